What follows belongs to an exercise in optimizing a design on an open flow for small area, a short achievable clock period and few clock cycles per item; a production flow would make more cautious choices. Where RTL was checked, it was by simulation tests only, not by an equivalence proof against the original. The runs stand in the order in which they began. Some may have run side by side, so a run need not build on the results above it, and the first need not be the original design. The series may have gaps, and a smaller design here may also do less where the tests do not look. Only the layout flow was run in runs 2, 4, 7 and 8; the RTL was not checked for function there.

### flow/design.v
package stfir_pkg;
  localparam int TAPS_DEF       = 8;
  localparam int BLINK_HALF_DEF = 48000;
  localparam int PHASE_W  = 24;
  localparam int STEP_W   = 21;
  localparam int AMP_W    = 15;
  localparam int SAMPLE_W = 16;
  localparam int COEF_W   = 16;
  localparam int CFG_IDX_W = 2;
  localparam int CFG_DATA_W = STEP_W;
  localparam int ACC_W   = 38;
  localparam int LO_W    = 19;
  localparam int HI_W    = ACC_W - LO_W;
  localparam int PLO_W   = LO_W + AMP_W;
  localparam int PHI_W   = HI_W + AMP_W + 1;
  localparam int SUM_W   = PHI_W + LO_W;
  localparam int FRAC_SH = 36;
  localparam int Q_W     = SUM_W - FRAC_SH;
  localparam logic [STEP_W-1:0] STEP_RST = STEP_W'(15729);
  localparam logic [AMP_W-1:0]  AMP_RST  = AMP_W'(16384);
  localparam logic signed [PHASE_W-1:0] PHASE_ONE = PHASE_W'(1048576);
  localparam logic signed [PHASE_W-1:0] PHASE_TWO = PHASE_W'(2097152);
  typedef enum logic [CFG_IDX_W-1:0] {
    CFG_PHASE_STEP = 2'd0,
    CFG_AMPLITUDE  = 2'd1
  } cfg_idx_t;
  typedef enum logic [2:0] {
    ST_IDLE,
    ST_WRITE,
    ST_RUN,
    ST_DRAIN,
    ST_SCALE,
    ST_SUM,
    ST_FIN
  } state_t;
  function automatic logic [COEF_W-1:0] coef_of(input logic [3:0] k);
    logic [COEF_W-1:0] c;
    case (k)
      4'd0, 4'd7: c = COEF_W'(655);
      4'd1, 4'd6: c = COEF_W'(3277);
      4'd2, 4'd5: c = COEF_W'(7864);
      4'd3, 4'd4: c = COEF_W'(20972);
      default:    c = '0;
    endcase
    coef_of = c;
  endfunction
endpackage
module stfir_ram #(
  parameter int DATA_W = 24,
  parameter int DEPTH  = 8
) (
  input  logic                     clk,
  input  logic                     we,
  input  logic [$clog2(DEPTH)-1:0] waddr,
  input  logic [DATA_W-1:0]        wdata,
  input  logic [$clog2(DEPTH)-1:0] raddr,
  output logic [DATA_W-1:0]        rdata
);
  logic [DATA_W-1:0] mem [DEPTH];
  logic [DATA_W-1:0] rdata_r;
  always_ff @(posedge clk) begin
    if (we) begin
      mem[waddr] <= wdata;
    end
    rdata_r <= mem[raddr];
  end
  assign rdata = rdata_r;
endmodule
import stfir_pkg::*;
module sawtooth_tone_fir_generator #(
  parameter int TAPS       = stfir_pkg::TAPS_DEF,
  parameter int BLINK_HALF = stfir_pkg::BLINK_HALF_DEF
) (
  input  logic                                 clk,
  input  logic                                 rst_n,
  input  logic                                 cfg_we,
  input  logic [stfir_pkg::CFG_IDX_W-1:0]      cfg_index,
  input  logic [stfir_pkg::CFG_DATA_W-1:0]     cfg_wdata,
  input  logic                                 in_valid,
  output logic                                 in_stall,
  input  logic                                 in_slot_tick,
  output logic                                 out_valid,
  input  logic                                 out_stall,
  output logic signed [stfir_pkg::SAMPLE_W-1:0] out_sample_out,
  output logic                                 out_led_on
);
  localparam int AW    = $clog2(TAPS);
  localparam int CNT_W = $clog2(2 * BLINK_HALF);
  localparam int PROD_W = COEF_W + 1 + PHASE_W;
  localparam logic [CNT_W:0] HALF_C = (CNT_W + 1)'(BLINK_HALF);
  localparam logic [CNT_W:0] FULL_C = (CNT_W + 1)'(2 * BLINK_HALF);
  localparam logic [AW-1:0] LAST_A = AW'(TAPS - 1);
  localparam logic signed [SUM_W-1:0] BIAS = SUM_W'((64'd1 << FRAC_SH) - 64'd1);
  localparam logic signed [Q_W-1:0] SAT_HI = Q_W'(32767);
  localparam logic signed [Q_W-1:0] SAT_LO = {{(Q_W - 16){1'b1}}, 16'h8000};
  stfir_pkg::state_t state_r, state_nxt;
  logic [STEP_W-1:0] phase_step_r, phase_step_nxt;
  logic [AMP_W-1:0]  amp_r, amp_nxt;
  logic signed [PHASE_W-1:0] saw_phase_r, saw_phase_nxt;
  logic [AW-1:0]     wpos_r, wpos_nxt;
  logic signed [SAMPLE_W-1:0] held_r, held_nxt;
  logic [CNT_W-1:0]  slot_cnt_r, slot_cnt_nxt;
  logic              led_r, led_nxt;
  logic [TAPS-1:0]   ring_vld_r, ring_vld_nxt;
  logic              out_valid_r, out_valid_nxt;
  logic signed [SAMPLE_W-1:0] out_sample_r, out_sample_nxt;
  logic              out_led_r, out_led_nxt;
  logic              skid_valid_r, skid_valid_nxt;
  logic signed [SAMPLE_W-1:0] skid_sample_r, skid_sample_nxt;
  logic              skid_led_r, skid_led_nxt;
  logic [AW-1:0]     rd_addr_r, rd_addr_nxt;
  logic [AW-1:0]     iss_cnt_r, iss_cnt_nxt;
  logic              d_vld_r, d_vld_nxt;
  logic [AW-1:0]     d_k_r;
  logic              rd_vld_r;
  logic              p_vld_r;
  logic signed [ACC_W-1:0] prod_r;
  logic signed [ACC_W-1:0] acc_r, acc_nxt;
  logic [PLO_W-1:0]  p_lo_r;
  logic signed [PHI_W-1:0] p_hi_r;
  logic signed [SUM_W-1:0] sum_r;
  logic              ram_we;
  logic signed [PHASE_W-1:0] ram_rdata;
  logic signed [PHASE_W-1:0] tap_data;
  logic signed [PROD_W-1:0]  tap_prod;
  logic [COEF_W-1:0] coef_k;
  logic              in_take, tick, pop;
  logic [CNT_W:0]    cnt_inc;
  logic signed [PHASE_W-1:0] phase_sum;
  logic signed [SUM_W-1:0]   sum_biased;
  logic signed [Q_W-1:0]     q_val;
  stfir_ram #(
    .DATA_W(PHASE_W),
    .DEPTH (TAPS)
  ) u_ring (
    .clk  (clk),
    .we   (ram_we),
    .waddr(wpos_r),
    .wdata(saw_phase_r),
    .raddr(rd_addr_r),
    .rdata(ram_rdata)
  );
  assign in_stall = (state_r != ST_IDLE) || skid_valid_r;
  assign in_take  = in_valid && !in_stall;
  assign tick     = in_take && in_slot_tick;
  assign pop      = out_valid_r && !out_stall;
  assign cnt_inc  = {1'b0, slot_cnt_r} + (CNT_W + 1)'(1);
  assign phase_sum = saw_phase_r + $signed({{(PHASE_W - STEP_W){1'b0}}, phase_step_r});
  assign tap_data = rd_vld_r ? ram_rdata : '0;
  assign coef_k   = stfir_pkg::coef_of(4'(d_k_r));
  assign tap_prod = $signed({1'b0, coef_k}) * tap_data;
  assign sum_biased = sum_r + (sum_r[SUM_W-1] ? BIAS : '0);
  assign q_val      = sum_biased[SUM_W-1:FRAC_SH];
  always_comb begin
    state_nxt       = state_r;
    phase_step_nxt  = phase_step_r;
    amp_nxt         = amp_r;
    saw_phase_nxt   = saw_phase_r;
    wpos_nxt        = wpos_r;
    held_nxt        = held_r;
    slot_cnt_nxt    = slot_cnt_r;
    led_nxt         = led_r;
    ring_vld_nxt    = ring_vld_r;
    out_valid_nxt   = out_valid_r;
    out_sample_nxt  = out_sample_r;
    out_led_nxt     = out_led_r;
    skid_valid_nxt  = skid_valid_r;
    skid_sample_nxt = skid_sample_r;
    skid_led_nxt    = skid_led_r;
    rd_addr_nxt     = rd_addr_r;
    iss_cnt_nxt     = iss_cnt_r;
    d_vld_nxt       = 1'b0;
    acc_nxt         = p_vld_r ? acc_r + prod_r : acc_r;
    ram_we          = 1'b0;
    if (cfg_we) begin
      unique case (cfg_index)
        CFG_PHASE_STEP: phase_step_nxt = cfg_wdata[STEP_W-1:0];
        CFG_AMPLITUDE:  amp_nxt = cfg_wdata[AMP_W-1:0];
        default: ;
      endcase
    end
    if (tick) begin
      if (cnt_inc == HALF_C) begin
        led_nxt      = 1'b0;
        slot_cnt_nxt = cnt_inc[CNT_W-1:0];
      end else if (cnt_inc >= FULL_C) begin
        led_nxt      = 1'b1;
        slot_cnt_nxt = '0;
      end else begin
        slot_cnt_nxt = cnt_inc[CNT_W-1:0];
      end
    end
    if (skid_valid_r) begin
      if (pop) begin
        out_sample_nxt = skid_sample_r;
        out_led_nxt    = skid_led_r;
        skid_valid_nxt = 1'b0;
      end
    end else if (tick) begin
      if (out_valid_r && !pop) begin
        skid_valid_nxt  = 1'b1;
        skid_sample_nxt = held_r;
        skid_led_nxt    = led_nxt;
      end else begin
        out_valid_nxt  = 1'b1;
        out_sample_nxt = held_r;
        out_led_nxt    = led_nxt;
      end
    end else if (pop) begin
      out_valid_nxt = 1'b0;
    end
    unique case (state_r)
      ST_IDLE: begin
        if (tick && slot_cnt_r[0]) begin
          saw_phase_nxt = (phase_sum > PHASE_ONE) ? phase_sum - PHASE_TWO : phase_sum;
          state_nxt     = ST_WRITE;
        end
      end
      ST_WRITE: begin
        ram_we               = 1'b1;
        ring_vld_nxt[wpos_r] = 1'b1;
        rd_addr_nxt          = wpos_r;
        iss_cnt_nxt          = '0;
        wpos_nxt             = (wpos_r == LAST_A) ? '0 : wpos_r + AW'(1);
        acc_nxt              = '0;
        state_nxt            = ST_RUN;
      end
      ST_RUN: begin
        d_vld_nxt   = 1'b1;
        rd_addr_nxt = (rd_addr_r == LAST_A) ? '0 : rd_addr_r + AW'(1);
        iss_cnt_nxt = iss_cnt_r + AW'(1);
        if (iss_cnt_r == LAST_A) begin
          state_nxt = ST_DRAIN;
        end
      end
      ST_DRAIN: begin
        if (!d_vld_r && !p_vld_r) begin
          state_nxt = ST_SCALE;
        end
      end
      ST_SCALE: begin
        state_nxt = ST_SUM;
      end
      ST_SUM: begin
        state_nxt = ST_FIN;
      end
      ST_FIN: begin
        if (q_val > SAT_HI) begin
          held_nxt = SAT_HI[SAMPLE_W-1:0];
        end else if (q_val < SAT_LO) begin
          held_nxt = SAT_LO[SAMPLE_W-1:0];
        end else begin
          held_nxt = q_val[SAMPLE_W-1:0];
        end
        state_nxt = ST_IDLE;
      end
      default: state_nxt = ST_IDLE;
    endcase
  end
  always_ff @(posedge clk) begin
    if (!rst_n) begin
      state_r      <= ST_IDLE;
      phase_step_r <= STEP_RST;
      amp_r        <= AMP_RST;
      saw_phase_r  <= '0;
      wpos_r       <= '0;
      held_r       <= '0;
      slot_cnt_r   <= '0;
      led_r        <= 1'b0;
      ring_vld_r   <= '0;
      out_valid_r  <= 1'b0;
      skid_valid_r <= 1'b0;
      d_vld_r      <= 1'b0;
      p_vld_r      <= 1'b0;
    end else begin
      state_r      <= state_nxt;
      phase_step_r <= phase_step_nxt;
      amp_r        <= amp_nxt;
      saw_phase_r  <= saw_phase_nxt;
      wpos_r       <= wpos_nxt;
      held_r       <= held_nxt;
      slot_cnt_r   <= slot_cnt_nxt;
      led_r        <= led_nxt;
      ring_vld_r   <= ring_vld_nxt;
      out_valid_r  <= out_valid_nxt;
      skid_valid_r <= skid_valid_nxt;
      d_vld_r      <= d_vld_nxt;
      p_vld_r      <= d_vld_r;
    end
  end
  always_ff @(posedge clk) begin
    out_sample_r  <= out_sample_nxt;
    out_led_r     <= out_led_nxt;
    skid_sample_r <= skid_sample_nxt;
    skid_led_r    <= skid_led_nxt;
    rd_addr_r     <= rd_addr_nxt;
    iss_cnt_r     <= iss_cnt_nxt;
    d_k_r         <= iss_cnt_r;
    rd_vld_r      <= ring_vld_r[rd_addr_r];
    prod_r        <= $signed(tap_prod[ACC_W-1:0]);
    acc_r         <= acc_nxt;
    p_lo_r        <= PLO_W'(acc_r[LO_W-1:0]) * PLO_W'(amp_r);
    p_hi_r        <= $signed({{(PHI_W - HI_W){acc_r[ACC_W-1]}}, acc_r[ACC_W-1:LO_W]}) * $signed({1'b0, amp_r});
    sum_r         <= ($signed({{(SUM_W - PHI_W){p_hi_r[PHI_W-1]}}, p_hi_r}) <<< LO_W)
                     + $signed({{(SUM_W - PLO_W){1'b0}}, p_lo_r});
  end
  assign out_valid      = out_valid_r;
  assign out_sample_out = out_sample_r;
  assign out_led_on     = out_led_r;
endmodule
### flow/run.sh
#!/bin/bash
# synth_recipe.tcl (not shown) runs the flow's synth.tcl, then flattens the netlist and writes it again
# the make line also repeats each setting of config.mk as NAME=value (left out here)
make -C /OpenROAD-flow-scripts/flow DESIGN_CONFIG=/design/flow/config.mk WORK_HOME=/design/flow/orfs CLKGATE_MAP_FILE= SYNTH_SCRIPT=/design/flow/synth_recipe.tcl finish
### flow/config.mk
export PLATFORM = sky130hd
export DESIGN_NAME = sawtooth_tone_fir_generator
export DESIGN_NICKNAME = sawtooth_tone_fir_generator
export VERILOG_FILES = /design/flow/design.v
export SDC_FILE = /design/flow/constraint.sdc
export NUM_CORES = 4
export LEC_CHECK = 0
export CAP_MARGIN = 20
export CORE_MARGIN = 2
export CORE_UTILIZATION = 40
export SLEW_MARGIN = 20
### flow/constraint.sdc
create_clock -name core_clock -period 8.5 [get_ports {clk}]
set_input_delay 1.7000 -clock core_clock [delete_from_list [all_inputs] [get_ports {clk}]]
set_output_delay 1.7000 -clock core_clock [all_outputs]
set_load 0.01 [all_outputs]
==> summary.txt, run 1 <==
The sum of routed wire length over all layers came out at between 100000 and 150000 microns. The initial antenna violation count came out at 6. The compound-cell area share of the yosys netlist is 0.0730.

The net count of the finished layout is 6819. Of all flip-flops after synthesis, the portion carrying an async set or reset was 0. Counting flops with a built-in enable in the synthesized netlist gives 232.

The detailed placer's ending HPWL is 100000 microns. The largest buffer count on any clock path came out at 3. The sequential area share after synthesis came out at 0.249. The worst-case headroom to the max-slew limit came out at 0.233. The count of buffers added on input and output ports is 47. Across the run, the number of max-cap violations was 0.

The area of the core is 138000 sq um. In this design, the stage delay of the slowest critical-path cell is 0.56 ns. The layout filler cell count is 13200.

The initial cell density of the core is 0.404. The count of final setup violators is 0. For the finished layout, the period the worst path requires is 7.73 ns. TritonCTS built the clock tree. The path with the worst hold slack has its endpoint at sum_r[6]. The final-report hold violation count is 0. The worst setup path is of the register to register kind. The worst clock skew on the final layout came out at 0.0396 ns.

The pin count of the biggest net entering global routing is 88. In the final layout, the share of cells above drive strength 1 is 0.0551. STA classifies the critical path endpoint as a register. The worst min-delay path category is register to register.

The first detailed-routing pass ran for 5 iterations. The number of global-route vias before repair was around 40000. The arrival time at the worst endpoint came out at 8.29 ns.

The routability congestion estimate from global placement came out at 0.898. The post-cts sizing count came out at 0. In this run the mean area of a mapped cell was 9.94 sq um.

Static timing analysis puts the maximum clock frequency at 129 MHz. The critical path goes through buf_4 > and2_0 > fa_1 > inv_1 > fa_1 > fa_1 > inv_1 > fa_1 > fa_1 > inv_1 > fa_1 > inv_1 > ha_1 > nand3_1 > nor2_1 > o2111ai_1 > nand3_1 > a31oi_1 > o2111ai_1 > nand2_1 > o311ai_0 > a21oi_1 > xnor2_1. The DRC violation count after routing is 0.

The total number of placement rows is 136. The number of warning messages in the yosys log is 2. The cell area after synthesis came out at approximately 56000 sq um.

From left edge to right edge, the die measures 377 microns. The combined global-route utilization of all metal layers is 0.187. Counting every sink on the clock net gives 577. Once the clock tree was built, the setup fixing pass inserted 0 buffers. The average wire per standard cell came out at 17.5 microns.

The run finished with no timing, DRC or antenna violations. Hold repair after CTS inserted 0 buffers. The clock tree synthesis step divided the H-tree into 3 levels. The worst setup slack for register-to-register paths came out at around 0.77 ns. The die span in y came out at 377 microns.

The startpoint identified for the worst hold timing path is p_lo_r[6]. The post-detailed-route via-to-cell ratio is 5.07. The simple logic cell fraction of the synthesized area is 0.133. The clock-pin slew of the registers on the worst-case setup and hold paths came out at 0.06 ns. The overall overflow remaining after global route came out at 0.

The post-synthesis adder-cell area fraction came out at 0.389. The antenna violation net count after detailed routing came out at 0. The final cycle utilization of the critical path came out at 0.910. The largest family of logic cells by synthesized area is adder cells. Setup repair after global routing left no endpoint under its margin. The global-route wire length before repair came out at 212000 microns. The sum of negative setup slack is 0 ns.

Among cell families on the critical path, the largest total delay comes from adder cells. The number of distinct library cells after synthesis is 85. The worst path buffer plus inverter count came out at 5. The flip-flop and latch count after synthesis is roughly 580. The most numerous cell type found on the critical path is sky130_fd_sc_hd__fa_1.

The full die area came out at 142000 sq um. The xor/xnor share of the synthesized area came out at 0.0337. The initial DRC count came out at 2012. From synthesis to final layout, the design area changed by 8.66%.

0 antenna diodes ended up in the layout. The number of nets produced by synthesis came out at 6872. The clock network latency to the later pin of the worst-skew pair is 0.68 ns. The synthesized netlist cell count is 5600. The startpoint identified for the worst register-to-register timing path is rd_vld_r. Among all flip-flop cells after synthesis, the most frequent one is sky130_fd_sc_hd__dfxtp_1. Clock tree synthesis selected as its root buffer the cell sky130_fd_sc_hd__clkbuf_16. For the worst setup path, the data required time is 9.06 ns. The number of instances on the worst hold path is 0. The fraction of synthesized area in multiplexers is 0.0344.

The count of cells along the worst register-to-register path is 23. The number of buffers added by the clock tree synthesis step came out at 69. The via count is about 38000.

The highest fanout seen on the critical path is 87. The final count of pins violating max slew is 0. The transition time of the tightest slew-check pin is 1.14 ns.

The I/O pin total came out at 48. In this run the critical register-to-register path is captured at prod_r[37]. The worst setup path is launched from a register.

The critical-path cell with the highest stage delay is sky130_fd_sc_hd__and2_0.
-- layer usage --
metal,wire (microns),track usage,up-vias,share of wire
li1,-,-,17700,-
met1,57400,0.251,18900,0.44
met2,63800,0.320,703,0.49
met3,5070,0.0220,169,0.039
met4,2890,0.0497,2,0.022
met5,13,0,-,0.00010
-- synth_stat cells, types with 14 or more instances --
library cell	instances	area, sq um
sky130_fd_sc_hd__nand2_1	603	2260
sky130_fd_sc_hd__o21a_1	25	188
sky130_fd_sc_hd__a21oi_1	238	1190
sky130_fd_sc_hd__clkbuf_1	217	815
sky130_fd_sc_hd__nand3_1	62	310
sky130_fd_sc_hd__nor2b_1	18	113
sky130_fd_sc_hd__nand4_1	22	138
sky130_fd_sc_hd__inv_1	1059	3980
sky130_fd_sc_hd__edfxtp_1	232	6970
sky130_fd_sc_hd__fa_1	814	16300
sky130_fd_sc_hd__a31oi_1	18	113
sky130_fd_sc_hd__nor2_1	184	691
sky130_fd_sc_hd__mux2i_1	28	280
sky130_fd_sc_hd__dfxtp_1	345	6910
sky130_fd_sc_hd__ha_1	429	5370
sky130_fd_sc_hd__and3_1	146	913
sky130_fd_sc_hd__and2_1	332	2080
sky130_fd_sc_hd__or3_1	17	106
sky130_fd_sc_hd__o211ai_1	14	105
sky130_fd_sc_hd__nor3_1	44	220
sky130_fd_sc_hd__o21bai_1	17	128
sky130_fd_sc_hd__mux2_2	45	507
sky130_fd_sc_hd__a211oi_1	26	195
sky130_fd_sc_hd__xor2_1	59	517
sky130_fd_sc_hd__a21o_1	65	488
sky130_fd_sc_hd__nand2b_1	20	125
sky130_fd_sc_hd__mux4_2	50	1130
sky130_fd_sc_hd__o21ai_0	124	621
sky130_fd_sc_hd__nor4_1	14	87.6
sky130_fd_sc_hd__xnor2_1	155	1360
-- per-stage QoR --
| stage | setup WS (ns) | instance area (sq um) | utilization | instances | hold WS, ns |
|---|---|---|---|---|---|
| 5_1_grt | 0.478 | 60500 | 0.439 | 7398 | 0.304 |
| 6_report | 0.767 | 60500 | 0.439 | 7398 | 0.320 |
| 3_3_place_gp | 0.947 | 58100 | 0.421 | 7270 | 0.311 |
| 4_1_cts | 0.905 | 60500 | 0.439 | 7398 | 0.308 |
| 2_1_floorplan | 1.83 | 55700 | - | 5600 | 0.310 |
| 3_5_place_dp | 0.936 | 58100 | 0.421 | 7270 | 0.312 |
-- area by class of cell --
| cell class | count | area [sq um] | share of cell area |
|---|---|---|---|
| clock buffer | 84 | 1840 | 0.0305 |
| timing repair buffer | 107 | 987 | 0.0163 |
| inverter | 1061 | 3980 | 0.0659 |
| sequential | 577 | 13900 | 0.229 |
| multi-input combinational | 3731 | 37000 | 0.611 |
| clock inverter | 44 | 562 | 0.00929 |
| tap | 1794 | 2240 | 0.0371 |
-- cell families after synthesis --
| group | after synthesis |
|---|---|
| simple gates | 1508 |
| mux | 123 |
| xor+xnor | 214 |
| fa+ha+maj | 1243 |
| buf+inv | 1292 |
| compound gates | 643 |
| flops | 577 |
-- flip-flops by register name (all words and copies together) (netlist names), 16 cells and up --
signal and cells:
p_hi_r 35, phase_step_r 21, prod_r 38, acc_r 38, sum_r 54, held_r 16, skid_sample_r 16, saw_phase_r 24
out_sample_r 16, u_ring.rdata_r 24, p_lo_r 34, slot_cnt_r 17, u_ring.mem 192
-- cells in the final DEF, fill, tap and decap left out, drive strengths merged, types with 15 or more instances in the layout --
cell type      instances
nor3                  45
a21oi                240
mux2i                 28
nand4                 22
and2                 334
nand2b                20
o21ai                128
nor4                  15
nor2b                 18
or3                   17
inv                 1064
a31oi                 18
edfxtp               232
and3                 146
mux4                  50
fa                   814
nand2                603
nor2                 184
xor2                  59
o21bai                17
xnor2                155
buf                   60
clkbuf                84
a211oi                27
nand3                 62
clkdlybuf4s50         47
o21a                  25
clkinv                30
a21o                  65
dfxtp                345
mux2                  45
ha                   429
-- worst reg2reg max path, delay by kind of cell (launching register included) --
kind / cells / cell delay (ns)
and+or+nand+nor: 5 / 1.39
buffers and inverters: 5 / 0.82
DFF: 1 / 0.36
adders and majority gates: 7 / 3.45
AOI/OAI and AO/OA: 5 / 1.39
xor gates and xnor gates: 1 / 0.26
-- worst max-delay path by stage --
| stage | start | endpoint | slack (ns) | cells after the start |
|---|---|---|---|---|
| final | rd_vld_r | prod_r[37] | 0.77 | 23 |
| after global routing | rd_vld_r | prod_r[37] | 0.48 | 23 |
| after CTS | rd_vld_r | prod_r[37] | 0.91 | 23 |
| after detailed placement | rd_vld_r | prod_r[37] | 0.94 | 23 |
| after global placement | rd_vld_r | prod_r[37] | 0.95 | 23 |
| after floorplan | rd_vld_r | prod_r[36] | 1.83 | 26 |
Testbench counts, summed over its fixed seeds: cycles 62,008, items 8,000.
Power of run 1 is not shown: the default activity estimate is doubtful for this run.
==> run 2: changes to the inputs <==
==> flow/design.v (replaced) <==
package stfir_pkg;
  localparam int TAPS_DEF       = 8;
  localparam int BLINK_HALF_DEF = 48000;
  localparam int PHASE_W  = 24;
  localparam int STEP_W   = 21;
  localparam int AMP_W    = 15;
  localparam int SAMPLE_W = 16;
  localparam int COEF_W   = 16;
  localparam int CFG_IDX_W = 2;
  localparam int CFG_DATA_W = STEP_W;
  localparam int ACC_W   = 38;
  localparam int LO_W    = 19;
  localparam int HI_W    = ACC_W - LO_W;
  localparam int PLO_W   = LO_W + AMP_W;
  localparam int PHI_W   = HI_W + AMP_W + 1;
  localparam int SUM_W   = PHI_W + LO_W;
  localparam int FRAC_SH = 36;
  localparam int Q_W     = SUM_W - FRAC_SH;
  localparam logic [STEP_W-1:0] STEP_RST = STEP_W'(15729);
  localparam logic [AMP_W-1:0]  AMP_RST  = AMP_W'(16384);
  localparam logic signed [PHASE_W-1:0] PHASE_ONE = PHASE_W'(1048576);
  localparam logic signed [PHASE_W-1:0] PHASE_TWO = PHASE_W'(2097152);
  typedef enum logic [CFG_IDX_W-1:0] {
    CFG_PHASE_STEP = 2'd0,
    CFG_AMPLITUDE  = 2'd1
  } cfg_idx_t;
  typedef enum logic [2:0] {
    ST_IDLE,
    ST_WRITE,
    ST_RUN,
    ST_DRAIN,
    ST_SCALE,
    ST_SUM,
    ST_FIN
  } state_t;
  function automatic logic [COEF_W-1:0] coef_of(input logic [3:0] k);
    logic [COEF_W-1:0] c;
    case (k)
      4'd0, 4'd7: c = COEF_W'(655);
      4'd1, 4'd6: c = COEF_W'(3277);
      4'd2, 4'd5: c = COEF_W'(7864);
      4'd3, 4'd4: c = COEF_W'(20972);
      default:    c = '0;
    endcase
    coef_of = c;
  endfunction
endpackage
module stfir_ram #(
  parameter int DATA_W = 24,
  parameter int DEPTH  = 8
) (
  input  logic                     clk,
  input  logic                     we,
  input  logic [$clog2(DEPTH)-1:0] waddr,
  input  logic [DATA_W-1:0]        wdata,
  input  logic [$clog2(DEPTH)-1:0] raddr,
  output logic [DATA_W-1:0]        rdata
);
  logic [DATA_W-1:0] mem [DEPTH];
  logic [DATA_W-1:0] rdata_r;
  always_ff @(posedge clk) begin
    if (we) begin
      mem[waddr] <= wdata;
    end
    rdata_r <= mem[raddr];
  end
  assign rdata = rdata_r;
endmodule
import stfir_pkg::*;
module sawtooth_tone_fir_generator #(
  parameter int TAPS       = stfir_pkg::TAPS_DEF,
  parameter int BLINK_HALF = stfir_pkg::BLINK_HALF_DEF
) (
  input  logic                                 clk,
  input  logic                                 rst_n,
  input  logic                                 cfg_we,
  input  logic [stfir_pkg::CFG_IDX_W-1:0]      cfg_index,
  input  logic [stfir_pkg::CFG_DATA_W-1:0]     cfg_wdata,
  input  logic                                 in_valid,
  output logic                                 in_stall,
  input  logic                                 in_slot_tick,
  output logic                                 out_valid,
  input  logic                                 out_stall,
  output logic signed [stfir_pkg::SAMPLE_W-1:0] out_sample_out,
  output logic                                 out_led_on
);
  localparam int CNT_W = $clog2(2 * BLINK_HALF);
  localparam logic [CNT_W:0] HALF_C = (CNT_W + 1)'(BLINK_HALF);
  localparam logic [CNT_W:0] FULL_C = (CNT_W + 1)'(2 * BLINK_HALF);
  localparam int PW = 22;
  logic [STEP_W-1:0] step_r;
  logic [AMP_W-1:0]  amp_r;
  logic signed [PW-1:0] ph_r, h2_r, h3_r, h4_r, h5_r, h6_r, h7_r;
  logic [CNT_W-1:0]  slot_cnt_r;
  logic              led_r;
  logic              blk_r;
  logic              upd_r;
  logic signed [SAMPLE_W-1:0] held_r;
  logic              out_valid_r, out_led_r, skid_valid_r, skid_led_r;
  logic signed [SAMPLE_W-1:0] out_sample_r, skid_sample_r;
  logic signed [ACC_W-1:0] s1_acc;
  logic signed [SAMPLE_W-1:0] s2_q;
  logic              in_take, tick, odd_tick, pop;
  logic [CNT_W:0]    cnt_inc;
  logic              led_new;
  logic [CNT_W-1:0]  cnt_new;
  logic signed [PW:0] psum;
  logic signed [PW-1:0] a0;
  logic signed [SAMPLE_W-1:0] smp;
  assign in_stall = skid_valid_r || (blk_r && slot_cnt_r[0]);
  assign in_take  = in_valid && !in_stall;
  assign tick     = in_take && in_slot_tick;
  assign odd_tick = tick && slot_cnt_r[0];
  assign pop      = out_valid_r && !out_stall;
  assign psum = $signed({ph_r[PW-1], ph_r}) + $signed({2'b00, step_r});
  assign a0   = (psum > $signed((PW + 1)'(1048576))) ? PW'(psum - (PW + 1)'(2097152)) : PW'(psum);
  logic signed [ACC_W-1:0] e0, e1, e2, e3;
  assign e0 = ACC_W'($signed(a0))   + ACC_W'($signed(ph_r));
  assign e1 = ACC_W'($signed(h2_r)) + ACC_W'($signed(h7_r));
  assign e2 = ACC_W'($signed(h3_r)) + ACC_W'($signed(h6_r));
  assign e3 = ACC_W'($signed(h4_r)) + ACC_W'($signed(h5_r));
  logic signed [SUM_W-1:0] prod, bias;
  assign bias = s1_acc[ACC_W-1] ? $signed(SUM_W'((64'd1 << FRAC_SH) - 64'd1)) : $signed(SUM_W'(0));
  assign prod = $signed(s1_acc) * $signed({1'b0, amp_r}) + bias;
  always_ff @(posedge clk) begin
    s1_acc <= (e0 <<< 9) + (e0 <<< 7) + (e0 <<< 4) - e0
            + (e1 <<< 12) - (e1 <<< 10) + (e1 <<< 8) - (e1 <<< 6) + (e1 <<< 4) - (e1 <<< 2) + e1
            + (e2 <<< 13) - (e2 <<< 8) - (e2 <<< 6) - (e2 <<< 3)
            + (e3 <<< 14) + (e3 <<< 12) + (e3 <<< 9) - (e3 <<< 4) - (e3 <<< 2);
    s2_q   <= prod[FRAC_SH +: SAMPLE_W];
  end
  assign smp = upd_r ? s2_q : held_r;
  assign cnt_inc = {1'b0, slot_cnt_r} + (CNT_W + 1)'(1);
  always_comb begin
    led_new = led_r;
    cnt_new = cnt_inc[CNT_W-1:0];
    if (cnt_inc == HALF_C) begin
      led_new = 1'b0;
    end else if (cnt_inc >= FULL_C) begin
      led_new = 1'b1;
      cnt_new = '0;
    end
  end
  always_ff @(posedge clk) begin
    if (!rst_n) begin
      step_r       <= STEP_RST;
      amp_r        <= AMP_RST;
      ph_r         <= '0;
      h2_r         <= '0;
      h3_r         <= '0;
      h4_r         <= '0;
      h5_r         <= '0;
      h6_r         <= '0;
      h7_r         <= '0;
      slot_cnt_r   <= '0;
      led_r        <= 1'b0;
      blk_r        <= 1'b0;
      upd_r        <= 1'b0;
      held_r       <= '0;
      out_valid_r  <= 1'b0;
      skid_valid_r <= 1'b0;
    end else begin
      blk_r <= cfg_we;
      upd_r <= odd_tick;
      if (cfg_we && cfg_index == CFG_PHASE_STEP) step_r <= cfg_wdata[STEP_W-1:0];
      if (cfg_we && cfg_index == CFG_AMPLITUDE)  amp_r  <= cfg_wdata[AMP_W-1:0];
      if (upd_r) held_r <= s2_q;
      if (odd_tick) begin
        ph_r <= a0;
        h2_r <= ph_r;
        h3_r <= h2_r;
        h4_r <= h3_r;
        h5_r <= h4_r;
        h6_r <= h5_r;
        h7_r <= h6_r;
      end
      if (tick) begin
        slot_cnt_r <= cnt_new;
        led_r      <= led_new;
      end
      if (skid_valid_r) begin
        if (pop) skid_valid_r <= 1'b0;
      end else if (tick) begin
        if (out_valid_r && !pop) skid_valid_r <= 1'b1;
        else out_valid_r <= 1'b1;
      end else if (pop) begin
        out_valid_r <= 1'b0;
      end
    end
  end
  always_ff @(posedge clk) begin
    if (skid_valid_r) begin
      if (pop) begin
        out_sample_r <= skid_sample_r;
        out_led_r    <= skid_led_r;
      end
    end else if (tick) begin
      if (out_valid_r && !pop) begin
        skid_sample_r <= smp;
        skid_led_r    <= led_new;
      end else begin
        out_sample_r <= smp;
        out_led_r    <= led_new;
      end
    end
  end
  assign out_valid      = out_valid_r;
  assign out_sample_out = out_sample_r;
  assign out_led_on     = out_led_r;
endmodule
==> summary.txt, run 2 <==
The total number of placement rows came out at 126 (-7.4%). The number of flip-flops under the largest register name is 38 (-80%). The initial DRC count was 1963 (-2.4%). The largest total area in the synthesized netlist belongs to sky130_fd_sc_hd__fa_1. The count of final setup violators came out at 21 (+21). The worst setup path is captured at a register. The violated checks flagged are negative setup slack. The worst-case headroom to the max-slew limit came out at 0.304 (+0.0706). The min-delay analysis places its worst path in the category register to register.

The fraction of layout instances using a drive strength above 1 came out at 0.150 (+0.0948). The average wire per standard cell came out at 18.5 microns (+5.8%). The fraction of registers with async set/reset is 0 (unchanged). The final worst-path setup slack is -0.911 ns (-1.68 ns). The die boundary width came out at 349 microns (-7.6%). The achievable clock frequency came out at 106 MHz (-18%). The delay of the slowest cell on the worst path came out at 0.51 ns (-0.05 ns). The most common cell in the synthesized netlist is sky130_fd_sc_hd__inv_1. The post-detailed-route via-to-cell ratio came out at 4.97 (-2.1%).

The average footprint of a synthesized cell was 9.72 sq um (-2.2%). The number of warning messages in the yosys log came to 1 (-1). The final-report hold violation count is 0 (unchanged). The overall overflow remaining after global route is 0 (unchanged). The via count is 34400 (-8.4%). The worst clock skew on the final layout came out at 0.0270 ns (-0.0126 ns). The die span in y was 349 microns (-7.6%). The clock network latency to the later pin of the worst-skew pair is 0.59 ns (-0.09 ns). The worst path required time is 8.98 ns (-0.08 ns). The routability congestion estimate from global placement is 0.930 (+3.7%).

The full die area is 121000 sq um (-15%). The final count of pins violating max slew came out at 0 (unchanged). In the synthesized netlist, the cells that appear most often are sky130_fd_sc_hd__inv_1 (1179), sky130_fd_sc_hd__fa_1 (996), sky130_fd_sc_hd__nand2_1 (507). The pin count of the biggest net entering global routing is 155 (+76%). Ranked by flip-flop count, first place goes to s1_acc.

In the post-synthesis netlist, the biggest area contributors are sky130_fd_sc_hd__fa_1 (42%), sky130_fd_sc_hd__dfxtp_1 (12%), sky130_fd_sc_hd__ha_1 (9.3%). The cell area after synthesis came out at 47500 sq um (-15%). The antenna violation net count after detailed routing came out at 0 (unchanged). The layout filler cell count is 11200 (-15%). The root buffer cell chosen for the clock tree is sky130_fd_sc_hd__clkbuf_16. The sequential area share after synthesis is 0.140 (-0.109). The area of the core is 118000 sq um (-14%). The flip-flop and latch count after synthesis came out at 316 (-45%). The number of buffers added by the clock tree synthesis step is 37 (-46%). The number of global-route vias before repair was 36600 (-7.4%). The count of TritonRoute iterations in the first routing pass came out at 6 (+1). The final cycle utilization of the critical path came out at 1.11 (+0.197). The share of the synthesized area in the top cell type came to 0.420 (+0.127). The most common cell after layout, fill and taps aside is sky130_fd_sc_hd__inv_1. The number of nets produced by synthesis came out at 6261 (-8.9%). The run finished, with violations left. The initial cell density of the core was 0.403 (-0.00120).

Setup repair after global routing could not meet its margin everywhere. The minimum clock period after layout is 9.41 ns (+1.68 ns). The clock-pin slew of the registers on the worst-case setup and hold paths came out at 0.07 ns (about the same). The final cell area excluding filler cells came out at 55600 sq um (-8.0%). The initial antenna violation count is 0 (-6). The startpoint identified for the worst hold timing path is step_r[9]. STA classifies the critical path startpoint as a register. The synthesis-to-layout area growth is 17.2%.

The largest buffer count on any clock path came out at 3 (unchanged). The origin of the critical flop-to-flop path is step_r[0]. The detailed placer's ending HPWL is 106000 microns (+6.2%). The instance area at placement came out at 53300 sq um (-8.2%). The number of buffers added on ports came out at 47 (unchanged). The sum of routed wire length over all layers is 128000 microns (-0.99%). The synthesized netlist cell count is 4882 (-13%). The combined global-route utilization of all metal layers came out at 0.216 (+0.0286). The total number of clock tree sinks came out at 316 (-45%).

The max-cap check violation count is 0 (unchanged). The critical path in this run is classified as register to register. The number of synthesized flops with an enable pin came to 34 (-85%). The maximum level of the CTS H-tree is 2 (-1). The final core utilization was 0.472 (+0.0330). The slowest stage of the critical path belongs to the cell sky130_fd_sc_hd__fa_1. The arrival time at the worst endpoint is 9.89 ns (+1.60 ns). The global-route wire length before repair came out at 204000 microns (-3.5%). The transition time of the tightest slew-check pin is 1.04 ns (-0.0954 ns).

The leading register cell type out of synthesis is sky130_fd_sc_hd__dfxtp_1. The most numerous cell type found on the critical path is sky130_fd_sc_hd__fa_1. The I/O pin total came out at 48 (unchanged). TritonCTS built the clock tree. In the layout the commonest cells are sky130_fd_sc_hd__inv_1 (1174), sky130_fd_sc_hd__fa_1 (991), sky130_fd_sc_hd__buf_4 (537). The start point of the critical path is step_r[0]. The highest fanout seen on the critical path was 4 (-95%). The number of distinct library cells after synthesis is 82 (-3.5%).

The hold buffer count at CTS is 0 (unchanged). The DRC violation count after routing came out at 0 (unchanged). The net count of the finished layout came out at 6733 (-1.3%).
[run 2: changes by cell type in the layout (fill, tap and decap cells not counted), sizes merged, moves of 50 or more]
cell	previous run	this run
a22o	4	149
edfxtp	232	34
dfxtp	345	282
ha	429	354
inv	1064	1183
and3	146	21
fa	814	996
mux4	50	0
nand2	603	507
buf	60	551
a21oi	240	123
nor2	184	80
and2	334	246
[run 2: what timing repair did]
item	in CTS	in global routing
pin swaps	104	47
gates resized for setup	107	31
setup buffers	29	5
setup endpoints to repair	22	22
[run 2: layer usage]
metal	vias up	global-route usage	routed length, microns
li1	15900	-	-
met1	17500	0.296	57300
met2	788	0.348	58800
met3	176	0.0373	6970
met4	0	0.0690	4850
met5	-	0	0
[run 2: path summary, 6_finish.rpt]
path	slack (ns)	cells past startpoint	endpoint
setup / recovery	-0.91	35	s1_acc[37]
hold / removal	0.47	2	step_r[9]
setup reg to reg	-0.91	35	s1_acc[37]
hold reg to reg	0.47	2	step_r[9]
[run 2: cells by family after synthesis]
kind of cell | synth area share
XOR/XNOR | 0.0328
AO/OA/AOI/OAI | 0.0933
flip-flops | 0.140
multiplexers | 0.00804
buffers and inverters | 0.106
adder cells (fa/ha/maj) | 0.513
AND/OR/NAND/NOR | 0.106
[run 2: through the flow]
| stage | TNS, ns | hold WS [ns] | cells | setup slack, ns |
|---|---|---|---|---|
| 5_1_grt | -18.24 | 0.507 | 6918 | -1.27 |
| 4_1_cts | -11.13 | 0.478 | 6915 | -1.01 |
| 3_3_place_gp | -13.79 | 0.461 | 6820 | -1.05 |
| 2_1_floorplan | -4.66 | 0.447 | 4882 | -0.720 |
| 6_report | -10.80 | 0.472 | 6920 | -0.911 |
| 3_5_place_dp | -17.48 | 0.468 | 6820 | -1.21 |
[run 2: critical path, delay by kind of cell (launching register included)]
kind                     cells  cell delay (ns)
buffers and inverters        4             0.28
XOR/XNOR                     2             0.28
AND/OR/NAND/NOR              6             1.70
adder cells (fa/ha/maj)     11             4.45
flip-flops                   1             0.35
AO/OA/AOI/OAI               12             2.28
[run 2: cell type report]
| type | instances | area, sq um | share of cell area |
|---|---|---|---|
| inverters | 1180 | 4430 | 0.0797 |
| diodes | 2 | 5.00 | 0.0000900 |
| repair buffers | 597 | 4680 | 0.0841 |
| clock buffers | 47 | 1030 | 0.0186 |
| well taps | 1536 | 1920 | 0.0345 |
| multi-input cells | 3222 | 36600 | 0.657 |
| clock inverters | 20 | 317 | 0.00569 |
| flip-flops and latches | 316 | 6680 | 0.120 |
Power of run 2 is not shown: the default activity estimate is doubtful for this run.
--- run 3: outline of the changes from run 2 ---
flow/design.v: 210 -> 2765 lines; modules unchanged: 1
  stfir_fir: new, 1277 lines, not shown
  stfir_mul: new, 1269 lines, shown in part
  sawtooth_tone_fir_generator: edited, 141 -> 150 lines
==> module stfir_mul as of run 3, first 34 of 1269 lines <==
module stfir_mul (
  input  logic signed [37:0] a,
  input  logic [14:0] amp,
  output logic signed [15:0] q
);
  wire one0 = amp[0] ^ 1'b0;
  wire two0 = (amp[1] & ~amp[0] & ~1'b0) | (~amp[1] & amp[0] & 1'b0);
  wire neg0 = amp[1];
  wire [38:0] pp0;
  assign pp0[0] = ((one0 & a[0]) | (two0 & 1'b0)) ^ neg0;
  assign pp0[1] = ((one0 & a[1]) | (two0 & a[0])) ^ neg0;
  assign pp0[2] = ((one0 & a[2]) | (two0 & a[1])) ^ neg0;
  assign pp0[3] = ((one0 & a[3]) | (two0 & a[2])) ^ neg0;
  assign pp0[4] = ((one0 & a[4]) | (two0 & a[3])) ^ neg0;
  assign pp0[5] = ((one0 & a[5]) | (two0 & a[4])) ^ neg0;
  assign pp0[6] = ((one0 & a[6]) | (two0 & a[5])) ^ neg0;
  assign pp0[7] = ((one0 & a[7]) | (two0 & a[6])) ^ neg0;
  assign pp0[8] = ((one0 & a[8]) | (two0 & a[7])) ^ neg0;
  assign pp0[9] = ((one0 & a[9]) | (two0 & a[8])) ^ neg0;
  assign pp0[10] = ((one0 & a[10]) | (two0 & a[9])) ^ neg0;
  assign pp0[11] = ((one0 & a[11]) | (two0 & a[10])) ^ neg0;
  assign pp0[12] = ((one0 & a[12]) | (two0 & a[11])) ^ neg0;
  assign pp0[13] = ((one0 & a[13]) | (two0 & a[12])) ^ neg0;
  assign pp0[14] = ((one0 & a[14]) | (two0 & a[13])) ^ neg0;
  assign pp0[15] = ((one0 & a[15]) | (two0 & a[14])) ^ neg0;
  assign pp0[16] = ((one0 & a[16]) | (two0 & a[15])) ^ neg0;
  assign pp0[17] = ((one0 & a[17]) | (two0 & a[16])) ^ neg0;
  assign pp0[18] = ((one0 & a[18]) | (two0 & a[17])) ^ neg0;
  assign pp0[19] = ((one0 & a[19]) | (two0 & a[18])) ^ neg0;
  assign pp0[20] = ((one0 & a[20]) | (two0 & a[19])) ^ neg0;
  assign pp0[21] = ((one0 & a[21]) | (two0 & a[20])) ^ neg0;
  assign pp0[22] = ((one0 & a[22]) | (two0 & a[21])) ^ neg0;
  assign pp0[23] = ((one0 & a[23]) | (two0 & a[22])) ^ neg0;
  assign pp0[24] = ((one0 & a[24]) | (two0 & a[23])) ^ neg0;
==> module sawtooth_tone_fir_generator as of run 3 <==
module sawtooth_tone_fir_generator #(
  parameter int TAPS       = stfir_pkg::TAPS_DEF,
  parameter int BLINK_HALF = stfir_pkg::BLINK_HALF_DEF
) (
  input  logic                                 clk,
  input  logic                                 rst_n,
  input  logic                                 cfg_we,
  input  logic [stfir_pkg::CFG_IDX_W-1:0]      cfg_index,
  input  logic [stfir_pkg::CFG_DATA_W-1:0]     cfg_wdata,
  input  logic                                 in_valid,
  output logic                                 in_stall,
  input  logic                                 in_slot_tick,
  output logic                                 out_valid,
  input  logic                                 out_stall,
  output logic signed [stfir_pkg::SAMPLE_W-1:0] out_sample_out,
  output logic                                 out_led_on
);
  localparam int CNT_W = $clog2(2 * BLINK_HALF);
  localparam logic [CNT_W:0] HALF_C = (CNT_W + 1)'(BLINK_HALF);
  localparam logic [CNT_W:0] FULL_C = (CNT_W + 1)'(2 * BLINK_HALF);
  localparam int PW = 22;
  localparam int EW = PW + 1;
  logic [STEP_W-1:0] step_r;
  logic [AMP_W-1:0]  amp_r;
  logic signed [PW-1:0] pn_r, ph_r, h2_r, h3_r, h4_r, h5_r, h6_r;
  logic signed [EW-1:0] e0_r, e1_r, e2_r, e3_r;
  logic [CNT_W-1:0]  slot_cnt_r;
  logic              led_r;
  logic              b1_r, b2_r, b3_r;
  logic              upd_r;
  logic signed [SAMPLE_W-1:0] held_r;
  logic              out_valid_r, out_led_r, skid_valid_r, skid_led_r;
  logic signed [SAMPLE_W-1:0] out_sample_r, skid_sample_r;
  logic signed [ACC_W-1:0] s1_acc, fir_acc;
  logic signed [SAMPLE_W-1:0] s2_q, mul_q;
  logic              in_take, tick, odd_tick, pop, step_we;
  logic [CNT_W:0]    cnt_inc;
  logic              led_new;
  logic [CNT_W-1:0]  cnt_new;
  logic signed [PW-1:0] pbase, pnn, ex, ey;
  logic signed [PW:0]   psum;
  logic signed [SAMPLE_W-1:0] smp;
  assign in_stall = skid_valid_r || ((b1_r || b2_r || b3_r) && slot_cnt_r[0]);
  assign in_take  = in_valid && !in_stall;
  assign tick     = in_take && in_slot_tick;
  assign odd_tick = tick && slot_cnt_r[0];
  assign pop      = out_valid_r && !out_stall;
  assign step_we  = cfg_we && cfg_index == CFG_PHASE_STEP;
  assign pbase = b1_r ? ph_r : pn_r;
  assign psum  = $signed({pbase[PW-1], pbase}) + $signed({2'b00, step_r});
  assign pnn   = (psum > $signed((PW + 1)'(1048576))) ? PW'(psum - (PW + 1)'(2097152)) : PW'(psum);
  assign ex    = b2_r ? pn_r : pnn;
  assign ey    = b2_r ? ph_r : pn_r;
  stfir_fir u_fir (.e0(e0_r), .e1(e1_r), .e2(e2_r), .e3(e3_r), .acc(fir_acc));
  stfir_mul u_mul (.a(s1_acc), .amp(amp_r), .q(mul_q));
  always_ff @(posedge clk) begin
    s1_acc <= fir_acc;
    s2_q   <= mul_q;
  end
  assign smp = upd_r ? s2_q : held_r;
  assign cnt_inc = {1'b0, slot_cnt_r} + (CNT_W + 1)'(1);
  always_comb begin
    led_new = led_r;
    cnt_new = cnt_inc[CNT_W-1:0];
    if (cnt_inc == HALF_C) begin
      led_new = 1'b0;
    end else if (cnt_inc >= FULL_C) begin
      led_new = 1'b1;
      cnt_new = '0;
    end
  end
  always_ff @(posedge clk) begin
    if (!rst_n) begin
      step_r       <= STEP_RST;
      amp_r        <= AMP_RST;
      pn_r         <= PW'(STEP_RST);
      ph_r         <= '0;
      h2_r         <= '0;
      h3_r         <= '0;
      h4_r         <= '0;
      h5_r         <= '0;
      h6_r         <= '0;
      e0_r         <= EW'(STEP_RST);
      e1_r         <= '0;
      e2_r         <= '0;
      e3_r         <= '0;
      slot_cnt_r   <= '0;
      led_r        <= 1'b0;
      b1_r         <= 1'b0;
      b2_r         <= 1'b0;
      b3_r         <= 1'b0;
      upd_r        <= 1'b0;
      held_r       <= '0;
      out_valid_r  <= 1'b0;
      skid_valid_r <= 1'b0;
    end else begin
      b1_r  <= step_we;
      b2_r  <= b1_r;
      b3_r  <= b2_r;
      upd_r <= odd_tick;
      if (step_we) step_r <= cfg_wdata[STEP_W-1:0];
      if (cfg_we && cfg_index == CFG_AMPLITUDE) amp_r <= cfg_wdata[AMP_W-1:0];
      if (upd_r) held_r <= s2_q;
      if (odd_tick || b1_r) pn_r <= pnn;
      if (odd_tick || b2_r) e0_r <= $signed({ex[PW-1], ex}) + $signed({ey[PW-1], ey});
      if (odd_tick) begin
        ph_r <= pn_r;
        h2_r <= ph_r;
        h3_r <= h2_r;
        h4_r <= h3_r;
        h5_r <= h4_r;
        h6_r <= h5_r;
        e1_r <= $signed({ph_r[PW-1], ph_r}) + $signed({h6_r[PW-1], h6_r});
        e2_r <= $signed({h2_r[PW-1], h2_r}) + $signed({h5_r[PW-1], h5_r});
        e3_r <= $signed({h3_r[PW-1], h3_r}) + $signed({h4_r[PW-1], h4_r});
      end
      if (tick) begin
        slot_cnt_r <= cnt_new;
        led_r      <= led_new;
      end
      if (skid_valid_r) begin
        if (pop) skid_valid_r <= 1'b0;
      end else if (tick) begin
        if (out_valid_r && !pop) skid_valid_r <= 1'b1;
        else out_valid_r <= 1'b1;
      end else if (pop) begin
        out_valid_r <= 1'b0;
      end
    end
  end
  always_ff @(posedge clk) begin
    if (skid_valid_r) begin
      if (pop) begin
        out_sample_r <= skid_sample_r;
        out_led_r    <= skid_led_r;
      end
    end else if (tick) begin
      if (out_valid_r && !pop) begin
        skid_sample_r <= smp;
        skid_led_r    <= led_new;
      end else begin
        out_sample_r <= smp;
        out_led_r    <= led_new;
      end
    end
  end
  assign out_valid      = out_valid_r;
  assign out_sample_out = out_sample_r;
  assign out_led_on     = out_led_r;
endmodule
==> summary.txt, run 3 <==
The highest fanout seen on the critical path came to 83 (+79). The final cycle utilization of the critical path came out at 0.820 (-0.287). The minimum clock period after layout came out at 6.97 ns (-2.44 ns).

The slowest stage of the critical path is the sky130_fd_sc_hd__dfxtp_4 cell. The initial DRC count is 3575 (+82%). The critical path goes through buf_4 > or3_1 > o211ai_1 > o21ai_0 > o21ai_0 > fa_1 > inv_1 > fa_1 > fa_1 > fa_1 > ha_1 > and3_1 > nand3_1 > a21o_1 > a31o_2 > a31oi_1 > o211ai_1 > a31oi_1 > a21o_1 > a21oi_1 > xnor2_1. The worst clock skew on the final layout came out at 0.0395 ns (+0.0125 ns). The I/O pin total is 48 (unchanged). The transition time of the tightest slew-check pin was 1.05 ns (+0.00990 ns).

The most frequent cell on the critical path is sky130_fd_sc_hd__fa_1. The number of distinct library cells after synthesis came out at 83 (+1.2%). The initial antenna violation count came out at 0 (unchanged). The post-detailed-route via-to-cell ratio was 5.51 (+11%). TritonCTS built the clock tree. The pin count of the biggest net entering global routing is 161 (+3.9%). The via count is 45300 (+32%).

The final-report hold violation count is 0 (unchanged). The flow ran to the end and the layout has no timing, DRC or antenna violations. The total number of clock tree sinks is 410 (+30%). The worst path required time came out at 9.00 ns (+0.02 ns). The sum of negative setup slack came to 0 ns (+10.80 ns). Setup repair after global routing left no endpoint under its margin.

The layout filler cell count came to 13200 (+18%). The arrival time at the worst endpoint came out at 7.46 ns (-2.43 ns). The number of warning messages in the yosys log is 1 (unchanged). The worst path buffer plus inverter count came out at 2 (-2).

The average wire per standard cell is 19.4 microns (+5.1%). The DRC violation count after routing came out at 0 (unchanged). The routability congestion estimate from global placement is 0.914 (-1.8%).

The final count of pins violating max slew came out at 0 (unchanged). The post-CTS setup buffer count came out at 0 (-100%). The fraction of layout instances using a drive strength above 1 is 0.0466 (-0.103). The cell family contributing the most delay on the critical path is adder cells. The die span in y is 366 microns (+5.1%).

The clock-pin slew of the registers on the worst-case setup and hold paths is 0.06 ns (about the same). The full die area came out at 134000 sq um (+10%). The max-cap check violation count came out at 0 (unchanged). The total inserted antenna cells is 0 (-2).

The most common cell after layout, fill and taps aside is sky130_fd_sc_hd__nand2_1. The achievable clock frequency is 144 MHz (+35%). The hold buffer count at CTS is 0 (unchanged). The count of final setup violators was 0 (-100%). The final core utilization came to 0.429 (-0.0431). The maximum level of the CTS H-tree came out at 2 (unchanged). The number of buffers added on ports came out at 47 (unchanged). The count of TritonRoute iterations in the first routing pass is 6 (unchanged).

The synthesized netlist cell count is 6767 (+39%). The overall overflow remaining after global route came to 0 (unchanged). The net count of the finished layout is 7348 (+9.1%). The register with the most flip-flops is s1_acc. The tree is rooted in a sky130_fd_sc_hd__clkbuf_16. The initial cell density of the core is 0.404 (+0.00174). The area of the core came out at 130000 sq um (+10%).

The synthesis-to-layout area growth is 6.03%. The delay of the slowest cell on the worst path came out at 0.92 ns (+0.41 ns). Counting instances in the post-synthesis netlist gives the leading cell types as sky130_fd_sc_hd__nand2_1 (932), sky130_fd_sc_hd__inv_1 (852), sky130_fd_sc_hd__a21oi_1 (695). The share of the synthesized area in the top cell type came to 0.243 (-0.177).

The number of buffers added by the clock tree synthesis step came out at 48 (+30%). The fraction of registers with async set/reset is 0 (unchanged). The flip-flop and latch count after synthesis came out at 410 (+30%).

The worst-case headroom to the max-slew limit is 0.296 (-0.00737). In the layout the commonest cells are sky130_fd_sc_hd__nand2_1 (931), sky130_fd_sc_hd__inv_1 (852), sky130_fd_sc_hd__a21oi_1 (695). The antenna violation net count after detailed routing came to 0 (unchanged). The combined global-route utilization of all metal layers came to 0.232 (+0.0168).

The number of synthesized flops with an enable pin is 34 (unchanged). The sum of routed wire length over all layers is 159000 microns (+25%). The post-cts sizing count is 0 (-100%). The sequential area share after synthesis came out at 0.163 (+0.0224). The cell type with the highest aggregate area in the netlist is sky130_fd_sc_hd__fa_1. The global-route wire length before repair came out at 251000 microns (+23%). The critical path capture point type is a register.

The die boundary width is 366 microns (+5.1%). The number of flip-flops under the largest register name is 38 (unchanged). The number of global-route vias before repair was 43500 (+19%).

The critical path is of the register to register type. The worst min-delay path category is register to register. The largest buffer count on any clock path came out at 3 (unchanged).

The worst setup path is launched from a register. The detailed placer's ending HPWL is 119000 microns (+12%). The most instantiated library cell after synthesis is sky130_fd_sc_hd__nand2_1. The average footprint of a synthesized cell is 7.76 sq um (-20%). The number of nets produced by synthesis is 7688 (+23%). The total number of placement rows came out at 132 (+4.8%).

For this run, the leading register cell type out of synthesis is sky130_fd_sc_hd__dfxtp_1. By area the synthesized netlist is led by sky130_fd_sc_hd__fa_1 (24%), sky130_fd_sc_hd__dfxtp_1 (14%), sky130_fd_sc_hd__nand2_1 (6.7%). The clock network latency to the later pin of the worst-skew pair is 0.62 ns (+0.03 ns). The cell area after synthesis came to 52500 sq um (+11%).
-- run 3: cell types whose count changed after synthesis, moves of 176 or more --
cell	previous run	this run
sky130_fd_sc_hd__clkbuf_1	150	402
sky130_fd_sc_hd__maj3_1	0	176
sky130_fd_sc_hd__and2_1	246	36
sky130_fd_sc_hd__nand2_1	507	932
sky130_fd_sc_hd__fa_1	996	636
sky130_fd_sc_hd__inv_1	1179	852
sky130_fd_sc_hd__a21oi_1	123	695
sky130_fd_sc_hd__o21ai_0	75	548
sky130_fd_sc_hd__nor2_1	79	420
-- run 3: path summary, 6_finish.rpt --
check	slack (ns)	cells past startpoint	endpoint	from
worst max-delay path	1.53	21	s2_q[15]	amp_r[9]
worst min-delay path	0.45	2	h4_r[11]	h3_r[11]
worst max register to register	1.53	21	s2_q[15]	amp_r[9]
worst min register to register	0.45	2	h4_r[11]	h3_r[11]
-- run 3: cell type report --
cell class	instances	area [sq um]	area share
Multi-Input combinational cell	4980	38700	0.696
Sequential cell	410	8600	0.155
Inverter	855	3220	0.0578
Tap cell	1742	2180	0.0392
Clock buffer	62	1330	0.0240
Timing Repair Buffer	132	1220	0.0219
Clock inverter	27	357	0.00641
-- run 3: logic make-up (layout without fill, tap and decap cells) --
logic type      Yosys count  after routing  share of synthesized area
compound gates         1810           1810                      0.201
xor+xnor                171            171                     0.0285
fa+ha+maj              1068           1068                      0.337
buf+inv                1377           1076                     0.0994
flops                   410            410                      0.163
mux                      94             94                     0.0199
simple gates           1837           1837                      0.151
-- run 3: routing by layer --
layer | global-route usage | vias to the layer above | part of all wire
met1 | 0.315 | 21800 | 0.44
met4 | 0.0769 | 0 | 0.035
met5 | 0 | - | 0
met2 | 0.390 | 1324 | 0.47
li1 | - | 21800 | -
met3 | 0.0204 | 295 | 0.053
-- run 3: metrics by stage --
step                      area, sq um  std cells  setup WS (ns)  hold slack (ns)
after detailed placement        54000       8119           1.61            0.455
after CTS                       55700       8208           1.57            0.451
after global placement          54000       8119           1.65            0.442
after floorplan                 52500       6767           2.70            0.432
after global routing            55700       8208           1.09            0.479
final                           55700       8208           1.53            0.454
-- run 3: worst register-to-register path: stages (launching register included) --
cell and delay, ns:
sky130_fd_sc_hd__dfxtp_4 0.92, sky130_fd_sc_hd__buf_4 0.78, sky130_fd_sc_hd__or3_1 0.26, sky130_fd_sc_hd__o211ai_1 0.08, sky130_fd_sc_hd__o21ai_0 0.10, sky130_fd_sc_hd__o21ai_0 0.13, sky130_fd_sc_hd__fa_1 0.51, sky130_fd_sc_hd__inv_1 0.05
sky130_fd_sc_hd__fa_1 0.41, sky130_fd_sc_hd__fa_1 0.54, sky130_fd_sc_hd__fa_1 0.43, sky130_fd_sc_hd__ha_1 0.38, sky130_fd_sc_hd__and3_1 0.20, sky130_fd_sc_hd__nand3_1 0.10, sky130_fd_sc_hd__a21o_1 0.20, sky130_fd_sc_hd__a31o_2 0.21
sky130_fd_sc_hd__a31oi_1 0.65, sky130_fd_sc_hd__o211ai_1 0.25, sky130_fd_sc_hd__a31oi_1 0.27, sky130_fd_sc_hd__a21o_1 0.19, sky130_fd_sc_hd__a21oi_1 0.09, sky130_fd_sc_hd__xnor2_1 0.12
Testbench counts for the RTL of run 3, summed over its fixed seeds: cycles 8,015, items 8,000.
Power of run 3 is not shown: the default activity estimate is doubtful for this run.
==> run 4: too many edits to list; what changed since run 3 <==
flow/design.v: 2765 -> 2606 lines; modules unchanged: 1
  stfir_fir: edited, 1277 -> 1061 lines, not shown
  stfir_mul: edited, 1269 -> 1243 lines, shown in part
  sawtooth_tone_fir_generator: edited, 150 -> 233 lines
==> module stfir_mul as of run 4, first 31 of 1243 lines <==
module stfir_mul (
  input  logic [37:0] a,
  input  logic [7:0]  one, two, neg,
  output logic [51:0] rs, rc
);
  wire [38:0] pp0;
  assign pp0[0] = ((one[0] & a[0]) | (two[0] & 1'b0)) ^ neg[0];
  assign pp0[1] = ((one[0] & a[1]) | (two[0] & a[0])) ^ neg[0];
  assign pp0[2] = ((one[0] & a[2]) | (two[0] & a[1])) ^ neg[0];
  assign pp0[3] = ((one[0] & a[3]) | (two[0] & a[2])) ^ neg[0];
  assign pp0[4] = ((one[0] & a[4]) | (two[0] & a[3])) ^ neg[0];
  assign pp0[5] = ((one[0] & a[5]) | (two[0] & a[4])) ^ neg[0];
  assign pp0[6] = ((one[0] & a[6]) | (two[0] & a[5])) ^ neg[0];
  assign pp0[7] = ((one[0] & a[7]) | (two[0] & a[6])) ^ neg[0];
  assign pp0[8] = ((one[0] & a[8]) | (two[0] & a[7])) ^ neg[0];
  assign pp0[9] = ((one[0] & a[9]) | (two[0] & a[8])) ^ neg[0];
  assign pp0[10] = ((one[0] & a[10]) | (two[0] & a[9])) ^ neg[0];
  assign pp0[11] = ((one[0] & a[11]) | (two[0] & a[10])) ^ neg[0];
  assign pp0[12] = ((one[0] & a[12]) | (two[0] & a[11])) ^ neg[0];
  assign pp0[13] = ((one[0] & a[13]) | (two[0] & a[12])) ^ neg[0];
  assign pp0[14] = ((one[0] & a[14]) | (two[0] & a[13])) ^ neg[0];
  assign pp0[15] = ((one[0] & a[15]) | (two[0] & a[14])) ^ neg[0];
  assign pp0[16] = ((one[0] & a[16]) | (two[0] & a[15])) ^ neg[0];
  assign pp0[17] = ((one[0] & a[17]) | (two[0] & a[16])) ^ neg[0];
  assign pp0[18] = ((one[0] & a[18]) | (two[0] & a[17])) ^ neg[0];
  assign pp0[19] = ((one[0] & a[19]) | (two[0] & a[18])) ^ neg[0];
  assign pp0[20] = ((one[0] & a[20]) | (two[0] & a[19])) ^ neg[0];
  assign pp0[21] = ((one[0] & a[21]) | (two[0] & a[20])) ^ neg[0];
  assign pp0[22] = ((one[0] & a[22]) | (two[0] & a[21])) ^ neg[0];
  assign pp0[23] = ((one[0] & a[23]) | (two[0] & a[22])) ^ neg[0];
  assign pp0[24] = ((one[0] & a[24]) | (two[0] & a[23])) ^ neg[0];
==> module sawtooth_tone_fir_generator as of run 4 <==
module sawtooth_tone_fir_generator #(
  parameter int TAPS       = stfir_pkg::TAPS_DEF,
  parameter int BLINK_HALF = stfir_pkg::BLINK_HALF_DEF
) (
  input  logic                                 clk,
  input  logic                                 rst_n,
  input  logic                                 cfg_we,
  input  logic [stfir_pkg::CFG_IDX_W-1:0]      cfg_index,
  input  logic [stfir_pkg::CFG_DATA_W-1:0]     cfg_wdata,
  input  logic                                 in_valid,
  output logic                                 in_stall,
  input  logic                                 in_slot_tick,
  output logic                                 out_valid,
  input  logic                                 out_stall,
  output logic signed [stfir_pkg::SAMPLE_W-1:0] out_sample_out,
  output logic                                 out_led_on
);
  localparam int CNT_W = $clog2(2 * BLINK_HALF);
  localparam logic [CNT_W:0] HALF_C = (CNT_W + 1)'(BLINK_HALF);
  localparam logic [CNT_W:0] FULL_C = (CNT_W + 1)'(2 * BLINK_HALF);
  localparam int PW = 22;
  localparam int EW = PW + 1;
  function automatic logic [23:0] booth_of(input logic [AMP_W-1:0] v);
    logic [16:0] x;
    logic [7:0]  one, two, neg;
    x = {1'b0, v, 1'b0};
    for (int j = 0; j < 8; j++) begin
      one[j] = x[2*j+1] ^ x[2*j];
      two[j] = (x[2*j+2] & ~x[2*j+1] & ~x[2*j]) | (~x[2*j+2] & x[2*j+1] & x[2*j]);
      neg[j] = x[2*j+2];
    end
    booth_of = {neg, two, one};
  endfunction
  logic [STEP_W-1:0] step_r;
  logic [23:0]       bth_r;
  logic signed [PW-1:0] pnn_r, pn_r, ph_r, h2_r, h3_r, h4_r, h5_r, h6_r, h7_r;
  logic [1:0]        lead_r;
  logic              rc1_r, rc2_r;
  logic signed [EW-1:0] e0_r, e1_r, e2_r, e3_r;
  logic signed [EW+1:0] e1x3_r;
  logic              ve_r, va_r, vb_r, vc_r;
  logic [ACC_W-1:0]  sa_r, ca_r;
  logic signed [ACC_W-1:0] acc_r;
  logic [51:0]       sc_r, cc_r;
  logic signed [SAMPLE_W-1:0] f0_r, f1_r;
  logic              fv0_r, fv1_r;
  logic              upd_r;
  logic signed [SAMPLE_W-1:0] held_r;
  logic [CNT_W-1:0]  slot_cnt_r;
  logic              led_r;
  logic              out_valid_r, out_led_r, skid_valid_r, skid_led_r;
  logic signed [SAMPLE_W-1:0] out_sample_r, skid_sample_r;
  logic              in_take, tick, odd_tick, pop, step_we, amp_we, flush, issue;
  logic [CNT_W:0]    cnt_inc;
  logic              led_new;
  logic [CNT_W-1:0]  cnt_new;
  logic signed [PW-1:0] pbase, pnext;
  logic signed [PW:0]   psum;
  logic signed [PW-1:0] x0, y0, x1, y1, x2, y2, x3, y3;
  logic signed [EW-1:0] e0_n, e1_n, e2_n, e3_n;
  logic [ACC_W-1:0]  fir_s, fir_c;
  logic [51:0]       mul_s, mul_c, prod;
  logic signed [SAMPLE_W-1:0] d_q, smp;
  logic              sel_r, sel_n, sel_a;
  assign in_stall = skid_valid_r || (slot_cnt_r[0] && !(fv0_r || vc_r));
  assign in_take  = in_valid && !in_stall;
  assign tick     = in_take && in_slot_tick;
  assign odd_tick = tick && slot_cnt_r[0];
  assign pop      = out_valid_r && !out_stall;
  assign step_we  = cfg_we && cfg_index == CFG_PHASE_STEP;
  assign amp_we   = cfg_we && cfg_index == CFG_AMPLITUDE;
  assign flush    = step_we || amp_we;
  assign pbase = rc1_r ? ph_r : (rc2_r ? pn_r : pnn_r);
  assign psum  = $signed({pbase[PW-1], pbase}) + $signed({2'b00, step_r});
  assign pnext = (psum > $signed((PW + 1)'(1048576))) ? PW'(psum - (PW + 1)'(2097152)) : PW'(psum);
  assign sel_r = lead_r == 2'd0;
  assign sel_n = lead_r == 2'd1;
  assign sel_a = lead_r == 2'd2;
  assign issue = !flush && ((sel_r && !rc1_r) || (sel_n && !rc1_r && !rc2_r) || (sel_a && odd_tick));
  always_comb begin
    x0 = pnext; y0 = pnn_r; x1 = pn_r; y1 = h5_r; x2 = ph_r; y2 = h4_r; x3 = h2_r; y3 = h3_r;
    if (sel_r) begin
      x0 = pn_r;  y0 = ph_r; x1 = h2_r; y1 = h7_r; x2 = h3_r; y2 = h6_r; x3 = h4_r; y3 = h5_r;
    end else if (sel_n) begin
      x0 = pnn_r; y0 = pn_r; x1 = ph_r; y1 = h6_r; x2 = h2_r; y2 = h5_r; x3 = h3_r; y3 = h4_r;
    end
  end
  assign e0_n = EW'(x0) + EW'(y0);
  assign e1_n = EW'(x1) + EW'(y1);
  assign e2_n = EW'(x2) + EW'(y2);
  assign e3_n = EW'(x3) + EW'(y3);
  stfir_fir u_fir (
    .e0(e0_r), .e1(e1_r), .e2(e2_r), .e3(e3_r), .e1x3(e1x3_r),
    .rs(fir_s), .rc(fir_c)
  );
  stfir_mul u_mul (
    .a(acc_r), .one(bth_r[7:0]), .two(bth_r[15:8]), .neg(bth_r[23:16]),
    .rs(mul_s), .rc(mul_c)
  );
  assign prod = sc_r + cc_r;
  assign d_q  = prod[FRAC_SH +: SAMPLE_W];
  always_ff @(posedge clk) begin
    if (issue) begin
      e0_r   <= e0_n;
      e1_r   <= e1_n;
      e2_r   <= e2_n;
      e3_r   <= e3_n;
      e1x3_r <= (EW + 2)'(x1) + (EW + 2)'(y1) + ((EW + 2)'(x1) <<< 1) + ((EW + 2)'(y1) <<< 1);
    end
    sa_r  <= fir_s;
    ca_r  <= fir_c;
    acc_r <= sa_r + ca_r;
    sc_r  <= mul_s;
    cc_r  <= mul_c;
  end
  assign smp = upd_r ? f0_r : held_r;
  assign cnt_inc = {1'b0, slot_cnt_r} + (CNT_W + 1)'(1);
  always_comb begin
    led_new = led_r;
    cnt_new = cnt_inc[CNT_W-1:0];
    if (cnt_inc == HALF_C) begin
      led_new = 1'b0;
    end else if (cnt_inc >= FULL_C) begin
      led_new = 1'b1;
      cnt_new = '0;
    end
  end
  always_ff @(posedge clk) begin
    if (!rst_n) begin
      step_r       <= STEP_RST;
      bth_r        <= booth_of(AMP_RST);
      pnn_r        <= PW'(2 * STEP_RST);
      pn_r         <= PW'(STEP_RST);
      ph_r         <= '0;
      h2_r         <= '0;
      h3_r         <= '0;
      h4_r         <= '0;
      h5_r         <= '0;
      h6_r         <= '0;
      h7_r         <= '0;
      lead_r       <= '0;
      rc1_r        <= 1'b0;
      rc2_r        <= 1'b0;
      ve_r         <= 1'b0;
      va_r         <= 1'b0;
      vb_r         <= 1'b0;
      vc_r         <= 1'b0;
      fv0_r        <= 1'b0;
      fv1_r        <= 1'b0;
      upd_r        <= 1'b0;
      held_r       <= '0;
      slot_cnt_r   <= '0;
      led_r        <= 1'b0;
      out_valid_r  <= 1'b0;
      skid_valid_r <= 1'b0;
    end else begin
      rc1_r <= step_we;
      rc2_r <= rc1_r;
      upd_r <= odd_tick;
      if (step_we) step_r <= cfg_wdata[STEP_W-1:0];
      if (amp_we)  bth_r  <= booth_of(cfg_wdata[AMP_W-1:0]);
      if (rc1_r) pn_r <= pnext;
      if (rc2_r) pnn_r <= pnext;
      if (odd_tick) begin
        pnn_r <= pnext;
        pn_r  <= pnn_r;
        ph_r  <= pn_r;
        h2_r  <= ph_r;
        h3_r  <= h2_r;
        h4_r  <= h3_r;
        h5_r  <= h4_r;
        h6_r  <= h5_r;
        h7_r  <= h6_r;
      end
      if (flush) lead_r <= '0;
      else lead_r <= lead_r + 2'(issue) - 2'(odd_tick);
      ve_r <= issue;
      va_r <= ve_r && !flush;
      vb_r <= va_r && !flush;
      vc_r <= vb_r && !flush;
      if (upd_r) held_r <= f0_r;
      if (flush) begin
        fv0_r <= 1'b0;
        fv1_r <= 1'b0;
      end else if (upd_r && !vc_r) begin
        fv0_r <= fv1_r;
        fv1_r <= 1'b0;
      end else if (!upd_r && vc_r) begin
        if (fv0_r) fv1_r <= 1'b1;
        else fv0_r <= 1'b1;
      end
      if (tick) begin
        slot_cnt_r <= cnt_new;
        led_r      <= led_new;
      end
      if (skid_valid_r) begin
        if (pop) skid_valid_r <= 1'b0;
      end else if (tick) begin
        if (out_valid_r && !pop) skid_valid_r <= 1'b1;
        else out_valid_r <= 1'b1;
      end else if (pop) begin
        out_valid_r <= 1'b0;
      end
    end
  end
  always_ff @(posedge clk) begin
    if (upd_r) begin
      if (vc_r && !fv1_r) f0_r <= d_q;
      else f0_r <= f1_r;
      if (vc_r && fv1_r) f1_r <= d_q;
    end else if (vc_r) begin
      if (fv0_r) f1_r <= d_q;
      else f0_r <= d_q;
    end
    if (skid_valid_r) begin
      if (pop) begin
        out_sample_r <= skid_sample_r;
        out_led_r    <= skid_led_r;
      end
    end else if (tick) begin
      if (out_valid_r && !pop) begin
        skid_sample_r <= smp;
        skid_led_r    <= led_new;
      end else begin
        out_sample_r <= smp;
        out_led_r    <= led_new;
      end
    end
  end
  assign out_valid      = out_valid_r;
  assign out_sample_out = out_sample_r;
  assign out_led_on     = out_led_r;
endmodule
--- a/flow/config.mk
+++ b/flow/config.mk
@@ -8,4 +8,5 @@
 export CAP_MARGIN = 20
 export CORE_MARGIN = 2
 export CORE_UTILIZATION = 40
+export SETUP_SLACK_MARGIN = 5
 export SLEW_MARGIN = 20
==> summary.txt, run 4 <==
The arrival time at the worst endpoint came out at 5.01 ns (-2.45 ns). The minimum clock period after layout came out at 4.59 ns (-2.38 ns). The count of TritonRoute iterations in the first routing pass is 6 (unchanged).

The global-route wire length before repair is 253000 microns (+0.98%). The count of final setup violators came to 0 (unchanged). The max-cap check violation count is 0 (unchanged). The worst setup slack for register-to-register paths was 3.91 ns (+2.38 ns).

The initial cell density of the core was 0.403 (-0.00119). STA classifies the critical path startpoint as a register. The die span in y is 379 microns (+3.5%). The share of the synthesized area in the top cell type came out at 0.220 (-0.0226). The TritonCTS clock tree is built. The sum of routed wire length over all layers is 166000 microns (+3.9%). The final cell area excluding filler cells was 65000 sq um (+17%).

The number of synthesized flops with an enable pin is 182 (+440%). The number of nets produced by synthesis was 6888 (-10%). The detailed placer's ending HPWL is 114000 microns (-4.2%). The number of warning messages in the yosys log came out at 1 (unchanged). The worst hold path belongs to the class register to register. The count of cells along the worst register-to-register path is 21 (unchanged). The number of global-route vias before repair is 42500 (-2.4%).

The antenna violation net count after detailed routing is 0 (unchanged). The biggest area contributor in the post-synthesis netlist is sky130_fd_sc_hd__fa_1. The die boundary width is 379 microns (+3.5%). The net count of the finished layout came out at 6939 (-5.6%).

The routability congestion estimate from global placement is 0.923 (+1.0%). The largest buffer count on any clock path is 3 (unchanged). The worst setup path is captured at a register. The achievable clock frequency came to 218 MHz (+52%). The total inserted antenna cells is 0 (unchanged). Setup repair after global routing could not meet its margin everywhere.

The final worst-path setup slack was 3.91 ns (+2.38 ns). The fraction of layout instances using a drive strength above 1 came to 0.142 (+0.0954). The total number of clock tree sinks was 688 (+68%). The final count of pins violating max slew came to 0 (unchanged).

The full die area is 144000 sq um (+7.1%). The synthesized netlist cell count is 5970 (-12%). In the layout the commonest cells are sky130_fd_sc_hd__inv_1 (836), sky130_fd_sc_hd__nand2_1 (734), sky130_fd_sc_hd__fa_1 (574).

The delay of the slowest cell on the worst path is 0.53 ns (-0.39 ns). Sorting the synthesized cells by area gives the leading types as sky130_fd_sc_hd__fa_1 (22%), sky130_fd_sc_hd__dfxtp_1 (18%), sky130_fd_sc_hd__edfxtp_1 (9.7%). Traced cell by cell, the critical path runs through buf_12 > buf_16 > mux2i_1 > o21ai_1 > inv_1 > fa_1 > fa_1 > inv_2 > ha_4 > nor2b_1 > o21a_1 > o21ai_2 > a21oi_2 > o21ai_2 > a21oi_2 > o211ai_1 > buf_4 > o211ai_1 > buf_4 > a2111oi_4 > nor3b_2. The instance area at placement is 58500 sq um (+8.4%). The pin count of the biggest net entering global routing is 104 (-35%). The fraction of registers with async set/reset is 0 (unchanged). The hold buffer count at CTS is 0 (unchanged). The sequential area share after synthesis was 0.277 (+0.114). The global routing usage on met1 is 0.312 (-0.00342). By instance count, the leading cell after synthesis is sky130_fd_sc_hd__inv_1. The path with the worst hold slack has its endpoint at vb_r. The transition time of the tightest slew-check pin is 1.10 ns (+0.0462 ns). The most common cell after layout, fill and taps aside is sky130_fd_sc_hd__inv_1.

The total number of placement rows is 137 (+3.8%). The type of the worst setup path is register to register. The average wire per standard cell was 20.8 microns (+7.1%). The initial antenna violation count is 4 (+4).

The clock-pin slew of the registers on the worst-case setup and hold paths is 0.07 ns (about the same). The worst path required time was 8.92 ns (-0.08 ns). The minimum setup slack after placement is 2.85 ns (+1.24 ns). The routing usage on met3 is 0.0346 (+0.0143). The DRC violation count after routing is 0 (unchanged). The smallest hold slack came to 0.459 ns (+0.00492 ns). The tree is rooted in a sky130_fd_sc_hd__clkbuf_16.

The final cycle utilization of the critical path came out at 0.540 (-0.280). The commonest cells after synthesis are sky130_fd_sc_hd__inv_1 (899), sky130_fd_sc_hd__nand2_1 (738), sky130_fd_sc_hd__fa_1 (618). The worst register-to-register path begins at lead_r[0].

The flip-flop and latch count after synthesis came out at 688 (+68%). The synthesis-to-layout area growth came out at 15.5%. In this run the critical register-to-register path is captured at e1x3_r[24]. The number of distinct library cells after synthesis is 85 (+2.4%). The launch point of the worst hold path is va_r. The maximum level of the CTS H-tree came out at 3 (+1). The I/O pin total came to 48 (unchanged). The clock network latency to the later pin of the worst-skew pair is 0.68 ns (+0.06 ns).

The number of instances on the worst hold path came out at 1 (-1). The post-detailed-route via-to-cell ratio came out at 5.36 (-2.8%). The area of the core is 140000 sq um (+7.5%).

The number of buffers added on ports is 47 (unchanged). The most used routing layer is met2. The slowest stage of the critical path is the sky130_fd_sc_hd__fa_1 cell. The cell area after synthesis is 56300 sq um (+7.2%). The final-report hold violation count is 0 (unchanged). The flow ran to the end and the layout has no timing, DRC or antenna violations. The layout filler cell count came out at 13200 (-0.51%). The worst-case headroom to the max-slew limit came out at 0.266 (-0.0300). The via count came out at 42700 (-5.7%). The number of buffers added by the clock tree synthesis step came out at 80 (+67%). The average footprint of a synthesized cell is 9.42 sq um (+21%). The sum of negative setup slack is 0 ns (unchanged).

The initial DRC count is 3643 (+1.9%). The leading register cell type out of synthesis is sky130_fd_sc_hd__dfxtp_1. The met2 track demand over resource was 0.369 (-0.0209). The highest fanout seen on the critical path is 6 (-93%). The worst clock skew on the final layout came out at 0.0222 ns (-0.0173 ns). The combined global-route utilization of all metal layers came out at 0.228 (-0.00454). The overall overflow remaining after global route is 0 (unchanged). The largest registers in the layout are cc_r (52), sc_r (52).
[run 4: repair_timing]
item | CTS | global route
resized for setup | 271 | 228
gates cloned | 14 | 2
pin swaps | 126 | 150
setup buffers | 112 | 83
hold endpoints to repair | 0 | 0
endpoints found under the setup margin | 431 | 202
[run 4: kinds of logic after synthesis]
group           after synthesis  share of synthesized area
xor+xnor                    444                     0.0691
mux                         244                     0.0445
simple gates               1164                     0.0899
fa+ha+maj                   889                      0.280
compound gates             1290                      0.155
buf+inv                    1251                     0.0837
flops                       688                      0.277
[run 4: critical path: cells and delay by family, from the launching register on]
| kind | cells | cell delay [ns] |
|---|---|---|
| AO/OA/AOI/OAI | 9 | 1.51 |
| adder cells (fa/ha/maj) | 3 | 1.25 |
| buffers and inverters | 6 | 0.81 |
| flip-flops | 1 | 0.40 |
| multiplexers | 1 | 0.13 |
| AND/OR/NAND/NOR | 2 | 0.21 |
[run 4: worst max path at each step]
stage	startpoint	end	slack, ns	depth (start not counted)
after floorplan	in_slot_tick	lead_r[1]	3.53	12
after detailed placement	rc1_r	e0_r[20]	2.85	21
after global placement	rc1_r	e0_r[20]	2.90	21
after CTS	rc2_r	e0_r[21]	4.01	20
final	lead_r[0]	e1x3_r[24]	3.91	21
after global routing	rc2_r	e0_r[20]	3.74	19
[run 4: final cells by class]
type,count,area (sq um),share of cell area
repair buffers,314,3260,0.0501
clock buffers,103,2280,0.0351
repair inverters,1,8.76,0.000135
well taps,1876,2350,0.0361
clock inverters,46,435,0.00670
inverters,902,3410,0.0525
flip-flops and latches,688,15700,0.241
multi-input cells,4034,37600,0.578
[run 4: through the flow]
step | utilization | instances
6_report | 0.466 | 7964
5_1_grt | 0.466 | 7964
4_1_cts | 0.455 | 7879
3_5_place_dp | 0.419 | 7604
3_3_place_gp | 0.419 | 7604
2_1_floorplan | - | 5970
[run 4: metal layers]
layer | part of all wire | wire length [microns]
met5 | 0.000078 | 13
met4 | 0.036 | 5950
met3 | 0.060 | 9980
met2 | 0.46 | 76400
met1 | 0.44 | 73400
Power of run 4 is not shown: the default activity estimate is doubtful for this run.
==> run 5: changes to the inputs <==
==> flow/design.v: back to that of run 3 <==
--- a/flow/config.mk
+++ b/flow/config.mk
@@ -8,5 +8,5 @@
 export CAP_MARGIN = 20
 export CORE_MARGIN = 2
 export CORE_UTILIZATION = 40
-export SETUP_SLACK_MARGIN = 5
+export SETUP_SLACK_MARGIN = 3.5
 export SLEW_MARGIN = 20
==> summary.txt, run 5 <==
The routability congestion estimate from global placement came out at 0.943 (+2.2%). The count of final setup violators came out at 0 (unchanged). The die boundary width is 366 microns (-3.4%). The initial antenna violation count came out at 4 (unchanged). The arrival time at the worst endpoint came out at 6.39 ns (+1.38 ns). The number of global-route vias before repair came out at 48000 (+13%). The minimum setup slack after placement was 1.54 ns (-1.31 ns).

The I/O pin total was 48 (unchanged). The antenna violation net count after detailed routing came out at 0 (unchanged). The share of the synthesized area in the top cell type is 0.243 (+0.0226). Counting flops per register, the top entry is s1_acc. The number of warning messages in the yosys log is 1 (unchanged). The worst clock skew on the final layout came to 0.0426 ns (+0.0203 ns). The detailed placer's ending HPWL came out at 123000 microns (+7.7%). The flip-flop and latch count after synthesis came out at 410 (-40%). The minimum clock period after layout came out at 5.84 ns (+1.25 ns).

STA classifies the critical path endpoint as a register. The clock-pin slew of the registers on the worst-case setup and hold paths is 0.06 ns (about the same). The final core utilization came out at 0.482 (+0.0165). The total number of clock tree sinks is 410 (-40%). The total number of placement rows is 132 (-3.6%). The number of synthesized flops with an enable pin came to 34 (-81%). The commonest cells after synthesis are sky130_fd_sc_hd__nand2_1 (932), sky130_fd_sc_hd__inv_1 (852), sky130_fd_sc_hd__a21oi_1 (695). The final worst-path setup slack came to 2.66 ns (-1.25 ns). The worst-case headroom to the max-slew limit was 0.320 (+0.0533). The simple logic cell fraction of the synthesized area is 0.151 (+0.0611). The fraction of registers with async set/reset came out at 0 (unchanged). The initial cell density of the core came out at 0.404 (+0.00119). The number of buffers added on ports is 47 (unchanged).

The cell area after synthesis is 52500 sq um (-6.7%). The hold buffer count at CTS is 0 (unchanged). The synthesized netlist cell count is 6767 (+13%). The final cycle utilization of the critical path is 0.687 (+0.148). The fraction of synthesized area in multiplexers came out at 0.0199 (-0.0246). The sum of negative setup slack is 0 ns (unchanged). The compound-cell area share of the yosys netlist is 0.201 (+0.0458).

Of all cell types, the one taking the most synthesized area is sky130_fd_sc_hd__fa_1. The final count of pins violating max slew was 0 (unchanged). The root buffer cell chosen for the clock tree is sky130_fd_sc_hd__clkbuf_16.

In the layout the commonest cells are sky130_fd_sc_hd__nand2_1 (926), sky130_fd_sc_hd__inv_1 (772), sky130_fd_sc_hd__a21oi_1 (657). The leading register cell type out of synthesis is sky130_fd_sc_hd__dfxtp_1. The initial DRC count is 5064 (+39%). The post-detailed-route via-to-cell ratio is 5.82 (+8.5%). The combined global-route utilization of all metal layers came out at 0.283 (+0.0554). The most instantiated library cell after synthesis is sky130_fd_sc_hd__nand2_1. The full die area came out at 134000 sq um (-6.6%).

The sequential area share after synthesis came out at 0.163 (-0.114). Yosys attributes the largest share of cell area to sky130_fd_sc_hd__fa_1 (24%), sky130_fd_sc_hd__dfxtp_1 (14%), sky130_fd_sc_hd__nand2_1 (6.7%). The highest fanout seen on the critical path is 14 (+8). The synthesis-to-layout area growth came out at 19.3%.

The xor/xnor share of the synthesized area came to 0.0285 (-0.0406). The largest buffer count on any clock path came out at 3 (unchanged). The overall overflow remaining after global route is 0 (unchanged).

The library cell used most frequently in the layout, excluding fill and tap cells, is sky130_fd_sc_hd__nand2_1. The number of nets produced by synthesis was 7688 (+12%). The clock network latency to the later pin of the worst-skew pair is 0.63 ns (-0.05 ns). The fraction of layout instances using a drive strength above 1 is 0.167 (+0.0248).

The pin count of the biggest net entering global routing came out at 114 (+9.6%). TritonCTS built the clock tree. The worst min-delay path category is register to register. The post-synthesis adder-cell area fraction was 0.337 (+0.0569). The worst setup path is launched from a register. The net count of the finished layout came out at 7695 (+11%). The die span in y came out at 366 microns (-3.4%). The max-cap check violation count came out at 0 (unchanged). The number of buffers added by the clock tree synthesis step is 48 (-40%). The flow ran to the end and the layout has no timing, DRC or antenna violations.

The transition time of the tightest slew-check pin came out at 1.02 ns (-0.0800 ns). The count of TritonRoute iterations in the first routing pass is 10 (+4). The area of the core was 130000 sq um (-7.0%). The type of the worst setup path is register to register. The achievable clock frequency is 171 MHz (-21%). The maximum level of the CTS H-tree is 2 (-1). The number of distinct library cells after synthesis is 83 (-2.4%).

Setup repair after global routing could not meet its margin everywhere. The sum of routed wire length over all layers came out at 198000 microns (+20%). The global-route wire length before repair came out at 295000 microns (+17%). The average wire per standard cell came out at 23.2 microns (+11%). The DRC violation count after routing came out at 0 (unchanged). The largest family of logic cells by synthesized area is adder cells. The final-report hold violation count is 0 (unchanged).

The worst path required time is 9.04 ns (+0.12 ns). The via count came to 49800 (+17%). The number of flip-flops under the largest register name came out at 38. The average footprint of a synthesized cell came to 7.76 sq um (-18%).
-- run 5: through the flow --
| step | std cells | hold slack (ns) | area (sq um) |
|---|---|---|---|
| final | 8556 | 0.451 | 62600 |
| after global routing | 8554 | 0.472 | 62600 |
| after CTS | 8478 | 0.455 | 61200 |
| after detailed placement | 8124 | 0.446 | 54500 |
| after global placement | 8123 | 0.442 | 54500 |
| after floorplan | 6767 | 0.432 | 53600 |
-- run 5: path summary, 6_finish.rpt --
| path | endpoint | slack, ns | startpoint | depth (start not counted) |
|---|---|---|---|---|
| setup / recovery | s2_q[15] | 2.66 | amp_r[9] | 22 |
| hold / removal | h6_r[11] | 0.45 | h5_r[11] | 2 |
| setup reg to reg | s2_q[15] | 2.66 | amp_r[9] | 22 |
| hold reg to reg | h6_r[11] | 0.45 | h5_r[11] | 2 |
-- run 5: kinds of logic after synthesis --
group / count (synthesis)
buf+inv: 1377
fa+ha+maj: 1068
compound gates: 1810
mux: 94
simple gates: 1837
flops: 410
xor+xnor: 171
-- run 5: per-layer routing --
metal  global-route usage  part of all wire
met5                    0           0.00038
met3               0.0556             0.099
met1                0.366              0.40
met4                0.144             0.065
met2                0.450              0.44
-- run 5: area by class of cell --
| type | count | area, sq um |
|---|---|---|
| antenna | 2 | 5.00 |
| clock buffer | 74 | 1430 |
| clock inverter | 14 | 158 |
| fill | 12500 | 67200 |
| inverter | 855 | 3360 |
| multi-input combinational | 4980 | 40500 |
| sequential | 410 | 8860 |
| tap | 1742 | 2180 |
| timing repair buffer | 477 | 6100 |
| timing repair inverter | 2 | 16.3 |
-- run 5: repair_timing --
| item | in CTS | in global routing |
|---|---|---|
| resized for setup | 537 | 188 |
| setup endpoints to repair | 46 | 47 |
| pin swaps | 138 | 97 |
| setup buffers | 218 | 67 |
| gates cloned | 48 | 9 |
-- run 5: critical path: stages (launching register included) --
cell and delay [ns]:
sky130_fd_sc_hd__dfxtp_4 0.43, sky130_fd_sc_hd__buf_4 0.17, sky130_fd_sc_hd__buf_6 0.12, sky130_fd_sc_hd__buf_16 0.16
sky130_fd_sc_hd__maj3_1 0.35, sky130_fd_sc_hd__o21ai_1 0.19, sky130_fd_sc_hd__fa_1 0.48, sky130_fd_sc_hd__fa_1 0.51
sky130_fd_sc_hd__inv_1 0.05, sky130_fd_sc_hd__fa_1 0.48, sky130_fd_sc_hd__inv_1 0.05, sky130_fd_sc_hd__fa_1 0.50
sky130_fd_sc_hd__inv_1 0.04, sky130_fd_sc_hd__ha_1 0.35, sky130_fd_sc_hd__o21a_1 0.21, sky130_fd_sc_hd__o211ai_1 0.43
sky130_fd_sc_hd__a22oi_2 0.22, sky130_fd_sc_hd__o211ai_1 0.22, sky130_fd_sc_hd__buf_4 0.19, sky130_fd_sc_hd__a31oi_4 0.09
sky130_fd_sc_hd__a21o_1 0.20, sky130_fd_sc_hd__a21oi_1 0.17, sky130_fd_sc_hd__xnor2_1 0.14
Testbench counts for the RTL of run 5, summed over its fixed seeds: cycles 8,015, items 8,000.
Power of run 5 is not shown: the default activity estimate is doubtful for this run.
==> run 6: too many edits to list; what changed since run 5 <==
flow/design.v: 2765 -> 2612 lines; modules unchanged: 1
  stfir_fir: edited, 1277 -> 1061 lines, not shown
  stfir_mul: edited, 1269 -> 1243 lines, shown in part
  sawtooth_tone_fir_generator: edited, 150 -> 239 lines
==> module stfir_mul as of run 6, first 31 of 1243 lines <==
module stfir_mul (
  input  logic [37:0] a,
  input  logic [7:0]  one, two, neg,
  output logic [51:0] rs, rc
);
  wire [38:0] pp0;
  assign pp0[0] = ((one[0] & a[0]) | (two[0] & 1'b0)) ^ neg[0];
  assign pp0[1] = ((one[0] & a[1]) | (two[0] & a[0])) ^ neg[0];
  assign pp0[2] = ((one[0] & a[2]) | (two[0] & a[1])) ^ neg[0];
  assign pp0[3] = ((one[0] & a[3]) | (two[0] & a[2])) ^ neg[0];
  assign pp0[4] = ((one[0] & a[4]) | (two[0] & a[3])) ^ neg[0];
  assign pp0[5] = ((one[0] & a[5]) | (two[0] & a[4])) ^ neg[0];
  assign pp0[6] = ((one[0] & a[6]) | (two[0] & a[5])) ^ neg[0];
  assign pp0[7] = ((one[0] & a[7]) | (two[0] & a[6])) ^ neg[0];
  assign pp0[8] = ((one[0] & a[8]) | (two[0] & a[7])) ^ neg[0];
  assign pp0[9] = ((one[0] & a[9]) | (two[0] & a[8])) ^ neg[0];
  assign pp0[10] = ((one[0] & a[10]) | (two[0] & a[9])) ^ neg[0];
  assign pp0[11] = ((one[0] & a[11]) | (two[0] & a[10])) ^ neg[0];
  assign pp0[12] = ((one[0] & a[12]) | (two[0] & a[11])) ^ neg[0];
  assign pp0[13] = ((one[0] & a[13]) | (two[0] & a[12])) ^ neg[0];
  assign pp0[14] = ((one[0] & a[14]) | (two[0] & a[13])) ^ neg[0];
  assign pp0[15] = ((one[0] & a[15]) | (two[0] & a[14])) ^ neg[0];
  assign pp0[16] = ((one[0] & a[16]) | (two[0] & a[15])) ^ neg[0];
  assign pp0[17] = ((one[0] & a[17]) | (two[0] & a[16])) ^ neg[0];
  assign pp0[18] = ((one[0] & a[18]) | (two[0] & a[17])) ^ neg[0];
  assign pp0[19] = ((one[0] & a[19]) | (two[0] & a[18])) ^ neg[0];
  assign pp0[20] = ((one[0] & a[20]) | (two[0] & a[19])) ^ neg[0];
  assign pp0[21] = ((one[0] & a[21]) | (two[0] & a[20])) ^ neg[0];
  assign pp0[22] = ((one[0] & a[22]) | (two[0] & a[21])) ^ neg[0];
  assign pp0[23] = ((one[0] & a[23]) | (two[0] & a[22])) ^ neg[0];
  assign pp0[24] = ((one[0] & a[24]) | (two[0] & a[23])) ^ neg[0];
==> module sawtooth_tone_fir_generator as of run 6 <==
module sawtooth_tone_fir_generator #(
  parameter int TAPS       = stfir_pkg::TAPS_DEF,
  parameter int BLINK_HALF = stfir_pkg::BLINK_HALF_DEF
) (
  input  logic                                 clk,
  input  logic                                 rst_n,
  input  logic                                 cfg_we,
  input  logic [stfir_pkg::CFG_IDX_W-1:0]      cfg_index,
  input  logic [stfir_pkg::CFG_DATA_W-1:0]     cfg_wdata,
  input  logic                                 in_valid,
  output logic                                 in_stall,
  input  logic                                 in_slot_tick,
  output logic                                 out_valid,
  input  logic                                 out_stall,
  output logic signed [stfir_pkg::SAMPLE_W-1:0] out_sample_out,
  output logic                                 out_led_on
);
  localparam int CNT_W = $clog2(2 * BLINK_HALF);
  localparam logic [CNT_W:0] HALF_C = (CNT_W + 1)'(BLINK_HALF);
  localparam logic [CNT_W:0] FULL_C = (CNT_W + 1)'(2 * BLINK_HALF);
  localparam int PW = 22;
  localparam int EW = PW + 1;
  function automatic logic [23:0] booth_of(input logic [AMP_W-1:0] v);
    logic [16:0] x;
    logic [7:0]  one, two, neg;
    x = {1'b0, v, 1'b0};
    for (int j = 0; j < 8; j++) begin
      one[j] = x[2*j+1] ^ x[2*j];
      two[j] = (x[2*j+2] & ~x[2*j+1] & ~x[2*j]) | (~x[2*j+2] & x[2*j+1] & x[2*j]);
      neg[j] = x[2*j+2];
    end
    booth_of = {neg, two, one};
  endfunction
  logic [STEP_W-1:0] step_r;
  logic [23:0]       bth_r;
  logic signed [PW-1:0] p3_r, pnn_r, pn_r, ph_r, h2_r, h3_r, h4_r, h5_r, h6_r, h7_r;
  logic [2:0]        lead_r;   
  logic              rc1_r, rc2_r, rc3_r;
  logic signed [EW-1:0] e0_r, e1_r, e2_r, e3_r;
  logic signed [EW+1:0] e1x3_r;
  logic              ve_r, va_r, vb_r, vc_r;
  logic [ACC_W-1:0]  sa_r, ca_r;
  logic signed [ACC_W-1:0] acc_r;
  logic [51:0]       sc_r, cc_r;
  logic signed [SAMPLE_W-1:0] f0_r, f1_r;
  logic              fv0_r, fv1_r;
  logic              upd_r;
  logic signed [SAMPLE_W-1:0] held_r;
  logic [CNT_W-1:0]  slot_cnt_r;
  logic              led_r;
  logic              out_valid_r, out_led_r, skid_valid_r, skid_led_r;
  logic signed [SAMPLE_W-1:0] out_sample_r, skid_sample_r;
  logic              in_take, tick, odd_tick, pop, step_we, amp_we, flush, issue;
  logic [CNT_W:0]    cnt_inc;
  logic              led_new;
  logic [CNT_W-1:0]  cnt_new;
  logic signed [PW-1:0] pbase, pnext;
  logic signed [PW:0]   psum;
  logic signed [PW-1:0] x0, y0, x1, y1, x2, y2, x3, y3;
  logic signed [EW-1:0] e0_n, e1_n, e2_n, e3_n;
  logic [ACC_W-1:0]  fir_s, fir_c;
  logic [51:0]       mul_s, mul_c, prod;
  logic signed [SAMPLE_W-1:0] d_q, smp;
  logic              sel_r, sel_n, sel_a;
  assign in_stall = skid_valid_r || (slot_cnt_r[0] && !(fv0_r || vc_r));
  assign in_take  = in_valid && !in_stall;
  assign tick     = in_take && in_slot_tick;
  assign odd_tick = tick && slot_cnt_r[0];
  assign pop      = out_valid_r && !out_stall;
  assign step_we  = cfg_we && cfg_index == CFG_PHASE_STEP;
  assign amp_we   = cfg_we && cfg_index == CFG_AMPLITUDE;
  assign flush    = step_we || amp_we;
  assign pbase = rc1_r ? ph_r : (rc2_r ? pn_r : (rc3_r ? pnn_r : p3_r));
  assign psum  = $signed({pbase[PW-1], pbase}) + $signed({2'b00, step_r});
  assign pnext = (psum > $signed((PW + 1)'(1048576))) ? PW'(psum - (PW + 1)'(2097152)) : PW'(psum);
  assign sel_r = lead_r[0];
  assign sel_n = lead_r[1];
  assign sel_a = lead_r[2];
  assign issue = !flush && ((sel_r && !rc1_r) || (sel_n && !rc1_r && !rc2_r) || (sel_a && odd_tick));
  always_comb begin
    x0 = p3_r;  y0 = pnn_r; x1 = pn_r; y1 = h5_r; x2 = ph_r; y2 = h4_r; x3 = h2_r; y3 = h3_r;
    if (sel_r) begin
      x0 = pn_r;  y0 = ph_r; x1 = h2_r; y1 = h7_r; x2 = h3_r; y2 = h6_r; x3 = h4_r; y3 = h5_r;
    end else if (sel_n) begin
      x0 = pnn_r; y0 = pn_r; x1 = ph_r; y1 = h6_r; x2 = h2_r; y2 = h5_r; x3 = h3_r; y3 = h4_r;
    end
  end
  assign e0_n = EW'(x0) + EW'(y0);
  assign e1_n = EW'(x1) + EW'(y1);
  assign e2_n = EW'(x2) + EW'(y2);
  assign e3_n = EW'(x3) + EW'(y3);
  stfir_fir u_fir (
    .e0(e0_r), .e1(e1_r), .e2(e2_r), .e3(e3_r), .e1x3(e1x3_r),
    .rs(fir_s), .rc(fir_c)
  );
  stfir_mul u_mul (
    .a(acc_r), .one(bth_r[7:0]), .two(bth_r[15:8]), .neg(bth_r[23:16]),
    .rs(mul_s), .rc(mul_c)
  );
  assign prod = sc_r + cc_r;
  assign d_q  = prod[FRAC_SH +: SAMPLE_W];
  always_ff @(posedge clk) begin
    if (issue) begin
      e0_r   <= e0_n;
      e1_r   <= e1_n;
      e2_r   <= e2_n;
      e3_r   <= e3_n;
      e1x3_r <= (EW + 2)'(x1) + (EW + 2)'(y1) + ((EW + 2)'(x1) <<< 1) + ((EW + 2)'(y1) <<< 1);
    end
    sa_r  <= fir_s;
    ca_r  <= fir_c;
    acc_r <= sa_r + ca_r;
    sc_r  <= mul_s;
    cc_r  <= mul_c;
  end
  assign smp = upd_r ? f0_r : held_r;
  assign cnt_inc = {1'b0, slot_cnt_r} + (CNT_W + 1)'(1);
  always_comb begin
    led_new = led_r;
    cnt_new = cnt_inc[CNT_W-1:0];
    if (cnt_inc == HALF_C) begin
      led_new = 1'b0;
    end else if (cnt_inc >= FULL_C) begin
      led_new = 1'b1;
      cnt_new = '0;
    end
  end
  always_ff @(posedge clk) begin
    if (!rst_n) begin
      step_r       <= STEP_RST;
      bth_r        <= booth_of(AMP_RST);
      p3_r         <= PW'(3 * STEP_RST);
      pnn_r        <= PW'(2 * STEP_RST);
      pn_r         <= PW'(STEP_RST);
      ph_r         <= '0;
      h2_r         <= '0;
      h3_r         <= '0;
      h4_r         <= '0;
      h5_r         <= '0;
      h6_r         <= '0;
      h7_r         <= '0;
      lead_r       <= 3'b001;
      rc1_r        <= 1'b0;
      rc2_r        <= 1'b0;
      rc3_r        <= 1'b0;
      ve_r         <= 1'b0;
      va_r         <= 1'b0;
      vb_r         <= 1'b0;
      vc_r         <= 1'b0;
      fv0_r        <= 1'b0;
      fv1_r        <= 1'b0;
      upd_r        <= 1'b0;
      held_r       <= '0;
      slot_cnt_r   <= '0;
      led_r        <= 1'b0;
      out_valid_r  <= 1'b0;
      skid_valid_r <= 1'b0;
    end else begin
      rc1_r <= step_we;
      rc2_r <= rc1_r;
      rc3_r <= rc2_r;
      upd_r <= odd_tick;
      if (step_we) step_r <= cfg_wdata[STEP_W-1:0];
      if (amp_we)  bth_r  <= booth_of(cfg_wdata[AMP_W-1:0]);
      if (rc1_r) pn_r <= pnext;
      if (rc2_r) pnn_r <= pnext;
      if (rc3_r) p3_r <= pnext;
      if (odd_tick) begin
        p3_r  <= pnext;
        pnn_r <= p3_r;
        pn_r  <= pnn_r;
        ph_r  <= pn_r;
        h2_r  <= ph_r;
        h3_r  <= h2_r;
        h4_r  <= h3_r;
        h5_r  <= h4_r;
        h6_r  <= h5_r;
        h7_r  <= h6_r;
      end
      if (flush) lead_r <= 3'b001;
      else if (issue && !odd_tick) lead_r <= {lead_r[1:0], 1'b0};
      else if (!issue && odd_tick) lead_r <= {1'b0, lead_r[2:1]};
      ve_r <= issue;
      va_r <= ve_r && !flush;
      vb_r <= va_r && !flush;
      vc_r <= vb_r && !flush;
      if (upd_r) held_r <= f0_r;
      if (flush) begin
        fv0_r <= 1'b0;
        fv1_r <= 1'b0;
      end else if (upd_r && !vc_r) begin
        fv0_r <= fv1_r;
        fv1_r <= 1'b0;
      end else if (!upd_r && vc_r) begin
        if (fv0_r) fv1_r <= 1'b1;
        else fv0_r <= 1'b1;
      end
      if (tick) begin
        slot_cnt_r <= cnt_new;
        led_r      <= led_new;
      end
      if (skid_valid_r) begin
        if (pop) skid_valid_r <= 1'b0;
      end else if (tick) begin
        if (out_valid_r && !pop) skid_valid_r <= 1'b1;
        else out_valid_r <= 1'b1;
      end else if (pop) begin
        out_valid_r <= 1'b0;
      end
    end
  end
  always_ff @(posedge clk) begin
    if (upd_r) begin
      if (vc_r && !fv1_r) f0_r <= d_q;
      else f0_r <= f1_r;
      if (vc_r && fv1_r) f1_r <= d_q;
    end else if (vc_r) begin
      if (fv0_r) f1_r <= d_q;
      else f0_r <= d_q;
    end
    if (skid_valid_r) begin
      if (pop) begin
        out_sample_r <= skid_sample_r;
        out_led_r    <= skid_led_r;
      end
    end else if (tick) begin
      if (out_valid_r && !pop) begin
        skid_sample_r <= smp;
        skid_led_r    <= led_new;
      end else begin
        out_sample_r <= smp;
        out_led_r    <= led_new;
      end
    end
  end
  assign out_valid      = out_valid_r;
  assign out_sample_out = out_sample_r;
  assign out_led_on     = out_led_r;
endmodule
--- a/flow/config.mk
+++ b/flow/config.mk
@@ -5,8 +5,9 @@
 export SDC_FILE = /design/flow/constraint.sdc
 export NUM_CORES = 4
 export LEC_CHECK = 0
+export ABC_CLOCK_PERIOD_IN_PS = 3500
 export CAP_MARGIN = 20
 export CORE_MARGIN = 2
-export CORE_UTILIZATION = 40
-export SETUP_SLACK_MARGIN = 3.5
+export CORE_UTILIZATION = 50
+export SETUP_SLACK_MARGIN = 5
 export SLEW_MARGIN = 20
==> summary.txt, run 6 <==
The maximum level of the CTS H-tree is 3 (+1). By count the netlist is led by sky130_fd_sc_hd__inv_1 (867), sky130_fd_sc_hd__nand2_1 (736), sky130_fd_sc_hd__fa_1 (618). The fraction of layout instances using a drive strength above 1 was 0.128 (-0.0388).

The total number of clock tree sinks is 712 (+74%). The net count of the finished layout is 7082 (-8.0%). The flow ran to the end and the layout has no timing, DRC or antenna violations. The most used flip-flop cell after synthesis is sky130_fd_sc_hd__dfxtp_1. Among all cell types in the netlist, the one instantiated most often is sky130_fd_sc_hd__inv_1. The total inserted antenna cells is 0 (-2). The antenna violation net count after detailed routing came out at 0 (unchanged). The clock network latency to the later pin of the worst-skew pair is 0.68 ns (+0.05 ns). The I/O pin total is 48 (unchanged).

The count of TritonRoute iterations in the first routing pass is 6 (-4). The number of synthesized flops with an enable pin is 182 (+440%). The number of buffers added by the clock tree synthesis step came out at 84 (+75%).

The worst clock skew on the final layout is 0.0389 ns (-0.00362 ns). The final count of pins violating max slew came out at 0 (unchanged). The largest buffer count on any clock path came to 3 (unchanged). The number of nets produced by synthesis is 7072 (-8.0%). The flip-flop and latch count after synthesis came out at 712 (+74%). The pin count of the biggest net entering global routing is 181 (+59%).

The arrival time at the worst endpoint came out at 4.95 ns (-1.44 ns). The DRC violation count after routing is 0 (unchanged). The minimum clock period after layout came to 4.42 ns (-1.42 ns). The die boundary width was 342 microns (-6.8%). The fraction of registers with async set/reset is 0 (unchanged).

The worst setup path is launched from a register. The max-cap check violation count is 0 (unchanged). The clock-pin slew of the registers on the worst-case setup and hold paths came out at 0.06 ns (about the same). The highest fanout seen on the critical path was 12 (-2). Traced cell by cell, the critical path runs through buf_6 > buf_16 > mux2i_1 > o21a_2 > buf_4 > fa_1 > inv_1 > fa_1 > ha_1 > a211o_1 > a31oi_4 > o21ai_4 > a211o_1 > and3_4 > or4_1 > nand3_2. The detailed placer's ending HPWL came to 114000 microns (-7.5%).

The count of final setup violators is 0 (unchanged). The initial cell density of the core came out at 0.505 (+0.101). The global-route wire length before repair is 253000 microns (-14%). The sum of negative setup slack was 0 ns (unchanged). The synthesized netlist cell count is 6155 (-9.0%). The achievable clock frequency came out at 226 MHz (+32%). The worst setup slack for register-to-register paths came out at 4.08 ns (+1.42 ns). The largest registers in the layout are cc_r (52), sc_r (52).

The routability congestion estimate from global placement is 0.896 (-5.0%). The total number of placement rows is 123 (-6.8%). In the layout the commonest cells are sky130_fd_sc_hd__inv_1 (810), sky130_fd_sc_hd__nand2_1 (734), sky130_fd_sc_hd__fa_1 (563). The cell area after synthesis was 57000 sq um (+8.5%). The share of the synthesized area in the top cell type came out at 0.217 (-0.0254). The final-report hold violation count came out at 0 (unchanged).

The final cycle utilization of the critical path is 0.520 (-0.168). The worst setup path is of the register to register kind. The average wire per standard cell came out at 21.0 microns (-9.1%).

STA classifies the critical path endpoint as a register. The synthesis-to-layout area growth came out at 13.7%. The initial DRC count was 3290 (-35%). The library cell used most frequently in the layout, excluding fill and tap cells, is sky130_fd_sc_hd__inv_1. The cell type with the highest aggregate area in the netlist is sky130_fd_sc_hd__fa_1.

The combined global-route utilization of all metal layers is 0.276 (-0.00699). The number of distinct library cells after synthesis is 75 (-9.6%). TritonCTS built the clock tree.

The worst-case headroom to the max-slew limit came out at 0.303 (-0.0169). The number of warning messages in the yosys log is 1 (unchanged). The average footprint of a synthesized cell came to 9.25 sq um (+19%). In the post-synthesis netlist, the biggest area contributors are sky130_fd_sc_hd__fa_1 (22%), sky130_fd_sc_hd__dfxtp_1 (19%), sky130_fd_sc_hd__edfxtp_1 (9.6%). The full die area is 117000 sq um (-13%). The worst path required time is 9.03 ns (about the same).

The number of global-route vias before repair is 42800 (-11%). The hold buffer count at CTS came to 0 (unchanged). The delay of the slowest cell on the worst path came out at 0.50 ns (about the same).

The number of buffers added on ports is 47 (unchanged). The layout filler cell count is 9852 (-21%). The cell sitting at the root of the clock tree is a sky130_fd_sc_hd__clkbuf_16. Setup repair after global routing could not meet its margin everywhere. The transition time of the tightest slew-check pin is 1.05 ns (+0.0254 ns). The die span in y came out at 342 microns (-6.8%). The sum of routed wire length over all layers is 163000 microns (-18%).

The worst min-delay path category is register to register. The initial antenna violation count is 1 (-3). The overall overflow remaining after global route is 0 (unchanged).

The via count came out at 43400 (-13%). On the critical path, the stage with the largest delay is an instance of sky130_fd_sc_hd__fa_1. The sequential area share after synthesis is 0.282 (+0.119). The post-detailed-route via-to-cell ratio is 5.61 (-3.6%). The area of the core is 113000 sq um (-13%).
[run 6: changes by cell type in the layout (fill, tap and decap cells not counted), moves of 192 or more]
cell / change
sky130_fd_sc_hd__xnor2_1: +235
sky130_fd_sc_hd__a22oi_1: +257
sky130_fd_sc_hd__nand2_1: -192
sky130_fd_sc_hd__dfxtp_1: +214
sky130_fd_sc_hd__mux2i_1: +203
sky130_fd_sc_hd__a21oi_1: -290
[run 6: path summary, 6_finish.rpt]
path / start / to / depth (start not counted)
worst max-delay path: lead_r[1] / e1x3_r[23] / 16
worst min-delay path: ca_r[0] / acc_r[0] / 1
worst min register to register: ca_r[0] / acc_r[0] / 1
worst max register to register: lead_r[1] / e1x3_r[23] / 16
[run 6: layout make-up]
type | instances | area, sq um | area share
clock inverters | 42 | 427 | 0.00659
repair buffers | 289 | 3040 | 0.0469
well taps | 1500 | 1880 | 0.0290
inverters | 871 | 3290 | 0.0508
clock buffers | 115 | 2450 | 0.0378
flip-flops and latches | 712 | 16200 | 0.250
multi-input cells | 4207 | 37500 | 0.579
[run 6: repair_timing]
action | CTS | global route
gates resized for setup | 223 | 242
endpoints found under the setup margin | 396 | 343
setup buffers | 107 | 75
cloned | 6 | 4
pin swaps | 120 | 137
[run 6: critical path, delay by kind of cell (launching register included)]
kind	cells	cell delay [ns]
and+or+nand+nor	3	0.66
AOI/OAI and AO/OA	5	1.29
buffers and inverters	4	0.52
DFF	1	0.42
muxes	1	0.09
adders and majority gates	3	1.29
[run 6: stage by stage]
step | utilization | cells | hold WS [ns] | setup WS (ns) | instance area (sq um)
6_report | 0.574 | 7736 | 0.436 | 4.08 | 64800
5_1_grt | 0.574 | 7736 | 0.467 | 3.93 | 64800
4_1_cts | 0.561 | 7657 | 0.439 | 4.04 | 63300
3_5_place_dp | 0.519 | 7387 | 0.441 | 3.10 | 58500
3_3_place_gp | 0.519 | 7387 | 0.440 | 3.17 | 58500
2_1_floorplan | - | 6155 | 0.413 | 3.51 | 57300
[run 6: per-layer routing]
metal	track usage	vias to the layer above	part of all wire
met3	0.0345	331	0.056
met5	0	-	0.000080
met2	0.461	1342	0.47
li1	-	20300	-
met1	0.373	21400	0.43
met4	0.0942	2	0.036
[run 6: logic make-up (layout without fill, tap and decap cells)]
| logic type | count (synthesis) | count (layout) | synth area share |
|---|---|---|---|
| XOR/XNOR | 430 | 430 | 0.0661 |
| multiplexers | 259 | 259 | 0.0464 |
| AO/OA/AOI/OAI | 1345 | 1345 | 0.151 |
| AND/OR/NAND/NOR | 1285 | 1285 | 0.0965 |
| buffers and inverters | 1236 | 1317 | 0.0816 |
| adder cells (fa/ha/maj) | 888 | 888 | 0.277 |
| flip-flops | 712 | 712 | 0.282 |
Testbench counts for the RTL of run 6, summed over its fixed seeds: cycles 8,031, items 8,000.
Power of run 6 is not shown: the default activity estimate is doubtful for this run.
==> run 7: changes to the inputs <==
--- a/flow/design.v
+++ b/flow/design.v
@@ -2473,13 +2473,11 @@
   assign prod = sc_r + cc_r;
   assign d_q  = prod[FRAC_SH +: SAMPLE_W];
   always_ff @(posedge clk) begin
-    if (issue) begin
-      e0_r   <= e0_n;
-      e1_r   <= e1_n;
-      e2_r   <= e2_n;
-      e3_r   <= e3_n;
-      e1x3_r <= (EW + 2)'(x1) + (EW + 2)'(y1) + ((EW + 2)'(x1) <<< 1) + ((EW + 2)'(y1) <<< 1);
-    end
+    e0_r   <= e0_n;
+    e1_r   <= e1_n;
+    e2_r   <= e2_n;
+    e3_r   <= e3_n;
+    e1x3_r <= (EW + 2)'(x1) + (EW + 2)'(y1) + ((EW + 2)'(x1) <<< 1) + ((EW + 2)'(y1) <<< 1);
     sa_r  <= fir_s;
     ca_r  <= fir_c;
     acc_r <= sa_r + ca_r;
==> flow/flow/run.sh (new file) <==
#!/bin/bash
# Standard layout, with one netlist clean-up between synthesis and floorplan:
# flow/fixinv.py removes inverters around full-adder cells (see its header).
# Each tool's output goes to a log file of its own in this folder.
set -euo pipefail
R=orfs/results/${FLOW_PLATFORM}/sawtooth_tone_fir_generator/base
bash standard.sh synth > flow_synth.log 2>&1
cp "$R/1_2_yosys.v" yosys_before_fixinv.v
python3 flow/fixinv.py "$R/1_2_yosys.v" > flow_fixinv.log 2>&1
rm -f "$R/1_synth.odb" "$R/1_synth.sdc"
bash standard.sh finish > flow_finish.log 2>&1
==> flow/flow/fixinv.py (new file) <==
#!/usr/bin/env python3
"""Inverter clean-up around full adders in a flat sky130 netlist.

A full adder is self-dual: FA(~a, ~b, ~c) = (~sum, ~cout). Synthesis leaves many
inverters between chained full-adder cells. This pass removes every inverter
whose output is not a module port, treats each full adder as optionally
'flipped' (fed complemented inputs, giving complemented outputs), picks the
flips greedily to need as few inverters as possible, and adds back one
inverter per signal whose complement is still needed. The logic function of
every port and register input is unchanged; registers are not touched.
usage: fixinv.py netlist.v (rewritten in place)
"""
import re
import sys

path = sys.argv[1]
text = open(path).read()

mstart = text.index("module ")
hdr_end = text.index(";", mstart) + 1
body_end = text.rindex("endmodule")
header = text[mstart:hdr_end]
body = text[hdr_end:body_end]

port_out = set()
decl_lines = []
inst_re = re.compile(r"^\s*(sky130_fd_sc_hd__\w+)\s+(\S+)\s*\((.*?)\);\s*$", re.S | re.M)
pin_re = re.compile(r"\.(\w+)\(\s*(.*?)\s*\)\s*(?:,|$)", re.S)

# split body into statements
stmts = [s.strip() for s in body.split(";")]
cells = []
other = []
for s in stmts:
    if not s:
        continue
    m = re.match(r"^(sky130_fd_sc_hd__\w+)\s+(\S+(?: )?)\s*\((.*)\)$", s, re.S)
    if m:
        typ, name, pins = m.group(1), m.group(2).strip(), m.group(3)
        pl = []
        for pm in re.finditer(r"\.(\w+)\(\s*((?:[^()]|\([^()]*\))*?)\s*\)", pins):
            pl.append([pm.group(1), pm.group(2).strip()])
        cells.append([typ, name, pl])
    else:
        other.append(s)
        mo = re.match(r"^output\s+(\[(\d+):(\d+)\]\s+)?(\S+)$", s)
        if mo:
            nm = mo.group(4)
            if mo.group(1):
                hi, lo = int(mo.group(2)), int(mo.group(3))
                for i in range(min(hi, lo), max(hi, lo) + 1):
                    port_out.add(f"{nm}[{i}]")
            else:
                port_out.add(nm)
        if s.startswith("assign"):
            sys.exit("assign statements not handled; netlist left unchanged")

OUTPINS = {"X", "Y", "Q", "Q_N", "SUM", "COUT", "HI", "LO"}
driver = {}
for ci, (typ, name, pl) in enumerate(cells):
    for pin, net in pl:
        if pin in OUTPINS:
            driver[net] = (ci, pin)

def is_inv(ci):
    return re.match(r"sky130_fd_sc_hd__inv_\d+$", cells[ci][0]) is not None

removable = set()
for ci, (typ, name, pl) in enumerate(cells):
    if is_inv(ci):
        out = [n for p, n in pl if p == "Y"][0]
        if out not in port_out:
            removable.add(ci)

def pin_of(ci, pin):
    for p, n in cells[ci][2]:
        if p == pin:
            return n

memo = {}
def lit(net):
    if net in memo:
        return memo[net]
    d = driver.get(net)
    if d is not None and d[0] in removable:
        r, p = lit(pin_of(d[0], "A"))
        res = (r, p ^ 1)
    else:
        res = (net, 0)
    memo[net] = res
    return res

is_fa = [re.match(r"sky130_fd_sc_hd__fa_\d+$", c[0]) is not None for c in cells]
flip = [0] * len(cells)

# consumers: (cell index, pin index) -> (root, parity)
consumers = []
by_root = {}
for ci, (typ, name, pl) in enumerate(cells):
    if ci in removable:
        continue
    for pi, (pin, net) in enumerate(pl):
        if pin in OUTPINS:
            continue
        r, p = lit(net)
        consumers.append((ci, pi, r, p))
        by_root.setdefault(r, []).append(len(consumers) - 1)

def src_flip(root):
    d = driver.get(root)
    if d is not None and is_fa[d[0]]:
        return flip[d[0]]
    return 0

def need(k):
    ci, pi, r, p = consumers[k]
    return p ^ flip[ci] ^ src_flip(r)

def root_cost(r):
    return 1 if any(need(k) for k in by_root.get(r, [])) else 0

fa_in_roots = {}
fa_out_roots = {}
for k, (ci, pi, r, p) in enumerate(consumers):
    if is_fa[ci]:
        fa_in_roots.setdefault(ci, set()).add(r)
for ci in range(len(cells)):
    if is_fa[ci]:
        fa_out_roots[ci] = {n for p, n in cells[ci][2] if p in OUTPINS}

before = sum(root_cost(r) for r in by_root)
import random
rng = random.Random(1)
fa_list = [ci for ci in range(len(cells)) if is_fa[ci]]
fa_roots = {ci: fa_in_roots.get(ci, set()) | fa_out_roots[ci] for ci in fa_list}
cur = before
best = cur
best_flip = list(flip)
passes = 0
steps = 200 * len(fa_list)
for it in range(steps):
    ci = rng.choice(fa_list)
    roots = fa_roots[ci]
    c0 = sum(root_cost(r) for r in roots)
    flip[ci] ^= 1
    c1 = sum(root_cost(r) for r in roots)
    d = c1 - c0
    temp = 0.6 * (1 - it / steps)
    if d <= 0 or (temp > 0 and rng.random() < pow(2.718, -d / max(temp, 1e-9))):
        cur += d
        if cur < best:
            best = cur
            best_flip = list(flip)
    else:
        flip[ci] ^= 1
flip[:] = best_flip
after = sum(root_cost(r) for r in by_root)

# rewrite
inv_net = {}
new_cells = []
new_wires = []
for r in by_root:
    if root_cost(r):
        k = len(inv_net)
        nn = f"fixinv_n{k}"
        inv_net[r] = nn
        new_wires.append(nn)
        sep = " " if r.startswith("\\") else ""
        new_cells.append(f"  sky130_fd_sc_hd__inv_1 fixinv_{k} (\n    .A({r}{sep}),\n    .Y({nn})\n  );")
for k, (ci, pi, r, p) in enumerate(consumers):
    cells[ci][2][pi][1] = inv_net[r] if need(k) else r

out = [text[:mstart], header, "\n"]
for s in other:
    out.append(f"  {s} ;\n")
for w in new_wires:
    out.append(f"  wire {w};\n")
for ci, (typ, name, pl) in enumerate(cells):
    if ci in removable:
        continue
    pins = ",\n".join(f"    .{p}({n}{' ' if n.startswith(chr(92)) else ''})" for p, n in pl)
    out.append(f"  {typ} {name}{' ' if name.startswith(chr(92)) else ''}(\n{pins}\n  );\n")
for c in new_cells:
    out.append(c + "\n")
out.append("endmodule\n")
open(path, "w").write("".join(out))
print(f"fixinv: {len(removable)} inverters removed, {len(inv_net)} added "
      f"(cost {before} -> {after}), {sum(flip)} full adders flipped, {passes} passes")
==> flow/standard.sh (new file) <==
#!/bin/bash
# synth_recipe.tcl (not shown) runs the flow's synth.tcl, then flattens the netlist and writes it again
# the make line also repeats each setting of config.mk as NAME=value (left out here)
make -C /OpenROAD-flow-scripts/flow DESIGN_CONFIG=/design/flow/config.mk WORK_HOME=/design/flow/orfs CLKGATE_MAP_FILE= SYNTH_SCRIPT=/design/flow/synth_recipe.tcl "${@:-finish}"
removed: flow/run.sh
==> summary.txt, run 7 <==
The final cycle utilization of the critical path came to 0.508 (-0.0123). The number of global-route vias before repair came out at 41300 (-3.6%). The total number of placement rows is 120 (-2.4%). In the final layout, the registers with the most flip-flops are cc_r (52), sc_r (52). The overall overflow remaining after global route is 0 (unchanged). The antenna violation net count after detailed routing is 0 (unchanged).

The worst setup slack for register-to-register paths came to 4.19 ns (+0.10 ns). The worst clock skew on the final layout is 0.0249 ns (-0.0140 ns). The initial DRC count came out at 3360 (+2.1%). The average footprint of a synthesized cell came out at 9.55 sq um (+3.2%).

The hold-critical path endpoint is acc_r[0]. The tree is rooted in a sky130_fd_sc_hd__clkbuf_16. The global-route wire length before repair is 243000 microns (-3.8%). The sum of routed wire length over all layers came to 157000 microns (-3.7%). The post-detailed-route via-to-cell ratio came to 5.82 (+3.7%). The worst-case headroom to the max-slew limit was 0.292 (-0.0111). The count of cells along the worst register-to-register path is 18 (+2). The reg-to-reg endpoint is e1x3_r[24].

The top cell types in the final layout, fill and taps aside, are sky130_fd_sc_hd__nand2_1 (740), sky130_fd_sc_hd__fa_1 (589), sky130_fd_sc_hd__dfxtp_1 (569). Leaving out fill and tap cells, the most frequent cell in the layout is sky130_fd_sc_hd__nand2_1. The initial antenna violation count is 3 (+2).

The final-report hold violation count came to 0 (unchanged). The clock-pin slew of the registers on the worst-case setup and hold paths came out at 0.06 ns (about the same). The number of warning messages in the yosys log came to 1 (unchanged).

The smallest hold slack came out at 0.450 ns (+0.0145 ns). The startpoint identified for the worst register-to-register timing path is lead_r[1]. The die boundary width is 333 microns (-2.6%). The largest buffer count on any clock path came to 3 (unchanged). The number of buffers added by the clock tree synthesis step is 81 (-3.6%). The transition time of the tightest slew-check pin came out at 1.06 ns (+0.0167 ns). The initial cell density of the core is 0.504 (-0.000875). The net count of the finished layout came to 6550 (-7.5%). The DRC violation count after routing was 0 (unchanged). The final count of pins violating max slew is 0 (unchanged). The hold buffer count at CTS is 0 (unchanged). The fraction of layout instances using a drive strength above 1 came out at 0.131 (+0.00254). The area occupied by registers was 15100 sq um (-6.8%). The synthesis-to-layout area growth came out at 13.9%.

The average wire per standard cell came out at 22.1 microns (+4.9%). The number of nets produced by synthesis came out at 6565 (-7.2%). The full die area is 111000 sq um (-5.2%).

The maximum level of the CTS H-tree came to 3 (unchanged). The clock network latency to the later pin of the worst-skew pair came out at 0.67 ns (about the same). The sum of negative setup slack is 0 ns (unchanged). The max-cap check violation count came out at 0 (unchanged).

The number of instances on the worst hold path came to 1 (unchanged). The pin count of the biggest net entering global routing came out at 160 (-12%). In this run the most critical hold path is launched from ca_r[0]. The achievable clock frequency is 232 MHz (+2.4%). The run finished with no timing, DRC or antenna violations. The worst min-delay path category is register to register. The synthesized netlist cell count is 5648 (-8.2%). The number of buffers added on ports came out at 47 (unchanged).

Setup repair after global routing could not meet its margin everywhere. The combined global-route utilization of all metal layers came out at 0.281 (+0.00430). The detailed placer's ending HPWL came out at 108000 microns (-5.3%).

The count of TritonRoute iterations in the first routing pass is 6 (unchanged). The cell area after synthesis came out at 54000 sq um (-5.3%). The total number of clock tree sinks is 712 (unchanged). The critical path in this run is classified as register to register. The multi-input combinational cell area is 37800 sq um (+0.62%). The I/O pin total came out at 48 (unchanged). TritonCTS built the clock tree. The minimum setup slack after placement came out at 3.17 ns (+0.0648 ns). The count of final setup violators came out at 0 (unchanged). The worst path required time is 9.09 ns (+0.06 ns). The die span in y came out at 333 microns (-2.6%). The via count was 41300 (-4.7%). The arrival time at the worst endpoint came out at 4.91 ns (-0.04 ns). STA classifies the critical path endpoint as a register. The final worst-path setup slack is 4.19 ns (+0.104 ns). The area of the core is 107000 sq um (-5.1%). The highest fanout seen on the critical path came out at 3 (-9). The type of element launching the critical path is a register. The routability congestion estimate from global placement came out at 0.889 (-0.80%). The layout filler cell count was 9258 (-6.0%). The minimum clock period after layout came out at 4.31 ns (-0.104 ns).
## run 7: final cells by class
| type | instances | area share |
|---|---|---|
| antenna | 1 | 0.0000407 |
| tap | 1403 | 0.0286 |
| timing repair buffer | 264 | 0.0486 |
| sequential | 712 | 0.245 |
| clock inverter | 33 | 0.00523 |
| inverter | 327 | 0.0203 |
| clock buffer | 118 | 0.0384 |
| multi-input combinational | 4247 | 0.614 |
## run 7: timing repair
item	in CTS	in global routing
endpoints found under the setup margin	361	259
pin swaps	127	132
gates resized for setup	280	211
gates cloned	20	0
setup buffers	112	40
## run 7: worst max path at each step
stage                  from         end  slack (ns)
3_5_place_dp   in_slot_tick     p3_r[8]        3.17
3_3_place_gp   in_slot_tick     p3_r[7]        3.23
2_1_floorplan     lead_r[1]  e1x3_r[24]        4.47
6_report          lead_r[1]  e1x3_r[24]        4.19
5_1_grt           lead_r[1]  e1x3_r[24]        4.00
4_1_cts           lead_r[1]  e1x3_r[24]        4.18
## run 7: metrics by stage
step	cells	util	instance area (sq um)
6_report	7105	0.574	61500
5_1_grt	7104	0.574	61500
4_1_cts	7064	0.565	60500
3_5_place_dp	6781	0.516	55200
3_3_place_gp	6781	0.516	55200
2_1_floorplan	5648	-	54100
## run 7: worst max-delay path, cell delays in order, from the launching register on
cell                       delay (ns)
sky130_fd_sc_hd__dfxtp_4         0.38
sky130_fd_sc_hd__buf_12          0.14
sky130_fd_sc_hd__buf_16          0.12
sky130_fd_sc_hd__mux2i_1         0.12
sky130_fd_sc_hd__o21ai_2         0.33
sky130_fd_sc_hd__fa_2            0.53
sky130_fd_sc_hd__fa_2            0.40
sky130_fd_sc_hd__ha_4            0.19
sky130_fd_sc_hd__fa_2            0.39
sky130_fd_sc_hd__a21o_1          0.18
sky130_fd_sc_hd__a21oi_2         0.14
sky130_fd_sc_hd__o21bai_1        0.10
sky130_fd_sc_hd__a21o_1          0.20
sky130_fd_sc_hd__a21oi_4         0.20
sky130_fd_sc_hd__o21a_1          0.19
sky130_fd_sc_hd__a211oi_2        0.09
sky130_fd_sc_hd__o31a_1          0.28
sky130_fd_sc_hd__o21ai_2         0.13
sky130_fd_sc_hd__xor2_1          0.14
## run 7: per-layer routing
layer / routed length (microns) / global-route usage / vias to the layer above
met5: 13 / 0 / -
met4: 7240 / 0.123 / 2
met3: 10200 / 0.0518 / 349
met2: 72800 / 0.447 / 1333
met1: 66600 / 0.373 / 20400
li1: - / - / 19200
Power of run 7 is not shown: the default activity estimate is doubtful for this run.
==> run 8: changes to the inputs <==
--- a/flow/design.v
+++ b/flow/design.v
@@ -2428,7 +2428,8 @@
   logic              led_new;
   logic [CNT_W-1:0]  cnt_new;
   logic signed [PW-1:0] pbase, pnext;
-  logic signed [PW:0]   psum;
+  logic signed [PW:0]   psum, pwtest;
+  logic              pwrap;
   logic signed [PW-1:0] x0, y0, x1, y1, x2, y2, x3, y3;
   logic signed [EW-1:0] e0_n, e1_n, e2_n, e3_n;
   logic [ACC_W-1:0]  fir_s, fir_c;
@@ -2445,7 +2446,9 @@
   assign flush    = step_we || amp_we;
   assign pbase = rc1_r ? ph_r : (rc2_r ? pn_r : (rc3_r ? pnn_r : p3_r));
   assign psum  = $signed({pbase[PW-1], pbase}) + $signed({2'b00, step_r});
-  assign pnext = (psum > $signed((PW + 1)'(1048576))) ? PW'(psum - (PW + 1)'(2097152)) : PW'(psum);
+  assign pwrap = !pwtest[PW];
+  assign pwtest = $signed({pbase[PW-1], pbase}) + $signed({2'b00, step_r}) - $signed((PW + 1)'(1048577));
+  assign pnext = {psum[PW-1] ^ pwrap, psum[PW-2:0]};
   assign sel_r = lead_r[0];
   assign sel_n = lead_r[1];
   assign sel_a = lead_r[2];
==> summary.txt, run 8 <==
The multi-input combinational cell area is 38700 sq um (+2.6%). The sum of routed wire length over all layers is 158000 microns (+0.76%). The area occupied by registers was 15000 sq um (about the same). The count of final setup violators came out at 0 (unchanged). The arrival time at the worst endpoint came out at 5.15 ns (+0.24 ns). The worst path required time is 9.10 ns (about the same). STA classifies the critical path endpoint as a register.

The fraction of layout instances using a drive strength above 1 is 0.122 (-0.00813). The number of warning messages in the yosys log came out at 1 (unchanged). The synthesis-to-layout area growth came out at 13.6%. The achievable clock frequency came to 220 MHz (-5.0%).

The count of TritonRoute iterations in the first routing pass came to 7 (+1). The largest buffer count on any clock path is 3 (unchanged). The combined global-route utilization of all metal layers is 0.274 (-0.00664). The number of buffers added on ports is 47 (unchanged).

The worst register-to-register path ends at e1x3_r[24]. The flow ran to the end and the layout has no timing, DRC or antenna violations. The full die area is 113000 sq um (+2.1%). The sum of negative setup slack is 0 ns (unchanged). The pin count of the biggest net entering global routing came out at 191 (+19%). The number of global-route vias before repair came out at 41500 (+0.56%).

The I/O pin total came to 48 (unchanged). The average footprint of a synthesized cell is 9.56 sq um (+0.11%). The worst clock skew on the final layout came out at 0.0340 ns (+0.00908 ns). The tree is rooted in a sky130_fd_sc_hd__clkbuf_16. The net count of the finished layout came out at 6670 (+1.8%). Tracing the worst setup path back leads to its startpoint at lead_r[1].

The detailed placer's ending HPWL was 110000 microns (+1.9%). Following the worst setup path forward leads to its endpoint at e1x3_r[24]. The total number of placement rows was 121 (+0.83%).

The total inserted antenna cells came out at 0 (-1). The highest fanout seen on the critical path came out at 5 (+2). In this run the worst hold path is classified as register to register. The count of cells along the worst register-to-register path came out at 18 (unchanged). The number of instances on the worst hold path came out at 1 (unchanged). The final count of pins violating max slew is 0 (unchanged).

The worst setup path is launched from a register. The initial antenna violation count was 2 (-1). The cell area after synthesis came to 55100 sq um (+2.1%). The clock network latency to the later pin of the worst-skew pair came out at 0.68 ns (about the same). The routability congestion estimate from global placement was 0.900 (+1.2%). The max-cap check violation count came out at 0 (unchanged). The final cycle utilization of the critical path is 0.535 (+0.0270).

The post-detailed-route via-to-cell ratio is 5.78 (-0.65%). The layout filler cell count is 9502 (+2.6%). The average wire per standard cell is 21.8 microns (-1.2%). The worst setup path is of the register to register kind.

The clock-pin slew of the registers on the worst-case setup and hold paths came out at 0.06 ns (about the same). The die span in y was 336 microns (+1.0%). The DRC violation count after routing came out at 0 (unchanged). The final non-filler cell total is 7245 (+2.0%).

Setup repair after global routing could not meet its margin everywhere. The synthesized netlist cell count is 5761 (+2.0%). The number of placed instances, taps included is 6962 (+2.7%).

The transition time of the tightest slew-check pin was 1.15 ns (+0.0907 ns). The via count is 41900 (+1.3%). The worst register-to-register path begins at lead_r[1].

In the final layout, the registers with the most flip-flops are cc_r (52), sc_r (52). The global-route wire length before repair came to 241000 microns (-0.72%). The worst setup slack for register-to-register paths is 3.96 ns (-0.23 ns).

The total number of clock tree sinks came to 712 (unchanged). The antenna violation net count after detailed routing came out at 0 (unchanged). The final core utilization is 0.573 (-0.00104). The initial cell density of the core is 0.505 (+0.000730). The hold buffer count at CTS came out at 0 (unchanged).

The number of nets produced by synthesis came out at 6728 (+2.5%). The minimum clock period after layout is 4.54 ns (+0.229 ns). The initial DRC count is 3460 (+3.0%).

The maximum level of the CTS H-tree is 3 (unchanged). Leaving out fill and tap cells, the most frequent cells in the layout are sky130_fd_sc_hd__nand2_1 (718), sky130_fd_sc_hd__fa_1 (606), sky130_fd_sc_hd__dfxtp_1 (574). The most common cell after layout, fill and taps aside is sky130_fd_sc_hd__nand2_1. The overall overflow remaining after global route came out at 0 (unchanged). The area of the core came to 109000 sq um (+2.0%). The final-report hold violation count is 0 (unchanged). The die boundary width came to 336 microns (+1.0%). The number of buffers added by the clock tree synthesis step came out at 81 (unchanged). TritonCTS built the clock tree. The worst-case headroom to the max-slew limit came to 0.231 (-0.0605).
[run 8: cell count changes in the layout (fill, tap and decap cells not counted), moves of 17 or more]
cell	before	now
sky130_fd_sc_hd__inv_1	291	379
sky130_fd_sc_hd__xnor2_1	344	298
sky130_fd_sc_hd__ha_1	250	293
sky130_fd_sc_hd__xor2_1	70	112
sky130_fd_sc_hd__o21ai_1	45	16
sky130_fd_sc_hd__buf_4	140	112
sky130_fd_sc_hd__nand2_1	740	718
sky130_fd_sc_hd__o31a_1	4	25
sky130_fd_sc_hd__o21ai_0	216	236
sky130_fd_sc_hd__fa_1	589	606
sky130_fd_sc_hd__fa_2	29	12
[run 8: worst min-delay path by stage]
| stage | from | to | slack, ns |
|---|---|---|---|
| floorplan | ca_r[0] | acc_r[0] | 0.40 |
| global placement | ve_r | va_r | 0.44 |
| detailed placement | e1_r[1] | ca_r[1] | 0.43 |
| CTS | bth_r[18] | bth_r[18] | 0.45 |
| global route | h7_r[4] | h7_r[4] | 0.47 |
| finish | e1_r[1] | ca_r[1] | 0.45 |
[run 8: timing repair]
action | in CTS | in global routing
gates cloned | 7 | 7
pin swaps | 79 | 124
endpoints found under the hold margin | 0 | 0
setup endpoints to repair | 316 | 272
resized for setup | 205 | 227
setup buffers | 72 | 48
[run 8: through the flow]
step	worst slack [ns]	instance area [sq um]	hold WS, ns
detailed placement	3.00	56500	0.430
global placement	3.00	56500	0.438
finish	3.96	62600	0.450
floorplan	3.80	55300	0.398
global route	3.75	62600	0.467
CTS	3.95	61100	0.451
[run 8: layout make-up]
cell class                      count  share of cell area
Inverter                          410              0.0253
Tap cell                         1476              0.0295
Sequential cell                   712               0.240
Clock inverter                     49              0.0104
Timing Repair Buffer              225              0.0406
Clock buffer                      100              0.0350
Multi-Input combinational cell   4273               0.619
[run 8: metal layers]
metal | vias up | GRT usage | share of wire
met5 | - | 0 | 0.000082
met2 | 1243 | 0.465 | 0.49
met3 | 345 | 0.0357 | 0.049
met4 | 2 | 0.108 | 0.042
met1 | 20800 | 0.355 | 0.42
li1 | 19500 | - | -
[run 8: worst max-delay path: stages, from the launching register on]
cell	delay (ns)
sky130_fd_sc_hd__dfxtp_4	0.41
sky130_fd_sc_hd__buf_12	0.12
sky130_fd_sc_hd__mux2i_1	0.17
sky130_fd_sc_hd__o21a_1	0.16
sky130_fd_sc_hd__inv_2	0.06
sky130_fd_sc_hd__fa_1	0.53
sky130_fd_sc_hd__fa_1	0.43
sky130_fd_sc_hd__ha_2	0.20
sky130_fd_sc_hd__fa_2	0.37
sky130_fd_sc_hd__a211oi_4	0.24
sky130_fd_sc_hd__o21a_2	0.20
sky130_fd_sc_hd__o31ai_4	0.11
sky130_fd_sc_hd__o41ai_4	0.27
sky130_fd_sc_hd__o21ai_2	0.10
sky130_fd_sc_hd__or4_4	0.43
sky130_fd_sc_hd__a31o_1	0.20
sky130_fd_sc_hd__o21a_1	0.20
sky130_fd_sc_hd__o21ai_2	0.13
sky130_fd_sc_hd__xor2_1	0.15
Power of run 8 is not shown: the default activity estimate is doubtful for this run.
==> run 9: changes to the inputs <==
--- a/flow/design.v
+++ b/flow/design.v
@@ -2408,6 +2408,7 @@
   logic [23:0]       bth_r;
   logic signed [PW-1:0] p3_r, pnn_r, pn_r, ph_r, h2_r, h3_r, h4_r, h5_r, h6_r, h7_r;
   logic [2:0]        lead_r;   
+  logic [2:0]        lead_q;   
   logic              rc1_r, rc2_r, rc3_r;
   logic signed [EW-1:0] e0_r, e1_r, e2_r, e3_r;
   logic signed [EW+1:0] e1x3_r;
@@ -2452,7 +2453,8 @@
   assign sel_r = lead_r[0];
   assign sel_n = lead_r[1];
   assign sel_a = lead_r[2];
-  assign issue = !flush && ((sel_r && !rc1_r) || (sel_n && !rc1_r && !rc2_r) || (sel_a && odd_tick));
+  assign issue = !flush && (lead_r == lead_q) &&
+                 ((sel_r && !rc1_r) || (sel_n && !rc1_r && !rc2_r) || (sel_a && odd_tick));
   always_comb begin
     x0 = p3_r;  y0 = pnn_r; x1 = pn_r; y1 = h5_r; x2 = ph_r; y2 = h4_r; x3 = h2_r; y3 = h3_r;
     if (sel_r) begin
@@ -2480,7 +2482,7 @@
     e1_r   <= e1_n;
     e2_r   <= e2_n;
     e3_r   <= e3_n;
-    e1x3_r <= (EW + 2)'(x1) + (EW + 2)'(y1) + ((EW + 2)'(x1) <<< 1) + ((EW + 2)'(y1) <<< 1);
+    e1x3_r <= (EW + 2)'(e1_r) + ((EW + 2)'(e1_r) <<< 1);
     sa_r  <= fir_s;
     ca_r  <= fir_c;
     acc_r <= sa_r + ca_r;
@@ -2514,6 +2516,7 @@
       h6_r         <= '0;
       h7_r         <= '0;
       lead_r       <= 3'b001;
+      lead_q       <= 3'b000;   
       rc1_r        <= 1'b0;
       rc2_r        <= 1'b0;
       rc3_r        <= 1'b0;
@@ -2551,6 +2554,7 @@
         h6_r  <= h5_r;
         h7_r  <= h6_r;
       end
+      lead_q <= lead_r;
       if (flush) lead_r <= 3'b001;
       else if (issue && !odd_tick) lead_r <= {lead_r[1:0], 1'b0};
       else if (!issue && odd_tick) lead_r <= {1'b0, lead_r[2:1]};
--- a/flow/config.mk
+++ b/flow/config.mk
@@ -5,7 +5,7 @@
 export SDC_FILE = /design/flow/constraint.sdc
 export NUM_CORES = 4
 export LEC_CHECK = 0
-export ABC_CLOCK_PERIOD_IN_PS = 3500
+export ABC_CLOCK_PERIOD_IN_PS = 2000
 export CAP_MARGIN = 20
 export CORE_MARGIN = 2
 export CORE_UTILIZATION = 50
==> summary.txt, run 9 <==
The maximum level of the CTS H-tree is 3 (unchanged). The delay of the slowest cell on the worst path is 0.35 ns (-0.18 ns). The clock network latency to the later pin of the worst-skew pair is 0.67 ns (about the same).

The net count of the finished layout is 6562 (-1.6%). The reg-to-reg endpoint is pn_r[21]. The multi-input combinational cell area is 37400 sq um (-3.3%).

The die boundary width is 333 microns (-0.85%). The arrival time at the worst endpoint came to 4.12 ns (-1.03 ns). The combined global-route utilization of all metal layers came out at 0.276 (+0.00248).

The smallest hold slack came to 0.392 ns (-0.0581 ns). The worst path buffer plus inverter count is 6 (+4). The worst hold path belongs to the class register to register. The worst clock skew on the final layout is 0.0220 ns (-0.0120 ns). The count of cells along the worst register-to-register path came out at 19 (+1). The worst path required time came to 9.04 ns (-0.06 ns). The startpoint identified for the worst hold timing path is e1_r[0]. The routability congestion estimate from global placement is 0.907 (+0.84%). The overall overflow remaining after global route came out at 0 (unchanged).

The transition time of the tightest slew-check pin is 1.04 ns (-0.111 ns). The detailed placer's ending HPWL was 111000 microns (+1.3%). The full die area is 111000 sq um (-1.7%). The count of final setup violators came out at 0 (unchanged).

The antenna violation net count after detailed routing came out at 0 (unchanged). The type of element launching the critical path is a register. The DRC violation count after routing is 0 (unchanged). The post-detailed-route via-to-cell ratio is 5.81 (+0.59%).

The synthesized netlist cell count is 5695 (-1.1%). The highest fanout seen on the critical path came out at 8 (+3). The worst-case headroom to the max-slew limit is 0.305 (+0.0742). The sum of routed wire length over all layers was 157000 microns (-0.97%).

The max-cap check violation count came to 0 (unchanged). The minimum clock period after layout came out at 3.58 ns (-0.967 ns). The root cell of the clock tree is sky130_fd_sc_hd__clkbuf_16.

The total number of clock tree sinks came out at 716 (+0.56%). The pin count of the biggest net entering global routing came out at 126 (-34%). The final cycle utilization of the critical path came out at 0.421 (-0.114).

The die span in y is 333 microns (-0.85%). The most common cell after layout, fill and taps aside is sky130_fd_sc_hd__nand2_1. The average footprint of a synthesized cell is 9.51 sq um (-0.57%). The family of cells with the greatest summed delay on the critical path is compound AO/OA/AOI/OAI gates. The number of instances on the worst hold path was 0 (-1).

The global-route wire length before repair came out at 241000 microns (-0.23%). The TritonCTS clock tree is built. The type of the worst setup path is register to register.

The via count came out at 41300 (-1.4%). The largest buffer count on any clock path is 3 (unchanged). The initial DRC count came to 3392 (-2.0%). The run finished with no timing, DRC or antenna violations. The layout filler cell count is 9472 (-0.32%). The area occupied by registers is 15100 sq um (+0.57%). The top cell types in the final layout, fill and taps aside, are sky130_fd_sc_hd__nand2_1 (766), sky130_fd_sc_hd__dfxtp_1 (579), sky130_fd_sc_hd__fa_1 (548). Setup repair after global routing could not meet its margin everywhere. The count of TritonRoute iterations in the first routing pass came out at 6 (-1). The hold buffer count at CTS is 0 (unchanged). The sum of negative setup slack was 0 ns (unchanged). The worst setup slack for register-to-register paths is 4.92 ns (+0.97 ns). For hold timing, the worst endpoint is e1x3_r[0].

The average wire per standard cell is 22.0 microns (+1.0%). The area of the core came out at 107000 sq um (-1.8%). The fraction of layout instances using a drive strength above 1 was 0.116 (-0.00602). The initial antenna violation count came out at 2 (unchanged). The number of buffers added on ports is 47 (unchanged). The final-report hold violation count is 0 (unchanged).

The minimum setup slack after placement is 3.61 ns (+0.613 ns). The synthesis-to-layout area growth is 12.8%. The I/O pin total is 48 (unchanged). The startpoint identified for the worst register-to-register timing path is rc2_r. The final count of pins violating max slew came out at 0 (unchanged). The clock-pin slew of the registers on the worst-case setup and hold paths came to 0.06 ns (about the same).

The cell area after synthesis is 54200 sq um (-1.7%). The number of nets produced by synthesis is 6619 (-1.6%). The number of global-route vias before repair was 40400 (-2.6%). The number of warning messages in the yosys log is 1 (unchanged). The final worst-path setup slack came out at 4.92 ns (+0.967 ns). The initial cell density of the core was 0.505 (about the same). The achievable clock frequency was 280 MHz (+27%). Walking the worst path, the cells encountered are buf_12 > clkinvlp_4 > buf_6 > buf_12 > nor2_1 > o31a_1 > ha_4 > inv_1 > ha_1 > nand4_1 > nor2_2 > o211ai_1 > a21oi_2 > nor3_2 > xor2_2 > xnor2_2 > buf_6 > mux2i_1 > a21oi_1. The total number of placement rows is 120 (-0.83%). The number of buffers added by the clock tree synthesis step is 83 (+2.5%). STA classifies the critical path endpoint as a register.

In the final layout, the registers with the most flip-flops are cc_r (52), sc_r (52). For this design, the slowest cell found on the critical path is sky130_fd_sc_hd__dfxtp_4.
[run 9: layout make-up]
class | instances | share of cell area
antenna | 1 | 0.0000410
sequential | 716 | 0.248
timing repair buffer | 236 | 0.0437
multi-input combinational | 4266 | 0.613
clock inverter | 39 | 0.00778
inverter | 335 | 0.0213
clock buffer | 106 | 0.0380
tap | 1403 | 0.0287
[run 9: how the worst max path moves through the flow]
stage | from | to | cells past startpoint
2_1_floorplan | in_slot_tick | lead_r[0] | 10
3_3_place_gp | in_slot_tick | h6_r[20] | 7
3_5_place_dp | lead_r[0] | e1_r[21] | 14
4_1_cts | lead_r[1] | e1_r[20] | 13
5_1_grt | rc2_r | p3_r[21] | 19
6_report | rc2_r | pn_r[21] | 19
[run 9: routing by layer]
| metal | share of wire | vias to the layer above | routed length, microns | GRT usage |
|---|---|---|---|---|
| met5 | 0 | - | 0 | 0 |
| met4 | 0.043 | 0 | 6660 | 0.107 |
| met3 | 0.055 | 277 | 8630 | 0.0307 |
| met2 | 0.47 | 1366 | 73800 | 0.455 |
| met1 | 0.43 | 20400 | 67500 | 0.375 |
| li1 | - | 19300 | - | - |
[run 9: stage by stage]
| step | std cells | util | instance area [sq um] |
|---|---|---|---|
| 2_1_floorplan | 5695 | - | 54200 |
| 3_3_place_gp | 6811 | 0.516 | 55400 |
| 3_5_place_dp | 6811 | 0.516 | 55400 |
| 4_1_cts | 7026 | 0.557 | 59700 |
| 5_1_grt | 7102 | 0.570 | 61100 |
| 6_report | 7102 | 0.570 | 61100 |
[run 9: worst register-to-register path: stages, from the launching register on]
cell	delay (ns)
sky130_fd_sc_hd__dfxtp_4	0.35
sky130_fd_sc_hd__buf_12	0.14
sky130_fd_sc_hd__clkinvlp_4	0.11
sky130_fd_sc_hd__buf_6	0.11
sky130_fd_sc_hd__buf_12	0.15
sky130_fd_sc_hd__nor2_1	0.06
sky130_fd_sc_hd__o31a_1	0.35
sky130_fd_sc_hd__ha_4	0.34
sky130_fd_sc_hd__inv_1	0.12
sky130_fd_sc_hd__ha_1	0.32
sky130_fd_sc_hd__nand4_1	0.09
sky130_fd_sc_hd__nor2_2	0.21
sky130_fd_sc_hd__o211ai_1	0.15
sky130_fd_sc_hd__a21oi_2	0.19
sky130_fd_sc_hd__nor3_2	0.07
sky130_fd_sc_hd__xor2_2	0.17
sky130_fd_sc_hd__xnor2_2	0.18
sky130_fd_sc_hd__buf_6	0.14
sky130_fd_sc_hd__mux2i_1	0.13
sky130_fd_sc_hd__a21oi_1	0.08
[run 9: timing repair]
item / in CTS / in global routing
gates cloned: 12 / 7
endpoints found under the setup margin: 364 / 201
pin swaps: 41 / 107
setup buffers: 58 / 68
gates resized for setup: 181 / 193
Testbench counts for the RTL of run 9, summed over its fixed seeds: cycles 8,031, items 8,000.
Power of run 9 is not shown: the default activity estimate is doubtful for this run.
==> run 10: changes to the inputs <==
--- a/flow/config.mk
+++ b/flow/config.mk
@@ -5,7 +5,7 @@
 export SDC_FILE = /design/flow/constraint.sdc
 export NUM_CORES = 4
 export LEC_CHECK = 0
-export ABC_CLOCK_PERIOD_IN_PS = 2000
+export ABC_CLOCK_PERIOD_IN_PS = 3500
 export CAP_MARGIN = 20
 export CORE_MARGIN = 2
 export CORE_UTILIZATION = 50
==> summary.txt, run 10 <==
The count of final setup violators was 0 (unchanged). The die span in y is 333 microns (unchanged). The total number of clock tree sinks came out at 716 (unchanged). The clock-pin slew of the registers on the worst-case setup and hold paths came out at 0.06 ns (about the same).

The tree is rooted in a sky130_fd_sc_hd__clkbuf_16. The total number of placement rows came out at 120 (unchanged). The number of buffers added by the clock tree synthesis step came out at 83 (unchanged). The I/O pin total is 48 (unchanged).

The global-route wire length before repair is 241000 microns (unchanged). The number of nets produced by synthesis is 6619 (unchanged). The arrival time at the worst endpoint was 4.12 ns (about the same). The average footprint of a synthesized cell came out at 9.51 sq um (unchanged).

The area of the core is 107000 sq um (unchanged). In the final layout, the registers with the most flip-flops are cc_r (52), sc_r (52). The worst clock skew on the final layout came out at 0.0220 ns (unchanged). The flow ran to the end and the layout has no timing, DRC or antenna violations. The final core utilization is 0.570 (unchanged). The count of TritonRoute iterations in the first routing pass is 6 (unchanged). The synthesis-to-layout area growth came out at 12.8% (unchanged).

The worst path required time is 9.04 ns (about the same). The top cell types in the final layout, fill and taps aside, are sky130_fd_sc_hd__nand2_1 (766), sky130_fd_sc_hd__dfxtp_1 (579), sky130_fd_sc_hd__fa_1 (548). The worst min-delay path category is register to register. The routability congestion estimate from global placement came out at 0.907 (unchanged). The worst-case headroom to the max-slew limit came out at 0.305 (unchanged). Setup repair after global routing could not meet its margin everywhere. The final-report hold violation count is 0 (unchanged). The number of buffers added on ports is 47 (unchanged). The transition time of the tightest slew-check pin was 1.04 ns (unchanged). The minimum clock period after layout came to 3.58 ns (unchanged).

The achievable clock frequency is 280 MHz (unchanged). The detailed placer's ending HPWL is 111000 microns (unchanged). The cell area after synthesis is 54200 sq um (unchanged). STA classifies the critical path startpoint as a register. The via count is 41300 (unchanged). The synthesized netlist cell count came out at 5695 (unchanged). Leaving out fill and tap cells, the most frequent cell in the layout is sky130_fd_sc_hd__nand2_1.

The number of global-route vias before repair came to 40400 (unchanged). The highest fanout seen on the critical path came out at 8 (unchanged). The antenna violation net count after detailed routing is 0 (unchanged). The critical path in this run is classified as register to register. The initial antenna violation count is 2 (unchanged).

The number of warning messages in the yosys log is 1 (unchanged). The final count of pins violating max slew is 0 (unchanged). The DRC violation count after routing came out at 0 (unchanged). The net count of the finished layout came out at 6562 (unchanged). The hold buffer count at CTS is 0 (unchanged). The maximum level of the CTS H-tree is 3 (unchanged). The pin count of the biggest net entering global routing was 126 (unchanged). The sum of negative setup slack came to 0 ns (unchanged).

The overall overflow remaining after global route is 0 (unchanged). The full die area came out at 111000 sq um (unchanged). The average wire per standard cell was 22.0 microns (unchanged). The sum of routed wire length over all layers came out at 157000 microns (unchanged).

The critical path capture point type is a register. The combined global-route utilization of all metal layers is 0.276 (unchanged). The clock network latency to the later pin of the worst-skew pair is 0.67 ns (about the same).

The die boundary width came out at 333 microns (unchanged). The max-cap check violation count is 0 (unchanged). The fraction of layout instances using a drive strength above 1 came out at 0.116 (unchanged).

The TritonCTS clock tree is built. The initial cell density of the core was 0.505 (unchanged). The post-detailed-route via-to-cell ratio is 5.81 (unchanged).

The initial DRC count came out at 3392 (unchanged). The largest buffer count on any clock path is 3 (unchanged). The final cycle utilization of the critical path came out at 0.421 (unchanged).
-- run 10: final cells by class --
class	count	area, sq um
flip-flops and latches	716	15100
diodes	1	2.50
multi-input cells	4266	37400
well taps	1403	1760
clock buffers	106	2320
fillers	9472	46100
repair buffers	236	2670
clock inverters	39	475
inverters	335	1300
-- run 10: worst paths after layout --
kind | startpoint | end | slack [ns] | depth (start not counted)
max | rc2_r | pn_r[21] | 4.92 | 19
min | e1_r[0] | e1x3_r[0] | 0.39 | 0
max reg2reg | rc2_r | pn_r[21] | 4.92 | 19
min reg2reg | e1_r[0] | e1x3_r[0] | 0.39 | 0
-- run 10: metal layers --
layer	wire length [microns]	global-route usage	vias up
met5	0	0	-
met4	6660	0.107	0
met3	8630	0.0307	277
met2	73800	0.455	1366
met1	67500	0.375	20400
li1	-	-	19300
-- run 10: per-stage QoR --
step           std cells  setup WS, ns  cell area, sq um  hold slack [ns]
6_report            7102          4.92             61100            0.392
5_1_grt             7102          4.81             61100            0.396
4_1_cts             7026          4.97             59700            0.392
3_5_place_dp        6811          3.61             55400            0.384
3_3_place_gp        6811          3.67             55400            0.388
2_1_floorplan       5695          4.96             54200            0.355
-- run 10: what timing repair did --
item | 4_1_cts | 5_1_grt
gates cloned | 12 | 7
setup endpoints to repair | 364 | 201
resized for setup | 181 | 193
setup buffers | 58 | 68
pin swaps | 41 | 107
endpoints found under the hold margin | 0 | 0
-- run 10: critical path, cell delays in order, from the launching register on --
cell and delay, ns:
sky130_fd_sc_hd__dfxtp_4 0.35, sky130_fd_sc_hd__buf_12 0.14, sky130_fd_sc_hd__clkinvlp_4 0.10, sky130_fd_sc_hd__buf_6 0.11, sky130_fd_sc_hd__buf_12 0.15, sky130_fd_sc_hd__nor2_1 0.05
sky130_fd_sc_hd__o31a_1 0.35, sky130_fd_sc_hd__ha_4 0.34, sky130_fd_sc_hd__inv_1 0.12, sky130_fd_sc_hd__ha_1 0.32, sky130_fd_sc_hd__nand4_1 0.09, sky130_fd_sc_hd__nor2_2 0.21
sky130_fd_sc_hd__o211ai_1 0.15, sky130_fd_sc_hd__a21oi_2 0.19, sky130_fd_sc_hd__nor3_2 0.07, sky130_fd_sc_hd__xor2_2 0.17, sky130_fd_sc_hd__xnor2_2 0.18, sky130_fd_sc_hd__buf_6 0.14
sky130_fd_sc_hd__mux2i_1 0.13, sky130_fd_sc_hd__a21oi_1 0.08
Power of run 10 is not shown: the default activity estimate is doubtful for this run.
==> run 11: changes to the inputs <==
--- a/flow/config.mk
+++ b/flow/config.mk
@@ -8,6 +8,6 @@
 export ABC_CLOCK_PERIOD_IN_PS = 3500
 export CAP_MARGIN = 20
 export CORE_MARGIN = 2
-export CORE_UTILIZATION = 50
+export CORE_UTILIZATION = 65
 export SETUP_SLACK_MARGIN = 5
 export SLEW_MARGIN = 20
==> summary.txt, run 11 <==
The run finished with no timing, DRC or antenna violations. The sum of routed wire length over all layers is 150000 microns (-4.1%). The instance area at placement is 54900 sq um (-0.79%). The largest buffer count on any clock path is 3 (unchanged).

The synthesized netlist cell count is 5695 (unchanged). The worst clock skew on the final layout is 0.0292 ns (+0.00721 ns). The via count came out at 42000 (+1.6%). The hold buffer count at CTS came to 0 (unchanged). The final-report hold violation count is 0 (unchanged). The worst path required time is 9.09 ns (+0.05 ns). The area of the core came out at 82200 sq um (-23%). The worst-case headroom to the max-slew limit is 0.320 (+0.0143).

The die boundary width came out at 293 microns (-12%). The arrival time at the worst endpoint came out at 4.15 ns (+0.03 ns). The initial cell density of the core came to 0.658 (+0.153). The full die area is 85600 sq um (-23%).

The total number of clock tree sinks came to 716 (unchanged). The tree is rooted in a sky130_fd_sc_hd__clkbuf_16. The sum of negative setup slack came to 0 ns (unchanged). The total number of placement rows was 105 (-13%). The detailed placer's ending HPWL came out at 106000 microns (-5.1%).

The final count of pins violating max slew came out at 0 (unchanged). The count of TritonRoute iterations in the first routing pass came to 6 (unchanged). The number of warning messages in the yosys log is 1 (unchanged). The highest fanout seen on the critical path came to 11 (+3). The number of global-route vias before repair came to 41400 (+2.4%). The antenna violation net count after detailed routing was 0 (unchanged). Leaving out fill and tap cells, the most frequent cells in the layout are sky130_fd_sc_hd__nand2_1 (766), sky130_fd_sc_hd__dfxtp_1 (592), sky130_fd_sc_hd__fa_1 (551). The max-cap check violation count is 0 (unchanged).

The clock-pin slew of the registers on the worst-case setup and hold paths was 0.06 ns (about the same). The synthesis-to-layout area growth came out at 11.4%. The critical path is of the register to register type. The global-route wire length before repair came to 233000 microns (-3.3%).

The worst setup path is captured at a register. The die span in y is 293 microns (-12%). The cell area after synthesis is 54200 sq um (unchanged). The number of buffers added on ports was 47 (unchanged). The overall overflow remaining after global route is 0 (unchanged). The average footprint of a synthesized cell was 9.51 sq um (unchanged). The fraction of layout instances using a drive strength above 1 is 0.108 (-0.00788). The DRC violation count after routing came out at 0 (unchanged).

The number of nets produced by synthesis is 6619 (unchanged). The initial DRC count is 3622 (+6.8%). The count of final setup violators came out at 0 (unchanged). The combined global-route utilization of all metal layers came to 0.344 (+0.0673). The final core utilization is 0.734 (+0.164). The TritonCTS clock tree is built. The post-detailed-route via-to-cell ratio was 6.21 (+6.8%). The average wire per standard cell is 22.2 microns (+0.78%). The net count of the finished layout is 6549 (-0.20%).

The transition time of the tightest slew-check pin came out at 1.02 ns (-0.0215 ns). Setup repair after global routing could not meet its margin everywhere. The initial antenna violation count is 3 (+1). The pin count of the biggest net entering global routing is 126 (unchanged).

The final cycle utilization of the critical path came out at 0.419 (-0.00180). The minimum clock period after layout is 3.56 ns (-0.0153 ns). The routability congestion estimate from global placement is 0.910 (+0.32%). The I/O pin total was 48 (unchanged). The largest registers in the layout are cc_r (52), sc_r (52). The maximum level of the CTS H-tree is 3 (unchanged). The min-delay analysis places its worst path in the category register to register. The library cell used most frequently in the layout, excluding fill and tap cells, is sky130_fd_sc_hd__nand2_1.

The final cell area excluding filler cells came out at 60300 sq um (-1.2%). The type of element launching the critical path is a register. The achievable clock frequency was 281 MHz (+0.43%). The layout filler cell count came to 6038 (-36%).

The clock network latency to the later pin of the worst-skew pair was 0.65 ns (-0.02 ns). The number of buffers added by the clock tree synthesis step is 79 (-4.8%).
## run 11: final timing paths
check	cells past startpoint	start	slack, ns	end
max	17	lead_r[1]	4.94	e3_r[22]
min	0	e1_r[0]	0.38	e1x3_r[0]
max reg2reg	17	lead_r[1]	4.94	e3_r[22]
min reg2reg	0	e1_r[0]	0.38	e1x3_r[0]
## run 11: worst max-delay path, stage by stage (launching register included)
cell,delay (ns)
sky130_fd_sc_hd__dfxtp_4,0.36
sky130_fd_sc_hd__buf_6,0.11
sky130_fd_sc_hd__buf_12,0.13
sky130_fd_sc_hd__mux2i_1,0.19
sky130_fd_sc_hd__o21ai_0,0.11
sky130_fd_sc_hd__ha_2,0.21
sky130_fd_sc_hd__fa_1,0.43
sky130_fd_sc_hd__inv_2,0.07
sky130_fd_sc_hd__nor2b_1,0.04
sky130_fd_sc_hd__o21a_1,0.20
sky130_fd_sc_hd__o21ai_2,0.25
sky130_fd_sc_hd__a21oi_4,0.11
sky130_fd_sc_hd__a211oi_2,0.33
sky130_fd_sc_hd__nor3_4,0.10
sky130_fd_sc_hd__o211ai_1,0.23
sky130_fd_sc_hd__a21oi_1,0.11
sky130_fd_sc_hd__a2111oi_1,0.32
sky130_fd_sc_hd__mux2_4,0.20
## run 11: stage by stage
step | hold WS [ns] | cells | worst slack [ns]
finish | 0.383 | 6759 | 4.94
floorplan | 0.355 | 5695 | 4.96
detailed placement | 0.372 | 6477 | 3.54
global placement | 0.369 | 6477 | 3.60
global route | 0.390 | 6758 | 4.76
CTS | 0.383 | 6679 | 4.83
## run 11: final cells by class
| cell class | count | area [sq um] | area share |
|---|---|---|---|
| Clock buffer | 104 | 2150 | 0.0357 |
| Multi-Input combinational cell | 4267 | 37400 | 0.620 |
| Inverter | 335 | 1290 | 0.0214 |
| Antenna cell | 1 | 2.50 | 0.0000415 |
| Tap cell | 1070 | 1340 | 0.0222 |
| Sequential cell | 716 | 15100 | 0.251 |
| Timing Repair Buffer | 226 | 2510 | 0.0415 |
| Clock inverter | 40 | 529 | 0.00877 |
## run 11: routing by layer
layer / global-route usage / vias to the layer above / share of wire
met2: 0.561 / 1716 / 0.47
li1: - / 19300 / -
met5: 0 / - / 0
met3: 0.0548 / 348 / 0.069
met1: 0.455 / 20600 / 0.41
met4: 0.152 / 0 / 0.045
## run 11: repair_timing
item,CTS,global route
pin swaps,15,102
setup buffers,51,70
gates resized for setup,159,205
setup endpoints to repair,292,188
gates cloned,7,9
Power of run 11 is not shown: the default activity estimate is doubtful for this run.
==> run 12: changes to the inputs <==
--- a/flow/config.mk
+++ b/flow/config.mk
@@ -8,6 +8,6 @@
 export ABC_CLOCK_PERIOD_IN_PS = 3500
 export CAP_MARGIN = 20
 export CORE_MARGIN = 2
-export CORE_UTILIZATION = 65
-export SETUP_SLACK_MARGIN = 5
+export CORE_UTILIZATION = 50
+export SETUP_SLACK_MARGIN = 4.5
 export SLEW_MARGIN = 20
==> summary.txt, run 12 <==
The flow ran to the end and the layout has no timing, DRC or antenna violations. The worst-case headroom to the max-slew limit is 0.313 (-0.00672). The post-detailed-route via-to-cell ratio came to 5.80 (-6.7%). The type of the worst setup path is register to register. The delay of the slowest cell on the worst path is 0.41 ns (-0.02 ns). The I/O pin total is 48 (unchanged). The DRC violation count after routing is 0 (unchanged). The global-route wire length before repair is 237000 microns (+1.6%).

The cell area after synthesis was 54200 sq um (unchanged). The fraction of layout instances using a drive strength above 1 is 0.0582 (-0.0503). The total number of placement rows came to 120 (+14%). The count of final setup violators came out at 0 (unchanged). On the critical path, the stage with the largest delay is an instance of sky130_fd_sc_hd__ha_2. The worst path required time is 9.10 ns (about the same). The most common cell after layout, fill and taps aside is sky130_fd_sc_hd__nand2_1.

The transition time of the tightest slew-check pin came out at 1.03 ns (+0.0101 ns). The worst path buffer plus inverter count came to 5 (+2). The number of buffers added by the clock tree synthesis step was 84 (+6.3%).

Setup repair after global routing could not meet its margin everywhere. The number of global-route vias before repair came out at 40300 (-2.8%). The initial DRC count came out at 3334 (-8.0%).

The detailed placer's ending HPWL came out at 110000 microns (+4.4%). The final count of pins violating max slew is 0 (unchanged). The final cycle utilization of the critical path is 0.461 (+0.0416). The total number of clock tree sinks came out at 716 (unchanged). The arrival time at the worst endpoint is 4.52 ns (+0.37 ns).

The largest buffer count on any clock path came to 3 (unchanged). The full die area is 111000 sq um (+30%). The die boundary width was 333 microns (+14%). The worst clock skew on the final layout was 0.0248 ns (-0.00443 ns).

The sum of routed wire length over all layers was 152000 microns (+1.0%). The largest registers in the layout are cc_r (52), sc_r (52). The initial antenna violation count is 1 (-2). The most frequent cell on the critical path is sky130_fd_sc_hd__a21o_1.

The number of nets produced by synthesis is 6619 (unchanged). The number of buffers added on ports is 47 (unchanged). The initial cell density of the core is 0.505 (-0.153). The area occupied by registers is 15000 sq um (-0.70%).

The overall overflow remaining after global route is 0 (unchanged). The count of cells along the worst register-to-register path is 19 (+2). The layout filler cell count came out at 9674 (+60%). The average footprint of a synthesized cell came out at 9.51 sq um (unchanged). The min-delay analysis places its worst path in the category register to register. The number of instances on the worst hold path was 0 (unchanged). The synthesized netlist cell count is 5695 (unchanged). The minimum clock period after layout is 3.92 ns (+0.354 ns). The critical path goes through buf_12 > inv_1 > buf_12 > nor2_1 > o31a_1 > ha_2 > inv_1 > ha_1 > a21o_1 > a21o_1 > a21o_1 > a21oi_1 > a31oi_1 > nor3_2 > xor2_2 > xnor2_2 > buf_4 > nand2_1 > a21oi_1. The max-cap check violation count came out at 0 (unchanged). The root cell of the clock tree is sky130_fd_sc_hd__clkbuf_16. The net count of the finished layout came to 6441 (-1.6%). TritonCTS built the clock tree. STA classifies the critical path startpoint as a register. The library cells used most frequently in the layout, excluding fill and tap cells, are sky130_fd_sc_hd__nand2_1 (767), sky130_fd_sc_hd__dfxtp_1 (635), sky130_fd_sc_hd__fa_1 (576).

The area of the core was 107000 sq um (+30%). The count of TritonRoute iterations in the first routing pass is 6 (unchanged). The pin count of the biggest net entering global routing is 133 (+5.6%). The antenna violation net count after detailed routing is 0 (unchanged). The average wire per standard cell is 21.7 microns (-2.3%). The sum of negative setup slack came out at 0 ns (unchanged).

The number of warning messages in the yosys log is 1 (unchanged). The maximum level of the CTS H-tree came out at 3 (unchanged). The combined global-route utilization of all metal layers is 0.271 (-0.0732). The via count came out at 40500 (-3.5%). The family of cells with the greatest summed delay on the critical path is compound AO/OA/AOI/OAI gates.

The area growth from synthesis to layout is 8.45%. The critical path depth is 19 (+2). The clock-pin slew of the registers on the worst-case setup and hold paths is 0.06 ns (about the same).

The routability congestion estimate from global placement was 0.891 (-2.2%). The clock network latency to the later pin of the worst-skew pair came out at 0.69 ns (+0.04 ns). The highest fanout seen on the critical path came out at 36 (+25). The multi-input combinational cell area came out at 36600 sq um (-2.1%). The worst setup path is captured at a register. The final-report hold violation count was 0 (unchanged).

The die span in y is 333 microns (+14%). The achievable clock frequency is 255 MHz (-9.0%). The total inserted antenna cells came out at 0 (-1).
[run 12: cell types whose count changed in the layout (fill, tap and decap cells not counted), sizes merged]
cell / delta
and2: -2
buf: -101
bufbuf: -1
bufinv: -3
clkbuf: +2
clkdlybuf4s50: +1
clkinvlp: -3
diode: -1
dlygate4sd2: -1
inv: +7
[run 12: final timing paths]
path | startpoint | to | slack, ns
setup / recovery | rc2_r | p3_r[21] | 4.58
hold / removal | e1_r[0] | e1x3_r[0] | 0.39
setup reg to reg | rc2_r | p3_r[21] | 4.58
hold reg to reg | e1_r[0] | e1x3_r[0] | 0.39
[run 12: per-layer routing]
| layer | vias to the layer above | global-route usage | share of wire |
|---|---|---|---|
| met3 | 294 | 0.0361 | 0.055 |
| met1 | 20000 | 0.367 | 0.44 |
| met4 | 0 | 0.102 | 0.042 |
| met2 | 1225 | 0.441 | 0.46 |
| met5 | - | 0 | 0 |
| li1 | 19000 | - | - |
[run 12: cell type report]
cell class | count | area share
multi-input cells | 4265 | 0.623
well taps | 1403 | 0.0299
flip-flops and latches | 716 | 0.256
clock buffers | 115 | 0.0403
repair buffers | 115 | 0.0215
clock inverters | 41 | 0.00752
inverters | 335 | 0.0216
[run 12: repair_timing]
item / 4_1_cts / 5_1_grt
endpoints found under the setup margin: 72 / 99
setup buffers: 11 / 6
pin swaps: 2 / 2
cloned: 4 / 2
gates resized for setup: 24 / 24
hold buffers: 0 / 0
[run 12: per-stage QoR]
stage	instances	setup WS, ns	hold slack, ns	instance area, sq um	util
after global routing	6990	4.38	0.394	58700	0.548
after floorplan	5695	4.63	0.355	54200	-
after global placement	6811	3.67	0.377	55300	0.516
final	6990	4.58	0.386	58700	0.548
after CTS	6982	4.52	0.381	58500	0.546
after detailed placement	6811	3.63	0.388	55300	0.516
Power of run 12 is not shown: the default activity estimate is doubtful for this run.
==> run 13: changes to the inputs <==
--- a/flow/config.mk
+++ b/flow/config.mk
@@ -9,5 +9,6 @@
 export CAP_MARGIN = 20
 export CORE_MARGIN = 2
 export CORE_UTILIZATION = 50
-export SETUP_SLACK_MARGIN = 4.5
+export CTS_BUF_LIST = sky130_fd_sc_hd__clkbuf_4 sky130_fd_sc_hd__clkbuf_8
+export SETUP_SLACK_MARGIN = 5
 export SLEW_MARGIN = 20
==> summary.txt, run 13 <==
The flow ran to the end and the layout has no timing, DRC or antenna violations. The via count came to 41400 (+2.1%). The synthesis-to-layout area growth is 12.3%. The clock-pin slew of the registers on the worst-case setup and hold paths came out at 0.06 ns (about the same). The average footprint of a synthesized cell came out at 9.51 sq um (unchanged). CTS placed an instance of sky130_fd_sc_hd__clkbuf_8 at the clock tree root.

Setup repair after global routing could not meet its margin everywhere. The DRC violation count after routing is 0 (unchanged). The area occupied by registers is 15100 sq um (+0.81%). The overall overflow remaining after global route is 0 (unchanged). The instance area at placement was 55400 sq um (about the same).

The achievable clock frequency is 280 MHz (+9.5%). The type of the worst setup path is register to register. The die span in y is 333 microns (unchanged).

In the final layout, the registers with the most flip-flops are cc_r (52), sc_r (52). The fraction of layout instances using a drive strength above 1 came out at 0.126 (+0.0682). The number of warning messages in the yosys log came out at 1 (unchanged). The total number of placement rows came out at 120 (unchanged). The number of buffers added on ports came out at 47 (unchanged). The cell area after synthesis is 54200 sq um (unchanged). The initial antenna violation count is 3 (+2). The worst setup path is launched from a register. The arrival time at the worst endpoint is 4.32 ns (-0.20 ns).

The number of global-route vias before repair came out at 41000 (+1.7%). The worst hold path belongs to the class register to register. The worst path required time came out at 9.25 ns (+0.15 ns). The worst setup path is captured at a register. The full die area was 111000 sq um (unchanged).

The area of the core came to 107000 sq um (unchanged). The detailed placer's ending HPWL is 111000 microns (+0.96%). The minimum clock period after layout came out at 3.58 ns (-0.339 ns). The final-report hold violation count came out at 0 (unchanged). The post-detailed-route via-to-cell ratio came to 5.77 (-0.42%).

The clock network latency to the later pin of the worst-skew pair is 0.82 ns (+0.13 ns). The number of nets produced by synthesis came out at 6619 (unchanged). The top cell types in the final layout, fill and taps aside, are sky130_fd_sc_hd__nand2_1 (765), sky130_fd_sc_hd__dfxtp_1 (576), sky130_fd_sc_hd__fa_1 (548). The smallest hold slack is 0.396 ns (+0.00953 ns). The transition time of the tightest slew-check pin was 0.999 ns (-0.0320 ns). The number of buffers added by the clock tree synthesis step is 131 (+56%).

The final cell area excluding filler cells came to 60800 sq um (+3.6%). The final cycle utilization of the critical path was 0.421 (-0.0399). The I/O pin total was 48 (unchanged).

The antenna violation net count after detailed routing is 0 (unchanged). The most common cell after layout, fill and taps aside is sky130_fd_sc_hd__nand2_1. The combined global-route utilization of all metal layers was 0.279 (+0.00796).

The largest buffer count on any clock path is 3 (unchanged). The initial DRC count is 3424 (+2.7%). The layout filler cell count is 9557 (-1.2%). The count of final setup violators is 0 (unchanged).

The final worst-path setup slack is 4.92 ns (+0.339 ns). The synthesized netlist cell count is 5695 (unchanged). The maximum level of the CTS H-tree was 4 (+1).

The worst-case headroom to the max-slew limit came out at 0.332 (+0.0188). The max-cap check violation count came out at 0 (unchanged). The global-route wire length before repair came out at 242000 microns (+2.2%). The pin count of the biggest net entering global routing came to 126 (-5.3%).

The initial cell density of the core came to 0.505 (unchanged). The minimum setup slack after placement is 3.61 ns (-0.0148 ns). TritonCTS built the clock tree. The sum of routed wire length over all layers came out at 156000 microns (+3.1%). The net count of the finished layout is 6587 (+2.3%).

The highest fanout seen on the critical path is 5 (-86%). The final count of pins violating max slew came out at 0 (unchanged). The routability congestion estimate from global placement is 0.907 (+1.9%). The sum of negative setup slack was 0 ns (unchanged).

The multi-input combinational cell area came out at 37400 sq um (+2.1%). The worst clock skew on the final layout came out at 0.0521 ns (+0.0273 ns). The total number of clock tree sinks came out at 716 (unchanged). The die boundary width is 333 microns (unchanged).

The count of TritonRoute iterations in the first routing pass is 8 (+2). The average wire per standard cell is 21.8 microns (+0.55%).
## run 13: metrics by stage
stage	util	cells
floorplan	-	5695
finish	0.567	7168
detailed placement	0.516	6811
global placement	0.516	6811
global route	0.567	7168
CTS	0.559	7120
## run 13: routing by layer
layer,GRT usage,vias up,share of wire
met5,0,-,0
met4,0.116,0,0.041
met3,0.0388,294,0.054
met2,0.453,1300,0.47
met1,0.374,20400,0.44
li1,-,19400,-
## run 13: timing repair
action                                  4_1_cts  5_1_grt
setup buffers                                62       44
endpoints found under the setup margin      287      242
hold endpoints to repair                      0        0
pin swaps                                    46       89
hold buffers                                  0        0
gates resized for setup                     188      175
cloned                                       14        2
## run 13: critical path, cell delays in order (launching register included)
cell and delay [ns]:
sky130_fd_sc_hd__dfxtp_4 0.36, sky130_fd_sc_hd__buf_12 0.13, sky130_fd_sc_hd__clkinvlp_4 0.20, sky130_fd_sc_hd__buf_4 0.20, sky130_fd_sc_hd__nor2_2 0.08, sky130_fd_sc_hd__o31a_1 0.17
sky130_fd_sc_hd__inv_1 0.06, sky130_fd_sc_hd__ha_2 0.19, sky130_fd_sc_hd__fa_2 0.37, sky130_fd_sc_hd__a21o_1 0.18, sky130_fd_sc_hd__a21oi_2 0.16, sky130_fd_sc_hd__o21a_1 0.23
sky130_fd_sc_hd__o21ai_2 0.11, sky130_fd_sc_hd__a41oi_2 0.30, sky130_fd_sc_hd__o21ai_4 0.12, sky130_fd_sc_hd__buf_12 0.14, sky130_fd_sc_hd__xnor2_4 0.24, sky130_fd_sc_hd__mux2i_1 0.12
sky130_fd_sc_hd__a21oi_1 0.14
## run 13: final timing paths
kind,slack [ns],end,start,cells after the start
max,4.92,pn_r[18],rc2_r,18
min,0.40,e1x3_r[0],e1_r[0],0
max reg2reg,4.92,pn_r[18],rc2_r,18
min reg2reg,0.40,e1x3_r[0],e1_r[0],0
## run 13: area by class of cell
| class | count | area share |
|---|---|---|
| Clock buffer | 198 | 0.0408 |
| Inverter | 335 | 0.0213 |
| Tap cell | 1403 | 0.0289 |
| Antenna cell | 2 | 0.0000823 |
| Multi-Input combinational cell | 4267 | 0.615 |
| Clock inverter | 35 | 0.00648 |
| Sequential cell | 716 | 0.249 |
| Timing Repair Buffer | 212 | 0.0391 |
Power of run 13 is not shown: the default activity estimate is doubtful for this run.
==> run 14: changes to the inputs <==
==> flow/config.mk (replaced) <==
export PLATFORM = sky130hd
export DESIGN_NAME = sawtooth_tone_fir_generator
export DESIGN_NICKNAME = sawtooth_tone_fir_generator
export VERILOG_FILES = /design/flow/design.v
export SDC_FILE = /design/flow/constraint.sdc
export NUM_CORES = 4
export LEC_CHECK = 0
export ABC_AREA = 1
export CAP_MARGIN = 20
export CORE_MARGIN = 2
export CORE_UTILIZATION = 50
export SETUP_SLACK_MARGIN = 5
export SLEW_MARGIN = 20
==> summary.txt, run 14 <==
The run finished with no timing, DRC or antenna violations. The critical path in this run is classified as register to register. The overall overflow remaining after global route came to 0 (unchanged). The worst path required time came out at 9.11 ns (-0.14 ns). The area of the core is 109000 sq um (+1.7%).

In this run the top signal layer used is met4. The layout filler cell count came out at 10000 (+4.9%). The sum of routed wire length over all layers came out at 180000 microns (+15%).

The die span in y is 336 microns (+0.74%). The final cycle utilization of the critical path is 0.408 (-0.0128). The detailed-routed wire length on met3 was 11400 microns (+35%). The clock network latency to the later pin of the worst-skew pair came out at 0.69 ns (-0.13 ns). The maximum level of the CTS H-tree is 3 (-1). The achievable clock frequency came out at 288 MHz (+3.1%). In this run the critical register-to-register path is captured at ca_r[27]. The number of nets produced by synthesis was 7353 (+11%). The antenna violation net count after detailed routing is 0 (unchanged).

The cell area after synthesis is 55000 sq um (+1.5%). TritonCTS built the clock tree. The pin count of the biggest net entering global routing came to 112 (-11%). The total number of placement rows is 121 (+0.83%). The origin of the critical flop-to-flop path is e0_r[17]. The die boundary width came out at 336 microns (+0.74%).

The endpoint of the most critical setup path is ca_r[27]. The final count of pins violating max slew is 0 (unchanged). The type of element launching the critical path is a register.

The via count is 46100 (+11%). The count of cells along the worst register-to-register path is 7 (-11). The count of final setup violators is 0 (unchanged). The critical path capture point type is a register. The average footprint of a synthesized cell came out at 8.55 sq um (-10%). The routability congestion estimate from global placement is 0.965 (+6.3%). The highest fanout seen on the critical path came to 4 (-1).

The cell sitting at the root of the clock tree is a sky130_fd_sc_hd__clkbuf_16. In this run the worst hold path is classified as register to register. The synthesis-to-layout area growth came out at 10.7%.

Setup repair after global routing could not meet its margin everywhere. The initial cell density of the core came out at 0.504 (-0.000843). The clock-pin slew of the registers on the worst-case setup and hold paths came out at 0.06 ns (about the same).

The hold buffer count at CTS is 0 (unchanged). The worst-case headroom to the max-slew limit is 0.302 (-0.0301). The number of buffers added on ports is 47 (unchanged). The DRC violation count after routing came out at 0 (unchanged). The worst clock skew on the final layout came out at 0.0375 ns (-0.0146 ns). The arrival time at the worst endpoint came to 4.07 ns (-0.25 ns). In the final layout, the registers with the most flip-flops are cc_r (52), sc_r (52). The synthesized netlist cell count came out at 6429 (+13%). The minimum clock period after layout came out at 3.47 ns (-0.108 ns). The startpoint identified for the worst hold timing path is e1_r[22]. The full die area came to 113000 sq um (+1.5%). The final worst-path setup slack is 5.03 ns (+0.108 ns). The final-report hold violation count came out at 0 (unchanged). The net count of the finished layout came to 7315 (+11%).

The detailed placer's ending HPWL came out at 135000 microns (+21%). The routed length on met2 came to 85200 microns (+16%). The count of TritonRoute iterations in the first routing pass came out at 7 (-1).

The average wire per standard cell came to 22.8 microns (+4.6%). The total number of clock tree sinks came out at 716 (unchanged). The fraction of layout instances using a drive strength above 1 came out at 0.0729 (-0.0534). In the layout the commonest cells are sky130_fd_sc_hd__inv_1 (805), sky130_fd_sc_hd__nand2_1 (752), sky130_fd_sc_hd__a21oi_1 (667). The combined global-route utilization of all metal layers came out at 0.317 (+0.0380). The library cell used most frequently in the layout, excluding fill and tap cells, is sky130_fd_sc_hd__inv_1.

The critical path starts at e0_r[17]. The initial antenna violation count came out at 1 (-2). The global-route wire length before repair came to 273000 microns (+13%). The minimum setup slack after placement is 3.00 ns (-0.616 ns). The I/O pin total is 48 (unchanged). The total routed wire length on the met1 layer is 72800 microns (+7.0%).

The number of warning messages in the yosys log came out at 1 (unchanged). The worst setup slack for register-to-register paths came out at 5.03 ns (+0.11 ns). The max-cap check violation count came to 0 (unchanged). The sum of negative setup slack came out at 0 ns (unchanged).

The largest buffer count on any clock path is 3 (unchanged). The post-detailed-route via-to-cell ratio is 5.85 (+1.5%). The transition time of the tightest slew-check pin came out at 1.05 ns (+0.0488 ns). The initial DRC count came out at 4064 (+19%).

The number of buffers added by the clock tree synthesis step came out at 82 (-37%). The number of global-route vias before repair came out at 45600 (+11%).
[run 14: changes by cell type in the layout (fill, tap and decap cells not counted), sizes merged, moves of 50 or more]
cell    delta
inv      +494
o22ai    +451
xnor2    -317
xor2     +306
a21oi    +274
a22oi    -244
mux2i    -203
o21ai    +139
nand3    +112
nor2     +104
clkbuf    -83
a21o      -60
nor2b     -54
mux2      -50
[run 14: metal layers]
layer	up-vias	track usage
met2	1796	0.533
met1	22400	0.397
met3	399	0.0489
li1	21500	-
met4	0	0.156
met5	-	0
[run 14: layout make-up]
class	instances	area, sq um	share of cell area
Multi-Input combinational cell	4546	35800	0.588
Sequential cell	716	15100	0.248
Inverter	864	3440	0.0565
Clock buffer	115	2410	0.0396
Timing Repair Buffer	177	1970	0.0324
Tap cell	1414	1770	0.0291
Clock inverter	36	372	0.00610
Timing Repair inverter	4	26.3	0.000432
Antenna cell	2	5.00	0.0000822
[run 14: worst min path at each step]
stage                      end  slack, ns  cells past startpoint
floorplan           e1x3_r[24]       0.35                      0
global placement    e1x3_r[24]       0.40                      0
detailed placement  e1x3_r[24]       0.40                      0
CTS                 e1x3_r[24]       0.41                      0
global route        e1x3_r[24]       0.43                      0
finish              e1x3_r[24]       0.42                      0
[run 14: through the flow]
step                instance area (sq um)  instances  utilization  hold WS [ns]
finish                              60900       7874        0.558         0.415
global route                        60900       7873        0.558         0.434
CTS                                 59800       7812        0.548         0.406
detailed placement                  56400       7630        0.517         0.398
global placement                    56400       7630        0.517         0.399
floorplan                           55000       6429            -         0.355
[run 14: what timing repair did]
action	CTS	global route
endpoints found under the setup margin	410	134
pin swaps	2	21
hold endpoints to repair	0	0
cloned	5	3
resized for setup	111	133
setup buffers	26	57
[run 14: critical path, cell delays in order, from the launching register on]
cell and delay (ns):
sky130_fd_sc_hd__dfxtp_4 0.40, sky130_fd_sc_hd__buf_4 0.16, sky130_fd_sc_hd__fa_1 0.43, sky130_fd_sc_hd__fa_1 0.47, sky130_fd_sc_hd__fa_2 0.50, sky130_fd_sc_hd__fa_2 0.36
sky130_fd_sc_hd__fa_1 0.47, sky130_fd_sc_hd__fa_2 0.62
Power of run 14 is not shown: the default activity estimate is doubtful for this run.
==> run 15: changes to the inputs <==
--- a/flow/design.v
+++ b/flow/design.v
@@ -2415,7 +2415,10 @@
   logic              ve_r, va_r, vb_r, vc_r;
   logic [ACC_W-1:0]  sa_r, ca_r;
   logic signed [ACC_W-1:0] acc_r;
-  logic [51:0]       sc_r, cc_r;
+  localparam int LOW_C = 10;
+  logic [51:LOW_C]   sc_r, cc_r;
+  logic              cl_r;
+  logic [LOW_C:0]    mul_low;
   logic signed [SAMPLE_W-1:0] f0_r, f1_r;
   logic              fv0_r, fv1_r;
   logic              upd_r;
@@ -2434,7 +2437,8 @@
   logic signed [PW-1:0] x0, y0, x1, y1, x2, y2, x3, y3;
   logic signed [EW-1:0] e0_n, e1_n, e2_n, e3_n;
   logic [ACC_W-1:0]  fir_s, fir_c;
-  logic [51:0]       mul_s, mul_c, prod;
+  logic [51:0]       mul_s, mul_c;
+  logic [51:LOW_C]   prod;
   logic signed [SAMPLE_W-1:0] d_q, smp;
   logic              sel_r, sel_n, sel_a;
   assign in_stall = skid_valid_r || (slot_cnt_r[0] && !(fv0_r || vc_r));
@@ -2475,7 +2479,8 @@
     .a(acc_r), .one(bth_r[7:0]), .two(bth_r[15:8]), .neg(bth_r[23:16]),
     .rs(mul_s), .rc(mul_c)
   );
-  assign prod = sc_r + cc_r;
+  assign mul_low = {1'b0, mul_s[LOW_C-1:0]} + {1'b0, mul_c[LOW_C-1:0]};
+  assign prod = sc_r + cc_r + (52 - LOW_C)'(cl_r);
   assign d_q  = prod[FRAC_SH +: SAMPLE_W];
   always_ff @(posedge clk) begin
     e0_r   <= e0_n;
@@ -2486,8 +2491,9 @@
     sa_r  <= fir_s;
     ca_r  <= fir_c;
     acc_r <= sa_r + ca_r;
-    sc_r  <= mul_s;
-    cc_r  <= mul_c;
+    sc_r  <= mul_s[51:LOW_C];
+    cc_r  <= mul_c[51:LOW_C];
+    cl_r  <= mul_low[LOW_C];
   end
   assign smp = upd_r ? f0_r : held_r;
   assign cnt_inc = {1'b0, slot_cnt_r} + (CNT_W + 1)'(1);
--- a/flow/config.mk
+++ b/flow/config.mk
@@ -5,7 +5,7 @@
 export SDC_FILE = /design/flow/constraint.sdc
 export NUM_CORES = 4
 export LEC_CHECK = 0
-export ABC_AREA = 1
+export ABC_CLOCK_PERIOD_IN_PS = 3500
 export CAP_MARGIN = 20
 export CORE_MARGIN = 2
 export CORE_UTILIZATION = 50
==> summary.txt, run 15 <==
The flow ran to the end and the layout has no timing, DRC or antenna violations. By startpoint and endpoint, the worst setup path is classified as register to register. The detailed placer's ending HPWL is 107000 microns (-21%). The synthesis-to-layout area growth is 11.1%. The critical path depth was 17 (+10). The worst path required time is 9.07 ns (-0.04 ns). The total inserted antenna cells is 0 (-2). Grouping stages by cell kind, the critical path spends the most delay in compound AO/OA/AOI/OAI gates. The worst setup path is launched from a register. The initial antenna violation count came out at 0 (-1). The minimum clock period after layout is 3.79 ns (+0.325 ns).

The worst clock skew on the final layout is 0.0370 ns (-0.000540 ns). STA classifies the critical path endpoint as a register. The average footprint of a synthesized cell came out at 9.52 sq um (+11%). The net count of the finished layout is 6395 (-13%).

The tree is rooted in a sky130_fd_sc_hd__clkbuf_16. The sum of negative setup slack is 0 ns (unchanged). The initial cell density of the core came out at 0.505 (about the same). The worst hold path belongs to the class register to register.

The full die area is 109000 sq um (-3.0%). The minimum setup slack after placement came out at 3.27 ns (+0.273 ns). The total number of placement rows came out at 119 (-1.7%). The overall overflow remaining after global route is 0 (unchanged).

The largest registers in the layout are cc_r (42), sc_r (42). The pin count of the biggest net entering global routing came out at 121 (+8.0%). The area of the core came out at 106000 sq um (-3.2%).

The average wire per standard cell is 21.7 microns (-4.9%). The largest buffer count on any clock path came out at 3 (unchanged). The post-detailed-route via-to-cell ratio came out at 5.77 (-1.4%). The number of warning messages in the yosys log came out at 1 (unchanged). The multi-input combinational cell area came out at 36800 sq um (+2.7%). Setup repair after global routing could not meet its margin everywhere. The fraction of layout instances using a drive strength above 1 was 0.0948 (+0.0219). The count of TritonRoute iterations in the first routing pass came out at 6 (-1). The synthesized netlist cell count came out at 5596 (-13%). The final cycle utilization of the critical path is 0.446 (+0.0383).

The number of buffers added on ports is 47 (unchanged). The number of nets produced by synthesis is 6520 (-11%). The maximum level of the CTS H-tree is 3 (unchanged).

The final worst-path setup slack came out at 4.71 ns (-0.325 ns). The achievable clock frequency is 264 MHz (-8.6%). The critical-path cell with the highest stage delay is sky130_fd_sc_hd__dfxtp_4. In the layout the commonest cells are sky130_fd_sc_hd__nand2_1 (743), sky130_fd_sc_hd__fa_1 (558), sky130_fd_sc_hd__dfxtp_1 (556).

The combined global-route utilization of all metal layers came out at 0.273 (-0.0431). The arrival time at the worst endpoint is 4.37 ns (+0.30 ns). The routability congestion estimate from global placement came out at 0.877 (-9.1%). The initial DRC count came out at 2925 (-28%). The most frequent cell on the critical path is sky130_fd_sc_hd__o21a_1. The clock network latency to the later pin of the worst-skew pair came out at 0.67 ns (-0.02 ns). The sum of routed wire length over all layers was 150000 microns (-16%). TritonCTS built the clock tree. The number of buffers added by the clock tree synthesis step came to 82 (unchanged).

The area occupied by registers came out at 14800 sq um (-2.3%). The die span in y came to 330 microns (-1.5%). The clock-pin slew of the registers on the worst-case setup and hold paths is 0.06 ns (about the same). The count of final setup violators is 0 (unchanged). The I/O pin total was 48 (unchanged). The signal on the critical path passes through buf_12 > nor2b_4 > a211oi_2 > o31a_1 > ha_4 > inv_1 > ha_1 > nor3b_1 > o21a_1 > o21a_1 > o211ai_1 > a31oi_2 > o32a_1 > xnor2_1 > xor2_1 > mux2i_1 > a211oi_1. The worst path buffer plus inverter count came to 2 (+1).

The antenna violation net count after detailed routing is 0 (unchanged). The die boundary width came out at 330 microns (-1.5%). The transition time of the tightest slew-check pin came out at 1.04 ns (-0.00981 ns). The cell area after synthesis came out at 53300 sq um (-3.1%). The most common cell after layout, fill and taps aside is sky130_fd_sc_hd__nand2_1. The layout filler cell count is 9344 (-6.8%). The worst-case headroom to the max-slew limit was 0.308 (+0.00654). The number of instances on the worst hold path came out at 0 (unchanged). The global-route wire length before repair is 232000 microns (-15%).

The max-cap check violation count is 0 (unchanged). The final-report hold violation count came out at 0 (unchanged). The via count is 40000 (-13%).

The total number of clock tree sinks is 697 (-2.7%). The number of global-route vias before repair came out at 39500 (-13%). The smallest hold slack is 0.381 ns (-0.0340 ns). The DRC violation count after routing came to 0 (unchanged).

The highest fanout seen on the critical path came out at 6 (+2). The count of cells along the worst register-to-register path came out at 17 (+10). The final count of pins violating max slew is 0 (unchanged). The delay of the slowest cell on the worst path came out at 0.39 ns (-0.23 ns).
## run 15: final cells by class
| type | count | area share |
|---|---|---|
| Clock inverter | 33 | 0.00697 |
| Clock buffer | 118 | 0.0401 |
| Multi-Input combinational cell | 4206 | 0.621 |
| Timing Repair Buffer | 157 | 0.0321 |
| Sequential cell | 697 | 0.249 |
| Inverter | 327 | 0.0213 |
| Tap cell | 1391 | 0.0294 |
## run 15: metrics by stage
step	cells	area (sq um)	util
floorplan	5596	53400	-
global placement	6710	54500	0.516
detailed placement	6710	54500	0.516
CTS	6897	58300	0.552
global route	6929	59200	0.561
finish	6929	59200	0.561
## run 15: worst paths after layout
check / slack (ns) / start / end
max: 4.71 / rc3_r / pnn_r[21]
min: 0.38 / e1_r[0] / e1x3_r[0]
max reg2reg: 4.71 / rc3_r / pnn_r[21]
min reg2reg: 0.38 / e1_r[0] / e1x3_r[0]
## run 15: repair_timing
item	in CTS	in global routing
gates resized for setup	144	170
hold buffers	0	0
cloned	9	6
setup buffers	27	26
pin swaps	13	54
setup endpoints to repair	322	231
## run 15: layer usage
layer	up-vias	track usage	wire (microns)
li1	18800	-	-
met1	19700	0.378	67100
met2	1184	0.442	70200
met3	265	0.0343	7810
met4	0	0.0983	5310
met5	-	0	0
## run 15: worst reg2reg max path, delay by kind of cell (launching register included)
kind / cells / cell delay [ns]
fa+ha+maj: 2 / 0.57
xor+xnor: 2 / 0.45
buf+inv: 2 / 0.20
flops: 1 / 0.39
simple gates: 2 / 0.24
mux: 1 / 0.15
compound gates: 8 / 1.71
Testbench counts for the RTL of run 15, summed over its fixed seeds: cycles 8,031, items 8,000.
Power of run 15 is not shown: the default activity estimate is doubtful for this run.
==> run 16: changes to the inputs <==
--- a/flow/design.v
+++ b/flow/design.v
@@ -2415,10 +2415,7 @@
   logic              ve_r, va_r, vb_r, vc_r;
   logic [ACC_W-1:0]  sa_r, ca_r;
   logic signed [ACC_W-1:0] acc_r;
-  localparam int LOW_C = 10;
-  logic [51:LOW_C]   sc_r, cc_r;
-  logic              cl_r;
-  logic [LOW_C:0]    mul_low;
+  logic [51:0]       sc_r, cc_r;
   logic signed [SAMPLE_W-1:0] f0_r, f1_r;
   logic              fv0_r, fv1_r;
   logic              upd_r;
@@ -2437,8 +2434,7 @@
   logic signed [PW-1:0] x0, y0, x1, y1, x2, y2, x3, y3;
   logic signed [EW-1:0] e0_n, e1_n, e2_n, e3_n;
   logic [ACC_W-1:0]  fir_s, fir_c;
-  logic [51:0]       mul_s, mul_c;
-  logic [51:LOW_C]   prod;
+  logic [51:0]       mul_s, mul_c, prod;
   logic signed [SAMPLE_W-1:0] d_q, smp;
   logic              sel_r, sel_n, sel_a;
   assign in_stall = skid_valid_r || (slot_cnt_r[0] && !(fv0_r || vc_r));
@@ -2479,8 +2475,7 @@
     .a(acc_r), .one(bth_r[7:0]), .two(bth_r[15:8]), .neg(bth_r[23:16]),
     .rs(mul_s), .rc(mul_c)
   );
-  assign mul_low = {1'b0, mul_s[LOW_C-1:0]} + {1'b0, mul_c[LOW_C-1:0]};
-  assign prod = sc_r + cc_r + (52 - LOW_C)'(cl_r);
+  assign prod = sc_r + cc_r;
   assign d_q  = prod[FRAC_SH +: SAMPLE_W];
   always_ff @(posedge clk) begin
     e0_r   <= e0_n;
@@ -2491,9 +2486,8 @@
     sa_r  <= fir_s;
     ca_r  <= fir_c;
     acc_r <= sa_r + ca_r;
-    sc_r  <= mul_s[51:LOW_C];
-    cc_r  <= mul_c[51:LOW_C];
-    cl_r  <= mul_low[LOW_C];
+    sc_r  <= mul_s;
+    cc_r  <= mul_c;
   end
   assign smp = upd_r ? f0_r : held_r;
   assign cnt_inc = {1'b0, slot_cnt_r} + (CNT_W + 1)'(1);
--- a/flow/config.mk
+++ b/flow/config.mk
@@ -5,9 +5,10 @@
 export SDC_FILE = /design/flow/constraint.sdc
 export NUM_CORES = 4
 export LEC_CHECK = 0
-export ABC_CLOCK_PERIOD_IN_PS = 3500
-export CAP_MARGIN = 20
+export ABC_AREA = 1
+export CAP_MARGIN = 5
 export CORE_MARGIN = 2
 export CORE_UTILIZATION = 50
+export HOLD_SLACK_MARGIN = 0
 export SETUP_SLACK_MARGIN = 5
-export SLEW_MARGIN = 20
+export SLEW_MARGIN = 5
==> summary.txt, run 16 <==
The clock network latency to the later pin of the worst-skew pair came out at 0.69 ns (+0.02 ns). The combined global-route utilization of all metal layers came out at 0.317 (+0.0431). The fraction of layout instances using a drive strength above 1 came to 0.0729 (-0.0219). The DRC violation count after routing is 0 (unchanged).

The count of cells along the worst register-to-register path was 7 (-10). Leaving out fill and tap cells, the most frequent cell in the layout is sky130_fd_sc_hd__inv_1. The full die area came out at 113000 sq um (+3.1%). In this run the worst setup path begins at e0_r[17].

In this run the critical register-to-register path is captured at ca_r[27]. The worst clock skew on the final layout came out at 0.0375 ns (+0.000540 ns). The largest buffer count on any clock path is 3 (unchanged). The area occupied by registers was 15100 sq um (+2.4%). The minimum clock period after layout is 3.47 ns (-0.325 ns). The arrival time at the worst endpoint was 4.07 ns (-0.30 ns). The max-cap check violation count is 0 (unchanged). The global-route wire length before repair was 273000 microns (+18%).

The number of buffers added on ports is 47 (unchanged). The antenna violation net count after detailed routing came out at 0 (unchanged). The worst-case headroom to the max-slew limit is 0.302 (-0.00654). The startpoint identified for the worst register-to-register timing path is e0_r[17]. The worst setup slack for register-to-register paths came out at 5.03 ns (+0.33 ns). Walking the worst path, the cells encountered are buf_4 > fa_1 > fa_1 > fa_2 > fa_2 > fa_1 > fa_2.

The count of final setup violators is 0 (unchanged). The critical path ends at ca_r[27]. The final cell area excluding filler cells is 60900 sq um (+2.8%). The via count came to 46100 (+15%). The final cycle utilization of the critical path is 0.408 (-0.0383).

The initial antenna violation count is 1 (+1). The instance area at placement is 56400 sq um (+3.4%). The highest fanout seen on the critical path is 4 (-2).

The sum of routed wire length over all layers came out at 180000 microns (+20%). The die boundary width is 336 microns (+1.6%). The root buffer cell chosen for the clock tree is sky130_fd_sc_hd__clkbuf_16. The number of instances on the worst hold path came to 0 (unchanged). The worst hold path belongs to the class register to register. The average wire per standard cell was 22.8 microns (+5.2%). The number of global-route vias before repair is 45600 (+16%). The die span in y is 336 microns (+1.6%). The cell area after synthesis came out at 55000 sq um (+3.2%).

The run finished with no timing, DRC or antenna violations. The total number of clock tree sinks is 716 (+2.7%). Setup repair after global routing could not meet its margin everywhere. The largest individual stage delay along the critical path comes from the cell sky130_fd_sc_hd__fa_2. The worst path required time is 9.11 ns (+0.04 ns). The detailed placer's ending HPWL is 135000 microns (+26%). The final core utilization is 0.558 (-0.00228). The initial cell density of the core is 0.504 (about the same).

The delay of the slowest cell on the worst path came out at 0.62 ns (+0.23 ns). The clock-pin slew of the registers on the worst-case setup and hold paths was 0.06 ns (about the same). STA classifies the critical path endpoint as a register. The critical path depth came out at 7 (-10).

The post-detailed-route via-to-cell ratio came out at 5.85 (+1.5%). In the layout the commonest cells are sky130_fd_sc_hd__inv_1 (805), sky130_fd_sc_hd__nand2_1 (752), sky130_fd_sc_hd__a21oi_1 (667). The number of buffers added by the clock tree synthesis step is 82 (unchanged). The count of TritonRoute iterations in the first routing pass came out at 7 (+1). The initial DRC count came out at 4064 (+39%). The number of warning messages in the yosys log came out at 1 (unchanged). The type of element launching the critical path is a register. The routability congestion estimate from global placement came out at 0.965 (+10%).

The final-report hold violation count is 0 (unchanged). The layout filler cell count came out at 10000 (+7.2%). The achievable clock frequency came out at 288 MHz (+9.4%). The sum of negative setup slack is 0 ns (unchanged). The I/O pin total came to 48 (unchanged). The maximum level of the CTS H-tree is 3 (unchanged). The final count of pins violating max slew was 0 (unchanged).

The overall overflow remaining after global route is 0 (unchanged). The largest registers in the layout are cc_r (52), sc_r (52). The number of nets produced by synthesis came out at 7353 (+13%).

The transition time of the tightest slew-check pin is 1.05 ns (+0.00981 ns). The multi-input combinational cell area is 35800 sq um (-2.7%). From synthesis to final layout, the design area changed by 10.7%. The type of the worst setup path is register to register. The area of the core is 109000 sq um (+3.3%).

The worst path buffer plus inverter count came out at 1 (-1). The pin count of the biggest net entering global routing came out at 112 (-7.4%). The smallest hold slack is 0.415 ns (+0.0340 ns). The average footprint of a synthesized cell is 8.55 sq um (-10%). TritonCTS built the clock tree. The synthesized netlist cell count came out at 6429 (+15%). The total number of placement rows came out at 121 (+1.7%). The net count of the finished layout is 7315 (+14%). The cell family contributing the most delay on the critical path is adder cells.
run 16: changes by cell type in the layout (fill, tap and decap cells not counted), sizes merged, moves of 135 or more:
cell,previous run,this run
xnor2,374,63
a21oi,381,672
o22ai,2,454
o21ai,326,461
xor2,66,375
mux2i,202,1
inv,327,833
a22oi,262,21
run 16: worst min path at each step:
stage / from / end / slack (ns)
floorplan: e1_r[22] / e1x3_r[24] / 0.35
global placement: e1_r[22] / e1x3_r[24] / 0.40
detailed placement: e1_r[22] / e1x3_r[24] / 0.40
CTS: e1_r[22] / e1x3_r[24] / 0.41
global route: e1_r[22] / e1x3_r[24] / 0.43
finish: e1_r[22] / e1x3_r[24] / 0.42
run 16: per-stage QoR:
| step | worst slack (ns) | std cells |
|---|---|---|
| after floorplan | 5.13 | 6429 |
| after global placement | 3.12 | 7630 |
| after detailed placement | 3.00 | 7630 |
| after CTS | 4.98 | 7812 |
| after global routing | 4.97 | 7873 |
| final | 5.03 | 7874 |
run 16: area by class of cell:
| class | count | area share |
|---|---|---|
| sequential | 716 | 0.248 |
| timing repair buffer | 177 | 0.0324 |
| timing repair inverter | 4 | 0.000432 |
| antenna | 2 | 0.0000822 |
| inverter | 864 | 0.0565 |
| clock inverter | 36 | 0.00610 |
| clock buffer | 115 | 0.0396 |
| tap | 1414 | 0.0291 |
| multi-input combinational | 4546 | 0.588 |
run 16: layer usage:
| metal | part of all wire | GRT usage |
|---|---|---|
| met1 | 0.40 | 0.397 |
| met2 | 0.47 | 0.533 |
| met3 | 0.064 | 0.0489 |
| met4 | 0.057 | 0.156 |
| met5 | 0 | 0 |
run 16: what timing repair did:
action,4_1_cts,5_1_grt
pin swaps,2,21
endpoints found under the setup margin,410,143
hold endpoints to repair,0,0
gates resized for setup,111,134
hold buffers,0,0
gates cloned,5,3
setup buffers,26,57
Testbench counts for the RTL of run 16, summed over its fixed seeds: cycles 8,031, items 8,000.
Power of run 16 is not shown: the default activity estimate is doubtful for this run.
==> run 17: changes to the inputs <==
--- a/flow/design.v
+++ b/flow/design.v
@@ -2415,7 +2415,10 @@
   logic              ve_r, va_r, vb_r, vc_r;
   logic [ACC_W-1:0]  sa_r, ca_r;
   logic signed [ACC_W-1:0] acc_r;
-  logic [51:0]       sc_r, cc_r;
+  localparam int LOW_C = 10;
+  logic [51:LOW_C]   sc_r, cc_r;
+  logic              cl_r;
+  logic [LOW_C:0]    mul_low;
   logic signed [SAMPLE_W-1:0] f0_r, f1_r;
   logic              fv0_r, fv1_r;
   logic              upd_r;
@@ -2434,7 +2437,8 @@
   logic signed [PW-1:0] x0, y0, x1, y1, x2, y2, x3, y3;
   logic signed [EW-1:0] e0_n, e1_n, e2_n, e3_n;
   logic [ACC_W-1:0]  fir_s, fir_c;
-  logic [51:0]       mul_s, mul_c, prod;
+  logic [51:0]       mul_s, mul_c;
+  logic [51:LOW_C]   prod;
   logic signed [SAMPLE_W-1:0] d_q, smp;
   logic              sel_r, sel_n, sel_a;
   assign in_stall = skid_valid_r || (slot_cnt_r[0] && !(fv0_r || vc_r));
@@ -2475,7 +2479,8 @@
     .a(acc_r), .one(bth_r[7:0]), .two(bth_r[15:8]), .neg(bth_r[23:16]),
     .rs(mul_s), .rc(mul_c)
   );
-  assign prod = sc_r + cc_r;
+  assign mul_low = {1'b0, mul_s[LOW_C-1:0]} + {1'b0, mul_c[LOW_C-1:0]};
+  assign prod = sc_r + cc_r + (52 - LOW_C)'(cl_r);
   assign d_q  = prod[FRAC_SH +: SAMPLE_W];
   always_ff @(posedge clk) begin
     e0_r   <= e0_n;
@@ -2486,8 +2491,9 @@
     sa_r  <= fir_s;
     ca_r  <= fir_c;
     acc_r <= sa_r + ca_r;
-    sc_r  <= mul_s;
-    cc_r  <= mul_c;
+    sc_r  <= mul_s[51:LOW_C];
+    cc_r  <= mul_c[51:LOW_C];
+    cl_r  <= mul_low[LOW_C];
   end
   assign smp = upd_r ? f0_r : held_r;
   assign cnt_inc = {1'b0, slot_cnt_r} + (CNT_W + 1)'(1);
--- a/flow/config.mk
+++ b/flow/config.mk
@@ -6,9 +6,8 @@
 export NUM_CORES = 4
 export LEC_CHECK = 0
 export ABC_AREA = 1
-export CAP_MARGIN = 5
+export CAP_MARGIN = 20
 export CORE_MARGIN = 2
 export CORE_UTILIZATION = 50
-export HOLD_SLACK_MARGIN = 0
 export SETUP_SLACK_MARGIN = 5
-export SLEW_MARGIN = 5
+export SLEW_MARGIN = 20
==> summary.txt, run 17 <==
The most frequent cell on the critical path is sky130_fd_sc_hd__nor2_4. The worst setup path is launched from a primary input. The count of cells along the worst register-to-register path came to 6 (-1).

Setup repair after global routing could not meet its margin everywhere. The critical path capture point type is a register. The total number of clock tree sinks is 697 (-2.7%). The highest fanout seen on the critical path came out at 107 (+103). The transition time of the tightest slew-check pin is 1.08 ns (+0.0299 ns). The number of global-route vias before repair came out at 45500 (-0.31%). The full die area was 111000 sq um (-1.2%). The count of final setup violators is 0 (unchanged). The largest buffer count on any clock path is 3 (unchanged). Tracing the worst setup path back leads to its startpoint at in_slot_tick. The final cycle utilization of the critical path is 0.407 (-0.000564). The die boundary width is 334 microns (-0.58%). The overall overflow remaining after global route is 0 (unchanged).

The average wire per standard cell is 22.9 microns (+0.20%). The minimum clock period after layout is 3.46 ns (-0.00479 ns). The detailed placer's ending HPWL is 133000 microns (-1.3%). The combined global-route utilization of all metal layers is 0.315 (-0.00161). The final-report hold violation count is 0 (unchanged). The initial antenna violation count came out at 2 (+1). The sum of negative setup slack was 0 ns (unchanged). The die span in y came out at 334 microns (-0.58%). The multi-input combinational cell area came out at 35600 sq um (-0.56%). The fraction of layout instances using a drive strength above 1 is 0.0765 (+0.00352). The startpoint identified for the worst hold timing path is e1_r[22]. In this run the worst hold path is classified as register to register.

The achievable clock frequency is 289 MHz (+0.14%). The run finished with no timing, DRC or antenna violations. The count of TritonRoute iterations in the first routing pass is 8 (+1).

The antenna violation net count after detailed routing came out at 0 (unchanged). The startpoint identified for the worst register-to-register timing path is e1x3_r[7]. The number of buffers added by the clock tree synthesis step is 83 (+1.2%). The I/O pin total came out at 48 (unchanged). The routability congestion estimate from global placement is 0.943 (-2.3%). The area occupied by registers came out at 14700 sq um (-2.6%). The number of buffers added on ports came to 47 (unchanged). The TritonCTS clock tree is built.

The worst clock skew on the final layout is 0.0486 ns (+0.0111 ns). The pin count of the biggest net entering global routing is 108 (-3.6%). Compared with the post-synthesis result, the final layout area differs by 11.1%.

The average footprint of a synthesized cell came out at 8.56 sq um (about the same). The worst-case headroom to the max-slew limit is 0.282 (-0.0199). The initial DRC count is 3723 (-8.4%). The arrival time at the worst endpoint is 4.04 ns (-0.03 ns).

The final worst-path setup slack came to 5.04 ns (+0.00479 ns). The post-detailed-route via-to-cell ratio was 5.86 (about the same). The total number of placement rows came out at 120 (-0.83%). In the layout the commonest cells are sky130_fd_sc_hd__inv_1 (796), sky130_fd_sc_hd__nand2_1 (756), sky130_fd_sc_hd__a21oi_1 (654). The max-cap check violation count came out at 0 (unchanged). The number of instances on the worst hold path is 0 (unchanged). The number of warning messages in the yosys log came out at 1 (unchanged). The synthesized netlist cell count came out at 6348 (-1.3%). The library cell used most frequently in the layout, excluding fill and tap cells, is sky130_fd_sc_hd__inv_1. The area of the core was 107000 sq um (-1.5%).

The final count of pins violating max slew is 0 (unchanged). The minimum setup slack after placement is 3.14 ns (+0.149 ns). The sum of routed wire length over all layers is 178000 microns (-0.91%).

The number of nets produced by synthesis is 7272 (-1.1%). The via count came out at 45600 (-1.0%). The cell area after synthesis came out at 54300 sq um (-1.2%). The DRC violation count after routing came to 0 (unchanged). The critical-path cell with the highest stage delay is sky130_fd_sc_hd__clkdlybuf4s50_1. The clock-pin slew of the registers on the worst-case setup and hold paths was 0.06 ns (about the same). The final core utilization came out at 0.562 (+0.00357). The global-route wire length before repair came out at 270000 microns (-1.1%). The layout filler cell count is 9825 (-2.0%).

The delay of the slowest cell on the worst path is 0.45 ns (-0.17 ns). The critical path goes through clkdlybuf4s50_1 > nand2_1 > nor2_4 > clkbuf_8 > nand2_8 > nor2_4 > clkinv_16 > buf_8 > o22ai_1. The worst setup path is of the primary input to register kind. The maximum level of the CTS H-tree is 3 (unchanged). The worst path required time was 9.07 ns (-0.04 ns). The net count of the finished layout came out at 7240 (-1.0%). The initial cell density of the core is 0.506 (+0.00172). The clock network latency to the later pin of the worst-skew pair came out at 0.70 ns (about the same).

The largest registers in the layout are cc_r (42), sc_r (42). Clock tree synthesis selected as its root buffer the cell sky130_fd_sc_hd__clkbuf_16.
[run 17: critical path: cells and delay by family]
kind,cells,cell delay (ns)
buf+inv,4,1.27
compound gates,1,0.16
simple gates,4,0.73
[run 17: path summary, 6_finish.rpt]
path,end,slack (ns)
worst max-delay path,h3_r[12],5.04
worst min-delay path,e1x3_r[24],0.40
worst max register to register,ca_r[18],5.04
worst min register to register,e1x3_r[24],0.40
[run 17: layer usage]
layer | part of all wire | vias to the layer above | global-route usage | wire length (microns)
met4 | 0.053 | 2 | 0.154 | 9380
met5 | 0.000073 | - | 0 | 13
met1 | 0.41 | 22200 | 0.396 | 72800
met2 | 0.47 | 1720 | 0.526 | 83900
li1 | - | 21300 | - | -
met3 | 0.068 | 413 | 0.0528 | 12100
[run 17: per-stage QoR]
stage               hold WS (ns)  cells  area [sq um]
global route               0.398   7786         60300
finish                     0.396   7787         60300
CTS                        0.401   7732         59300
floorplan                  0.355   6348         54300
global placement           0.411   7537         55700
detailed placement         0.403   7537         55700
[run 17: timing repair]
item                                    4_1_cts  5_1_grt
pin swaps                                     3       29
cloned                                        7        4
hold buffers                                  0        0
endpoints found under the setup margin      428      218
resized for setup                           143      140
setup buffers                                36       50
[run 17: layout make-up]
cell class	instances	share of cell area
Multi-Input combinational cell	4497	0.590
Sequential cell	697	0.244
Inverter	849	0.0560
Clock buffer	114	0.0395
Timing Repair Buffer	184	0.0334
Tap cell	1403	0.0291
Clock inverter	38	0.00788
Timing Repair inverter	4	0.000518
Antenna cell	1	0.0000415
Testbench counts for the RTL of run 17, summed over its fixed seeds: cycles 8,031, items 8,000.
Power of run 17 is not shown: the default activity estimate is doubtful for this run.
==> run 18: changes to the inputs <==
--- a/flow/design.v
+++ b/flow/design.v
@@ -2409,7 +2409,7 @@
   logic signed [PW-1:0] p3_r, pnn_r, pn_r, ph_r, h2_r, h3_r, h4_r, h5_r, h6_r, h7_r;
   logic [2:0]        lead_r;   
   logic [2:0]        lead_q;   
-  logic              rc1_r, rc2_r, rc3_r;
+  logic              rc1_r, rc2_r, rc3_r, rc4_r;
   logic signed [EW-1:0] e0_r, e1_r, e2_r, e3_r;
   logic signed [EW+1:0] e1x3_r;
   logic              ve_r, va_r, vb_r, vc_r;
@@ -2449,7 +2449,7 @@
   assign step_we  = cfg_we && cfg_index == CFG_PHASE_STEP;
   assign amp_we   = cfg_we && cfg_index == CFG_AMPLITUDE;
   assign flush    = step_we || amp_we;
-  assign pbase = rc1_r ? ph_r : (rc2_r ? pn_r : (rc3_r ? pnn_r : p3_r));
+  assign pbase = p3_r;
   assign psum  = $signed({pbase[PW-1], pbase}) + $signed({2'b00, step_r});
   assign pwrap = !pwtest[PW];
   assign pwtest = $signed({pbase[PW-1], pbase}) + $signed({2'b00, step_r}) - $signed((PW + 1)'(1048577));
@@ -2457,8 +2457,8 @@
   assign sel_r = lead_r[0];
   assign sel_n = lead_r[1];
   assign sel_a = lead_r[2];
-  assign issue = !flush && (lead_r == lead_q) &&
-                 ((sel_r && !rc1_r) || (sel_n && !rc1_r && !rc2_r) || (sel_a && odd_tick));
+  assign issue = !flush && (lead_r == lead_q) && !(rc1_r || rc2_r || rc3_r || rc4_r) &&
+                 (sel_r || sel_n || (sel_a && odd_tick));
   always_comb begin
     x0 = p3_r;  y0 = pnn_r; x1 = pn_r; y1 = h5_r; x2 = ph_r; y2 = h4_r; x3 = h2_r; y3 = h3_r;
     if (sel_r) begin
@@ -2526,6 +2526,7 @@
       rc1_r        <= 1'b0;
       rc2_r        <= 1'b0;
       rc3_r        <= 1'b0;
+      rc4_r        <= 1'b0;
       ve_r         <= 1'b0;
       va_r         <= 1'b0;
       vb_r         <= 1'b0;
@@ -2542,16 +2543,18 @@
       rc1_r <= step_we;
       rc2_r <= rc1_r;
       rc3_r <= rc2_r;
+      rc4_r <= rc3_r;
       upd_r <= odd_tick;
       if (step_we) step_r <= cfg_wdata[STEP_W-1:0];
       if (amp_we)  bth_r  <= booth_of(cfg_wdata[AMP_W-1:0]);
-      if (rc1_r) pn_r <= pnext;
-      if (rc2_r) pnn_r <= pnext;
-      if (rc3_r) p3_r <= pnext;
-      if (odd_tick) begin
+      if (rc1_r) begin
+        p3_r <= ph_r;
+      end else if (odd_tick || rc2_r || rc3_r || rc4_r) begin
         p3_r  <= pnext;
         pnn_r <= p3_r;
         pn_r  <= pnn_r;
+      end
+      if (odd_tick) begin
         ph_r  <= pn_r;
         h2_r  <= ph_r;
         h3_r  <= h2_r;
==> summary.txt, run 18 <==
The die boundary width is 330 microns (-0.97%). In the layout the commonest cells are sky130_fd_sc_hd__inv_1 (758), sky130_fd_sc_hd__nand2_1 (699), sky130_fd_sc_hd__a21oi_1 (683). The detailed placer's ending HPWL was 130000 microns (-2.5%).

The sum of routed wire length over all layers came out at 174000 microns (-2.5%). Setup repair after global routing could not meet its margin everywhere. The die span in y is 330 microns (-0.97%). The critical path in this run is classified as register to register. The cell area after synthesis is 53300 sq um (-2.0%).

The slowest stage of the critical path is the sky130_fd_sc_hd__fa_2 cell. The TritonCTS clock tree is built. The multi-input combinational cell area is 34600 sq um (-2.7%). The net count of the finished layout came out at 7062 (-2.5%). The final-report hold violation count came out at 0 (unchanged). The delay of the slowest cell on the worst path is 0.56 ns (+0.11 ns). The instance area at placement came out at 54700 sq um (-1.8%).

The clock network latency to the later pin of the worst-skew pair is 0.67 ns (-0.03 ns). The worst-case headroom to the max-slew limit is 0.203 (-0.0791). Walking the worst path, the cells encountered are buf_4 > fa_1 > fa_2 > fa_2 > fa_2 > fa_1 > fa_1. The average wire per standard cell came out at 22.8 microns (-0.17%). The type of element launching the critical path is a register. For hold timing, the worst endpoint is e1x3_r[0]. The hold buffer count at CTS is 0 (unchanged).

The routability congestion estimate from global placement came out at 0.980 (+3.9%). The worst setup slack for register-to-register paths came out at 5.01 ns (-0.02 ns). The count of final setup violators came to 0 (unchanged).

In the final layout, the registers with the most flip-flops are cc_r (42), sc_r (42). The worst path required time is 9.04 ns (-0.03 ns). The post-detailed-route via-to-cell ratio came to 5.81 (-0.82%). The pin count of the biggest net entering global routing is 116 (+7.4%). The I/O pin total came out at 48 (unchanged). The via count came to 44200 (-3.1%). The number of instances on the worst hold path came out at 0 (unchanged). The highest fanout seen on the critical path came out at 3 (-97%).

The min-delay analysis places its worst path in the category register to register. The antenna violation net count after detailed routing came out at 0 (unchanged). In this run the critical register-to-register path is launched from e0_r[16]. Relative to the synthesized area, the layout overhead comes to 11.4%. Broken down by cell family, the worst path's largest delay share belongs to adder cells.

The arrival time at the worst endpoint is 4.02 ns (-0.02 ns). The maximum level of the CTS H-tree came out at 3 (unchanged). The count of TritonRoute iterations in the first routing pass is 16 (+8). The area occupied by registers was 14700 sq um (+0.18%). The global-route wire length before repair was 263000 microns (-2.5%). The achievable clock frequency came to 287 MHz (-0.69%). The initial antenna violation count came out at 1 (-1). The average footprint of a synthesized cell came to 8.67 sq um (+1.3%). The max-cap check violation count was 0 (unchanged). The area of the core came to 105000 sq um (-1.8%).

The count of cells along the worst register-to-register path is 7 (+1). The worst path buffer plus inverter count came to 1 (-3). The overall overflow remaining after global route came to 0 (unchanged).

The endpoint identified for the worst register-to-register timing path is ca_r[24]. The number of warning messages in the yosys log is 1 (unchanged). The transition time of the tightest slew-check pin came out at 1.20 ns (+0.119 ns). The layout filler cell count came to 9672 (-1.6%). The smallest hold slack came out at 0.417 ns (+0.0211 ns). The tree is rooted in a sky130_fd_sc_hd__clkbuf_16. The final cell area excluding filler cells was 59300 sq um (-1.6%). The initial DRC count was 3602 (-3.3%). Leaving out fill and tap cells, the most frequent cell in the layout is sky130_fd_sc_hd__inv_1. The fraction of layout instances using a drive strength above 1 came to 0.0827 (+0.00628).

The worst clock skew on the final layout is 0.0246 ns (-0.0240 ns). The number of buffers added on ports came out at 47 (unchanged). The number of buffers added by the clock tree synthesis step is 83 (unchanged).

The startpoint identified for the worst hold timing path is e1_r[0]. The number of nets produced by synthesis is 7058 (-2.9%). The final count of pins violating max slew was 0 (unchanged).

The largest buffer count on any clock path is 3 (unchanged). The sum of negative setup slack was 0 ns (unchanged). The total number of clock tree sinks came out at 698 (+0.14%).

The total number of placement rows came to 119 (-0.83%). The final cycle utilization of the critical path is 0.410 (+0.00282). The minimum clock period after layout came to 3.49 ns (+0.0240 ns). The clock-pin slew of the registers on the worst-case setup and hold paths came out at 0.06 ns (about the same). The run finished with no timing, DRC or antenna violations. The combined global-route utilization of all metal layers is 0.316 (+0.00146). The number of global-route vias before repair is 44400 (-2.5%).

The full die area is 109000 sq um (-1.9%). The initial cell density of the core is 0.505 (-0.000803). The DRC violation count after routing was 0 (unchanged). The synthesized netlist cell count was 6143 (-3.2%). The worst setup path is captured at a register.
run 18: stage by stage:
step	cells	util	worst slack, ns
after global placement	7334	0.519	3.43
after detailed placement	7334	0.519	3.41
after CTS	7545	0.554	4.98
final	7605	0.563	5.01
after floorplan	6143	-	5.00
after global routing	7604	0.563	4.95
run 18: what timing repair did:
item                                    4_1_cts  5_1_grt
cloned                                        6        4
endpoints found under the setup margin      341      207
setup buffers                                54       55
pin swaps                                     9       22
gates resized for setup                     145      104
run 18: final cells by class:
type | instances | area share
Timing Repair inverter | 5 | 0.000569
Inverter | 818 | 0.0552
Antenna cell | 1 | 0.0000422
Timing Repair Buffer | 202 | 0.0346
Multi-Input combinational cell | 4339 | 0.583
Sequential cell | 698 | 0.248
Tap cell | 1391 | 0.0293
Clock inverter | 39 | 0.00871
Clock buffer | 112 | 0.0399
run 18: per-layer routing:
| layer | share of wire | global-route usage |
|---|---|---|
| met5 | 0 | 0 |
| met4 | 0.063 | 0.177 |
| met3 | 0.054 | 0.0413 |
| met2 | 0.47 | 0.532 |
| met1 | 0.41 | 0.394 |
run 18: worst reg2reg max path, cell delays in order (launching register included):
cell	delay [ns]
sky130_fd_sc_hd__dfxtp_4	0.40
sky130_fd_sc_hd__buf_4	0.17
sky130_fd_sc_hd__fa_1	0.48
sky130_fd_sc_hd__fa_2	0.56
sky130_fd_sc_hd__fa_2	0.45
sky130_fd_sc_hd__fa_2	0.36
sky130_fd_sc_hd__fa_1	0.53
sky130_fd_sc_hd__fa_1	0.41
run 18: worst max-delay path by stage:
stage / start / endpoint / slack [ns] / cells past startpoint
CTS: lead_r[0] / e1_r[20] / 4.98 / 13
floorplan: bth_r[16] / cl_r / 5.00 / 13
finish: e0_r[16] / ca_r[24] / 5.01 / 7
global placement: in_slot_tick / p3_r[8] / 3.43 / 13
global route: e0_r[14] / ca_r[22] / 4.95 / 7
detailed placement: in_valid / p3_r[19] / 3.41 / 13
Testbench counts for the RTL of run 18, summed over its fixed seeds: cycles 8,055, items 8,000.
Power of run 18 is not shown: the default activity estimate is doubtful for this run.

[port drivers added, routing unchanged]
How much do the figures lean on ideal ports? The routed layouts below were timed once more, with nothing changed but the port constraints.
Step 1 sets driving cells, clkbuf_16 on the clock port and buf_2 on the other inputs (assumed; they add their load-dependent delay and slew).
Step 2 adds t to the input delays and takes it off the output delays; t is the mean of the earliest and latest rising clock arrival at the registers after step 1. Input paths then give back, and output paths get back, about the clock's delay inside the block.
Three values: no drivers, after step 1, after step 2; two values: the first two.
run	t, ns	setup slack, ns	clock arrival spread, ns	worst data-port slew with drivers (ns)
run 1	0.727	0.767 / 0.767 / 0.767	0.040 / 0.040	0.05
run 2	0.640	-0.911 / -0.911 / -0.911	0.029 / 0.028	0.04
run 3	0.672	1.532 / 1.532 / 1.532	0.041 / 0.041	0.08
run 4	0.750	3.911 / 3.911 / 3.911	0.029 / 0.030	0.10
run 5	0.679	2.657 / 2.657 / 2.657	0.043 / 0.043	0.10
run 6	0.742	4.081 / 4.081 / 4.081	0.043 / 0.043	0.04
run 7	0.734	4.185 / 4.185 / 4.185	0.026 / 0.026	0.04
run 8	0.735	3.956 / 3.956 / 3.956	0.035 / 0.034	0.05
run 9	0.729	4.923 / 4.923 / 4.352	0.029 / 0.028	0.08
run 10	0.729	4.923 / 4.923 / 4.352	0.029 / 0.028	0.08
run 11	0.704	4.938 / 4.938 / 4.512	0.030 / 0.029	0.06
run 12	0.750	4.584 / 4.584 / 4.035	0.025 / 0.025	0.07
run 13	0.864	4.923 / 4.923 / 4.301	0.055 / 0.056	0.08
run 14	0.741	5.032 / 5.032 / 4.472	0.037 / 0.038	0.04
run 15	0.724	4.707 / 4.707 / 4.433	0.039 / 0.038	0.11
run 16	0.741	5.032 / 5.032 / 4.472	0.037 / 0.038	0.04
run 17	0.739	5.037 / 4.979 / 4.345	0.052 / 0.052	0.05
run 18	0.728	5.013 / 5.013 / 4.478	0.026 / 0.027	0.04
For run 17, which loses most, drivers alone change the setup slack by -0.058 ns; drivers and shift together by -0.692 ns.
